Context: an optimization exercise on an open-source flow, tuned for small area, a short achievable clock period and few clock cycles. The choices shown serve that exercise and are no tape-out recipe. RTL that was checked went through simulation tests only; none was proved equivalent to the original. Runs are listed by start time; runs that overlapped did not see each other's results, and the first one shown may already differ from the original design. Some runs may be left out. An edit can pass the tests and still lose a function that they never use. Only the layout flow was run in runs 2 and 3; the RTL was not checked for function there. Power is estimated from default activity; no workload was simulated.

==> flow/run.sh <==
#!/bin/bash
# synth_recipe.tcl (not shown) runs the flow's synth.tcl, then flattens the netlist and writes it again
# the make line also repeats each setting of config.mk as NAME=value (left out here)
make -C /OpenROAD-flow-scripts/flow DESIGN_CONFIG=/design/flow/config.mk WORK_HOME=/design/flow/orfs CLKGATE_MAP_FILE= SYNTH_SCRIPT=/design/flow/synth_recipe.tcl finish
==> flow/constraint.sdc <==
create_clock -name core_clock -period 10.0 [get_ports {clk}]
set_input_delay 2.0000 -clock core_clock [delete_from_list [all_inputs] [get_ports {clk}]]
set_output_delay 2.0000 -clock core_clock [all_outputs]
set_load 0.01 [all_outputs]
==> flow/config.mk <==
export PLATFORM = sky130hd
export DESIGN_NAME = axi_mem_slave
export DESIGN_NICKNAME = axi_mem_slave
export VERILOG_FILES = /design/flow/design.v
export SDC_FILE = /design/flow/constraint.sdc
export NUM_CORES = 4
export LEC_CHECK = 0
export CAP_MARGIN = 20
export CORE_MARGIN = 2
export CORE_UTILIZATION = 25
export SLEW_MARGIN = 20
==> flow/design.v <==
package axi_bus_pkg;
    typedef logic [31:0] addr_t;
    typedef logic [31:0] data_t;
    typedef logic [3:0]  strb_t;
    typedef logic [3:0]  id_t;
    typedef logic [3:0]  len_t;
    typedef logic [2:0]  size_t;
    typedef logic [1:0]  burst_t;
    typedef logic [1:0]  resp_t;
    typedef logic [6:0]  mem_idx_t;
    localparam int MEM_BYTES = 128;
    localparam size_t MAX_SIZE = 3'd2;
    localparam burst_t BURST_FIXED = 2'd0;
    localparam burst_t BURST_INCR  = 2'd1;
    localparam resp_t RESP_OKAY   = 2'd0;
    localparam resp_t RESP_SLVERR = 2'd2;
    localparam resp_t RESP_DECERR = 2'd3;
endpackage
package slave_state_pkg;
    typedef enum logic [1:0] {
        wr_idle,
        wr_addr,
        wr_data,
        wr_resp
    } wr_state_t;
    typedef enum logic [1:0] {
        rd_idle,
        rd_addr,
        rd_data,
        rd_err
    } rd_state_t;
endpackage
module byte_mem (
    input  logic        clk,
    input  logic        resetn,
    input  logic        wr_en,
    input  logic [6:0]  wr_addr,
    input  logic [31:0] wr_data,
    input  logic [3:0]  wr_strb,
    input  logic [6:0]  rd_addr,
    output logic [31:0] rd_data
);
    logic [1:0] wr_off;
    logic [4:0] wr_row;
    logic [1:0] rd_off;
    logic [4:0] rd_row;
    logic [7:0] pack_byte [4];
    logic [3:0] pack_en;
    logic [3:0] bank_we;
    logic [4:0] bank_wrow [4];
    logic [7:0] bank_wd [4];
    logic [4:0] bank_rrow [4];
    logic [7:0] bank_q [4];
    assign wr_off = wr_addr[1:0];
    assign wr_row = wr_addr[6:2];
    assign rd_off = rd_addr[1:0];
    assign rd_row = rd_addr[6:2];
    always_comb begin
        logic [2:0] n;
        n = '0;
        pack_en = '0;
        for (int k = 0; k < 4; k++) begin
            pack_byte[k] = '0;
        end
        for (int lane = 0; lane < 4; lane++) begin
            if (wr_strb[lane]) begin
                pack_byte[n[1:0]] = wr_data[8*lane +: 8];
                pack_en[n[1:0]]   = 1'b1;
                n = n + 3'd1;
            end
        end
    end
    always_comb begin
        for (int b = 0; b < 4; b++) begin
            bank_we[b]   = wr_en && pack_en[2'(b) - wr_off];
            bank_wd[b]   = pack_byte[2'(b) - wr_off];
            bank_wrow[b] = wr_row + ((2'(b) < wr_off) ? 5'd1 : 5'd0);
            bank_rrow[b] = rd_row + ((2'(b) < rd_off) ? 5'd1 : 5'd0);
        end
    end
    for (genvar b = 0; b < 4; b++) begin : g_bank
        logic [255:0] rows;
        logic [7:0]   wd_one;
        logic [7:0]   wd_zero;
        assign wd_one  = bank_wd[b] | {8{!resetn}};
        assign wd_zero = bank_wd[b] & {8{resetn}};
        for (genvar r = 0; r < 32; r++) begin : g_row
            localparam logic [7:0] INIT = 8'(4 * r + b);
            logic       en;
            logic [7:0] d;
            assign en = !resetn || (bank_we[b] && bank_wrow[b] == 5'(r));
            for (genvar j = 0; j < 8; j++) begin : g_bit
                assign d[j] = INIT[j] ? wd_one[j] : wd_zero[j];
            end
            always_ff @(posedge clk) begin
                if (en)
                    rows[8*r +: 8] <= d;
            end
        end
        assign bank_q[b] = rows[8*bank_rrow[b] +: 8];
    end
    always_comb begin
        for (int k = 0; k < 4; k++)
            rd_data[8*k +: 8] = bank_q[2'(k) + rd_off];
    end
endmodule
module axi_mem_slave (
    input  logic                 clk,
    input  logic                 resetn,
    input  logic                 awvalid,
    input  axi_bus_pkg::id_t     awid,
    input  axi_bus_pkg::addr_t   awaddr,
    input  axi_bus_pkg::len_t    awlen,
    input  axi_bus_pkg::size_t   awsize,
    input  axi_bus_pkg::burst_t  awburst,
    output logic                 awready,
    input  logic                 wvalid,
    input  axi_bus_pkg::data_t   wdata,
    input  axi_bus_pkg::id_t     wid,
    input  axi_bus_pkg::strb_t   wstrb,
    input  logic                 wlast,
    output logic                 wready,
    input  logic                 bready,
    output logic                 bvalid,
    output axi_bus_pkg::resp_t   bresp,
    output axi_bus_pkg::id_t     bid,
    input  logic                 arvalid,
    input  axi_bus_pkg::id_t     arid,
    input  axi_bus_pkg::addr_t   araddr,
    input  axi_bus_pkg::len_t    arlen,
    input  axi_bus_pkg::size_t   arsize,
    input  axi_bus_pkg::burst_t  arburst,
    output logic                 arready,
    input  logic                 rready,
    output logic                 rvalid,
    output axi_bus_pkg::data_t   rdata,
    output logic                 rlast,
    output axi_bus_pkg::resp_t   rresp,
    output axi_bus_pkg::id_t     rid
);
    function automatic axi_bus_pkg::resp_t req_resp(axi_bus_pkg::addr_t addr, axi_bus_pkg::size_t size);
        if (addr >= axi_bus_pkg::MEM_BYTES)
            req_resp = axi_bus_pkg::RESP_SLVERR;
        else if (size > axi_bus_pkg::MAX_SIZE)
            req_resp = axi_bus_pkg::RESP_DECERR;
        else
            req_resp = axi_bus_pkg::RESP_OKAY;
    endfunction
    logic        aw_wait;
    logic        wready_q;
    logic        bvalid_q;
    logic [3:0]  w_len;
    logic [3:0]  w_num;
    logic        w_fixed;
    axi_bus_pkg::resp_t bresp_q;
    axi_bus_pkg::id_t   bid_q;
    logic        pend_valid;
    logic [31:0] pend_data;
    logic [3:0]  pend_strb;
    logic [6:0]  pend_addr;
    logic hs_aw, hs_w, hs_b;
    logic w_done;
    logic mem_wr_en;
    assign hs_aw = awvalid && aw_wait;
    assign hs_w  = wvalid && wready_q;
    assign hs_b  = bvalid_q && bready;
    assign w_done = (hs_w && (aw_wait ? (hs_aw && awlen == 4'd0) : (w_len == w_num)))
                 || (hs_aw && !hs_w && pend_valid && awlen == 4'd0);
    always_ff @(posedge clk) begin
        if (!resetn) begin
            aw_wait    <= 1'b1;
            wready_q   <= 1'b1;
            bvalid_q   <= 1'b0;
            w_num      <= '0;
            pend_valid <= 1'b0;
        end else begin
            logic aw_wait_n, bvalid_n, pend_valid_n;
            aw_wait_n    = hs_b || (aw_wait && !hs_aw);
            bvalid_n     = w_done || (bvalid_q && !bready);
            pend_valid_n = hs_w || (pend_valid && aw_wait);
            aw_wait    <= aw_wait_n;
            bvalid_q   <= bvalid_n;
            pend_valid <= pend_valid_n;
            wready_q   <= !bvalid_n && !(aw_wait_n && pend_valid_n);
            w_num      <= hs_b ? 4'd0 : w_num + 4'(hs_w);
        end
    end
    always_ff @(posedge clk) begin
        if (hs_aw) begin
            w_len   <= awlen;
            w_fixed <= (awburst == axi_bus_pkg::BURST_FIXED);
            bresp_q <= req_resp(awaddr, awsize);
            bid_q   <= awid;
        end
    end
    always_ff @(posedge clk) begin
        if (wready_q)
            pend_data <= wdata;
        if (hs_w)
            pend_strb <= wstrb;
        else if (hs_aw && !pend_valid)
            pend_strb <= '0;
        if (hs_aw)
            pend_addr <= awaddr[6:0];
        else if (hs_w && !aw_wait && !w_fixed)
            pend_addr <= pend_addr + 7'($countones(pend_strb));
    end
    assign mem_wr_en = pend_valid && !aw_wait && (bresp_q == axi_bus_pkg::RESP_OKAY);
    assign awready = aw_wait;
    assign wready  = wready_q;
    assign bvalid  = bvalid_q;
    assign bresp   = bresp_q;
    assign bid     = bid_q;
    logic        ar_wait;
    logic        rvalid_q;
    logic        rlast_q;
    logic        r_first;
    logic [6:0]  r_addr;
    logic        r_fixed;
    logic [3:0]  r_mask;
    logic [3:0]  r_cnt;
    axi_bus_pkg::resp_t rresp_q;
    axi_bus_pkg::id_t   rid_q;
    logic [31:0] rdata_q;
    logic [31:0] mem_word;
    logic hs_ar, hs_r, fetch;
    axi_bus_pkg::resp_t ar_resp;
    logic [2:0]  r_step;
    assign hs_ar = arvalid && ar_wait;
    assign hs_r  = rvalid_q && rready;
    assign fetch = r_first || (hs_r && !rlast_q);
    assign ar_resp = req_resp(araddr, arsize);
    assign r_step = r_mask[2] ? 3'd4 : (r_mask[1] ? 3'd2 : 3'd1);
    always_ff @(posedge clk) begin
        if (!resetn) begin
            ar_wait  <= 1'b1;
            rvalid_q <= 1'b0;
            r_first  <= 1'b0;
        end else begin
            ar_wait  <= (ar_wait && !arvalid) || (hs_r && rlast_q);
            rvalid_q <= fetch || (rvalid_q && !hs_r);
            r_first  <= hs_ar;
        end
    end
    always_ff @(posedge clk) begin
        if (hs_ar) begin
            r_addr  <= araddr[6:0];
            r_fixed <= (arburst == axi_bus_pkg::BURST_FIXED);
            r_cnt   <= arlen;
            rresp_q <= ar_resp;
            rid_q   <= arid;
            r_mask  <= (ar_resp != axi_bus_pkg::RESP_OKAY) ? 4'b0000 :
                       (arsize[1] ? 4'b1111 : (arsize[0] ? 4'b0011 : 4'b0001));
        end else if (fetch) begin
            if (!r_fixed)
                r_addr <= r_addr + 7'(r_step);
            r_cnt <= r_cnt - 4'd1;
        end
    end
    always_ff @(posedge clk) begin
        if (fetch) begin
            rlast_q <= (r_cnt == 4'd0) || !r_mask[0];
            for (int k = 0; k < 4; k++)
                rdata_q[8*k +: 8] <= mem_word[8*k +: 8] & {8{r_mask[k]}};
        end
    end
    assign arready = ar_wait;
    assign rvalid  = rvalid_q;
    assign rdata   = rdata_q;
    assign rlast   = rlast_q;
    assign rresp   = rresp_q;
    assign rid     = rid_q;
    byte_mem mem (
        .clk     (clk),
        .resetn  (resetn),
        .wr_en   (mem_wr_en),
        .wr_addr (pend_addr),
        .wr_data (pend_data),
        .wr_strb (pend_strb),
        .rd_addr (r_addr),
        .rd_data (mem_word)
    );
endmodule
==> results of run 1 <==
## synthesized netlist by cell type (14+ instances only)
master / number
edfxtp_1: 1132
mux4_2: 254
o21ai_0: 160
nand2_1: 155
clkbuf_1: 84
mux2i_1: 80
nand3_1: 73
nor2_1: 68
a21oi_1: 57
buf_2: 54
nand2b_1: 48
a22oi_1: 46
mux2_2: 39
inv_1: 31
and2_1: 29
o2bb2ai_1: 28
ha_1: 27
nor2b_1: 24
a221oi_1: 23
xnor2_1: 19
buf_1: 16
and3_1: 14
xor2_1: 14
## cell families after synthesis
group                    count (synthesis)
XOR/XNOR                                34
buffers and inverters                  194
AND/OR/NAND/NOR                        478
AO/OA/AOI/OAI                          430
adder cells (fa/ha/maj)                 32
multiplexers                           373
flip-flops                            1143
## per-stage QoR
stage               utilization  instance area (sq um)  power [mW]
CTS                       0.300                  57100        13.3
floorplan                     -                  47900        8.03
global placement          0.280                  53400        9.02
detailed placement        0.280                  53400        9.10
finish                    0.300                  57100        13.2
global route              0.300                  57100        13.7
## worst max-delay path: cells and delay by family, from the launching register on
kind            cells  cell delay [ns]
flops               1             0.70
compound gates      4             2.48
fa+ha+maj           1             0.58
simple gates        3             0.81
## flip-flops by register name, indices dropped and copies added, names as in the netlist, 2 cells and up
name / flops
pend_addr: 7
bresp_q: 2
bid_q: 4
mem.g_bank.rows: 1024
rdata_q: 32
r_cnt: 4
pend_strb: 4
rresp_q: 2
w_num: 4
r_addr: 7
rid_q: 4
pend_data: 32
w_len: 4
r_mask: 3
## area by class of cell
type / count / area, sq um
Clock buffer: 129 / 2820
Sequential cell: 1143 / 34200
Tap cell: 2511 / 3140
Timing Repair Buffer: 326 / 2910
Antenna cell: 1 / 2.50
Clock inverter: 75 / 865
Inverter: 32 / 120
Multi-Input combinational cell: 1347 / 13000
Fill cell: 18500 / 133000
## layout by cell type, fill, tap and decap left out, drive strengths merged, types with 12 or more instances in the layout
cell           count
a221oi            23
nor3              13
nor2              68
ha                27
nand3             73
nand2b            48
inv               34
xor2              14
a32oi             13
a21oi             57
or2               12
nand2            155
a41o              13
mux4             254
buf              145
clkdlybuf4s50    181
clkbuf           129
and2              34
mux2              39
o21ai            169
xnor2             20
mux2i             80
clkinv            53
bufinv            14
a31oi             13
edfxtp          1132
a22oi             46
nor2b             24
and3              14
o2bb2ai           28
## power breakdown
group	internal, mW	switching, mW
combinational	1.08	1.63
clock	2.40	1.82
sequential	6.08	0.188
## worst paths after layout
path	depth (start not counted)	end	startpoint
min	2	ar_wait$_SDFF_PN1_	ar_wait$_SDFF_PN1_
max reg2reg	8	mem.g_bank[1].rows[187]$_DFFE_PP_	pend_strb[0]$_SDFFCE_PN0P_
min reg2reg	2	ar_wait$_SDFF_PN1_	ar_wait$_SDFF_PN1_
max	8	mem.g_bank[1].rows[187]$_DFFE_PP_	pend_strb[0]$_SDFFCE_PN0P_
## routing by layer
layer	vias up	global-route usage	part of all wire
met4	0	0.0518	0.041
li1	11500	-	-
met3	185	0.0204	0.060
met2	888	0.212	0.50
met1	13500	0.156	0.40
met5	-	0	0
==> results by group, run 1 <==
Run status
  • Status: no timing/DRC/antenna violations

Yosys
  • Cell area after synthesis: 47900 sq um
  • Post-synth top area cell: edfxtp_1
  • Post-Syn Nets: 2854
  • Sequential area share after synthesis: 0.714
  • Post-synth ARST share: 0
  • Ys flop type: edfxtp_1
  • Simple-gate share of the synthesized area: 0.0497
  • Synthesized flop and latch total: 1143
  • Synth Instances: 2684
  • Top post-synthesis cells by area: edfxtp_1, mux4_2, mux2i_1
  • Mux cell area share after synthesis: 0.145
  • Largest family of logic cells by synthesized area: multiplexers
  • Syn_area_per_cell: 17.9 sq um
  • Yosys cell types: 67
  • EDFF count, synth: 1132
  • Ys Warns: 7
  • Post-synthesis adder-cell area fraction: 0.00914
  • Post-synth top area share: 0.709
  • Compound-Gate Fraction of Synth Area: 0.0582
  • Post-synthesis xor/xnor area fraction: 0.00661

Floorplanning
  • Core ar.: 190000 sq um
  • Initial Utilization: 0.252
  • Num rows: 160
  • Chip height: 442 um
  • I/O pin total: 188
  • Chip width: 442 um
  • Die footprint: 195000 sq um

Clock network
  • CTS tree: done
  • Total CTS buffers: 110
  • Setup repair bufs after CTS: 0
  • CTS Hold Bufs: 0
  • CTS sink count: 1143
  • Resized Gates After CTS: 0
  • H-tree Lvls: 3
  • Clk pin slew, worst setup/hold paths: 0.06 ns
  • Clk buf depth: 3
  • CTS root buffer: clkbuf_16
  • Worst skew pair latency: 0.76 ns

STA
  • Final TNS setup: 0 ns
  • Hold slack final: 0.520 ns
  • Hold Fails Final Rpt: 0
  • Final critical-path share of the clock period: 0.502
  • Fin crit period: 5.02 ns
  • Max Slew Vio Count: 0
  • Worst Tran Pin Value: 1.09 ns
  • Final setup vio count: 0
  • Final setup margin: 4.98 ns
  • Clock Skews: 0.0828 ns
  • Rel. slew slack: 0.270
  • RSZ-0062 raised after global routing: false
  • Max Fclk: 0.199 GHz

Worst setup path
  • CP arrival: 5.35 ns
  • CP startpoint kind: register
  • CP peak stage delay: 0.87 ns
  • CP max FO: 15
  • CP Cell Sequence: ha_1, and2b_2, o21bai_2, a31oi_1, nand2_1, a211oi_1, nand3_1, o21ai_1
  • Worst setup EP type: register
  • R2r setup slk: 4.98 ns
  • CP max-delay cell: o21ai_1
  • Critical path class: register to register
  • Critical Path RT: 10.33 ns

Global route
  • Vias in the first global route: 26.1k
  • Pin count of the biggest net entering global routing: 84
  • Antenna violations before repair: 0
  • Global Route Usage Sum: 0.124
  • First-pass GRT wire length: 179000 um
  • Grt total ovfl: 0

Detailed routing
  • Routed len/inst: 22.4 um
  • DRT iter0 DRCs: 2793
  • Drt drc: 0
  • Final WL: 125000 um
  • Antenna viol nets, final: 0
  • Via density: 4.68
  • Initial DRT Pass Iterations: 8
  • Vias: 26.0k

Place
  • Placement Setup Slack: 4.98 ns
  • Placed insts: 5359
  • Final HPWL DP: 83500 um
  • Buffers on Ports: 182
  • RePlAce Congestion: 0.811

Min path
  • Worst min path class: register to register

Power and ir drop
  • Worst VDD drop: 0.197 mV
  • Leakage Power: 19.0 nW
  • Power density cells: 231 nW/um^2

Layout
  • Area Overhead vs Synth: 19.2%
  • Share of cells above drive strength 1: 0.211
  • Fin cells: 5564
  • Nets: 3130

Job
  • Total of max-cap violations: 0
Testbench counts, summed over its fixed seeds: cycles 32,135.
==> run 2: changes to the inputs <==
--- a/flow/design.v
+++ b/flow/design.v
@@ -51,6 +51,9 @@
     logic [7:0] bank_wd [4];
     logic [4:0] bank_rrow [4];
     logic [7:0] bank_q [4];
+    logic       init;
+    always_ff @(posedge clk)
+        init <= !resetn;
     assign wr_off = wr_addr[1:0];
     assign wr_row = wr_addr[6:2];
     assign rd_off = rd_addr[1:0];
@@ -82,13 +85,13 @@
         logic [255:0] rows;
         logic [7:0]   wd_one;
         logic [7:0]   wd_zero;
-        assign wd_one  = bank_wd[b] | {8{!resetn}};
-        assign wd_zero = bank_wd[b] & {8{resetn}};
+        assign wd_one  = bank_wd[b] | {8{init}};
+        assign wd_zero = bank_wd[b] & {8{!init}};
         for (genvar r = 0; r < 32; r++) begin : g_row
             localparam logic [7:0] INIT = 8'(4 * r + b);
             logic       en;
             logic [7:0] d;
-            assign en = !resetn || (bank_we[b] && bank_wrow[b] == 5'(r));
+            assign en = init || (bank_we[b] && bank_wrow[b] == 5'(r));
             for (genvar j = 0; j < 8; j++) begin : g_bit
                 assign d[j] = INIT[j] ? wd_one[j] : wd_zero[j];
             end
@@ -194,7 +197,7 @@
         end
     end
     always_ff @(posedge clk) begin
-        if (wready_q)
+        if (!(pend_valid && aw_wait))
             pend_data <= wdata;
         if (hs_w)
             pend_strb <= wstrb;
--- a/flow/config.mk
+++ b/flow/config.mk
@@ -8,4 +8,5 @@
 export CAP_MARGIN = 20
 export CORE_MARGIN = 2
 export CORE_UTILIZATION = 25
+export CTS_BUF_LIST = sky130_fd_sc_hd__clkbuf_4 sky130_fd_sc_hd__clkbuf_8
 export SLEW_MARGIN = 20
==> run 2 against run 1 <==
  * Critical path type unchanged
  * Synthesized cell count rose by 4.4%
  * Sequential power barely moved
  * Cell count rose by 4.8%
  * Largest power group unchanged
  * Register-to-register slack improved by 0.03 ns
  * Worst hold slack got worse by 0.010 ns
  * Maximum frequency rose by 0.65%
  * Largest cell class unchanged
  * Area after synthesis rose by 2.2%
  * Total power fell by 1.4%
  * Design area rose by 0.62%
  * Combinational power rose by 3%
==> results by group, run 2 <==
Run status
  • Status: no timing/DRC/antenna violations (unchanged)

Worst setup path
  • Buf/Inv on CP: 2 (was 0)
  • Cell family with most CP delay: simple AND/OR/NAND/NOR gates (was compound AO/OA/AOI/OAI gates)
  • Worst setup EP type: register (unchanged)
  • CP Cell Sequence: nor2_1, inv_1, ha_4, ha_2, buf_4, mux4_2, mux2i_1, o21ai_1, nand4_1, nor2_1, or3_1 (was ha_1, and2b_2, o21bai_2, a31oi_1, nand2_1, a211oi_1, nand3_1, o21ai_1)
  • Worst path depth: 11 (was 8)
  • CP startpoint kind: register (unchanged)
  • CP peak stage delay: 0.91 ns (was 0.87 ns)
  • CP max FO: 33 (was 15)
  • FF-to-FF path depth: 11 (was 8)
  • Critical path class: register to register (unchanged)
  • CP max-delay cell: ha_2 (was o21ai_1)
  • CP arrival: 5.58 ns (was 5.35 ns)
  • Crit-path most repeated cell: nor2_1
  • Critical Path RT: 10.59 ns (was 10.33 ns)

Clock network
  • H-tree Lvls: 4 (was 3)
  • Resized Gates After CTS: 0 (unchanged)
  • Setup repair bufs after CTS: 0 (unchanged)
  • Worst skew pair latency: 0.95 ns (was 0.76 ns)
  • CTS Hold Bufs: 0 (unchanged)
  • Total CTS buffers: 180 (was 110)
  • CTS root buffer: clkbuf_8 (was clkbuf_16)
  • Clk pin slew, worst setup/hold paths: 0.06 ns (about the same)
  • CTS sink count: 1144 (was 1143)
  • Clk buf depth: 3 (unchanged)
  • CTS tree: done (unchanged)

Yosys
  • Syn_area_per_cell: 17.5 sq um (was 17.9 sq um)
  • Top post-synthesis cells by area: edfxtp_1, mux4_2, mux2i_1 (unchanged)
  • Post-synthesis xor/xnor area fraction: 0.00572 (was 0.00661)
  • Ys flop type: edfxtp_1 (unchanged)
  • Most frequent cell after synthesis: edfxtp_1 (unchanged)
  • Mux cell area share after synthesis: 0.134 (was 0.145)
  • Post-synth top area cell: edfxtp_1 (unchanged)
  • Ys Warns: 7 (unchanged)
  • Yosys cell types: 84 (was 67)
  • Simple-gate share of the synthesized area: 0.0503 (was 0.0497)
  • EDFF count, synth: 1132 (unchanged)
  • Post-synthesis adder-cell area fraction: 0.00895 (was 0.00914)
  • Post-Syn Nets: 2973 (was 2854)
  • Cell area after synthesis: 49000 sq um (was 47900 sq um)
  • Compound-Gate Fraction of Synth Area: 0.0783 (was 0.0582)
  • Sequential area share after synthesis: 0.699 (was 0.714)
  • Top cell types by occurrence after synthesis: edfxtp_1, mux4_2, nand2_1 (was edfxtp_1, mux4_2, o21ai_0)
  • Post-synth ARST share: 0 (unchanged)
  • Synthesized flop and latch total: 1144 (was 1143)
  • Largest family of logic cells by synthesized area: multiplexers (unchanged)
  • Post-synth top area share: 0.694 (was 0.709)
  • Synth Instances: 2803 (was 2684)

Job
  • Total of max-cap violations: 0 (unchanged)

Floorplanning
  • Chip width: 447 um (was 442 um)
  • Chip height: 447 um (was 442 um)
  • Die footprint: 199000 sq um (was 195000 sq um)
  • Core ar.: 195000 sq um (was 190000 sq um)
  • Num rows: 162 (was 160)
  • Initial Utilization: 0.251 (was 0.252)
  • I/O pin total: 188 (unchanged)

Layout
  • Nets: 3231 (was 3130)
  • Filler cell count in the final layout: 19.2k (was 18.5k)
  • Share of cells above drive strength 1: 0.205 (was 0.211)
  • Most frequent cells in the layout: edfxtp_1, mux4_2, clkbuf_8, clkdlybuf4s50_1, nand2_1 (was edfxtp_1, mux4_2, clkdlybuf4s50_1)
  • Max reg flops: 1024 (unchanged)
  • Commonest non-fill, non-tap cell in the layout: edfxtp_1 (unchanged)
  • Top flop regs: mem.g_bank.rows: 1024 flops, pend_data: 32 flops, rdata_q: 32 flops (unchanged)
  • Area Overhead vs Synth: 17.4% (was 19.2%)
  • Top reg by flops: mem.g_bank.rows (unchanged)

STA
  • Fin crit period: 4.99 ns (was 5.02 ns)
  • Clock Skews: 0.0972 ns (was 0.0828 ns)
  • Final setup vio count: 0 (unchanged)
  • Max Slew Vio Count: 0 (unchanged)
  • Final setup margin: 5.01 ns (was 4.98 ns)
  • Hold Fails Final Rpt: 0 (unchanged)
  • Max Fclk: 0.201 GHz (was 0.199 GHz)
  • Final TNS setup: 0 ns (unchanged)
  • Rel. slew slack: 0.214 (was 0.270)
  • RSZ-0062 raised after global routing: false (unchanged)
  • Final critical-path share of the clock period: 0.499 (was 0.502)
  • Worst Tran Pin Value: 1.18 ns (was 1.09 ns)

Min path
  • WHS Path Cells: 2 (unchanged)
  • Worst min path class: register to register (unchanged)

Detailed routing
  • Drt drc: 0 (unchanged)
  • Via density: 4.71 (was 4.68)
  • Vias: 27.5k (was 26.0k)
  • Initial DRT Pass Iterations: 8 (unchanged)
  • DRT iter0 DRCs: 2904 (was 2793)
  • Routed len/inst: 22.7 um (was 22.4 um)
  • Final WL: 132000 um (was 125000 um)
  • Antenna viol nets, final: 0 (unchanged)

Place
  • Final HPWL DP: 88800 um (was 83500 um)
  • RePlAce Congestion: 0.839 (was 0.811)
  • Placement Setup Slack: 4.98 ns (about the same)
  • Buffers on Ports: 182 (unchanged)

Power and ir drop
  • Leakage Power: 19.4 nW (was 19.0 nW)
  • Worst VDD drop: 0.135 mV (was 0.197 mV)
  • Power density cells: 226 nW/um^2 (was 231 nW/um^2)

Global route
  • Grt total ovfl: 0 (unchanged)
  • Antenna violations before repair: 13 (was 0)
  • Pin count of the biggest net entering global routing: 114 (was 84)
  • First-pass GRT wire length: 190000 um (was 179000 um)
  • Vias in the first global route: 27.6k (was 26.1k)
  • Global Route Usage Sum: 0.130 (was 0.124)
run 2: changes by cell type after synthesis, sizes merged, moves of 34 or more:
cell / delta
nand3: -44
o21ai: -114
o22ai: +43
a21o: +50
o21bai: +79
nor2: +34
nor2b: +37
mux2i: +39
run 2: metrics by stage:
step	util	std cells	total power [mW]	hold slack [ns]	cell area, sq um
2_1_floorplan	-	2803	8.12	0.478	49000
3_3_place_gp	0.276	5501	9.07	0.494	53800
3_5_place_dp	0.276	5503	9.16	0.496	53800
4_1_cts	0.295	5823	13.1	0.513	57400
5_1_grt	0.295	5829	13.5	0.560	57500
6_report	0.295	5832	13.0	0.510	57500
run 2: layout make-up:
| class | count | area [sq um] | area share |
|---|---|---|---|
| Antenna cell | 9 | 22.5 | 0.000392 |
| Clock buffer | 244 | 2970 | 0.0517 |
| Clock inverter | 76 | 666 | 0.0116 |
| Inverter | 65 | 244 | 0.00425 |
| Multi-Input combinational cell | 1437 | 13800 | 0.241 |
| Sequential cell | 1144 | 34200 | 0.596 |
| Tap cell | 2624 | 3280 | 0.0571 |
| Timing Repair Buffer | 233 | 2210 | 0.0384 |
run 2: worst reg2reg max path: stages, from the launching register on:
cell and delay (ns):
edfxtp_1 0.55, nor2_1 0.46, inv_1 0.20, ha_4 0.23
ha_2 0.91, buf_4 0.59, mux4_2 0.39, mux2i_1 0.44
o21ai_1 0.15, nand4_1 0.25, nor2_1 0.06, or3_1 0.43
run 2: cells by family after synthesis:
group                    Yosys count
AND/OR/NAND/NOR                  483
adder cells (fa/ha/maj)           32
multiplexers                     373
flip-flops                      1144
XOR/XNOR                          29
AO/OA/AOI/OAI                    520
buffers and inverters            222
run 2: routing by layer:
| metal | GRT usage | vias to the layer above | routed length, um |
|---|---|---|---|
| met4 | 0.0541 | 0 | 5280 |
| li1 | - | 12000 | - |
| met1 | 0.161 | 14200 | 51900 |
| met3 | 0.0225 | 240 | 7780 |
| met5 | 0 | - | 0 |
| met2 | 0.224 | 997 | 67200 |
run 2: power breakdown:
part	switching, mW	internal [mW]
registers	0.187	6.07
clock network	1.92	2.05
logic	1.69	1.09
total	3.80	9.21
run 2: path summary, 6_finish.rpt:
check / start / slack (ns) / to
max: r_addr[1]$_DFFE_PP_ / 5.01 / rdata_q[23]$_DFFE_PP_
min: ar_wait$_SDFF_PN1_ / 0.51 / ar_wait$_SDFF_PN1_
max reg2reg: r_addr[1]$_DFFE_PP_ / 5.01 / rdata_q[23]$_DFFE_PP_
min reg2reg: ar_wait$_SDFF_PN1_ / 0.51 / ar_wait$_SDFF_PN1_
==> run 3: changes to the inputs <==
--- a/flow/config.mk
+++ b/flow/config.mk
@@ -7,6 +7,7 @@
 export LEC_CHECK = 0
 export CAP_MARGIN = 20
 export CORE_MARGIN = 2
-export CORE_UTILIZATION = 25
+export CORE_UTILIZATION = 40
 export CTS_BUF_LIST = sky130_fd_sc_hd__clkbuf_4 sky130_fd_sc_hd__clkbuf_8
+export SETUP_SLACK_MARGIN = 5
 export SLEW_MARGIN = 20
==> run 3 against run 2 <==
  * Setup slack improved by 0.18 ns
  * Synthesized cell count did not move
  * Global-route usage grew 7.5 points
  * Non-clock buffer count down 3
  * Via count increased by 2.3%
  * Register-to-register slack gained 0.18 ns
  * Routed wire length fell by 1.6%
  * Cell count down 17%
  * Largest power group unchanged
==> results by group, run 3 <==
STA
  • Max Fclk: 0.208 GHz (was 0.201 GHz)
  • Rel. slew slack: 0.258 (was 0.214)
  • Max Slew Vio Count: 0 (unchanged)
  • Fin crit period: 4.81 ns (was 4.99 ns)
  • Final setup vio count: 0 (unchanged)
  • Worst Tran Pin Value: 1.11 ns (was 1.18 ns)
  • Final critical-path share of the clock period: 0.481 (was 0.499)
  • Clock Skews: 0.0400 ns (was 0.0972 ns)
  • Final TNS setup: 0 ns (unchanged)
  • Hold Fails Final Rpt: 0 (unchanged)
  • RSZ-0062 raised after global routing: false (unchanged)

Layout
  • Nets: 3230 (was 3231)
  • Commonest non-fill, non-tap cell in the layout: edfxtp_1 (unchanged)
  • Area taken by multi-input logic gates: 13900 sq um (was 13800 sq um)
  • Area Overhead vs Synth: 14.8% (was 17.4%)
  • Filler cell count in the final layout: 10.2k (was 19.2k)
  • Register area: 34200 sq um (unchanged)
  • Max reg flops: 1024 (unchanged)
  • Top reg by flops: mem.g_bank.rows (unchanged)
  • Share of cells above drive strength 1: 0.209 (was 0.205)
  • Most frequent cells in the layout: edfxtp_1, mux4_2, clkbuf_8 (was edfxtp_1, mux4_2, clkbuf_8, clkdlybuf4s50_1, nand2_1)
  • Design Area, Final: 56200 sq um (was 57500 sq um)
  • Top flop regs: mem.g_bank.rows: 1024 flops, pend_data: 32 flops, rdata_q: 32 flops (unchanged)

Run status
  • Status: no timing/DRC/antenna violations (unchanged)

Job
  • Total of max-cap violations: 0 (unchanged)

Worst setup path
  • Buf/Inv on CP: 2 (unchanged)
  • Critical Path RT: 10.62 ns (was 10.59 ns)
  • R2r setup slk: 5.19 ns (was 5.01 ns)
  • CP peak stage delay: 0.57 ns (was 0.91 ns)
  • Critical path class: register to register (unchanged)
  • Cell family with most CP delay: simple AND/OR/NAND/NOR gates (unchanged)
  • CP Cell Sequence: nor2_4, inv_1, ha_4, ha_2, buf_6, mux4_2, mux2_2, o21ai_0, a221o_1, nor2_1, or3_1 (was nor2_1, inv_1, ha_4, ha_2, buf_4, mux4_2, mux2i_1, o21ai_1, nand4_1, nor2_1, or3_1)
  • CP startpoint kind: register (unchanged)
  • CP max FO: 51 (was 33)
  • Worst setup path start: r_addr[1]$_DFFE_PP_ (unchanged)
  • CP arrival: 5.42 ns (was 5.58 ns)
  • CP max-delay cell: edfxtp_1 (was ha_2)
  • RR Startpoint: r_addr[1]$_DFFE_PP_ (unchanged)
  • Worst setup EP type: register (unchanged)

Clock network
  • CTS Hold Bufs: 0 (unchanged)
  • Worst skew pair latency: 0.90 ns (was 0.95 ns)
  • Clk buf depth: 3 (unchanged)
  • Clk pin slew, worst setup/hold paths: 0.06 ns (about the same)
  • H-tree Lvls: 4 (unchanged)
  • Total CTS buffers: 182 (was 180)
  • CTS tree: done (unchanged)
  • CTS sink count: 1144 (unchanged)
  • CTS root buffer: clkbuf_8 (unchanged)

Detailed routing
  • Highest Signal Layer: met5 (was met4)
  • Met1 Routed Length: 54300 um (was 51900 um)
  • Via density: 5.81 (was 4.71)
  • DRT iter0 DRCs: 3098 (was 2904)
  • Final WL: 130000 um (was 132000 um)
  • Initial DRT Pass Iterations: 6 (was 8)
  • Drt drc: 0 (unchanged)
  • Met2 routed WL: 61100 um (was 67200 um)
  • Vias: 28.1k (was 27.5k)
  • Routed len/inst: 26.9 um (was 22.7 um)
  • Antenna viol nets, final: 0 (unchanged)
  • WL met3: 10800 um (was 7780 um)

Floorplanning
  • Initial Utilization: 0.403 (was 0.251)
  • Num rows: 128 (was 162)
  • Core ar.: 122000 sq um (was 195000 sq um)
  • I/O pin total: 188 (unchanged)
  • Die footprint: 125000 sq um (was 199000 sq um)
  • Chip width: 354 um (was 447 um)
  • Chip height: 354 um (was 447 um)

Yosys
  • Post-synth top area cell: edfxtp_1 (unchanged)
  • Ys flop type: edfxtp_1 (unchanged)
  • Most frequent cell after synthesis: edfxtp_1 (unchanged)
  • Yosys cell types: 84 (unchanged)
  • Synthesized flop and latch total: 1144 (unchanged)
  • Post-synth ARST share: 0 (unchanged)
  • Post-synth top area share: 0.694 (unchanged)
  • Cell area after synthesis: 49000 sq um (unchanged)
  • EDFF count, synth: 1132 (unchanged)
  • Sequential area share after synthesis: 0.699 (unchanged)
  • Syn_area_per_cell: 17.5 sq um (unchanged)
  • Post-Syn Nets: 2973 (unchanged)
  • Top post-synthesis cells by area: edfxtp_1, mux4_2, mux2i_1 (unchanged)
  • Top cell types by occurrence after synthesis: edfxtp_1, mux4_2, nand2_1 (unchanged)
  • Synth Instances: 2803 (unchanged)
  • Ys Warns: 7 (unchanged)

Global route
  • Vias in the first global route: 28.3k (was 27.6k)
  • Grt total ovfl: 0 (unchanged)
  • First-pass GRT wire length: 188000 um (was 190000 um)
  • Global Route Usage Sum: 0.205 (was 0.130)
  • Antenna violations before repair: 7 (was 13)
  • Pin count of the biggest net entering global routing: 95 (was 114)

Place
  • Placed inst area: 52500 sq um (was 53800 sq um)
  • RePlAce Congestion: 0.870 (was 0.839)
  • Final HPWL DP: 85300 um (was 88800 um)
  • Buffers on Ports: 182 (unchanged)

Min path
  • Worst min path class: register to register (unchanged)
  • Hold path start: ar_wait$_SDFF_PN1_ (unchanged)

Power and ir drop
  • Power density cells: 231 nW/um^2 (was 226 nW/um^2)
  • Leakage Power: 19.4 nW (about the same)
  • Worst VDD drop: 0.120 mV (was 0.135 mV)
==> run 3: cell counts after synthesis <==
Identical to the previous run, type by type.
==> run 3: through the flow <==
| step | setup slack (ns) | hold slack (ns) | utilization | power (mW) | cells |
|---|---|---|---|---|---|
| after global routing | 5.06 | 0.572 | 0.462 | 13.5 | 4831 |
| after CTS | 5.01 | 0.522 | 0.461 | 13.1 | 4828 |
| after global placement | 4.28 | 0.486 | 0.431 | 9.02 | 4499 |
| final | 5.19 | 0.514 | 0.462 | 13.0 | 4835 |
| after floorplan | 5.78 | 0.478 | - | 8.12 | 2803 |
| after detailed placement | 4.16 | 0.503 | 0.432 | 9.15 | 4499 |
==> run 3: per-layer routing <==
| layer | up-vias | global-route usage |
|---|---|---|
| met5 | - | 0 |
| met4 | 2 | 0.0692 |
| met3 | 241 | 0.0418 |
| met2 | 1368 | 0.323 |
| met1 | 14500 | 0.287 |
| li1 | 12000 | - |
==> run 3: worst paths after layout <==
kind              cells past startpoint                    to
hold reg to reg                       2    ar_wait$_SDFF_PN1_
setup reg to reg                     11  rdata_q[6]$_DFFE_PP_
setup / recovery                     11  rdata_q[6]$_DFFE_PP_
hold / removal                        2    ar_wait$_SDFF_PN1_
==> run 3: kinds of logic (layout without fill, tap and decap cells) <==
logic type | after synthesis | after routing | share of synthesized area
AOI/OAI and AO/OA | 520 | 520 | 0.0783
DFF | 1144 | 1144 | 0.699
buffers and inverters | 222 | 623 | 0.0233
and+or+nand+nor | 483 | 483 | 0.0503
muxes | 373 | 373 | 0.134
xor gates and xnor gates | 29 | 29 | 0.00573
adders and majority gates | 32 | 32 | 0.00895
other | 0 | 6 | 0
==> run 3: layout make-up <==
class	instances	area share
antenna	6	0.000267
clock buffer	236	0.0525
clock inverter	92	0.0115
inverter	65	0.00434
multi-input combinational	1437	0.247
sequential	1144	0.609
tap	1625	0.0362
timing repair buffer	230	0.0394
==> run 3: timing repair <==
item                       in CTS  in global routing
pin swaps                       1                  0
setup endpoints to repair      32                 17
setup buffers                   1                  0
hold endpoints to repair        0                  0
resized for setup               4                  3
==> run 3: tightest hold or removal path, delay by kind of cell (launching register included) <==
family,cells,cell delay [ns]
AND/OR/NAND/NOR,2,0.14
flip-flops,1,0.32
==> run 3: power breakdown <==
group          switching (mW)  total (mW)  internal, mW  leakage [nW]
Clock                    1.87        3.94          2.07          1.89
Combinational            1.71        2.80          1.09          6.16
Sequential              0.190        6.26          6.07          11.3
==> run 4: changes to the inputs <==
--- a/flow/design.v
+++ b/flow/design.v
@@ -36,17 +36,21 @@
     input  logic        wr_en,
     input  logic [6:0]  wr_addr,
     input  logic [31:0] wr_data,
-    input  logic [3:0]  wr_strb,
-    input  logic [6:0]  rd_addr,
+    input  logic [1:0]  wr_sel0,
+    input  logic [1:0]  wr_sel1,
+    input  logic [1:0]  wr_sel2,
+    input  logic [1:0]  wr_sel3,
+    input  logic [3:0]  wr_ben,
+    input  logic [1:0]  rd_off,
+    input  logic [4:0]  rd_row0,
+    input  logic [4:0]  rd_row1,
+    input  logic [4:0]  rd_row2,
+    input  logic [4:0]  rd_row3,
     output logic [31:0] rd_data
 );
     logic [1:0] wr_off;
     logic [4:0] wr_row;
-    logic [1:0] rd_off;
-    logic [4:0] rd_row;
-    logic [7:0] pack_byte [4];
-    logic [3:0] pack_en;
-    logic [3:0] bank_we;
+    logic [1:0] bank_sel [4];
     logic [4:0] bank_wrow [4];
     logic [7:0] bank_wd [4];
     logic [4:0] bank_rrow [4];
@@ -56,42 +60,33 @@
         init <= !resetn;
     assign wr_off = wr_addr[1:0];
     assign wr_row = wr_addr[6:2];
-    assign rd_off = rd_addr[1:0];
-    assign rd_row = rd_addr[6:2];
-    always_comb begin
-        logic [2:0] n;
-        n = '0;
-        pack_en = '0;
-        for (int k = 0; k < 4; k++) begin
-            pack_byte[k] = '0;
-        end
-        for (int lane = 0; lane < 4; lane++) begin
-            if (wr_strb[lane]) begin
-                pack_byte[n[1:0]] = wr_data[8*lane +: 8];
-                pack_en[n[1:0]]   = 1'b1;
-                n = n + 3'd1;
-            end
-        end
-    end
+    assign bank_sel[0] = wr_sel0;
+    assign bank_sel[1] = wr_sel1;
+    assign bank_sel[2] = wr_sel2;
+    assign bank_sel[3] = wr_sel3;
+    assign bank_rrow[0] = rd_row0;
+    assign bank_rrow[1] = rd_row1;
+    assign bank_rrow[2] = rd_row2;
+    assign bank_rrow[3] = rd_row3;
     always_comb begin
         for (int b = 0; b < 4; b++) begin
-            bank_we[b]   = wr_en && pack_en[2'(b) - wr_off];
-            bank_wd[b]   = pack_byte[2'(b) - wr_off];
+            bank_wd[b]   = wr_data[8*bank_sel[b] +: 8];
             bank_wrow[b] = wr_row + ((2'(b) < wr_off) ? 5'd1 : 5'd0);
-            bank_rrow[b] = rd_row + ((2'(b) < rd_off) ? 5'd1 : 5'd0);
         end
     end
     for (genvar b = 0; b < 4; b++) begin : g_bank
         logic [255:0] rows;
         logic [7:0]   wd_one;
         logic [7:0]   wd_zero;
+        logic         we;
         assign wd_one  = bank_wd[b] | {8{init}};
         assign wd_zero = bank_wd[b] & {8{!init}};
+        assign we      = wr_en && wr_ben[b];
         for (genvar r = 0; r < 32; r++) begin : g_row
             localparam logic [7:0] INIT = 8'(4 * r + b);
             logic       en;
             logic [7:0] d;
-            assign en = init || (bank_we[b] && bank_wrow[b] == 5'(r));
+            assign en = init || (we && bank_wrow[b] == 5'(r));
             for (genvar j = 0; j < 8; j++) begin : g_bit
                 assign d[j] = INIT[j] ? wd_one[j] : wd_zero[j];
             end
@@ -161,9 +156,16 @@
     logic [31:0] pend_data;
     logic [3:0]  pend_strb;
     logic [6:0]  pend_addr;
+    logic [1:0]  pend_sel [4];
+    logic [3:0]  pend_ben;
     logic hs_aw, hs_w, hs_b;
     logic w_done;
     logic mem_wr_en;
+    logic [6:0]  w_next;
+    logic [6:0]  w_addr;
+    logic [3:0]  w_strb;
+    logic [1:0]  w_sel [4];
+    logic [3:0]  w_ben;
     assign hs_aw = awvalid && aw_wait;
     assign hs_w  = wvalid && wready_q;
     assign hs_b  = bvalid_q && bready;
@@ -189,24 +191,48 @@
         end
     end
     always_ff @(posedge clk) begin
-        if (hs_aw) begin
+        if (aw_wait) begin
             w_len   <= awlen;
             w_fixed <= (awburst == axi_bus_pkg::BURST_FIXED);
             bresp_q <= req_resp(awaddr, awsize);
             bid_q   <= awid;
         end
     end
+    assign w_next = pend_addr + (w_fixed ? 7'd0 : 7'($countones(pend_strb)));
+    assign w_addr = aw_wait ? awaddr[6:0] : w_next;
+    assign w_strb = (pend_valid && aw_wait) ? pend_strb : wstrb;
+    always_comb begin
+        logic [2:0] n;
+        logic [1:0] slot_lane [4];
+        logic [3:0] slot_en;
+        n = '0;
+        slot_en = '0;
+        for (int k = 0; k < 4; k++)
+            slot_lane[k] = '0;
+        for (int lane = 0; lane < 4; lane++) begin
+            if (w_strb[lane]) begin
+                slot_lane[n[1:0]] = 2'(lane);
+                slot_en[n[1:0]]   = 1'b1;
+                n = n + 3'd1;
+            end
+        end
+        for (int b = 0; b < 4; b++) begin
+            w_sel[b] = slot_lane[2'(b) - w_addr[1:0]];
+            w_ben[b] = slot_en[2'(b) - w_addr[1:0]];
+        end
+    end
     always_ff @(posedge clk) begin
         if (!(pend_valid && aw_wait))
             pend_data <= wdata;
         if (hs_w)
             pend_strb <= wstrb;
-        else if (hs_aw && !pend_valid)
+        else if (aw_wait && !pend_valid)
             pend_strb <= '0;
-        if (hs_aw)
-            pend_addr <= awaddr[6:0];
-        else if (hs_w && !aw_wait && !w_fixed)
-            pend_addr <= pend_addr + 7'($countones(pend_strb));
+        if (aw_wait || hs_w)
+            pend_addr <= w_addr;
+        pend_ben <= w_ben;
+        for (int b = 0; b < 4; b++)
+            pend_sel[b] <= w_sel[b];
     end
     assign mem_wr_en = pend_valid && !aw_wait && (bresp_q == axi_bus_pkg::RESP_OKAY);
     assign awready = aw_wait;
@@ -219,6 +245,8 @@
     logic        rlast_q;
     logic        r_first;
     logic [6:0]  r_addr;
+    logic [4:0]  r_row [4];
+    logic [6:0]  r_addr_n;
     logic        r_fixed;
     logic [3:0]  r_mask;
     logic [3:0]  r_cnt;
@@ -245,9 +273,16 @@
             r_first  <= hs_ar;
         end
     end
+    assign r_addr_n = ar_wait ? araddr[6:0] : r_addr + 7'(r_step);
+    always_ff @(posedge clk) begin
+        if (ar_wait || (fetch && !r_fixed)) begin
+            r_addr <= r_addr_n;
+            for (int b = 0; b < 4; b++)
+                r_row[b] <= 5'((r_addr_n + 7'(3 - b)) >> 2);
+        end
+    end
     always_ff @(posedge clk) begin
-        if (hs_ar) begin
-            r_addr  <= araddr[6:0];
+        if (ar_wait) begin
             r_fixed <= (arburst == axi_bus_pkg::BURST_FIXED);
             r_cnt   <= arlen;
             rresp_q <= ar_resp;
@@ -255,8 +290,6 @@
             r_mask  <= (ar_resp != axi_bus_pkg::RESP_OKAY) ? 4'b0000 :
                        (arsize[1] ? 4'b1111 : (arsize[0] ? 4'b0011 : 4'b0001));
         end else if (fetch) begin
-            if (!r_fixed)
-                r_addr <= r_addr + 7'(r_step);
             r_cnt <= r_cnt - 4'd1;
         end
     end
@@ -279,8 +312,16 @@
         .wr_en   (mem_wr_en),
         .wr_addr (pend_addr),
         .wr_data (pend_data),
-        .wr_strb (pend_strb),
-        .rd_addr (r_addr),
+        .wr_sel0 (pend_sel[0]),
+        .wr_sel1 (pend_sel[1]),
+        .wr_sel2 (pend_sel[2]),
+        .wr_sel3 (pend_sel[3]),
+        .wr_ben  (pend_ben),
+        .rd_off  (r_addr[1:0]),
+        .rd_row0 (r_row[0]),
+        .rd_row1 (r_row[1]),
+        .rd_row2 (r_row[2]),
+        .rd_row3 (r_row[3]),
         .rd_data (mem_word)
     );
 endmodule
==> run 4 against run 3 <==
  * Area after synthesis shrank 1.1%
  * Via count shrank 8.8%
  * Sequential share of layout area grew 2.1 points
  * Largest power group unchanged
  * Highest routed layer is now met4
==> results by group, run 4 <==
Place
  • RePlAce Congestion: 0.814 (was 0.870)
  • Buffers on Ports: 182 (unchanged)
  • Final HPWL DP: 79200 um (was 85300 um)

Yosys
  • Top cell types by occurrence after synthesis: edfxtp_1, mux4_2, o22ai_1 (was edfxtp_1, mux4_2, nand2_1)
  • Yosys cell types: 64 (was 84)
  • Post-synth top area cell: edfxtp_1 (unchanged)
  • Top post-synthesis cells by area: edfxtp_1, mux4_2, o22ai_1 (was edfxtp_1, mux4_2, mux2i_1)
  • Cell area after synthesis: 48400 sq um (was 49000 sq um)
  • Synthesized flop and latch total: 1171 (was 1144)
  • Ys flop type: edfxtp_1 (unchanged)
  • EDFF count, synth: 1147 (was 1132)
  • Post-synth top area share: 0.712 (was 0.694)
  • Synth Instances: 2539 (was 2803)
  • Post-Syn Nets: 2709 (was 2973)
  • Post-synth ARST share: 0 (unchanged)
  • Most frequent cell after synthesis: edfxtp_1 (unchanged)
  • Sequential area share after synthesis: 0.722 (was 0.699)
  • Ys Warns: 15 (was 7)
  • Syn_area_per_cell: 19.1 sq um (was 17.5 sq um)

Layout
  • Top reg by flops: mem.g_bank.rows (unchanged)
  • Most frequent cells in the layout: edfxtp_1, mux4_2, clkbuf_8 (unchanged)
  • Top flop regs: mem.g_bank.rows: 1024 flops, pend_data: 32 flops, rdata_q: 32 flops (unchanged)
  • Area Overhead vs Synth: 14.5% (was 14.8%)
  • Share of cells above drive strength 1: 0.233 (was 0.209)
  • Max reg flops: 1024 (unchanged)
  • Nets: 2969 (was 3230)
  • Commonest non-fill, non-tap cell in the layout: edfxtp_1 (unchanged)

Worst setup path
  • CP arrival: 2.38 ns (was 5.42 ns)
  • Critical path class: register to output pin (was register to register)
  • CP max FO: 20 (was 51)
  • Critical Path RT: 8.00 ns (was 10.62 ns)
  • CP startpoint kind: register (unchanged)
  • Worst setup EP type: output pin (was register)

Clock network
  • Setup repair bufs after CTS: 0 (was 1)
  • CTS sink count: 1171 (was 1144)
  • Worst skew pair latency: 0.86 ns (was 0.90 ns)
  • CTS tree: done (unchanged)
  • Clk pin slew, worst setup/hold paths: 0.06 ns (about the same)
  • Clk buf depth: 3 (unchanged)
  • Total CTS buffers: 181 (was 182)
  • Resized Gates After CTS: 0 (was 4)
  • CTS Hold Bufs: 0 (unchanged)
  • CTS root buffer: clkbuf_8 (unchanged)
  • H-tree Lvls: 4 (unchanged)

Detailed routing
  • Drt drc: 0 (unchanged)
  • Antenna viol nets, final: 0 (unchanged)
  • Initial DRT Pass Iterations: 5 (was 6)
  • Final WL: 120000 um (was 130000 um)
  • Via density: 5.62 (was 5.81)
  • DRT iter0 DRCs: 2596 (was 3098)
  • Routed len/inst: 26.3 um (was 26.9 um)
  • Vias: 25.6k (was 28.1k)

Global route
  • Grt total ovfl: 0 (unchanged)
  • Pin count of the biggest net entering global routing: 94 (was 95)
  • First-pass GRT wire length: 174000 um (was 188000 um)
  • Global Route Usage Sum: 0.194 (was 0.205)
  • Antenna violations before repair: 2 (was 7)
  • Vias in the first global route: 26.5k (was 28.3k)

STA
  • Final critical-path share of the clock period: 0.438 (was 0.481)
  • Hold Fails Final Rpt: 0 (unchanged)
  • RSZ-0062 raised after global routing: false (unchanged)
  • Clock Skews: 0.0607 ns (was 0.0400 ns)
  • Rel. slew slack: 0.202 (was 0.258)
  • Final TNS setup: 0 ns (unchanged)
  • Max Slew Vio Count: 0 (unchanged)
  • Final setup vio count: 0 (unchanged)
  • Max Fclk: 0.228 GHz (was 0.208 GHz)
  • Fin crit period: 4.38 ns (was 4.81 ns)
  • Worst Tran Pin Value: 1.19 ns (was 1.11 ns)

Power and ir drop
  • Worst VDD drop: 0.127 mV (was 0.120 mV)
  • Overall Power: 13.9 mW (was 13.0 mW)
  • Leakage Power: 18.4 nW (was 19.4 nW)
  • Power density cells: 251 nW/um^2 (was 231 nW/um^2)

Min path
  • Worst min path class: register to register (unchanged)

Floorplanning
  • Chip width: 352 um (was 354 um)
  • Initial Utilization: 0.403 (about the same)
  • I/O pin total: 188 (unchanged)
  • Die footprint: 124000 sq um (was 125000 sq um)
  • Core ar.: 120000 sq um (was 122000 sq um)
  • Chip height: 352 um (was 354 um)
  • Num rows: 127 (was 128)

Job
  • Total of max-cap violations: 0 (unchanged)

Run status
  • Status: no timing/DRC/antenna violations (unchanged)
## run 4: cell families (layout without fill, tap and decap cells)
kind of cell	count (synthesis)	in the layout	synth area share
other cells	0	1	0
fa+ha+maj	32	32	0.00889
xor+xnor	32	32	0.00579
compound gates	393	393	0.0558
mux	328	328	0.146
flops	1171	1171	0.722
buf+inv	177	580	0.0186
simple gates	406	406	0.0438
## run 4: critical path, stage by stage, from the launching register on
cell and delay [ns]:
dfxtp_1 0.58, buf_4 0.35, clkdlybuf4s50_1 0.59
## run 4: where the power goes
| part | internal, mW | switching (mW) | total, mW |
|---|---|---|---|
| Combinational | 1.23 | 1.79 | 3.02 |
| Sequential | 6.60 | 0.335 | 6.94 |
| Clock | 2.10 | 1.85 | 3.95 |
## run 4: final timing paths
path | startpoint | end | slack (ns) | cells after the start
max | aw_wait$_SDFF_PN1_ | awready | 5.62 | 2
max reg2reg | r_addr[2]$_DFFE_PP_ | r_row[0][4]$_DFFE_PP_ | 5.89 | 9
min reg2reg | rvalid_q$_SDFF_PN0_ | rvalid_q$_SDFF_PN0_ | 0.52 | 2
min | rvalid_q$_SDFF_PN0_ | rvalid_q$_SDFF_PN0_ | 0.52 | 2
## run 4: through the flow
step | instance area, sq um | utilization | hold slack [ns] | worst slack (ns) | std cells
after floorplan | 48400 | - | 0.478 | 5.84 | 2539
after global placement | 51800 | 0.432 | 0.501 | 5.40 | 4228
after detailed placement | 51800 | 0.432 | 0.519 | 5.29 | 4228
after CTS | 55400 | 0.462 | 0.525 | 5.52 | 4554
after global routing | 55400 | 0.462 | 0.568 | 5.46 | 4555
final | 55400 | 0.462 | 0.524 | 5.62 | 4555
## run 4: final cells by class
class                      instances  area (sq um)
inverter                          31           116
antenna                            1          2.50
timing repair buffer             223          2130
fill                           10000         64500
clock inverter                    84           624
sequential                      1171         34900
multi-input combinational       1191         12600
clock buffer                     242          2970
tap                             1612          2020
## run 4: metal layers
metal  vias to the layer above  part of all wire  global-route usage
met5                         -                 0                   0
met4                         0             0.018              0.0515
met3                       161             0.062              0.0374
met2                       930              0.49               0.318
met1                     13500              0.43               0.267
li1                      11100                 -                   -
Testbench counts for the RTL of run 4, summed over its fixed seeds: cycles 32,135.
==> run 5: changes to the inputs <==
==> flow/flow/run.sh (new file) <==
#!/bin/bash
# The standard layout (standard.sh, unchanged ORFS steps) with these settings:
#  - port buffers of buf_2 instead of the resizer's default pick (a slow delay cell)
#  - repair_timing aims for 6.7 ns of setup slack at the design's 10 ns clock
# ORFS writes each step's log under orfs/logs; make's own output goes to standard_run.log.
set -euo pipefail
bash standard.sh \
  "BUFFER_PORTS_ARGS=-buffer_cell sky130_fd_sc_hd__buf_2" \
  SETUP_SLACK_MARGIN=6.7 \
  finish > standard_run.log 2>&1
==> flow/standard.sh (new file) <==
#!/bin/bash
# synth_recipe.tcl (not shown) runs the flow's synth.tcl, then flattens the netlist and writes it again
# the make line also repeats each setting of config.mk as NAME=value (left out here)
make -C /OpenROAD-flow-scripts/flow DESIGN_CONFIG=/design/flow/config.mk WORK_HOME=/design/flow/orfs CLKGATE_MAP_FILE= SYNTH_SCRIPT=/design/flow/synth_recipe.tcl "${@:-finish}"
--- a/flow/config.mk
+++ b/flow/config.mk
@@ -8,6 +8,4 @@
 export CAP_MARGIN = 20
 export CORE_MARGIN = 2
 export CORE_UTILIZATION = 40
-export CTS_BUF_LIST = sky130_fd_sc_hd__clkbuf_4 sky130_fd_sc_hd__clkbuf_8
-export SETUP_SLACK_MARGIN = 5
 export SLEW_MARGIN = 20
removed: flow/run.sh
==> run 5 against run 4 <==
  * Largest cell class unchanged
  * Die area unchanged
  * Critical path depth up 10
  * Cell count down 1.6%
  * Routed wire length down 0.82%
  * Combinational power up 5%
  * First-iteration DRC count up 2.7%
  * Sequential share of layout area down 0.28 points
  * Largest power group unchanged
  * Synthesized cell count unchanged
  * Maximum frequency up 31%
  * Area after synthesis unchanged
  * Clock power up 8.9%
  * Still clean on timing, DRC and antenna
==> results by group, run 5 <==
Clock network
  • CTS tree: done (unchanged)
  • H-tree Lvls: 3 (was 4)
  • Worst skew pair latency: 0.70 ns (was 0.86 ns)
  • Clk buf depth: 3 (unchanged)
  • CTS sink count: 1171 (unchanged)
  • Clk pin slew, worst setup/hold paths: 0.06 ns (about the same)
  • CTS root buffer: clkbuf_16 (was clkbuf_8)
  • Total CTS buffers: 117 (was 181)

STA
  • Fin crit period: 3.34 ns (was 4.38 ns)
  • Final TNS setup: 0 ns (unchanged)
  • Hold Fails Final Rpt: 0 (unchanged)
  • Worst Tran Pin Value: 1.10 ns (was 1.19 ns)
  • Final setup vio count: 0 (unchanged)
  • Clock Skews: 0.0176 ns (was 0.0607 ns)
  • Final critical-path share of the clock period: 0.334 (was 0.438)
  • Rel. slew slack: 0.263 (was 0.202)
  • RSZ-0062 raised after global routing: true (was false)
  • Max Slew Vio Count: 0 (unchanged)
  • Max Fclk: 0.299 GHz (was 0.228 GHz)

Detailed routing
  • Routed len/inst: 26.5 um (was 26.3 um)
  • Final WL: 119000 um (was 120000 um)
  • Drt drc: 0 (unchanged)
  • Vias: 25.6k (about the same)
  • Via density: 5.71 (was 5.62)
  • DRT iter0 DRCs: 2666 (was 2596)
  • Initial DRT Pass Iterations: 6 (was 5)
  • Antenna viol nets, final: 0 (unchanged)

Global route
  • Grt total ovfl: 0 (unchanged)
  • First-pass GRT wire length: 170000 um (was 174000 um)
  • Pin count of the biggest net entering global routing: 93 (was 94)
  • Vias in the first global route: 25.7k (was 26.5k)
  • Global Route Usage Sum: 0.189 (was 0.194)
  • Antenna violations before repair: 5 (was 2)

Floorplanning
  • Chip width: 352 um (unchanged)
  • I/O pin total: 188 (unchanged)
  • Core ar.: 120000 sq um (unchanged)
  • Num rows: 127 (unchanged)
  • Die footprint: 124000 sq um (unchanged)
  • Chip height: 352 um (unchanged)
  • Initial Utilization: 0.403 (unchanged)

Yosys
  • Yosys cell types: 64 (unchanged)
  • Top post-synthesis cells by area: edfxtp_1, mux4_2, o22ai_1 (unchanged)
  • Synthesized flop and latch total: 1171 (unchanged)
  • Sequential area share after synthesis: 0.722 (unchanged)
  • Post-synth top area cell: edfxtp_1 (unchanged)
  • Synth Instances: 2539 (unchanged)
  • Post-synth top area share: 0.712 (unchanged)
  • Top cell types by occurrence after synthesis: edfxtp_1, mux4_2, o22ai_1 (unchanged)
  • Ys Warns: 15 (unchanged)
  • EDFF count, synth: 1147 (unchanged)
  • Syn_area_per_cell: 19.1 sq um (unchanged)
  • Most frequent cell after synthesis: edfxtp_1 (unchanged)
  • Cell area after synthesis: 48400 sq um (unchanged)
  • Post-Syn Nets: 2709 (unchanged)
  • Ys flop type: edfxtp_1 (unchanged)
  • Post-synth ARST share: 0 (unchanged)

Layout
  • Design Area, Final: 55700 sq um (was 55400 sq um)
  • Nets: 2935 (was 2969)
  • Share of cells above drive strength 1: 0.298 (was 0.233)
  • Commonest non-fill, non-tap cell in the layout: edfxtp_1 (unchanged)
  • Top flop regs: mem.g_bank.rows: 1024 flops, pend_data: 32 flops, rdata_q: 32 flops (unchanged)
  • Max reg flops: 1024 (unchanged)
  • Most frequent cells in the layout: edfxtp_1, mux4_2, buf_2 (was edfxtp_1, mux4_2, clkbuf_8)
  • Top reg by flops: mem.g_bank.rows (unchanged)
  • Area Overhead vs Synth: 15.1% (was 14.5%)

Worst setup path
  • CP startpoint kind: register (unchanged)
  • Worst setup EP type: register (was output pin)
  • Critical path class: register to register (was register to output pin)
  • CP arrival: 3.91 ns (was 2.38 ns)
  • Critical Path RT: 10.57 ns (was 8.00 ns)
  • CP max FO: 5 (was 20)

Power and ir drop
  • Worst VDD drop: 0.150 mV (was 0.127 mV)
  • Power density cells: 259 nW/um^2 (was 251 nW/um^2)
  • Leakage Power: 18.8 nW (was 18.4 nW)

Place
  • Placed inst area: 51000 sq um (was 51800 sq um)
  • RePlAce Congestion: 0.899 (was 0.814)
  • Buffers on Ports: 182 (unchanged)
  • Final HPWL DP: 78700 um (was 79200 um)

Job
  • Total of max-cap violations: 0 (unchanged)

Run status
  • Status: no timing/DRC/antenna violations (unchanged)

Min path
  • Worst min path class: register to register (unchanged)
-- run 5: cell types whose count changed in the layout (fill, tap and decap cells not counted), sizes merged, moves of 5 or more --
cell,previous run,this run
buf,41,251
bufinv,6,11
clkbuf,242,147
clkdlybuf4s50,182,0
clkinv,69,56
clkinvlp,2,7
inv,38,33
-- run 5: layout make-up --
type	count	area, sq um
diodes	2	5.00
clock buffers	146	3070
clock inverters	76	741
fillers	10000	64300
inverters	31	125
multi-input cells	1191	13200
flip-flops and latches	1171	34900
well taps	1612	2020
repair buffers	253	1630
-- run 5: worst paths after layout --
kind                                                 start                      to  slack, ns  depth (start not counted)
worst max-delay path            pend_strb[1]$_SDFFCE_PN0P_  pend_sel[2][0]$_DFF_P_       6.66                         12
worst min-delay path                   rvalid_q$_SDFF_PN0_     rvalid_q$_SDFF_PN0_       0.51                          2
worst max register to register  pend_strb[1]$_SDFFCE_PN0P_  pend_sel[2][0]$_DFF_P_       6.66                         12
worst min register to register         rvalid_q$_SDFF_PN0_     rvalid_q$_SDFF_PN0_       0.51                          2
-- run 5: critical path, stage by stage (launching register included) --
cell and delay [ns]:
edfxtp_1 0.41, fa_1 0.50, ha_1 0.29, nor2b_4 0.19
ha_4 0.16, inv_2 0.04, fa_1 0.51, inv_1 0.05
mux2_4 0.31, ha_4 0.20, mux2_4 0.27, a221oi_2 0.23
a21oi_1 0.06
-- run 5: cell families after synthesis --
family / share of synthesized area
buffers and inverters: 0.0186
AOI/OAI and AO/OA: 0.0558
DFF: 0.722
muxes: 0.146
and+or+nand+nor: 0.0438
xor gates and xnor gates: 0.00579
adders and majority gates: 0.00889
-- run 5: report_power, final --
part	switching [mW]	total, mW	internal [mW]
Sequential	0.325	6.93	6.60
Clock	1.84	4.30	2.47
Combinational	1.88	3.17	1.29
Total	4.05	14.4	10.4
-- run 5: metal layers --
| layer | wire (um) | part of all wire | GRT usage |
|---|---|---|---|
| met1 | 50700 | 0.43 | 0.269 |
| met2 | 56000 | 0.47 | 0.302 |
| met3 | 8870 | 0.075 | 0.0325 |
| met4 | 3200 | 0.027 | 0.0529 |
| met5 | 0 | 0 | 0 |
-- run 5: per-stage QoR --
stage               setup slack [ns]  utilization  power, mW  instances  hold WS, ns
floorplan                       6.37            -       8.89       2539        0.491
global placement                6.06        0.425       9.92       4225        0.499
detailed placement              5.95        0.425       10.1       4226        0.510
CTS                             6.46        0.461       14.4       4463        0.519
global route                    6.54        0.464       14.9       4480        0.546
finish                          6.66        0.464       14.4       4482        0.512
-- run 5: what timing repair did --
action                                 4_1_cts  5_1_grt
endpoints found under the hold margin        0        0
hold buffers                                 0        0
setup buffers                               14       16
resized for setup                           77       53
pin swaps                                    0        7
gates cloned                                 1        1
setup endpoints to repair                  280      297
==> run 6: changes to the inputs <==
--- a/flow/design.v
+++ b/flow/design.v
@@ -144,9 +144,10 @@
         else
             req_resp = axi_bus_pkg::RESP_OKAY;
     endfunction
-    logic        aw_wait;
-    logic        wready_q;
-    logic        bvalid_q;
+    logic        aw_wait, aw_busy, awready_q;
+    logic        wready_q, w_stall, wready_o;
+    logic        bvalid_q, b_idle, bvalid_o;
+    logic        w_err;
     logic [3:0]  w_len;
     logic [3:0]  w_num;
     logic        w_fixed;
@@ -166,6 +167,9 @@
     logic [3:0]  w_strb;
     logic [1:0]  w_sel [4];
     logic [3:0]  w_ben;
+    assign aw_wait  = !aw_busy;
+    assign wready_q = !w_stall;
+    assign bvalid_q = !b_idle;
     assign hs_aw = awvalid && aw_wait;
     assign hs_w  = wvalid && wready_q;
     assign hs_b  = bvalid_q && bready;
@@ -173,20 +177,27 @@
                  || (hs_aw && !hs_w && pend_valid && awlen == 4'd0);
     always_ff @(posedge clk) begin
         if (!resetn) begin
-            aw_wait    <= 1'b1;
-            wready_q   <= 1'b1;
-            bvalid_q   <= 1'b0;
+            aw_busy    <= 1'b0;
+            awready_q  <= 1'b1;
+            w_stall    <= 1'b0;
+            wready_o   <= 1'b1;
+            b_idle     <= 1'b1;
+            bvalid_o   <= 1'b0;
             w_num      <= '0;
             pend_valid <= 1'b0;
         end else begin
-            logic aw_wait_n, bvalid_n, pend_valid_n;
+            logic aw_wait_n, bvalid_n, pend_valid_n, wready_n;
             aw_wait_n    = hs_b || (aw_wait && !hs_aw);
             bvalid_n     = w_done || (bvalid_q && !bready);
             pend_valid_n = hs_w || (pend_valid && aw_wait);
-            aw_wait    <= aw_wait_n;
-            bvalid_q   <= bvalid_n;
+            wready_n     = !bvalid_n && !(aw_wait_n && pend_valid_n);
+            aw_busy    <= !aw_wait_n;
+            awready_q  <= aw_wait_n;
+            b_idle     <= !bvalid_n;
+            bvalid_o   <= bvalid_n;
+            w_stall    <= !wready_n;
+            wready_o   <= wready_n;
             pend_valid <= pend_valid_n;
-            wready_q   <= !bvalid_n && !(aw_wait_n && pend_valid_n);
             w_num      <= hs_b ? 4'd0 : w_num + 4'(hs_w);
         end
     end
@@ -195,6 +206,7 @@
             w_len   <= awlen;
             w_fixed <= (awburst == axi_bus_pkg::BURST_FIXED);
             bresp_q <= req_resp(awaddr, awsize);
+            w_err   <= (req_resp(awaddr, awsize) != axi_bus_pkg::RESP_OKAY);
             bid_q   <= awid;
         end
     end
@@ -234,19 +246,18 @@
         for (int b = 0; b < 4; b++)
             pend_sel[b] <= w_sel[b];
     end
-    assign mem_wr_en = pend_valid && !aw_wait && (bresp_q == axi_bus_pkg::RESP_OKAY);
-    assign awready = aw_wait;
-    assign wready  = wready_q;
-    assign bvalid  = bvalid_q;
+    assign mem_wr_en = pend_valid && !aw_wait && !w_err;
+    assign awready = awready_q;
+    assign wready  = wready_o;
+    assign bvalid  = bvalid_o;
     assign bresp   = bresp_q;
     assign bid     = bid_q;
-    logic        ar_wait;
-    logic        rvalid_q;
-    logic        rlast_q;
+    logic        ar_wait, ar_busy, arready_q;
+    logic        rvalid_q, r_idle, rvalid_o;
+    logic        rlast_q, r_more, rlast_o;
     logic        r_first;
-    logic [6:0]  r_addr;
+    logic [1:0]  r_off;
     logic [4:0]  r_row [4];
-    logic [6:0]  r_addr_n;
     logic        r_fixed;
     logic [3:0]  r_mask;
     logic [3:0]  r_cnt;
@@ -257,6 +268,9 @@
     logic hs_ar, hs_r, fetch;
     axi_bus_pkg::resp_t ar_resp;
     logic [2:0]  r_step;
+    assign ar_wait  = !ar_busy;
+    assign rvalid_q = !r_idle;
+    assign rlast_q  = !r_more;
     assign hs_ar = arvalid && ar_wait;
     assign hs_r  = rvalid_q && rready;
     assign fetch = r_first || (hs_r && !rlast_q);
@@ -264,21 +278,32 @@
     assign r_step = r_mask[2] ? 3'd4 : (r_mask[1] ? 3'd2 : 3'd1);
     always_ff @(posedge clk) begin
         if (!resetn) begin
-            ar_wait  <= 1'b1;
-            rvalid_q <= 1'b0;
-            r_first  <= 1'b0;
+            ar_busy   <= 1'b0;
+            arready_q <= 1'b1;
+            r_idle    <= 1'b1;
+            rvalid_o  <= 1'b0;
+            r_first   <= 1'b0;
         end else begin
-            ar_wait  <= (ar_wait && !arvalid) || (hs_r && rlast_q);
-            rvalid_q <= fetch || (rvalid_q && !hs_r);
-            r_first  <= hs_ar;
+            logic ar_wait_n, rvalid_n;
+            ar_wait_n = (ar_wait && !arvalid) || (hs_r && rlast_q);
+            rvalid_n  = fetch || (rvalid_q && !hs_r);
+            ar_busy   <= !ar_wait_n;
+            arready_q <= ar_wait_n;
+            r_idle    <= !rvalid_n;
+            rvalid_o  <= rvalid_n;
+            r_first   <= hs_ar;
         end
     end
-    assign r_addr_n = ar_wait ? araddr[6:0] : r_addr + 7'(r_step);
     always_ff @(posedge clk) begin
-        if (ar_wait || (fetch && !r_fixed)) begin
-            r_addr <= r_addr_n;
+        if (ar_wait) begin
+            r_off <= araddr[1:0];
+            for (int b = 0; b < 4; b++)
+                r_row[b] <= araddr[6:2] + ((2'(b) < araddr[1:0]) ? 5'd1 : 5'd0);
+        end else if (fetch && !r_fixed) begin
+            r_off <= r_off + 2'(r_step);
             for (int b = 0; b < 4; b++)
-                r_row[b] <= 5'((r_addr_n + 7'(3 - b)) >> 2);
+                if (3'(2'(r_off - 2'(b) - 2'd1)) + r_step >= 3'd4)
+                    r_row[b] <= r_row[b] + 5'd1;
         end
     end
     always_ff @(posedge clk) begin
@@ -295,15 +320,16 @@
     end
     always_ff @(posedge clk) begin
         if (fetch) begin
-            rlast_q <= (r_cnt == 4'd0) || !r_mask[0];
+            r_more  <= !((r_cnt == 4'd0) || !r_mask[0]);
+            rlast_o <= (r_cnt == 4'd0) || !r_mask[0];
             for (int k = 0; k < 4; k++)
                 rdata_q[8*k +: 8] <= mem_word[8*k +: 8] & {8{r_mask[k]}};
         end
     end
-    assign arready = ar_wait;
-    assign rvalid  = rvalid_q;
+    assign arready = arready_q;
+    assign rvalid  = rvalid_o;
     assign rdata   = rdata_q;
-    assign rlast   = rlast_q;
+    assign rlast   = rlast_o;
     assign rresp   = rresp_q;
     assign rid     = rid_q;
     byte_mem mem (
@@ -317,7 +343,7 @@
         .wr_sel2 (pend_sel[2]),
         .wr_sel3 (pend_sel[3]),
         .wr_ben  (pend_ben),
-        .rd_off  (r_addr[1:0]),
+        .rd_off  (r_off),
         .rd_row0 (r_row[0]),
         .rd_row1 (r_row[1]),
         .rd_row2 (r_row[2]),
==> flow/flow/run.sh (replaced) <==
#!/bin/bash
# The standard layout (standard.sh, unchanged ORFS steps) with these settings:
#  - port buffers of buf_2 instead of the resizer's default pick (a slow delay cell)
#  - clock tree of clkbuf_16 with sink clusters of up to 30 flip-flops
#  - repair_timing aims for 6.9 ns of setup slack at the design's 10 ns clock
# ORFS writes each step's log under orfs/logs; make's own output goes to standard_run.log.
set -euo pipefail
bash standard.sh \
  "BUFFER_PORTS_ARGS=-buffer_cell sky130_fd_sc_hd__buf_2" \
  CTS_CLUSTER_SIZE=30 CTS_CLUSTER_DIAMETER=80 \
  "CTS_BUF_LIST=sky130_fd_sc_hd__clkbuf_16" \
  SETUP_SLACK_MARGIN=6.9 \
  finish > standard_run.log 2>&1
==> run 6 against run 5 <==
  * Sequential power is essentially flat
  * Clock-buffer cell count decreased by 89
  * Flip-flop and latch count increased by 6
  * Critical endpoint unchanged
  * Largest cell class unchanged
  * Critical path type unchanged
  * Area after synthesis grew 3.4%
  * Highest routed layer is now met5
  * Still clean
  * Utilization is 0.72 points lower
  * Design area increased by 1.7%
  * Via count grew 4.7%
  * Non-clock buffer count rose by 58
  * Clock power fell by 36%
  * Cell count is 4.2% higher
==> results by group, run 6 <==
Run status
  • Status: no timing/DRC/antenna violations (unchanged)

Worst setup path
  • Worst setup EP type: register (unchanged)
  • R2r setup slk: 6.67 ns (was 6.66 ns)
  • CP startpoint kind: register (unchanged)
  • Critical path class: register to register (unchanged)
  • Critical Path RT: 10.57 ns (about the same)
  • Cell family with most CP delay: adder cells (unchanged)
  • FF-to-FF path depth: 11 (was 12)
  • Worst setup path start: pend_strb[1]$_SDFFCE_PN0P_ (unchanged)
  • Crit-path most repeated cell: ha_4
  • Worst path depth: 11 (was 12)
  • CP arrival: 3.90 ns (was 3.91 ns)
  • RR Startpoint: pend_strb[1]$_SDFFCE_PN0P_ (unchanged)
  • Buf/Inv on CP: 1 (was 2)
  • CP Cell Sequence: fa_1, ha_4, ha_4, nor2b_4, fa_1, mux2i_4, buf_4, ha_4, mux2_4, a221oi_2, a21oi_1 (was fa_1, ha_1, nor2b_4, ha_4, inv_2, fa_1, inv_1, mux2_4, ha_4, mux2_4, a221oi_2, a21oi_1)
  • Worst reg2reg endpoint: pend_sel[2][0]$_DFF_P_ (unchanged)
  • CP max FO: 10 (was 5)
  • CP peak stage delay: 0.60 ns (was 0.51 ns)
  • Crit path capture: pend_sel[2][0]$_DFF_P_ (unchanged)
  • CP max-delay cell: fa_1 (unchanged)

Clock network
  • CTS sink count: 1177 (was 1171)
  • CTS Hold Bufs: 0 (unchanged)
  • H-tree Lvls: 2 (was 3)
  • CTS tree: done (unchanged)
  • Clk pin slew, worst setup/hold paths: 0.11 ns (was 0.06 ns)
  • CTS root buffer: clkbuf_16 (unchanged)
  • Clk buf depth: 3 (unchanged)
  • Worst skew pair latency: 0.70 ns (about the same)
  • Total CTS buffers: 54 (was 117)

Yosys
  • Post-Syn Nets: 2982 (was 2709)
  • Cell area after synthesis: 50100 sq um (was 48400 sq um)
  • Top cell types by occurrence after synthesis: edfxtp_1, mux2i_1, mux4_2 (was edfxtp_1, mux4_2, o22ai_1)
  • Most frequent cell after synthesis: edfxtp_1 (unchanged)
  • Top post-synthesis cells by area: edfxtp_1, mux4_2, mux2i_1 (was edfxtp_1, mux4_2, o22ai_1)
  • Ys Warns: 15 (unchanged)
  • Post-synth ARST share: 0 (unchanged)
  • Syn_area_per_cell: 17.9 sq um (was 19.1 sq um)
  • Post-synth top area share: 0.689 (was 0.712)
  • Ys flop type: edfxtp_1 (unchanged)
  • Synthesized flop and latch total: 1177 (was 1171)
  • Synth Instances: 2794 (was 2539)
  • Yosys cell types: 68 (was 64)
  • Sequential area share after synthesis: 0.700 (was 0.722)
  • EDFF count, synth: 1148 (was 1147)
  • Post-synth top area cell: edfxtp_1 (unchanged)

STA
  • Final TNS setup: 0 ns (unchanged)
  • Max Fclk: 0.300 GHz (was 0.299 GHz)
  • Rel. slew slack: 0.268 (was 0.263)
  • Worst Tran Pin Value: 1.10 ns (about the same)
  • Hold Fails Final Rpt: 0 (unchanged)
  • Final critical-path share of the clock period: 0.333 (was 0.334)
  • Final setup vio count: 0 (unchanged)
  • Fin crit period: 3.33 ns (was 3.34 ns)
  • Clock Skews: 0.0351 ns (was 0.0176 ns)
  • Max Slew Vio Count: 0 (unchanged)
  • RSZ-0062 raised after global routing: true (unchanged)

Detailed routing
  • Antenna viol nets, final: 0 (unchanged)
  • Routed len/inst: 26.8 um (was 26.5 um)
  • Final WL: 125000 um (was 119000 um)
  • Vias: 26.8k (was 25.6k)
  • Initial DRT Pass Iterations: 5 (was 6)
  • Drt drc: 0 (unchanged)
  • Via density: 5.75 (was 5.71)
  • DRT iter0 DRCs: 2456 (was 2666)

Layout
  • Max reg flops: 1024 (unchanged)
  • Top reg by flops: mem.g_bank.rows (unchanged)
  • Top flop regs: mem.g_bank.rows: 1024 flops, pend_data: 32 flops, rdata_q: 32 flops (unchanged)
  • Nets: 3171 (was 2935)
  • Commonest non-fill, non-tap cell in the layout: edfxtp_1 (unchanged)
  • Most frequent cells in the layout: edfxtp_1, mux2i_1, buf_2 (was edfxtp_1, mux4_2, buf_2)
  • Area Overhead vs Synth: 13.2% (was 15.1%)
  • Share of cells above drive strength 1: 0.284 (was 0.298)
  • Core Util, Final: 0.457 (was 0.464)

Global route
  • Vias in the first global route: 27.0k (was 25.7k)
  • Grt total ovfl: 0 (unchanged)
  • First-pass GRT wire length: 181000 um (was 170000 um)
  • Global Route Usage Sum: 0.193 (was 0.189)
  • Antenna violations before repair: 16 (was 5)
  • Pin count of the biggest net entering global routing: 106 (was 93)

Job
  • Total of max-cap violations: 0 (unchanged)

Floorplanning
  • Num rows: 129 (was 127)
  • Chip width: 358 um (was 352 um)
  • Core ar.: 124000 sq um (was 120000 sq um)
  • Chip height: 358 um (was 352 um)
  • Initial Utilization: 0.404 (was 0.403)
  • Die footprint: 128000 sq um (was 124000 sq um)
  • I/O pin total: 188 (unchanged)

Min path
  • WHS Path Cells: 2 (unchanged)
  • Worst min path class: register to register (unchanged)

Power and ir drop
  • Worst VDD drop: 0.137 mV (was 0.150 mV)
  • Overall Power: 13.0 mW (was 14.4 mW)
  • Leakage Power: 19.3 nW (was 18.8 nW)
  • Power density cells: 229 nW/um^2 (was 259 nW/um^2)

Place
  • Buffers on Ports: 182 (unchanged)
  • Final HPWL DP: 83500 um (was 78700 um)
  • RePlAce Congestion: 0.851 (was 0.899)
==> run 6: cell families after synthesis <==
group / after synthesis / synth area share
XOR/XNOR: 41 / 0.00717
AND/OR/NAND/NOR: 319 / 0.0331
multiplexers: 437 / 0.139
adder cells (fa/ha/maj): 50 / 0.0131
buffers and inverters: 219 / 0.0258
AO/OA/AOI/OAI: 551 / 0.0815
flip-flops: 1177 / 0.700
==> run 6: per-stage QoR <==
stage               std cells  cell area [sq um]  setup slack, ns  hold slack (ns)
floorplan                2794              50200             6.13            0.500
global placement         4478              52300             5.74            0.520
detailed placement       4479              52400             5.62            0.560
CTS                      4634              55800             6.65            0.583
global route             4665              56600             6.56            0.613
finish                   4669              56700             6.67            0.573
==> run 6: routing by layer <==
metal / up-vias / track usage / share of wire
met2: 892 / 0.329 / 0.50
met1: 14000 / 0.257 / 0.41
met5: - / 0 / 0.00041
li1: 11800 / - / -
met3: 166 / 0.0275 / 0.061
met4: 8 / 0.0560 / 0.030
==> run 6: where the power goes <==
part / total, mW / switching [mW] / internal [mW]
clock network: 2.74 / 1.61 / 1.13
registers: 6.94 / 0.330 / 6.61
logic: 3.31 / 2.02 / 1.29
==> run 6: area by class of cell <==
cell class	instances	area, sq um
multi-input combinational	1398	15000
timing repair buffer	311	2480
inverter	41	160
tap	1637	2050
clock inverter	38	423
fill	10500	67300
antenna	10	25.0
clock buffer	57	1430
sequential	1177	35100
==> run 6: how the worst min path moves through the flow <==
stage / start / end
detailed placement: w_num[3]$_SDFF_PP0_ / w_num[3]$_SDFF_PP0_
global route: w_num[3]$_SDFF_PP0_ / w_num[3]$_SDFF_PP0_
global placement: w_num[3]$_SDFF_PP0_ / w_num[3]$_SDFF_PP0_
CTS: w_num[3]$_SDFF_PP0_ / w_num[3]$_SDFF_PP0_
floorplan: w_num[3]$_SDFF_PP0_ / w_num[3]$_SDFF_PP0_
finish: w_num[3]$_SDFF_PP0_ / w_num[3]$_SDFF_PP0_
==> run 6: worst min-delay path, delay by kind of cell, from the launching register on <==
family           cells  cell delay [ns]
XOR/XNOR             1             0.08
AND/OR/NAND/NOR      1             0.07
flip-flops           1             0.39
==> run 6: timing repair <==
| action | CTS | global route |
|---|---|---|
| resized for setup | 192 | 88 |
| setup buffers | 57 | 23 |
| pin swaps | 34 | 29 |
| endpoints found under the setup margin | 842 | 705 |
| cloned | 3 | 1 |
Testbench counts for the RTL of run 6, summed over its fixed seeds: cycles 32,135.
==> run 7: changes to the inputs <==
--- a/flow/config.mk
+++ b/flow/config.mk
@@ -7,5 +7,5 @@
 export LEC_CHECK = 0
 export CAP_MARGIN = 20
 export CORE_MARGIN = 2
-export CORE_UTILIZATION = 40
+export CORE_UTILIZATION = 55
 export SLEW_MARGIN = 20
==> run 7 against run 6 <==
  * Critical path type is now register to output pin
  * Global-route usage up 7.1 points
  * Critical path depth shrank 10
  * Clock-buffer cell count down 6
  * Combinational power barely moved
  * Die area shrank 27%
  * Non-clock buffer count is 8 higher
  * Worst hold slack worse by 0.0079 ns
  * Area after synthesis stayed put
  * Total power down 1.4%
  * Highest routed layer unchanged
  * Flip-flop and latch count did not move
==> results by group, run 7 <==
Run status
  • Status: no timing/DRC/antenna violations (unchanged)

Yosys
  • Post-synth ARST share: 0 (unchanged)
  • Post-Syn Nets: 2982 (unchanged)
  • Sequential area share after synthesis: 0.700 (unchanged)
  • Syn_area_per_cell: 17.9 sq um (unchanged)
  • Most frequent cell after synthesis: edfxtp_1 (unchanged)
  • Post-synth top area share: 0.689 (unchanged)
  • Yosys cell types: 68 (unchanged)
  • Top post-synthesis cells by area: edfxtp_1, mux4_2, mux2i_1 (unchanged)
  • Synthesized flop and latch total: 1177 (unchanged)
  • Top cell types by occurrence after synthesis: edfxtp_1, mux2i_1, mux4_2 (unchanged)
  • Ys Warns: 15 (unchanged)
  • Cell area after synthesis: 50100 sq um (unchanged)
  • Ys flop type: edfxtp_1 (unchanged)
  • EDFF count, synth: 1148 (unchanged)
  • Post-synth top area cell: edfxtp_1 (unchanged)
  • Synth Instances: 2794 (unchanged)

STA
  • Max Fclk: 0.299 GHz (was 0.300 GHz)
  • Fin crit period: 3.34 ns (was 3.33 ns)
  • Clock Skews: 0.0216 ns (was 0.0351 ns)
  • Final setup margin: 6.66 ns (was 6.67 ns)
  • Hold Fails Final Rpt: 0 (unchanged)
  • Final TNS setup: 0 ns (unchanged)
  • Max Slew Vio Count: 0 (unchanged)
  • RSZ-0062 raised after global routing: true (unchanged)
  • Final setup vio count: 0 (unchanged)
  • Hold slack final: 0.565 ns (was 0.573 ns)
  • Worst Tran Pin Value: 1.13 ns (was 1.10 ns)
  • Final critical-path share of the clock period: 0.334 (was 0.333)
  • Rel. slew slack: 0.249 (was 0.268)

Clock network
  • Total CTS buffers: 49 (was 54)
  • Worst skew pair latency: 0.66 ns (was 0.70 ns)
  • H-tree Lvls: 2 (unchanged)
  • Clk pin slew, worst setup/hold paths: 0.11 ns (about the same)
  • CTS root buffer: clkbuf_16 (unchanged)
  • Clk buf depth: 3 (unchanged)
  • CTS sink count: 1177 (unchanged)
  • CTS Hold Bufs: 0 (unchanged)
  • CTS tree: done (unchanged)

Detailed routing
  • Initial DRT Pass Iterations: 5 (unchanged)
  • Vias: 27.1k (was 26.8k)
  • Drt drc: 0 (unchanged)
  • Routed len/inst: 29.7 um (was 26.8 um)
  • Final WL: 125000 um (about the same)
  • Via density: 6.45 (was 5.75)
  • Antenna viol nets, final: 0 (unchanged)
  • DRT iter0 DRCs: 3030 (was 2456)

Layout
  • Max reg flops: 1024 (unchanged)
  • Core Util, Final: 0.617 (was 0.457)
  • Commonest non-fill, non-tap cell in the layout: edfxtp_1 (unchanged)
  • Area Overhead vs Synth: 11.2% (was 13.2%)
  • Share of cells above drive strength 1: 0.276 (was 0.284)
  • Fin cells: 4202 (was 4669)
  • Nets: 3175 (was 3171)
  • Top reg by flops: mem.g_bank.rows (unchanged)
  • Most frequent cells in the layout: edfxtp_1, mux2i_1, buf_2 (unchanged)
  • Top flop regs: mem.g_bank.rows: 1024 flops, pend_data: 32 flops, rdata_q: 32 flops (unchanged)
  • Design Area, Final: 55600 sq um (was 56700 sq um)

Worst setup path
  • Cell family with most CP delay: flip-flops (was adder cells)
  • Buf/Inv on CP: 1 (unchanged)
  • Critical Path RT: 8.00 ns (was 10.57 ns)
  • Worst setup EP type: output pin (was register)
  • CP arrival: 1.34 ns (was 3.90 ns)
  • RR Startpoint: pend_strb[1]$_SDFFCE_PN0P_ (unchanged)
  • CP max-delay cell: edfxtp_1 (was fa_1)
  • CP startpoint kind: register (unchanged)
  • CP peak stage delay: 0.50 ns (was 0.60 ns)
  • FF-to-FF path depth: 11 (unchanged)
  • CP max FO: 1 (was 10)
  • Critical path class: register to output pin (was register to register)
  • CP Cell Sequence: buf_2 (was fa_1, ha_4, ha_4, nor2b_4, fa_1, mux2i_4, buf_4, ha_4, mux2_4, a221oi_2, a21oi_1)
  • Worst reg2reg endpoint: pend_sel[2][0]$_DFF_P_ (unchanged)
  • R2r setup slk: 6.81 ns (was 6.67 ns)

Power and ir drop
  • Leakage Power: 19.2 nW (was 19.3 nW)
  • Sw Share: 0.300 (was 0.305)
  • Seq pwr share: 0.542 (was 0.534)
  • Internal power: 8.97 mW (was 9.03 mW)
  • Switching power total: 3.85 mW (was 3.97 mW)
  • Overall Power: 12.8 mW (was 13.0 mW)
  • Clock Power Share: 0.198 (was 0.211)
  • Combinational power share: 0.260 (was 0.255)
  • Power density cells: 230 nW/um^2 (was 229 nW/um^2)
  • Worst VDD drop: 0.189 mV (was 0.137 mV)

Place
  • Buffers on Ports: 182 (unchanged)
  • Placed insts: 4018 (was 4479)
  • RePlAce Congestion: 0.855 (was 0.851)
  • Final HPWL DP: 81100 um (was 83500 um)
  • Placement Setup Slack: 5.71 ns (was 5.62 ns)
  • Placed inst area: 51800 sq um (was 52400 sq um)

Min path
  • Hold path start: w_num[3]$_SDFF_PP0_ (unchanged)
  • Hold endpoint: w_num[3]$_SDFF_PP0_ (unchanged)
  • WHS Path Cells: 2 (unchanged)
  • Worst min path class: register to register (unchanged)

Global route
  • Pin count of the biggest net entering global routing: 99 (was 106)
  • GR met1 Demand/Resource: 0.386 (was 0.257)
  • Grt peak-use layer: met2 (unchanged)
  • Global Route Usage Sum: 0.264 (was 0.193)
  • Grt met3 use: 0.0353 (was 0.0275)
  • Met2 Use GR: 0.428 (was 0.329)
  • Vias in the first global route: 26.7k (was 27.0k)
  • First-pass GRT wire length: 180000 um (was 181000 um)
  • Antenna violations before repair: 21 (was 16)
  • Grt total ovfl: 0 (unchanged)

Floorplanning
  • I/O pin total: 188 (unchanged)
  • Num rows: 110 (was 129)
  • Core ar.: 90100 sq um (was 124000 sq um)
  • Chip width: 306 um (was 358 um)
  • Chip height: 306 um (was 358 um)
  • Die footprint: 93400 sq um (was 128000 sq um)
  • Initial Utilization: 0.555 (was 0.404)

Job
  • Total of max-cap violations: 0 (unchanged)
## run 7: cell counts after synthesis
No cell type changed its count.
## run 7: kinds of logic (layout without fill, tap and decap cells)
kind of cell / Yosys count / in the layout / synth area share
flip-flops: 1177 / 1177 / 0.700
buffers and inverters: 219 / 441 / 0.0258
XOR/XNOR: 41 / 41 / 0.00717
AND/OR/NAND/NOR: 319 / 319 / 0.0331
multiplexers: 437 / 437 / 0.139
AO/OA/AOI/OAI: 551 / 551 / 0.0815
adder cells (fa/ha/maj): 50 / 50 / 0.0131
other: 0 / 10 / 0
## run 7: area by class of cell
type                            instances  area, sq um
Sequential cell                      1177        35100
Fill cell                            6475        34500
Multi-Input combinational cell       1398        14800
Timing Repair Buffer                  319         2530
Tap cell                             1176         1470
Clock buffer                           51         1280
Clock inverter                         29          295
Inverter                               41          164
Antenna cell                           10         25.0
Timing Repair inverter                  1         7.51
## run 7: power by group through the flow
stage	Combinational [mW]	Sequential, mW	Clock (mW)
after global placement	2.89	7.03	0
after detailed placement	2.96	7.09	0
after CTS	3.20	6.96	2.58
after global routing	3.54	7.03	2.74
after floorplan	2.06	6.87	0
final	3.34	6.95	2.53
## run 7: what timing repair did
action                                  4_1_cts  5_1_grt
gates cloned                                  2        3
pin swaps                                    28       31
resized for setup                           178       61
endpoints found under the setup margin      814      679
setup buffers                                51       37
## run 7: worst reg2reg max path: stages, from the launching register on
cell and delay (ns):
edfxtp_1 0.44, fa_1 0.59, ha_4 0.14, ha_4 0.19
nor2b_4 0.13, fa_1 0.58, mux2i_4 0.10, buf_6 0.17
ha_4 0.18, mux2_4 0.28, a221oi_2 0.22, a21oi_1 0.07
## run 7: worst max-delay path by stage
stage | slack [ns] | depth (start not counted) | from | endpoint
2_1_floorplan | 6.13 | 8 | wstrb[2] | pend_ben[2]$_DFF_P_
3_3_place_gp | 5.78 | 8 | wstrb[2] | pend_ben[2]$_DFF_P_
3_5_place_dp | 5.71 | 7 | wstrb[2] | pend_ben[0]$_DFF_P_
4_1_cts | 6.63 | 1 | rresp_q[0]$_DFFE_PN_ | rresp[0]
5_1_grt | 6.64 | 11 | pend_strb[1]$_SDFFCE_PN0P_ | pend_sel[1][0]$_DFF_P_
6_report | 6.66 | 1 | rresp_q[0]$_DFFE_PN_ | rresp[0]
## run 7: layer usage
| metal | part of all wire | vias to the layer above |
|---|---|---|
| li1 | - | 11700 |
| met4 | 0.024 | 12 |
| met2 | 0.48 | 968 |
| met5 | 0.00062 | - |
| met3 | 0.068 | 167 |
| met1 | 0.42 | 14200 |
==> run 8: changes to the inputs <==
--- a/flow/design.v
+++ b/flow/design.v
@@ -256,8 +256,9 @@
     logic        rvalid_q, r_idle, rvalid_o;
     logic        rlast_q, r_more, rlast_o;
     logic        r_first;
-    logic [1:0]  r_off;
+    logic [6:0]  r_addr;
     logic [4:0]  r_row [4];
+    logic [6:0]  r_addr_n;
     logic        r_fixed;
     logic [3:0]  r_mask;
     logic [3:0]  r_cnt;
@@ -294,16 +295,12 @@
             r_first   <= hs_ar;
         end
     end
+    assign r_addr_n = ar_wait ? araddr[6:0] : r_addr + 7'(r_step);
     always_ff @(posedge clk) begin
-        if (ar_wait) begin
-            r_off <= araddr[1:0];
-            for (int b = 0; b < 4; b++)
-                r_row[b] <= araddr[6:2] + ((2'(b) < araddr[1:0]) ? 5'd1 : 5'd0);
-        end else if (fetch && !r_fixed) begin
-            r_off <= r_off + 2'(r_step);
+        if (ar_wait || (fetch && !r_fixed)) begin
+            r_addr <= r_addr_n;
             for (int b = 0; b < 4; b++)
-                if (3'(2'(r_off - 2'(b) - 2'd1)) + r_step >= 3'd4)
-                    r_row[b] <= r_row[b] + 5'd1;
+                r_row[b] <= 5'((r_addr_n + 7'(3 - b)) >> 2);
         end
     end
     always_ff @(posedge clk) begin
@@ -343,7 +340,7 @@
         .wr_sel2 (pend_sel[2]),
         .wr_sel3 (pend_sel[3]),
         .wr_ben  (pend_ben),
-        .rd_off  (r_off),
+        .rd_off  (r_addr[1:0]),
         .rd_row0 (r_row[0]),
         .rd_row1 (r_row[1]),
         .rd_row2 (r_row[2]),
==> flow/flow/run.sh (replaced) <==
#!/bin/bash
# The standard layout (standard.sh, unchanged ORFS steps) with these settings:
#  - port buffers of buf_2 instead of the resizer's default pick (a slow delay cell)
#  - clock tree of clkbuf_16 with sink clusters of up to 30 flip-flops
#  - repair_timing aims for 6.8 ns of setup slack at the design's 10 ns clock
# ORFS writes each step's log under orfs/logs; make's own output goes to standard_run.log.
set -euo pipefail
bash standard.sh \
  "BUFFER_PORTS_ARGS=-buffer_cell sky130_fd_sc_hd__buf_2" \
  CTS_CLUSTER_SIZE=30 CTS_CLUSTER_DIAMETER=80 \
  "CTS_BUF_LIST=sky130_fd_sc_hd__clkbuf_16" \
  SETUP_SLACK_MARGIN=6.8 \
  finish > standard_run.log 2>&1
--- a/flow/config.mk
+++ b/flow/config.mk
@@ -7,5 +7,5 @@
 export LEC_CHECK = 0
 export CAP_MARGIN = 20
 export CORE_MARGIN = 2
-export CORE_UTILIZATION = 55
+export CORE_UTILIZATION = 40
 export SLEW_MARGIN = 20
==> run 8 against run 7 <==
  * Maximum frequency shrank 5.4%
  * Area after synthesis shrank 1.3%
  * Sequential share of layout area grew 0.44 points
  * Highest routed layer unchanged
  * Global-route usage shrank 7.1 points
  * Die area grew 35%
  * Via count shrank 0.84%
  * Synthesized cell count grew 4.4%
  * Still clean on timing, DRC and antenna
  * Clock skew grew 0.030 ns
  * Setup slack lost 0.19 ns
  * Combinational power is essentially flat
  * Worst hold slack lost 0.0086 ns
==> results by group, run 8 <==
STA
  • Rel. slew slack: 0.269 (was 0.249)
  • Max Slew Vio Count: 0 (unchanged)
  • Fin crit period: 3.53 ns (was 3.34 ns)
  • Hold Fails Final Rpt: 0 (unchanged)
  • Clock Skews: 0.0519 ns (was 0.0216 ns)
  • Final critical-path share of the clock period: 0.353 (was 0.334)
  • Max Fclk: 0.283 GHz (was 0.299 GHz)
  • RSZ-0062 raised after global routing: true (unchanged)
  • Worst Tran Pin Value: 1.09 ns (was 1.13 ns)
  • Final TNS setup: 0 ns (unchanged)
  • Final setup vio count: 0 (unchanged)

Yosys
  • Synthesized flop and latch total: 1177 (unchanged)
  • Post-synth top area share: 0.698 (was 0.689)
  • Ys Warns: 15 (unchanged)
  • Post-synth top area cell: edfxtp_1 (unchanged)
  • Yosys cell types: 59 (was 68)
  • Syn_area_per_cell: 16.9 sq um (was 17.9 sq um)
  • Post-synthesis xor/xnor area fraction: 0.00532 (was 0.00717)
  • EDFF count, synth: 1148 (unchanged)
  • Sequential area share after synthesis: 0.710 (was 0.700)
  • Top cell types by occurrence after synthesis: edfxtp_1, mux2i_1, a22oi_1 (was edfxtp_1, mux2i_1, mux4_2)
  • Post-Syn Nets: 3089 (was 2982)
  • Synth Instances: 2916 (was 2794)
  • Post-synth ARST share: 0 (unchanged)
  • Largest family of logic cells by synthesized area: multiplexers (unchanged)
  • Top post-synthesis cells by area: edfxtp_1, mux2i_1, mux4_2 (was edfxtp_1, mux4_2, mux2i_1)
  • Ys flop type: edfxtp_1 (unchanged)
  • Post-synthesis adder-cell area fraction: 0.00947 (was 0.0131)
  • Compound-Gate Fraction of Synth Area: 0.0815 (about the same)
  • Mux cell area share after synthesis: 0.137 (was 0.139)
  • Simple-gate share of the synthesized area: 0.0378 (was 0.0331)
  • Cell area after synthesis: 49400 sq um (was 50100 sq um)
  • Most frequent cell after synthesis: edfxtp_1 (unchanged)

Detailed routing
  • Met2 routed WL: 58000 um (was 60200 um)
  • Met1 Routed Length: 55900 um (was 53100 um)
  • Highest Signal Layer: met5 (unchanged)
  • Via density: 5.68 (was 6.45)
  • Antenna viol nets, final: 0 (unchanged)
  • Initial DRT Pass Iterations: 7 (was 5)
  • DRT iter0 DRCs: 2833 (was 3030)
  • Drt drc: 0 (unchanged)
  • Final WL: 125000 um (about the same)
  • WL met3: 8840 um (was 8540 um)
  • Routed len/inst: 26.4 um (was 29.7 um)
  • Vias: 26.9k (was 27.1k)

Job
  • Total of max-cap violations: 0 (unchanged)

Min path
  • Worst min path class: register to register (unchanged)

Layout
  • Top reg by flops: mem.g_bank.rows (unchanged)
  • Filler cell count in the final layout: 10.5k (was 6475)
  • Core Util, Final: 0.452 (was 0.617)
  • Share of cells above drive strength 1: 0.222 (was 0.276)
  • Most frequent cells in the layout: edfxtp_1, mux2i_1, a22oi_1 (was edfxtp_1, mux2i_1, buf_2)
  • Area Overhead vs Synth: 11.9% (was 11.2%)
  • Nets: 3245 (was 3175)
  • Max reg flops: 1024 (unchanged)
  • Fin cells: 4737 (was 4202)
  • Commonest non-fill, non-tap cell in the layout: edfxtp_1 (unchanged)
  • Top flop regs: mem.g_bank.rows: 1024 flops, pend_data: 32 flops, rdata_q: 32 flops (unchanged)

Run status
  • Status: no timing/DRC/antenna violations (unchanged)

Floorplanning
  • Die footprint: 126000 sq um (was 93400 sq um)
  • Chip height: 355 um (was 306 um)
  • Chip width: 355 um (was 306 um)
  • Core ar.: 122000 sq um (was 90100 sq um)
  • Initial Utilization: 0.404 (was 0.555)
  • Num rows: 128 (was 110)
  • I/O pin total: 188 (unchanged)

Power and ir drop
  • Leakage Power: 19.4 nW (was 19.2 nW)
  • Worst VDD drop: 0.194 mV (was 0.189 mV)
  • Power density cells: 232 nW/um^2 (was 230 nW/um^2)

Place
  • RePlAce Congestion: 0.812 (was 0.855)
  • Placed insts: 4588 (was 4018)
  • Final HPWL DP: 78900 um (was 81100 um)
  • Buffers on Ports: 182 (unchanged)

Clock network
  • Total CTS buffers: 52 (was 49)
  • CTS root buffer: clkbuf_16 (unchanged)
  • Worst skew pair latency: 0.71 ns (was 0.66 ns)
  • Clk pin slew, worst setup/hold paths: 0.10 ns (was 0.11 ns)
  • H-tree Lvls: 2 (unchanged)
  • Clk buf depth: 3 (unchanged)
  • CTS sink count: 1177 (unchanged)
  • CTS tree: done (unchanged)

Worst setup path
  • CP max-delay cell: edfxtp_1 (unchanged)
  • CP peak stage delay: 0.64 ns (was 0.50 ns)
  • Critical Path RT: 8.00 ns (about the same)
  • CP startpoint kind: register (unchanged)
  • CP arrival: 1.53 ns (was 1.34 ns)
  • Critical path class: register to output pin (unchanged)
  • CP Cell Sequence: buf_2 (unchanged)
  • Buf/Inv on CP: 1 (unchanged)
  • Cell family with most CP delay: flip-flops (unchanged)
  • CP max FO: 1 (unchanged)
  • Worst setup EP type: output pin (unchanged)

Global route
  • First-pass GRT wire length: 179000 um (was 180000 um)
  • Pin count of the biggest net entering global routing: 129 (was 99)
  • Global Route Usage Sum: 0.194 (was 0.264)
  • Antenna violations before repair: 6 (was 21)
  • Vias in the first global route: 26.0k (was 26.7k)
  • Grt total ovfl: 0 (unchanged)
## run 8: cell types whose count changed in the layout (fill, tap and decap cells not counted), moves of 16 or more
cell      before  now
mux4_2       167  112
o21bai_4      42   24
o21ai_0       52   17
o21bai_2       6   28
o21ai_1       22    2
o22ai_1       24    3
mux2i_1      211  397
o221ai_1      27    6
a21oi_1       92  128
buf_12        28    6
a221oi_1      65    2
mux4_1        27    0
a22oi_2       17    1
a22oi_1       43  203
## run 8: area by class of cell
cell class,count,area (sq um),area share
Timing Repair Buffer,278,1950,0.0353
Inverter,35,150,0.00272
Tap cell,1625,2030,0.0368
Multi-Input combinational cell,1527,14300,0.258
Timing Repair inverter,1,5.00,0.0000906
Sequential cell,1177,35100,0.635
Antenna cell,5,12.5,0.000226
Clock inverter,35,413,0.00747
Clock buffer,54,1350,0.0245
## run 8: worst paths after layout
| path | cells past startpoint | slack (ns) | start | to |
|---|---|---|---|---|
| worst max-delay path | 1 | 6.47 | rdata_q[16]$_DFFE_PP_ | rdata[16] |
| worst max register to register | 13 | 6.62 | pend_strb[2]$_SDFFCE_PN0P_ | pend_sel[0][0]$_DFF_P_ |
| worst min register to register | 2 | 0.56 | w_num[2]$_SDFF_PP0_ | w_num[2]$_SDFF_PP0_ |
| worst min-delay path | 2 | 0.56 | w_num[2]$_SDFF_PP0_ | w_num[2]$_SDFF_PP0_ |
## run 8: per-stage QoR
| step | total power [mW] | hold slack, ns | worst slack [ns] | cell area (sq um) |
|---|---|---|---|---|
| after global routing | 13.3 | 0.588 | 6.42 | 55200 |
| after CTS | 12.8 | 0.568 | 6.49 | 54700 |
| after detailed placement | 9.98 | 0.532 | 5.77 | 52000 |
| after floorplan | 8.82 | 0.498 | 6.34 | 49500 |
| after global placement | 9.92 | 0.535 | 5.77 | 52000 |
| final | 12.8 | 0.556 | 6.47 | 55300 |
## run 8: logic make-up (layout without fill, tap and decap cells)
logic type	after synthesis	count (layout)
flip-flops	1177	1177
AO/OA/AOI/OAI	575	575
multiplexers	532	532
AND/OR/NAND/NOR	355	355
buffers and inverters	212	403
adder cells (fa/ha/maj)	35	35
XOR/XNOR	30	30
other	0	5
## run 8: report_power, final
part	switching [mW]	leakage, nW	internal, mW	total [mW]
registers	0.296	11.3	6.46	6.76
clock network	1.60	0.873	1.11	2.71
logic	2.09	7.23	1.27	3.37
total	3.99	19.4	8.85	12.8
## run 8: timing repair
item,in CTS,in global routing
setup buffers,29,18
pin swaps,15,14
hold buffers,0,0
gates cloned,5,2
gates resized for setup,121,70
endpoints found under the setup margin,793,533
## run 8: per-layer routing
layer  up-vias  track usage
met5         -            0
met3       108       0.0289
li1      11900            -
met1     13900        0.286
met2       937        0.304
met4         2       0.0423
Testbench counts for the RTL of run 8, summed over its fixed seeds: cycles 32,135.
==> run 9: changes to the inputs <==
--- a/flow/design.v
+++ b/flow/design.v
@@ -95,13 +95,33 @@
                     rows[8*r +: 8] <= d;
             end
         end
-        assign bank_q[b] = rows[8*bank_rrow[b] +: 8];
+        logic [31:0] rsel;
+        always_comb begin
+            for (int r = 0; r < 32; r++)
+                rsel[r] = (bank_rrow[b] == 5'(r));
+        end
+        row_sel u_sel (
+            .rows (rows),
+            .sel  (rsel),
+            .q    (bank_q[b])
+        );
     end
     always_comb begin
         for (int k = 0; k < 4; k++)
             rd_data[8*k +: 8] = bank_q[2'(k) + rd_off];
     end
 endmodule
+module row_sel (
+    input  logic [255:0] rows,
+    input  logic [31:0]  sel,
+    output logic [7:0]   q
+);
+    always_comb begin
+        q = '0;
+        for (int r = 0; r < 32; r++)
+            q = q | (rows[8*r +: 8] & {8{sel[r]}});
+    end
+endmodule
 module axi_mem_slave (
     input  logic                 clk,
     input  logic                 resetn,
--- a/flow/config.mk
+++ b/flow/config.mk
@@ -7,5 +7,7 @@
 export LEC_CHECK = 0
 export CAP_MARGIN = 20
 export CORE_MARGIN = 2
-export CORE_UTILIZATION = 40
+export CORE_UTILIZATION = 55
 export SLEW_MARGIN = 20
+export SYNTH_HIERARCHICAL = 1
+export SYNTH_MINIMUM_KEEP_SIZE = 0
==> run 9 against run 8 <==
  * Critical path depth rose by 7
  * Register-to-register slack improved by 0.12 ns
  * Cell count down 8.9%
==> results by group, run 9 <==
Run status
  • Status: no timing/DRC/antenna violations (unchanged)

Layout
  • Commonest non-fill, non-tap cell in the layout: edfxtp_1 (unchanged)
  • Nets: 3298 (was 3245)
  • Design Area, Final: 52800 sq um (was 55300 sq um)
  • Filler cell count in the final layout: 6408 (was 10.5k)
  • Area Overhead vs Synth: 10.4% (was 11.9%)
  • Max reg flops: 1024 (unchanged)
  • Fin cells: 4317 (was 4737)
  • Register area: 35100 sq um (about the same)
  • Area taken by multi-input logic gates: 12600 sq um (was 14300 sq um)
  • Top flop regs: mem.g_bank.rows: 1024 flops, pend_data: 32 flops, rdata_q: 32 flops (unchanged)
  • Top reg by flops: mem.g_bank.rows (unchanged)
  • Share of cells above drive strength 1: 0.236 (was 0.222)
  • Most frequent cells in the layout: edfxtp_1, a22oi_1, buf_2 (was edfxtp_1, mux2i_1, a22oi_1)

Worst setup path
  • Buf/Inv on CP: 1 (unchanged)
  • CP Cell Sequence: buf_8, mux2_4, fa_2, and2_4, mux2_4, nor4_4, a41oi_2, mux2_4 (was buf_2)
  • Worst setup EP type: register (was output pin)
  • Critical Path RT: 10.53 ns (was 8.00 ns)
  • CP arrival: 3.89 ns (was 1.53 ns)
  • Critical path class: input port to register (was register to output pin)
  • Cell family with most CP delay: multiplexers (was flip-flops)
  • CP max-delay cell: fa_2 (was edfxtp_1)
  • CP startpoint kind: input port (was register)
  • Crit-path most repeated cell: mux2_4
  • CP max FO: 4 (was 1)
  • CP peak stage delay: 0.47 ns (was 0.64 ns)

STA
  • Worst Tran Pin Value: 1.00 ns (was 1.09 ns)
  • RSZ-0062 raised after global routing: true (unchanged)
  • Fin crit period: 3.36 ns (was 3.53 ns)
  • Rel. slew slack: 0.330 (was 0.269)
  • Final setup vio count: 0 (unchanged)
  • Final TNS setup: 0 ns (unchanged)
  • Clock Skews: 0.0444 ns (was 0.0519 ns)
  • Max Fclk: 0.298 GHz (was 0.283 GHz)
  • Max Slew Vio Count: 0 (unchanged)
  • Final critical-path share of the clock period: 0.336 (was 0.353)
  • Hold Fails Final Rpt: 0 (unchanged)

Detailed routing
  • Initial DRT Pass Iterations: 6 (was 7)
  • Routed len/inst: 29.2 um (was 26.4 um)
  • Final WL: 126000 um (was 125000 um)
  • DRT iter0 DRCs: 3477 (was 2833)
  • Drt drc: 0 (unchanged)
  • Antenna viol nets, final: 0 (unchanged)
  • Vias: 28.4k (was 26.9k)
  • Via density: 6.57 (was 5.68)

Global route
  • Vias in the first global route: 27.5k (was 26.0k)
  • First-pass GRT wire length: 183000 um (was 179000 um)
  • Pin count of the biggest net entering global routing: 81 (was 129)
  • Antenna violations before repair: 14 (was 6)
  • Grt total ovfl: 0 (unchanged)
  • Global Route Usage Sum: 0.278 (was 0.194)

Floorplanning
  • Die footprint: 89300 sq um (was 126000 sq um)
  • Chip width: 299 um (was 355 um)
  • Chip height: 299 um (was 355 um)
  • Num rows: 108 (was 128)
  • Initial Utilization: 0.553 (was 0.404)
  • I/O pin total: 188 (unchanged)
  • Core ar.: 86500 sq um (was 122000 sq um)

Yosys
  • Synth Instances: 2963 (was 2916)
  • Top post-synthesis cells by area: edfxtp_1, a22oi_1, mux4_2 (was edfxtp_1, mux2i_1, mux4_2)
  • Ys Warns: 26 (was 15)
  • Top cell types by occurrence after synthesis: edfxtp_1, a22oi_1, nor2_1 (was edfxtp_1, mux2i_1, a22oi_1)
  • Post-synth top area share: 0.721 (was 0.698)
  • Synthesized flop and latch total: 1177 (unchanged)
  • Sequential area share after synthesis: 0.733 (was 0.710)
  • Syn_area_per_cell: 16.1 sq um (was 16.9 sq um)
  • Most frequent cell after synthesis: edfxtp_1 (unchanged)
  • Ys flop type: edfxtp_1 (unchanged)
  • Post-synth ARST share: 0 (unchanged)
  • Post-Syn Nets: 3136 (was 3089)
  • EDFF count, synth: 1148 (unchanged)
  • Cell area after synthesis: 47800 sq um (was 49400 sq um)
  • Yosys cell types: 70 (was 59)
  • Post-synth top area cell: edfxtp_1 (unchanged)

Min path
  • Worst min path class: register to register (unchanged)

Clock network
  • Total CTS buffers: 48 (was 52)
  • CTS Hold Bufs: 0 (unchanged)
  • Worst skew pair latency: 0.67 ns (was 0.71 ns)
  • Clk pin slew, worst setup/hold paths: 0.10 ns (about the same)
  • CTS sink count: 1177 (unchanged)
  • CTS root buffer: clkbuf_16 (unchanged)
  • H-tree Lvls: 2 (unchanged)
  • CTS tree: done (unchanged)
  • Clk buf depth: 3 (unchanged)

Job
  • Total of max-cap violations: 0 (unchanged)

Place
  • Final HPWL DP: 87500 um (was 78900 um)
  • Placed inst area: 49500 sq um (was 52000 sq um)
  • RePlAce Congestion: 0.895 (was 0.812)
  • Buffers on Ports: 182 (unchanged)
  • Placed insts: 4147 (was 4588)

Power and ir drop
  • Internal power: 8.48 mW (was 8.85 mW)
  • Seq pwr share: 0.574 (was 0.526)
  • Switching power total: 3.50 mW (was 3.99 mW)
  • Worst VDD drop: 0.158 mV (was 0.194 mV)
  • Clock Power Share: 0.208 (was 0.211)
  • Power density cells: 227 nW/um^2 (was 232 nW/um^2)
  • Leakage Power: 17.5 nW (was 19.4 nW)
  • Sw Share: 0.292 (was 0.311)
  • Combinational power share: 0.218 (was 0.262)
==> run 9: cell count changes after synthesis, moves of 40 or more <==
cell      before  now
and2_1        14   72
a22oi_1      204  515
buf_2         20   60
nor2b_1       57   14
o21bai_1      68    0
o21ai_0       22   63
a21oi_1      134   20
mux4_2       112   64
mux2i_1      402   11
nand4_1        5  136
nor2_1        74  179
==> run 9: worst register-to-register path: cells and delay by family, from the launching register on <==
family                   cells  cell delay [ns]
AND/OR/NAND/NOR              2             0.22
multiplexers                 1             0.15
flip-flops                   1             0.43
adder cells (fa/ha/maj)      5             1.78
AO/OA/AOI/OAI                2             0.38
buffers and inverters        2             0.20
==> run 9: cell type report <==
type	instances	share of cell area
clock inverter	35	0.00605
sequential	1177	0.664
inverter	35	0.00277
multi-input combinational	1553	0.239
tap	1155	0.0274
antenna	3	0.000142
clock buffer	49	0.0232
timing repair buffer	310	0.0372
==> run 9: modules after synthesis (local to each module, per instance) <==
module | copies in the design | flip-flops and latches | cells inside | area [sq um]
axi_mem_slave | 1 | 152 | 520 | 6890
row_sel | 4 | 0 | 200 | 1420
byte_mem | 1 | 1025 | 1643 | 35200
==> run 9: through the flow <==
step / setup slack, ns / power [mW] / hold WS [ns] / utilization
after floorplan: 6.08 / 8.20 / 0.500 / -
after global placement: 5.71 / 9.16 / 0.531 / 0.572
after detailed placement: 5.71 / 9.26 / 0.544 / 0.572
after CTS: 6.69 / 11.8 / 0.569 / 0.595
after global routing: 6.61 / 12.4 / 0.584 / 0.610
final: 6.64 / 12.0 / 0.564 / 0.610
==> run 9: layer usage <==
layer,share of wire,global-route usage
met1,0.42,0.413
met2,0.47,0.435
met3,0.085,0.0462
met4,0.027,0.0683
met5,0.00048,0
==> run 9: cells by family (layout without fill, tap and decap cells) <==
family	after synthesis	after routing	synth area share
flip-flops	1177	1177	0.733
AO/OA/AOI/OAI	721	721	0.111
AND/OR/NAND/NOR	666	666	0.0760
buffers and inverters	233	429	0.0260
multiplexers	92	92	0.0368
XOR/XNOR	39	39	0.00730
adder cells (fa/ha/maj)	35	35	0.00979
other	0	3	0
==> run 9: final timing paths <==
kind	start	to	slack (ns)	depth (start not counted)
setup / recovery	wstrb[2]	pend_ben[1]$_DFF_P_	6.64	8
hold reg to reg	w_num[3]$_SDFF_PP0_	w_num[3]$_SDFF_PP0_	0.56	2
hold / removal	w_num[3]$_SDFF_PP0_	w_num[3]$_SDFF_PP0_	0.56	2
setup reg to reg	pend_strb[1]$_SDFFCE_PN0P_	pend_sel[1][0]$_DFF_P_	6.74	12
==> run 9: what timing repair did <==
item,4_1_cts,5_1_grt
setup buffers,29,53
gates resized for setup,71,222
setup endpoints to repair,618,243
pin swaps,15,77
==> run 9: power by group through the flow <==
stage,Combinational (mW),Clock (mW),Sequential (mW)
global route,2.75,2.69,6.95
floorplan,1.39,0,6.81
CTS,2.39,2.54,6.87
global placement,2.20,0,6.95
finish,2.61,2.49,6.88
detailed placement,2.26,0,7.00
Testbench counts for the RTL of run 9, summed over its fixed seeds: cycles 32,135.
==> run 10: changes to the inputs <==
--- a/flow/design.v
+++ b/flow/design.v
@@ -225,32 +225,43 @@
         if (aw_wait) begin
             w_len   <= awlen;
             w_fixed <= (awburst == axi_bus_pkg::BURST_FIXED);
-            bresp_q <= req_resp(awaddr, awsize);
             w_err   <= (req_resp(awaddr, awsize) != axi_bus_pkg::RESP_OKAY);
+            bresp_q <= req_resp(awaddr, awsize);
             bid_q   <= awid;
         end
     end
     assign w_next = pend_addr + (w_fixed ? 7'd0 : 7'($countones(pend_strb)));
     assign w_addr = aw_wait ? awaddr[6:0] : w_next;
+    function automatic logic [11:0] slots(logic [3:0] strb);
+        logic [7:0] lane;
+        logic [3:0] en;
+        case (strb)
+            4'b0000: begin lane = 8'b00_00_00_00; en = 4'b0000; end
+            4'b0001: begin lane = 8'b00_00_00_00; en = 4'b0001; end
+            4'b0010: begin lane = 8'b00_00_00_01; en = 4'b0001; end
+            4'b0011: begin lane = 8'b00_00_01_00; en = 4'b0011; end
+            4'b0100: begin lane = 8'b00_00_00_10; en = 4'b0001; end
+            4'b0101: begin lane = 8'b00_00_10_00; en = 4'b0011; end
+            4'b0110: begin lane = 8'b00_00_10_01; en = 4'b0011; end
+            4'b0111: begin lane = 8'b00_10_01_00; en = 4'b0111; end
+            4'b1000: begin lane = 8'b00_00_00_11; en = 4'b0001; end
+            4'b1001: begin lane = 8'b00_00_11_00; en = 4'b0011; end
+            4'b1010: begin lane = 8'b00_00_11_01; en = 4'b0011; end
+            4'b1011: begin lane = 8'b00_11_01_00; en = 4'b0111; end
+            4'b1100: begin lane = 8'b00_00_11_10; en = 4'b0011; end
+            4'b1101: begin lane = 8'b00_11_10_00; en = 4'b0111; end
+            4'b1110: begin lane = 8'b00_11_10_01; en = 4'b0111; end
+            default: begin lane = 8'b11_10_01_00; en = 4'b1111; end
+        endcase
+        slots = {en, lane};
+    endfunction
     assign w_strb = (pend_valid && aw_wait) ? pend_strb : wstrb;
     always_comb begin
-        logic [2:0] n;
-        logic [1:0] slot_lane [4];
-        logic [3:0] slot_en;
-        n = '0;
-        slot_en = '0;
-        for (int k = 0; k < 4; k++)
-            slot_lane[k] = '0;
-        for (int lane = 0; lane < 4; lane++) begin
-            if (w_strb[lane]) begin
-                slot_lane[n[1:0]] = 2'(lane);
-                slot_en[n[1:0]]   = 1'b1;
-                n = n + 3'd1;
-            end
-        end
+        logic [11:0] sl;
+        sl = slots(w_strb);
         for (int b = 0; b < 4; b++) begin
-            w_sel[b] = slot_lane[2'(b) - w_addr[1:0]];
-            w_ben[b] = slot_en[2'(b) - w_addr[1:0]];
+            w_sel[b] = sl[2*2'(2'(b) - w_addr[1:0]) +: 2];
+            w_ben[b] = sl[8 + 2'(2'(b) - w_addr[1:0])];
         end
     end
     always_ff @(posedge clk) begin
--- a/flow/config.mk
+++ b/flow/config.mk
@@ -7,7 +7,7 @@
 export LEC_CHECK = 0
 export CAP_MARGIN = 20
 export CORE_MARGIN = 2
-export CORE_UTILIZATION = 55
+export CORE_UTILIZATION = 65
 export SLEW_MARGIN = 20
 export SYNTH_HIERARCHICAL = 1
 export SYNTH_MINIMUM_KEEP_SIZE = 0
==> run 10 against run 9 <==
  * Critical path depth is 7 lower
  * Design area decreased by 2.9%
  * First-iteration DRC count is 2.4% higher
  * Clock power shrank 3%
  * Non-clock buffer count down 38
  * Via count fell by 1.3%
  * Routed wire length shrank 5.9%
  * Synthesized cell count down 0.44%
  * Area after synthesis is 0.54% lower
  * Combinational power decreased by 12%
  * Setup slack improved by 0.12 ns
  * Still clean on timing, DRC and antenna
  * Sequential power down 2%
==> results by group, run 10 <==
Layout
  • Max reg flops: 1024 (unchanged)
  • Share of cells above drive strength 1: 0.185 (was 0.236)
  • Most frequent cells in the layout: edfxtp_1, a22oi_1, buf_2 (unchanged)
  • Area Overhead vs Synth: 7.75% (was 10.4%)
  • Core Util, Final: 0.704 (was 0.610)
  • Design Area, Final: 51200 sq um (was 52800 sq um)
  • Commonest non-fill, non-tap cell in the layout: edfxtp_1 (unchanged)
  • Top reg by flops: mem.g_bank.rows (unchanged)
  • Nets: 3237 (was 3298)
  • Top flop regs: mem.g_bank.rows: 1024 flops, pend_data: 32 flops, rdata_q: 32 flops (unchanged)

Floorplanning
  • Chip height: 274 um (was 299 um)
  • Core ar.: 72700 sq um (was 86500 sq um)
  • Num rows: 99 (was 108)
  • Initial Utilization: 0.654 (was 0.553)
  • I/O pin total: 188 (unchanged)
  • Die footprint: 75300 sq um (was 89300 sq um)
  • Chip width: 274 um (was 299 um)

Yosys
  • Syn_area_per_cell: 16.1 sq um (about the same)
  • Largest family of logic cells by synthesized area: compound AO/OA/AOI/OAI gates (unchanged)
  • Compound-Gate Fraction of Synth Area: 0.110 (was 0.111)
  • Post-synth top area cell: edfxtp_1 (unchanged)
  • Most frequent cell after synthesis: edfxtp_1 (unchanged)
  • Cell area after synthesis: 47500 sq um (was 47800 sq um)
  • EDFF count, synth: 1148 (unchanged)
  • Ys Warns: 24 (was 26)
  • Top post-synthesis cells by area: edfxtp_1, a22oi_1, mux4_2 (unchanged)
  • Top cell types by occurrence after synthesis: edfxtp_1, a22oi_1, nor2_1 (unchanged)
  • Post-synth ARST share: 0 (unchanged)
  • Sequential area share after synthesis: 0.737 (was 0.733)
  • Mux cell area share after synthesis: 0.0351 (was 0.0368)
  • Simple-gate share of the synthesized area: 0.0751 (was 0.0760)
  • Synthesized flop and latch total: 1177 (unchanged)
  • Post-synth top area share: 0.725 (was 0.721)
  • Post-synthesis adder-cell area fraction: 0.00782 (was 0.00979)
  • Yosys cell types: 70 (unchanged)
  • Post-synthesis xor/xnor area fraction: 0.00903 (was 0.00730)
  • Post-Syn Nets: 3115 (was 3136)
  • Ys flop type: edfxtp_1 (unchanged)
  • Synth Instances: 2950 (was 2963)

Clock network
  • Clk buf depth: 3 (unchanged)
  • Clk pin slew, worst setup/hold paths: 0.11 ns (was 0.10 ns)
  • CTS sink count: 1177 (unchanged)
  • Total CTS buffers: 47 (was 48)
  • CTS root buffer: clkbuf_16 (unchanged)
  • Worst skew pair latency: 0.64 ns (was 0.67 ns)
  • H-tree Lvls: 2 (unchanged)
  • CTS tree: done (unchanged)

Global route
  • Pin count of the biggest net entering global routing: 76 (was 81)
  • Global Route Usage Sum: 0.316 (was 0.278)
  • Grt total ovfl: 0 (unchanged)
  • First-pass GRT wire length: 173000 um (was 183000 um)
  • Vias in the first global route: 26.8k (was 27.5k)
  • Antenna violations before repair: 8 (was 14)

STA
  • Hold Fails Final Rpt: 0 (unchanged)
  • Final setup vio count: 0 (unchanged)
  • RSZ-0062 raised after global routing: true (unchanged)
  • Final TNS setup: 0 ns (unchanged)
  • Fin crit period: 3.24 ns (was 3.36 ns)
  • Clock Skews: 0.0352 ns (was 0.0444 ns)
  • Max Slew Vio Count: 0 (unchanged)
  • Final critical-path share of the clock period: 0.324 (was 0.336)
  • Worst Tran Pin Value: 1.08 ns (was 1.00 ns)
  • Max Fclk: 0.309 GHz (was 0.298 GHz)
  • Rel. slew slack: 0.273 (was 0.330)

Detailed routing
  • Final WL: 119000 um (was 126000 um)
  • Via density: 6.89 (was 6.57)
  • Met1 Routed Length: 47800 um (was 53000 um)
  • Vias: 28.0k (was 28.4k)
  • Routed len/inst: 29.2 um (about the same)
  • Drt drc: 0 (unchanged)
  • Met2 routed WL: 56800 um (was 59000 um)
  • WL met3: 11300 um (was 10800 um)
  • Antenna viol nets, final: 0 (unchanged)
  • DRT iter0 DRCs: 3562 (was 3477)
  • Highest Signal Layer: met5 (unchanged)
  • Initial DRT Pass Iterations: 6 (unchanged)

Power and ir drop
  • Combinational power share: 0.200 (was 0.218)
  • Internal power: 8.23 mW (was 8.48 mW)
  • Clock Power Share: 0.210 (was 0.208)
  • Overall Power: 11.5 mW (was 12.0 mW)
  • Switching power total: 3.23 mW (was 3.50 mW)
  • Sw Share: 0.282 (was 0.292)
  • Worst VDD drop: 0.201 mV (was 0.158 mV)
  • Seq pwr share: 0.590 (was 0.574)
  • Leakage Power: 17.0 nW (was 17.5 nW)
  • Power density cells: 224 nW/um^2 (was 227 nW/um^2)

Worst setup path
  • Critical Path RT: 8.00 ns (was 10.53 ns)
  • CP max-delay cell: edfxtp_1 (was fa_2)
  • Worst setup EP type: output pin (was register)
  • CP max FO: 1 (was 4)
  • CP arrival: 1.24 ns (was 3.89 ns)
  • Critical path class: register to output pin (was input port to register)
  • CP peak stage delay: 0.44 ns (was 0.47 ns)
  • Cell family with most CP delay: flip-flops (was multiplexers)
  • Buf/Inv on CP: 1 (unchanged)
  • CP startpoint kind: register (was input port)
  • CP Cell Sequence: buf_2 (was buf_8, mux2_4, fa_2, and2_4, mux2_4, nor4_4, a41oi_2, mux2_4)

Place
  • Buffers on Ports: 182 (unchanged)
  • RePlAce Congestion: 0.936 (was 0.895)
  • Placed inst area: 49000 sq um (was 49500 sq um)
  • Final HPWL DP: 81800 um (was 87500 um)

Min path
  • Worst min path class: register to register (unchanged)

Run status
  • Status: no timing/DRC/antenna violations (unchanged)

Job
  • Total of max-cap violations: 0 (unchanged)
[run 10: repair_timing]
item / in CTS / in global routing
setup endpoints to repair: 410 / 251
hold buffers: 0 / 0
setup buffers: 22 / 23
gates resized for setup: 56 / 64
pin swaps: 11 / 32
[run 10: cell type report]
type / count / area (sq um)
multi-input combinational: 1545 / 11800
clock buffer: 49 / 1230
clock inverter: 32 / 255
tap: 959 / 1200
antenna: 3 / 7.51
timing repair buffer: 272 / 1600
inverter: 29 / 116
fill: 4764 / 21500
sequential: 1177 / 35100
[run 10: logic make-up after synthesis]
kind of cell	Yosys count
AND/OR/NAND/NOR	668
XOR/XNOR	46
AO/OA/AOI/OAI	720
adder cells (fa/ha/maj)	28
flip-flops	1177
buffers and inverters	228
multiplexers	83
[run 10: modules after synthesis, one instance, submodules excluded]
module / cells inside / flip-flops and latches / copies in the design / cell area, sq um
axi_mem_slave: 507 / 152 / 1 / 6630
byte_mem: 1643 / 1025 / 1 / 35200
row_sel: 200 / 0 / 4 / 1420
[run 10: final timing paths]
check	start	to	slack, ns	cells after the start
max	rdata_q[12]$_DFFE_PP_	rdata[12]	6.76	1
max reg2reg	r_row[2][1]$_DFFE_PP_	rdata_q[25]$_DFFE_PP_	6.80	9
min reg2reg	w_num[3]$_SDFF_PP0_	w_num[3]$_SDFF_PP0_	0.59	2
min	w_num[3]$_SDFF_PP0_	w_num[3]$_SDFF_PP0_	0.59	2
[run 10: worst reg2reg max path, delay by kind of cell, from the launching register on]
| kind | cells | cell delay [ns] |
|---|---|---|
| mux | 1 | 0.50 |
| simple gates | 5 | 1.43 |
| buf+inv | 2 | 0.33 |
| flops | 1 | 0.46 |
| compound gates | 1 | 0.22 |
[run 10: metal layers]
metal,global-route usage,up-vias
met5,0,-
met4,0.0715,4
met3,0.0561,177
met2,0.508,1467
met1,0.459,14300
li1,-,12100
[run 10: power groups by stage]
stage / registers (mW) / logic [mW] / clock network (mW)
4_1_cts: 6.77 / 2.19 / 2.43
3_5_place_dp: 6.89 / 2.09 / 0
6_report: 6.77 / 2.29 / 2.41
2_1_floorplan: 6.73 / 1.31 / 0
5_1_grt: 6.84 / 2.41 / 2.60
3_3_place_gp: 6.85 / 2.05 / 0
[run 10: per-stage QoR]
step	std cells	worst slack (ns)	hold WS [ns]
6_report	4066	6.76	0.585
5_1_grt	4063	6.64	0.619
4_1_cts	4040	6.70	0.586
3_5_place_dp	3937	6.04	0.564
3_3_place_gp	3934	6.10	0.522
2_1_floorplan	2950	6.77	0.500
Testbench counts for the RTL of run 10, summed over its fixed seeds: cycles 32,135.
==> run 11: changes to the inputs <==
--- a/flow/design.v
+++ b/flow/design.v
@@ -41,7 +41,6 @@
     input  logic [1:0]  wr_sel2,
     input  logic [1:0]  wr_sel3,
     input  logic [3:0]  wr_ben,
-    input  logic [1:0]  rd_off,
     input  logic [4:0]  rd_row0,
     input  logic [4:0]  rd_row1,
     input  logic [4:0]  rd_row2,
@@ -107,8 +106,8 @@
         );
     end
     always_comb begin
-        for (int k = 0; k < 4; k++)
-            rd_data[8*k +: 8] = bank_q[2'(k) + rd_off];
+        for (int b = 0; b < 4; b++)
+            rd_data[8*b +: 8] = bank_q[b];
     end
 endmodule
 module row_sel (
@@ -184,6 +183,8 @@
     logic mem_wr_en;
     logic [6:0]  w_next;
     logic [6:0]  w_addr;
+    logic [1:0]  nxt_off;
+    logic [1:0]  w_off;
     logic [3:0]  w_strb;
     logic [1:0]  w_sel [4];
     logic [3:0]  w_ben;
@@ -232,6 +233,7 @@
     end
     assign w_next = pend_addr + (w_fixed ? 7'd0 : 7'($countones(pend_strb)));
     assign w_addr = aw_wait ? awaddr[6:0] : w_next;
+    assign w_off  = aw_wait ? awaddr[1:0] : nxt_off;
     function automatic logic [11:0] slots(logic [3:0] strb);
         logic [7:0] lane;
         logic [3:0] en;
@@ -260,8 +262,8 @@
         logic [11:0] sl;
         sl = slots(w_strb);
         for (int b = 0; b < 4; b++) begin
-            w_sel[b] = sl[2*2'(2'(b) - w_addr[1:0]) +: 2];
-            w_ben[b] = sl[8 + 2'(2'(b) - w_addr[1:0])];
+            w_sel[b] = sl[2*2'(2'(b) - w_off) +: 2];
+            w_ben[b] = sl[8 + 2'(2'(b) - w_off)];
         end
     end
     always_ff @(posedge clk) begin
@@ -273,6 +275,14 @@
             pend_strb <= '0;
         if (aw_wait || hs_w)
             pend_addr <= w_addr;
+        if (aw_wait) begin
+            if ((hs_w || pend_valid) && (awburst != axi_bus_pkg::BURST_FIXED))
+                nxt_off <= awaddr[1:0] + 2'($countones(w_strb));
+            else
+                nxt_off <= awaddr[1:0];
+        end else if (hs_w && !w_fixed) begin
+            nxt_off <= nxt_off + 2'($countones(wstrb));
+        end
         pend_ben <= w_ben;
         for (int b = 0; b < 4; b++)
             pend_sel[b] <= w_sel[b];
@@ -296,7 +306,9 @@
     axi_bus_pkg::resp_t rresp_q;
     axi_bus_pkg::id_t   rid_q;
     logic [31:0] rdata_q;
-    logic [31:0] mem_word;
+    logic [31:0] bank_word;
+    logic [3:0]  r_lsel [4];
+    logic [3:0]  mask_n;
     logic hs_ar, hs_r, fetch;
     axi_bus_pkg::resp_t ar_resp;
     logic [2:0]  r_step;
@@ -327,11 +339,17 @@
         end
     end
     assign r_addr_n = ar_wait ? araddr[6:0] : r_addr + 7'(r_step);
+    assign mask_n = ar_wait ? ((ar_resp != axi_bus_pkg::RESP_OKAY) ? 4'b0000 :
+                               (arsize[1] ? 4'b1111 : (arsize[0] ? 4'b0011 : 4'b0001)))
+                            : r_mask;
     always_ff @(posedge clk) begin
         if (ar_wait || (fetch && !r_fixed)) begin
             r_addr <= r_addr_n;
             for (int b = 0; b < 4; b++)
                 r_row[b] <= 5'((r_addr_n + 7'(3 - b)) >> 2);
+            for (int k = 0; k < 4; k++)
+                for (int b = 0; b < 4; b++)
+                    r_lsel[k][b] <= mask_n[k] && (2'(b) == 2'(2'(k) + r_addr_n[1:0]));
         end
     end
     always_ff @(posedge clk) begin
@@ -340,8 +358,7 @@
             r_cnt   <= arlen;
             rresp_q <= ar_resp;
             rid_q   <= arid;
-            r_mask  <= (ar_resp != axi_bus_pkg::RESP_OKAY) ? 4'b0000 :
-                       (arsize[1] ? 4'b1111 : (arsize[0] ? 4'b0011 : 4'b0001));
+            r_mask  <= mask_n;
         end else if (fetch) begin
             r_cnt <= r_cnt - 4'd1;
         end
@@ -350,8 +367,13 @@
         if (fetch) begin
             r_more  <= !((r_cnt == 4'd0) || !r_mask[0]);
             rlast_o <= (r_cnt == 4'd0) || !r_mask[0];
-            for (int k = 0; k < 4; k++)
-                rdata_q[8*k +: 8] <= mem_word[8*k +: 8] & {8{r_mask[k]}};
+            for (int k = 0; k < 4; k++) begin
+                logic [7:0] lane;
+                lane = '0;
+                for (int b = 0; b < 4; b++)
+                    lane = lane | (bank_word[8*b +: 8] & {8{r_lsel[k][b]}});
+                rdata_q[8*k +: 8] <= lane;
+            end
         end
     end
     assign arready = arready_q;
@@ -371,11 +393,10 @@
         .wr_sel2 (pend_sel[2]),
         .wr_sel3 (pend_sel[3]),
         .wr_ben  (pend_ben),
-        .rd_off  (r_addr[1:0]),
         .rd_row0 (r_row[0]),
         .rd_row1 (r_row[1]),
         .rd_row2 (r_row[2]),
         .rd_row3 (r_row[3]),
-        .rd_data (mem_word)
+        .rd_data (bank_word)
     );
 endmodule
--- a/flow/config.mk
+++ b/flow/config.mk
@@ -7,7 +7,7 @@
 export LEC_CHECK = 0
 export CAP_MARGIN = 20
 export CORE_MARGIN = 2
-export CORE_UTILIZATION = 65
+export CORE_UTILIZATION = 55
 export SLEW_MARGIN = 20
 export SYNTH_HIERARCHICAL = 1
 export SYNTH_MINIMUM_KEEP_SIZE = 0
==> run 11 against run 10 <==
  * Still clean on timing, DRC and antenna
  * Critical path depth unchanged
  * Utilization down 11 points
  * Design area up 0.69%
  * First-iteration DRC count down 11%
  * Total power down 2.4%
  * Clock power up 2%
  * Die area up 19%
  * Global-route usage down 3.9 points
  * Worst hold slack worse by 0.020 ns
  * Critical path type unchanged
==> results by group, run 11 <==
STA
  • Final critical-path share of the clock period: 0.335 (was 0.324)
  • Max Slew Vio Count: 0 (unchanged)
  • Worst Tran Pin Value: 0.971 ns (was 1.08 ns)
  • Hold Fails Final Rpt: 0 (unchanged)
  • Clock Skews: 0.0235 ns (was 0.0352 ns)
  • Final TNS setup: 0 ns (unchanged)
  • RSZ-0062 raised after global routing: true (unchanged)
  • Fin crit period: 3.35 ns (was 3.24 ns)
  • Max Fclk: 0.299 GHz (was 0.309 GHz)
  • Rel. slew slack: 0.353 (was 0.273)
  • Final setup vio count: 0 (unchanged)

Floorplanning
  • Die footprint: 90000 sq um (was 75300 sq um)
  • Num rows: 108 (was 99)
  • Initial Utilization: 0.555 (was 0.654)
  • I/O pin total: 188 (unchanged)
  • Chip width: 300 um (was 274 um)
  • Core ar.: 86800 sq um (was 72700 sq um)
  • Chip height: 300 um (was 274 um)

Worst setup path
  • CP startpoint kind: register (unchanged)
  • Critical Path RT: 8.00 ns (about the same)
  • Worst setup EP type: output pin (unchanged)
  • Cell family with most CP delay: flip-flops (unchanged)
  • R2r setup slk: 6.86 ns (was 6.80 ns)
  • Buf/Inv on CP: 1 (unchanged)
  • Critical path class: register to output pin (unchanged)
  • CP arrival: 1.35 ns (was 1.24 ns)
  • CP max-delay cell: edfxtp_1 (unchanged)
  • CP Cell Sequence: buf_6 (was buf_2)
  • CP max FO: 1 (unchanged)
  • CP peak stage delay: 0.52 ns (was 0.44 ns)

Run status
  • Status: no timing/DRC/antenna violations (unchanged)

Clock network
  • CTS sink count: 1196 (was 1177)
  • CTS tree: done (unchanged)
  • Clk buf depth: 3 (unchanged)
  • H-tree Lvls: 2 (unchanged)
  • Worst skew pair latency: 0.64 ns (about the same)
  • Clk pin slew, worst setup/hold paths: 0.12 ns (was 0.11 ns)
  • CTS Hold Bufs: 0 (unchanged)
  • CTS root buffer: clkbuf_16 (unchanged)
  • Total CTS buffers: 49 (was 47)

Power and ir drop
  • Worst VDD drop: 0.176 mV (was 0.201 mV)
  • Power density cells: 217 nW/um^2 (was 224 nW/um^2)
  • Leakage Power: 17.2 nW (was 17.0 nW)
  • Overall Power: 11.2 mW (was 11.5 mW)

Layout
  • Area Overhead vs Synth: 7.06% (was 7.75%)
  • Filler cell count in the final layout: 6655 (was 4764)
  • Top flop regs: mem.g_bank.rows: 1024 flops, pend_data: 32 flops, rdata_q: 32 flops (unchanged)
  • Commonest non-fill, non-tap cell in the layout: edfxtp_1 (unchanged)
  • Max reg flops: 1024 (unchanged)
  • Fin cells: 4335 (was 4066)
  • Core Util, Final: 0.595 (was 0.704)
  • Share of cells above drive strength 1: 0.144 (was 0.185)
  • Most frequent cells in the layout: edfxtp_1, a22oi_1, nor2_1 (was edfxtp_1, a22oi_1, buf_2)
  • Nets: 3326 (was 3237)
  • Top reg by flops: mem.g_bank.rows (unchanged)

Detailed routing
  • Final WL: 126000 um (was 119000 um)
  • DRT iter0 DRCs: 3186 (was 3562)
  • Initial DRT Pass Iterations: 5 (was 6)
  • Antenna viol nets, final: 0 (unchanged)
  • Via density: 6.53 (was 6.89)
  • Routed len/inst: 29.0 um (was 29.2 um)
  • Drt drc: 0 (unchanged)
  • Vias: 28.3k (was 28.0k)

Yosys
  • Top cell types by occurrence after synthesis: edfxtp_1, a22oi_1, nor2_1 (unchanged)
  • Syn_area_per_cell: 15.7 sq um (was 16.1 sq um)
  • Ys flop type: edfxtp_1 (unchanged)
  • Cell area after synthesis: 48200 sq um (was 47500 sq um)
  • Post-synth top area cell: edfxtp_1 (unchanged)
  • Post-synth ARST share: 0 (unchanged)
  • Post-synth top area share: 0.727 (was 0.725)
  • Post-Syn Nets: 3245 (was 3115)
  • Synthesized flop and latch total: 1196 (was 1177)
  • Ys Warns: 26 (was 24)
  • Yosys cell types: 67 (was 70)
  • EDFF count, synth: 1167 (was 1148)
  • Top post-synthesis cells by area: edfxtp_1, a22oi_1, nand4_1 (was edfxtp_1, a22oi_1, mux4_2)
  • Synth Instances: 3076 (was 2950)
  • Sequential area share after synthesis: 0.739 (was 0.737)
  • Most frequent cell after synthesis: edfxtp_1 (unchanged)

Job
  • Total of max-cap violations: 0 (unchanged)

Global route
  • Antenna violations before repair: 7 (was 8)
  • Grt total ovfl: 0 (unchanged)
  • Global Route Usage Sum: 0.277 (was 0.316)
  • Pin count of the biggest net entering global routing: 81 (was 76)
  • Vias in the first global route: 27.6k (was 26.8k)
  • First-pass GRT wire length: 184000 um (was 173000 um)

Place
  • RePlAce Congestion: 0.916 (was 0.936)
  • Buffers on Ports: 182 (unchanged)
  • Final HPWL DP: 89100 um (was 81800 um)
  • Placed insts: 4246 (was 3937)

Min path
  • Worst min path class: register to register (unchanged)
-- run 11: metal layers --
metal	GRT usage	vias up	wire, um
li1	-	12400	-
met4	0.0644	10	2940
met1	0.399	14500	53000
met5	0	-	76
met3	0.0480	159	10200
met2	0.446	1197	59600
-- run 11: cell type report --
| type | count | area, sq um | area share |
|---|---|---|---|
| multi-input combinational | 1626 | 11400 | 0.222 |
| tap | 1155 | 1450 | 0.0280 |
| sequential | 1196 | 35600 | 0.691 |
| timing repair buffer | 243 | 1410 | 0.0272 |
| inverter | 41 | 170 | 0.00330 |
| antenna | 3 | 7.51 | 0.000146 |
| clock inverter | 21 | 233 | 0.00451 |
| clock buffer | 50 | 1250 | 0.0243 |
-- run 11: cell families after synthesis --
group | synth area share
DFF | 0.739
AOI/OAI and AO/OA | 0.121
and+or+nand+nor | 0.0750
buffers and inverters | 0.0272
muxes | 0.0193
xor gates and xnor gates | 0.00901
adders and majority gates | 0.00914
-- run 11: worst min-delay path: stages (launching register included) --
cell,delay [ns]
dfxtp_1,0.38
xor2_1,0.08
nor2_1,0.07
-- run 11: final timing paths --
kind                                           start                   end  cells after the start
worst max-delay path            rresp_q[1]$_DFFE_PN_              rresp[1]                      1
worst min-delay path             w_num[3]$_SDFF_PP0_   w_num[3]$_SDFF_PP0_                      2
worst max register to register   r_addr[4]$_DFFE_PP_  rdata_q[2]$_DFFE_PP_                      7
worst min register to register   w_num[3]$_SDFF_PP0_   w_num[3]$_SDFF_PP0_                      2
-- run 11: power by group --
group          switching [mW]  internal, mW
sequential              0.289          6.39
combinational            1.46         0.577
clock                    1.48         0.989
-- run 11: what timing repair did --
item	CTS	global route
resized for setup	23	27
setup buffers	4	11
setup endpoints to repair	120	140
pin swaps	3	3
-- run 11: stage by stage --
step	setup WS [ns]	hold slack (ns)	cell area, sq um
after floorplan	6.12	0.500	48300
after global routing	6.61	0.590	51600
final	6.65	0.566	51600
after global placement	5.80	0.519	49800
after detailed placement	5.81	0.547	49800
after CTS	6.62	0.572	51400
-- run 11: modules after synthesis, one instance, submodules excluded --
module | flops+latches | times used
axi_mem_slave | 171 | 1
byte_mem | 1025 | 1
row_sel | 0 | 4
Testbench counts for the RTL of run 11, summed over its fixed seeds: cycles 32,135.
==> run 12: changes to the inputs <==
==> flow/design.v: back to that of run 10 <==
--- a/flow/config.mk
+++ b/flow/config.mk
@@ -7,7 +7,7 @@
 export LEC_CHECK = 0
 export CAP_MARGIN = 20
 export CORE_MARGIN = 2
-export CORE_UTILIZATION = 55
+export CORE_UTILIZATION = 75
 export SLEW_MARGIN = 20
 export SYNTH_HIERARCHICAL = 1
 export SYNTH_MINIMUM_KEEP_SIZE = 0
==> run 12 against run 11 <==
  * Clock-buffer cell count is 1 lower
  * Total power rose by 1.9%
  * Routed wire length fell by 7.4%
  * Worst hold slack got worse by 0.0078 ns
  * Maximum frequency up 4.0%
  * Register-to-register slack lost 0.08 ns
  * First-iteration DRC count is 40% higher
  * Global-route usage increased by 7.8 points
  * Synthesized cell count is 4.1% lower
  * Clock skew rose by 0.011 ns
  * Cell count fell by 9.5%
  * Via count rose by 0.90%
==> results by group, run 12 <==
Run status
  • Status: no timing/DRC/antenna violations (unchanged)

Global route
  • Pin count of the biggest net entering global routing: 82 (was 81)
  • Antenna violations before repair: 6 (was 7)
  • Global Route Usage Sum: 0.355 (was 0.277)
  • Vias in the first global route: 27.7k (was 27.6k)
  • First-pass GRT wire length: 172000 um (was 184000 um)
  • Grt total ovfl: 0 (unchanged)

Yosys
  • Post-synth top area cell: edfxtp_1 (unchanged)
  • Ys flop type: edfxtp_1 (unchanged)
  • Yosys cell types: 70 (was 67)
  • Post-Syn Nets: 3115 (was 3245)
  • Post-synth ARST share: 0 (unchanged)
  • Cell area after synthesis: 47500 sq um (was 48200 sq um)
  • Most frequent cell after synthesis: edfxtp_1 (unchanged)
  • Sequential area share after synthesis: 0.737 (was 0.739)
  • Top cell types by occurrence after synthesis: edfxtp_1, a22oi_1, nor2_1 (unchanged)
  • Ys Warns: 24 (was 26)
  • Synthesized flop and latch total: 1177 (was 1196)
  • Post-synth top area share: 0.725 (was 0.727)
  • EDFF count, synth: 1148 (was 1167)
  • Synth Instances: 2950 (was 3076)
  • Syn_area_per_cell: 16.1 sq um (was 15.7 sq um)
  • Top post-synthesis cells by area: edfxtp_1, a22oi_1, mux4_2 (was edfxtp_1, a22oi_1, nand4_1)

Clock network
  • CTS root buffer: clkbuf_16 (unchanged)
  • H-tree Lvls: 2 (unchanged)
  • Clk pin slew, worst setup/hold paths: 0.10 ns (was 0.12 ns)
  • CTS tree: done (unchanged)
  • Total CTS buffers: 46 (was 49)
  • CTS sink count: 1177 (was 1196)
  • CTS Hold Bufs: 0 (unchanged)
  • Worst skew pair latency: 0.65 ns (was 0.64 ns)
  • Clk buf depth: 3 (unchanged)

Detailed routing
  • DRT iter0 DRCs: 4455 (was 3186)
  • Initial DRT Pass Iterations: 7 (was 5)
  • Antenna viol nets, final: 0 (unchanged)
  • Routed len/inst: 29.6 um (was 29.0 um)
  • Via density: 7.28 (was 6.53)
  • Drt drc: 0 (unchanged)
  • Vias: 28.6k (was 28.3k)
  • Final WL: 116000 um (was 126000 um)

STA
  • Rel. slew slack: 0.268 (was 0.353)
  • Max Fclk: 0.311 GHz (was 0.299 GHz)
  • Final TNS setup: 0 ns (unchanged)
  • Clock Skews: 0.0341 ns (was 0.0235 ns)
  • Hold Fails Final Rpt: 0 (unchanged)
  • Max Slew Vio Count: 0 (unchanged)
  • Final setup vio count: 0 (unchanged)
  • Worst Tran Pin Value: 1.10 ns (was 0.971 ns)
  • Fin crit period: 3.22 ns (was 3.35 ns)
  • Final critical-path share of the clock period: 0.322 (was 0.335)
  • RSZ-0062 raised after global routing: true (unchanged)

Layout
  • Fin cells: 3925 (was 4335)
  • Nets: 3215 (was 3326)
  • Max reg flops: 1024 (unchanged)
  • Share of cells above drive strength 1: 0.186 (was 0.144)
  • Most frequent cells in the layout: edfxtp_1, a22oi_1, buf_2 (was edfxtp_1, a22oi_1, nor2_1)
  • Top reg by flops: mem.g_bank.rows (unchanged)
  • Commonest non-fill, non-tap cell in the layout: edfxtp_1 (unchanged)
  • Top flop regs: mem.g_bank.rows: 1024 flops, pend_data: 32 flops, rdata_q: 32 flops (unchanged)
  • Area Overhead vs Synth: 7.06% (about the same)

Min path
  • Worst min path class: register to register (unchanged)

Worst setup path
  • CP startpoint kind: register (unchanged)
  • CP max FO: 8 (was 1)
  • Worst setup EP type: register (was output pin)
  • Critical Path RT: 10.39 ns (was 8.00 ns)
  • CP arrival: 3.61 ns (was 1.35 ns)
  • Critical path class: register to register (was register to output pin)

Floorplanning
  • Initial Utilization: 0.756 (was 0.555)
  • Core ar.: 62900 sq um (was 86800 sq um)
  • I/O pin total: 188 (unchanged)
  • Chip height: 256 um (was 300 um)
  • Num rows: 92 (was 108)
  • Chip width: 256 um (was 300 um)
  • Die footprint: 65400 sq um (was 90000 sq um)

Job
  • Total of max-cap violations: 0 (unchanged)

Power and ir drop
  • Power density cells: 224 nW/um^2 (was 217 nW/um^2)
  • Leakage Power: 16.9 nW (was 17.2 nW)
  • Worst VDD drop: 0.255 mV (was 0.176 mV)

Place
  • Final HPWL DP: 80600 um (was 89100 um)
  • RePlAce Congestion: 0.951 (was 0.916)
  • Buffers on Ports: 182 (unchanged)
  • Placed insts: 3817 (was 4246)
## run 12: cell type report
cell class	instances	area [sq um]
diodes	5	12.5
clock buffers	49	1230
clock inverters	23	150
fillers	3294	12000
inverters	29	116
multi-input cells	1545	11800
flip-flops and latches	1177	35100
well taps	846	1060
repair buffers	251	1440
## run 12: metrics by stage
stage / area (sq um) / setup WS (ns) / power (mW) / utilization / hold WS, ns
floorplan: 47600 / 6.77 / 8.04 / - / 0.500
global placement: 48800 / 6.09 / 8.83 / 0.776 / 0.516
detailed placement: 48800 / 5.92 / 8.96 / 0.776 / 0.532
CTS: 50400 / 6.76 / 11.2 / 0.802 / 0.561
global route: 50900 / 6.64 / 11.7 / 0.810 / 0.589
finish: 50900 / 6.78 / 11.4 / 0.810 / 0.558
## run 12: cell families after synthesis
| group | Yosys count | share of synthesized area |
|---|---|---|
| xor gates and xnor gates | 46 | 0.00903 |
| DFF | 1177 | 0.737 |
| and+or+nand+nor | 668 | 0.0751 |
| muxes | 83 | 0.0351 |
| AOI/OAI and AO/OA | 720 | 0.110 |
| buffers and inverters | 228 | 0.0256 |
| adders and majority gates | 28 | 0.00782 |
## run 12: what timing repair did
item / CTS / global route
gates cloned: 0 / 0
pin swaps: 0 / 36
endpoints found under the setup margin: 465 / 200
gates resized for setup: 39 / 107
setup buffers: 19 / 12
## run 12: worst paths after layout
path / startpoint / endpoint / slack, ns / depth (start not counted)
hold reg to reg: w_num[3]$_SDFF_PP0_ / w_num[3]$_SDFF_PP0_ / 0.56 / 2
setup reg to reg: r_row[1][3]$_DFFE_PP_ / rdata_q[17]$_DFFE_PP_ / 6.78 / 7
setup / recovery: r_row[1][3]$_DFFE_PP_ / rdata_q[17]$_DFFE_PP_ / 6.78 / 7
hold / removal: w_num[3]$_SDFF_PP0_ / w_num[3]$_SDFF_PP0_ / 0.56 / 2
## run 12: critical path: stages, from the launching register on
cell and delay, ns:
edfxtp_1 0.61, or3_1 0.26, nor2_1 0.18, a22oi_1 0.30, nand4_1 0.24, or4_4 0.67
mux4_2 0.49, and2_1 0.18
## run 12: per-module statistics from Yosys (local to each module, per instance)
| module | flip-flops and latches | area [sq um] | times used |
|---|---|---|---|
| byte_mem | 1025 | 35200 | 1 |
| axi_mem_slave | 152 | 6630 | 1 |
| row_sel | 0 | 1420 | 4 |
## run 12: where the power goes
part | internal (mW) | leakage, nW | switching [mW] | total (mW)
clock network | 0.927 | 0.727 | 1.39 | 2.32
registers | 6.45 | 11.3 | 0.338 | 6.79
logic | 0.796 | 4.82 | 1.50 | 2.29
total | 8.18 | 16.9 | 3.22 | 11.4
## run 12: per-layer routing
layer / global-route usage / vias to the layer above / share of wire
li1: - / 12000 / -
met1: 0.510 / 14100 / 0.36
met2: 0.558 / 2199 / 0.47
met3: 0.0776 / 286 / 0.13
met4: 0.116 / 2 / 0.037
met5: 0 / - / 0.00011
Testbench counts for the RTL of run 12, summed over its fixed seeds: cycles 32,135.
==> run 13: changes to the inputs <==
--- a/flow/design.v
+++ b/flow/design.v
@@ -41,7 +41,6 @@
     input  logic [1:0]  wr_sel2,
     input  logic [1:0]  wr_sel3,
     input  logic [3:0]  wr_ben,
-    input  logic [1:0]  rd_off,
     input  logic [4:0]  rd_row0,
     input  logic [4:0]  rd_row1,
     input  logic [4:0]  rd_row2,
@@ -107,8 +106,8 @@
         );
     end
     always_comb begin
-        for (int k = 0; k < 4; k++)
-            rd_data[8*k +: 8] = bank_q[2'(k) + rd_off];
+        for (int b = 0; b < 4; b++)
+            rd_data[8*b +: 8] = bank_q[b];
     end
 endmodule
 module row_sel (
@@ -296,7 +295,9 @@
     axi_bus_pkg::resp_t rresp_q;
     axi_bus_pkg::id_t   rid_q;
     logic [31:0] rdata_q;
-    logic [31:0] mem_word;
+    logic [31:0] bank_word;
+    logic [3:0]  r_lsel [4];
+    logic [3:0]  mask_n;
     logic hs_ar, hs_r, fetch;
     axi_bus_pkg::resp_t ar_resp;
     logic [2:0]  r_step;
@@ -327,11 +328,17 @@
         end
     end
     assign r_addr_n = ar_wait ? araddr[6:0] : r_addr + 7'(r_step);
+    assign mask_n = ar_wait ? ((ar_resp != axi_bus_pkg::RESP_OKAY) ? 4'b0000 :
+                               (arsize[1] ? 4'b1111 : (arsize[0] ? 4'b0011 : 4'b0001)))
+                            : r_mask;
     always_ff @(posedge clk) begin
         if (ar_wait || (fetch && !r_fixed)) begin
             r_addr <= r_addr_n;
             for (int b = 0; b < 4; b++)
                 r_row[b] <= 5'((r_addr_n + 7'(3 - b)) >> 2);
+            for (int k = 0; k < 4; k++)
+                for (int b = 0; b < 4; b++)
+                    r_lsel[k][b] <= mask_n[k] && (2'(b) == 2'(2'(k) + r_addr_n[1:0]));
         end
     end
     always_ff @(posedge clk) begin
@@ -340,8 +347,7 @@
             r_cnt   <= arlen;
             rresp_q <= ar_resp;
             rid_q   <= arid;
-            r_mask  <= (ar_resp != axi_bus_pkg::RESP_OKAY) ? 4'b0000 :
-                       (arsize[1] ? 4'b1111 : (arsize[0] ? 4'b0011 : 4'b0001));
+            r_mask  <= mask_n;
         end else if (fetch) begin
             r_cnt <= r_cnt - 4'd1;
         end
@@ -350,8 +356,13 @@
         if (fetch) begin
             r_more  <= !((r_cnt == 4'd0) || !r_mask[0]);
             rlast_o <= (r_cnt == 4'd0) || !r_mask[0];
-            for (int k = 0; k < 4; k++)
-                rdata_q[8*k +: 8] <= mem_word[8*k +: 8] & {8{r_mask[k]}};
+            for (int k = 0; k < 4; k++) begin
+                logic [7:0] lane;
+                lane = '0;
+                for (int b = 0; b < 4; b++)
+                    lane = lane | (bank_word[8*b +: 8] & {8{r_lsel[k][b]}});
+                rdata_q[8*k +: 8] <= lane;
+            end
         end
     end
     assign arready = arready_q;
@@ -371,11 +382,10 @@
         .wr_sel2 (pend_sel[2]),
         .wr_sel3 (pend_sel[3]),
         .wr_ben  (pend_ben),
-        .rd_off  (r_addr[1:0]),
         .rd_row0 (r_row[0]),
         .rd_row1 (r_row[1]),
         .rd_row2 (r_row[2]),
         .rd_row3 (r_row[3]),
-        .rd_data (mem_word)
+        .rd_data (bank_word)
     );
 endmodule
--- a/flow/config.mk
+++ b/flow/config.mk
@@ -7,7 +7,7 @@
 export LEC_CHECK = 0
 export CAP_MARGIN = 20
 export CORE_MARGIN = 2
-export CORE_UTILIZATION = 75
+export CORE_UTILIZATION = 65
 export SLEW_MARGIN = 20
 export SYNTH_HIERARCHICAL = 1
 export SYNTH_MINIMUM_KEEP_SIZE = 0
==> run 13 against run 12 <==
  * Flip-flop and latch count up 17
  * Clock power up 3%
  * Cell count up 4.5%
  * Routed wire length up 4.3%
  * Area after synthesis up 0.82%
  * Setup slack worse by 0.13 ns
  * Utilization down 11 points
  * Sequential power up 1%
  * Maximum frequency down 4.0%
  * Design area up 0.51%
  * First-iteration DRC count down 9.5%
  * Worst hold slack better by 0.0065 ns
  * Critical endpoint is now pend_ben[0]$_DFF_P_
==> results by group, run 13 <==
Clock network
  • CTS Hold Bufs: 0 (unchanged)
  • CTS tree: done (unchanged)
  • Worst skew pair latency: 0.65 ns (about the same)
  • Clk pin slew, worst setup/hold paths: 0.11 ns (was 0.10 ns)
  • CTS sink count: 1194 (was 1177)
  • H-tree Lvls: 2 (unchanged)
  • Total CTS buffers: 48 (was 46)
  • Clk buf depth: 3 (unchanged)
  • CTS root buffer: clkbuf_16 (unchanged)

Job
  • Total of max-cap violations: 0 (unchanged)

Worst setup path
  • CP startpoint kind: register (unchanged)
  • CP max FO: 6 (was 8)
  • Worst setup EP type: register (unchanged)
  • FF-to-FF path depth: 10 (was 7)
  • CP arrival: 3.86 ns (was 3.61 ns)
  • Critical Path RT: 10.51 ns (was 10.39 ns)
  • Critical path class: register to register (unchanged)
  • R2r setup slk: 6.65 ns (was 6.78 ns)

Power and ir drop
  • Combinational power share: 0.192 (was 0.201)
  • Clock Power Share: 0.209 (was 0.203)
  • Power density cells: 224 nW/um^2 (about the same)
  • Switching power total: 3.36 mW (was 3.22 mW)
  • Worst VDD drop: 0.173 mV (was 0.255 mV)
  • Sw Share: 0.293 (was 0.283)
  • Overall Power: 11.5 mW (was 11.4 mW)
  • Internal power: 8.11 mW (was 8.18 mW)
  • Leakage Power: 17.2 nW (was 16.9 nW)
  • Seq pwr share: 0.599 (was 0.596)

Yosys
  • Synthesized flop and latch total: 1194 (was 1177)
  • Top cell types by occurrence after synthesis: edfxtp_1, a22oi_1, nor2_1 (unchanged)
  • Yosys cell types: 78 (was 70)
  • Post-synth top area cell: edfxtp_1 (unchanged)
  • Post-synth top area share: 0.730 (was 0.725)
  • Syn_area_per_cell: 15.9 sq um (was 16.1 sq um)
  • Top post-synthesis cells by area: edfxtp_1, a22oi_1, nand4_1 (was edfxtp_1, a22oi_1, mux4_2)
  • Synth Instances: 3020 (was 2950)
  • Ys Warns: 26 (was 24)
  • Post-Syn Nets: 3185 (was 3115)
  • Sequential area share after synthesis: 0.742 (was 0.737)
  • EDFF count, synth: 1165 (was 1148)
  • Post-synth ARST share: 0 (unchanged)
  • Cell area after synthesis: 47900 sq um (was 47500 sq um)
  • Ys flop type: edfxtp_1 (unchanged)
  • Most frequent cell after synthesis: edfxtp_1 (unchanged)

STA
  • Hold Fails Final Rpt: 0 (unchanged)
  • Final setup vio count: 0 (unchanged)
  • Clock Skews: 0.0250 ns (was 0.0341 ns)
  • Max Fclk: 0.298 GHz (was 0.311 GHz)
  • Worst Tran Pin Value: 1.08 ns (was 1.10 ns)
  • Rel. slew slack: 0.280 (was 0.268)
  • Max Slew Vio Count: 0 (unchanged)
  • Final critical-path share of the clock period: 0.335 (was 0.322)
  • Hold slack final: 0.564 ns (was 0.558 ns)
  • RSZ-0062 raised after global routing: true (unchanged)
  • Fin crit period: 3.35 ns (was 3.22 ns)
  • Final TNS setup: 0 ns (unchanged)
  • Final setup margin: 6.65 ns (was 6.78 ns)

Global route
  • First-pass GRT wire length: 176000 um (was 172000 um)
  • Global Route Usage Sum: 0.319 (was 0.355)
  • Grt total ovfl: 0 (unchanged)
  • Pin count of the biggest net entering global routing: 101 (was 82)
  • Antenna violations before repair: 2 (was 6)
  • Vias in the first global route: 27.2k (was 27.7k)

Floorplanning
  • Initial Utilization: 0.657 (was 0.756)
  • Core ar.: 73000 sq um (was 62900 sq um)
  • Num rows: 99 (was 92)
  • Die footprint: 75900 sq um (was 65400 sq um)
  • Chip width: 276 um (was 256 um)
  • I/O pin total: 188 (unchanged)
  • Chip height: 276 um (was 256 um)

Detailed routing
  • Via density: 6.97 (was 7.28)
  • Routed len/inst: 29.6 um (about the same)
  • Vias: 28.6k (about the same)
  • Final WL: 121000 um (was 116000 um)
  • Antenna viol nets, final: 0 (unchanged)
  • DRT iter0 DRCs: 4034 (was 4455)
  • Drt drc: 0 (unchanged)
  • Initial DRT Pass Iterations: 18 (was 7)

Place
  • RePlAce Congestion: 0.964 (was 0.951)
  • Buffers on Ports: 182 (unchanged)
  • Placed insts: 4001 (was 3817)
  • Final HPWL DP: 85000 um (was 80600 um)
  • Placed inst area: 49400 sq um (was 48800 sq um)
  • Placement Setup Slack: 5.82 ns (was 5.92 ns)

Layout
  • Top reg by flops: mem.g_bank.rows (unchanged)
  • Share of cells above drive strength 1: 0.150 (was 0.186)
  • Max reg flops: 1024 (unchanged)
  • Design Area, Final: 51200 sq um (was 50900 sq um)
  • Nets: 3273 (was 3215)
  • Fin cells: 4100 (was 3925)
  • # diodes: 0 (was 5)
  • Core Util, Final: 0.701 (was 0.810)
  • Commonest non-fill, non-tap cell in the layout: edfxtp_1 (unchanged)
  • Most frequent cells in the layout: edfxtp_1, a22oi_1, nor2_1 (was edfxtp_1, a22oi_1, buf_2)
  • Top flop regs: mem.g_bank.rows: 1024 flops, pend_data: 32 flops, rdata_q: 32 flops (unchanged)
  • Area Overhead vs Synth: 6.73% (was 7.06%)
  • Filler cell count in the final layout: 4718 (was 3294)

Min path
  • Worst min path class: register to register (unchanged)
  • WHS Path Cells: 2 (unchanged)

Run status
  • Status: no timing/DRC/antenna violations (unchanged)
==> run 13: changes by cell type in the layout (fill, tap and decap cells not counted), sizes merged, moves of 17 or more <==
cell    delta
a22oi     +67
and2      -39
mux4      -32
nand2     +31
inv       +18
edfxtp    +17
==> run 13: final timing paths <==
path	from	to
worst max-delay path	pend_strb[3]$_SDFFCE_PN0P_	pend_ben[0]$_DFF_P_
worst min-delay path	w_num[3]$_SDFF_PP0_	w_num[3]$_SDFF_PP0_
worst max register to register	pend_strb[3]$_SDFFCE_PN0P_	pend_ben[0]$_DFF_P_
worst min register to register	w_num[3]$_SDFF_PP0_	w_num[3]$_SDFF_PP0_
==> run 13: final cells by class <==
class	count	area (sq um)	share of cell area
clock buffer	49	1230	0.0240
tap	959	1200	0.0235
multi-input combinational	1584	11400	0.223
timing repair buffer	244	1400	0.0274
inverter	36	139	0.00272
clock inverter	34	228	0.00445
sequential	1194	35600	0.695
==> run 13: power by group through the flow <==
stage	logic [mW]	registers [mW]	clock network, mW
5_1_grt	2.32	6.93	2.59
2_1_floorplan	1.27	6.81	0
4_1_cts	2.12	6.86	2.41
3_3_place_gp	2.03	6.94	0
3_5_place_dp	2.08	6.98	0
6_report	2.20	6.86	2.40
==> run 13: cells by family (layout without fill, tap and decap cells) <==
family                     Yosys count  after routing  share of synthesized area
and+or+nand+nor                    674            674                     0.0738
adders and majority gates           27             27                    0.00752
buffers and inverters              242            363                     0.0265
DFF                               1194           1194                      0.742
muxes                               57             57                     0.0209
AOI/OAI and AO/OA                  783            783                      0.121
xor gates and xnor gates            43             43                    0.00801
==> run 13: layer usage <==
| metal | part of all wire | GRT usage | up-vias | wire length [um] |
|---|---|---|---|---|
| li1 | - | - | 12300 | - |
| met1 | 0.41 | 0.485 | 14400 | 49400 |
| met2 | 0.46 | 0.493 | 1714 | 56200 |
| met3 | 0.10 | 0.0518 | 175 | 12700 |
| met4 | 0.025 | 0.0731 | 6 | 2980 |
| met5 | 0.00097 | 0.00877 | - | 118 |
==> run 13: what timing repair did <==
| action | 4_1_cts | 5_1_grt |
|---|---|---|
| endpoints found under the hold margin | 0 | 0 |
| setup buffers | 5 | 10 |
| resized for setup | 19 | 31 |
| endpoints found under the setup margin | 230 | 218 |
| pin swaps | 1 | 9 |
==> run 13: per-module statistics from Yosys (local to each module, per instance) <==
| module | cells inside | area (sq um) |
|---|---|---|
| axi_mem_slave | 617 | 7780 |
| row_sel | 200 | 1420 |
| byte_mem | 1603 | 34500 |
==> run 13: critical path, cell delays in order, from the launching register on <==
cell	delay, ns
edfxtp_1	0.49
fa_1	0.50
ha_1	0.30
nor2b_4	0.15
ha_4	0.14
inv_2	0.04
fa_1	0.59
o21ai_4	0.10
buf_4	0.18
o211a_1	0.26
a2111oi_4	0.47
Testbench counts for the RTL of run 13, summed over its fixed seeds: cycles 32,135.
==> run 14: changes to the inputs <==
--- a/flow/design.v
+++ b/flow/design.v
@@ -41,6 +41,7 @@
     input  logic [1:0]  wr_sel2,
     input  logic [1:0]  wr_sel3,
     input  logic [3:0]  wr_ben,
+    input  logic [1:0]  rd_off,
     input  logic [4:0]  rd_row0,
     input  logic [4:0]  rd_row1,
     input  logic [4:0]  rd_row2,
@@ -106,8 +107,8 @@
         );
     end
     always_comb begin
-        for (int b = 0; b < 4; b++)
-            rd_data[8*b +: 8] = bank_q[b];
+        for (int k = 0; k < 4; k++)
+            rd_data[8*k +: 8] = bank_q[2'(k) + rd_off];
     end
 endmodule
 module row_sel (
@@ -183,6 +184,7 @@
     logic mem_wr_en;
     logic [6:0]  w_next;
     logic [6:0]  w_addr;
+    logic [1:0]  w_off;
     logic [3:0]  w_strb;
     logic [1:0]  w_sel [4];
     logic [3:0]  w_ben;
@@ -231,6 +233,17 @@
     end
     assign w_next = pend_addr + (w_fixed ? 7'd0 : 7'($countones(pend_strb)));
     assign w_addr = aw_wait ? awaddr[6:0] : w_next;
+    logic [1:0] pend_cnt4;
+    always_comb begin
+        case (pend_strb)
+            4'b0000, 4'b1111:                   pend_cnt4 = 2'd0;
+            4'b0001, 4'b0010, 4'b0100, 4'b1000: pend_cnt4 = 2'd1;
+            4'b0111, 4'b1011, 4'b1101, 4'b1110: pend_cnt4 = 2'd3;
+            default:                            pend_cnt4 = 2'd2;
+        endcase
+    end
+    assign w_off = aw_wait ? awaddr[1:0]
+                           : pend_addr[1:0] + (w_fixed ? 2'd0 : pend_cnt4);
     function automatic logic [11:0] slots(logic [3:0] strb);
         logic [7:0] lane;
         logic [3:0] en;
@@ -259,8 +272,8 @@
         logic [11:0] sl;
         sl = slots(w_strb);
         for (int b = 0; b < 4; b++) begin
-            w_sel[b] = sl[2*2'(2'(b) - w_addr[1:0]) +: 2];
-            w_ben[b] = sl[8 + 2'(2'(b) - w_addr[1:0])];
+            w_sel[b] = sl[2*2'(2'(b) - w_off) +: 2];
+            w_ben[b] = sl[8 + 2'(2'(b) - w_off)];
         end
     end
     always_ff @(posedge clk) begin
@@ -295,9 +308,7 @@
     axi_bus_pkg::resp_t rresp_q;
     axi_bus_pkg::id_t   rid_q;
     logic [31:0] rdata_q;
-    logic [31:0] bank_word;
-    logic [3:0]  r_lsel [4];
-    logic [3:0]  mask_n;
+    logic [31:0] mem_word;
     logic hs_ar, hs_r, fetch;
     axi_bus_pkg::resp_t ar_resp;
     logic [2:0]  r_step;
@@ -328,17 +339,11 @@
         end
     end
     assign r_addr_n = ar_wait ? araddr[6:0] : r_addr + 7'(r_step);
-    assign mask_n = ar_wait ? ((ar_resp != axi_bus_pkg::RESP_OKAY) ? 4'b0000 :
-                               (arsize[1] ? 4'b1111 : (arsize[0] ? 4'b0011 : 4'b0001)))
-                            : r_mask;
     always_ff @(posedge clk) begin
         if (ar_wait || (fetch && !r_fixed)) begin
             r_addr <= r_addr_n;
             for (int b = 0; b < 4; b++)
                 r_row[b] <= 5'((r_addr_n + 7'(3 - b)) >> 2);
-            for (int k = 0; k < 4; k++)
-                for (int b = 0; b < 4; b++)
-                    r_lsel[k][b] <= mask_n[k] && (2'(b) == 2'(2'(k) + r_addr_n[1:0]));
         end
     end
     always_ff @(posedge clk) begin
@@ -347,7 +352,8 @@
             r_cnt   <= arlen;
             rresp_q <= ar_resp;
             rid_q   <= arid;
-            r_mask  <= mask_n;
+            r_mask  <= (ar_resp != axi_bus_pkg::RESP_OKAY) ? 4'b0000 :
+                       (arsize[1] ? 4'b1111 : (arsize[0] ? 4'b0011 : 4'b0001));
         end else if (fetch) begin
             r_cnt <= r_cnt - 4'd1;
         end
@@ -356,13 +362,8 @@
         if (fetch) begin
             r_more  <= !((r_cnt == 4'd0) || !r_mask[0]);
             rlast_o <= (r_cnt == 4'd0) || !r_mask[0];
-            for (int k = 0; k < 4; k++) begin
-                logic [7:0] lane;
-                lane = '0;
-                for (int b = 0; b < 4; b++)
-                    lane = lane | (bank_word[8*b +: 8] & {8{r_lsel[k][b]}});
-                rdata_q[8*k +: 8] <= lane;
-            end
+            for (int k = 0; k < 4; k++)
+                rdata_q[8*k +: 8] <= mem_word[8*k +: 8] & {8{r_mask[k]}};
         end
     end
     assign arready = arready_q;
@@ -382,10 +383,11 @@
         .wr_sel2 (pend_sel[2]),
         .wr_sel3 (pend_sel[3]),
         .wr_ben  (pend_ben),
+        .rd_off  (r_addr[1:0]),
         .rd_row0 (r_row[0]),
         .rd_row1 (r_row[1]),
         .rd_row2 (r_row[2]),
         .rd_row3 (r_row[3]),
-        .rd_data (bank_word)
+        .rd_data (mem_word)
     );
 endmodule
==> run 14 against run 13 <==
  * Sequential share of layout area shrank 1.4 points
  * Register-to-register slack improved by 0.02 ns
  * Sequential power shrank 2%
  * Clock skew rose by 0.013 ns
  * Flip-flop and latch count is 15 lower
  * Utilization is 0.48 points higher
  * Critical path type unchanged
  * Largest cell class unchanged
==> results by group, run 14 <==
Detailed routing
  • DRT iter0 DRCs: 4088 (was 4034)
  • Final WL: 120000 um (was 121000 um)
  • Drt drc: 0 (unchanged)
  • Routed len/inst: 29.3 um (was 29.6 um)
  • Antenna viol nets, final: 0 (unchanged)
  • Vias: 28.5k (was 28.6k)
  • Initial DRT Pass Iterations: 8 (was 18)
  • Via density: 6.95 (was 6.97)

Layout
  • Most frequent cells in the layout: edfxtp_1, a22oi_1, buf_2 (was edfxtp_1, a22oi_1, nor2_1)
  • Top flop regs: mem.g_bank.rows: 1024 flops, pend_data: 32 flops, rdata_q: 32 flops (unchanged)
  • Commonest non-fill, non-tap cell in the layout: edfxtp_1 (unchanged)
  • Max reg flops: 1024 (unchanged)
  • Top reg by flops: mem.g_bank.rows (unchanged)
  • Area Overhead vs Synth: 7.42% (was 6.73%)
  • Share of cells above drive strength 1: 0.188 (was 0.150)
  • Nets: 3277 (was 3273)
  • Filler cell count in the final layout: 4688 (was 4718)

Yosys
  • Post-synth top area cell: edfxtp_1 (unchanged)
  • Ys flop type: edfxtp_1 (unchanged)
  • Synth Instances: 3003 (was 3020)
  • Cell area after synthesis: 47900 sq um (about the same)
  • Post-synth ARST share: 0 (unchanged)
  • Most frequent cell after synthesis: edfxtp_1 (unchanged)
  • Yosys cell types: 78 (unchanged)
  • Top post-synthesis cells by area: edfxtp_1, a22oi_1, mux4_2 (was edfxtp_1, a22oi_1, nand4_1)
  • Post-Syn Nets: 3172 (was 3185)
  • EDFF count, synth: 1148 (was 1165)
  • Synthesized flop and latch total: 1179 (was 1194)
  • Top cell types by occurrence after synthesis: edfxtp_1, a22oi_1, nor2_1 (unchanged)
  • Sequential area share after synthesis: 0.732 (was 0.742)
  • Syn_area_per_cell: 16.0 sq um (was 15.9 sq um)
  • Ys Warns: 24 (was 26)
  • Post-synth top area share: 0.719 (was 0.730)

STA
  • Hold Fails Final Rpt: 0 (unchanged)
  • Clock Skews: 0.0379 ns (was 0.0250 ns)
  • Worst Tran Pin Value: 1.03 ns (was 1.08 ns)
  • RSZ-0062 raised after global routing: true (unchanged)
  • Final setup margin: 6.67 ns (was 6.65 ns)
  • Max Slew Vio Count: 0 (unchanged)
  • Max Fclk: 0.301 GHz (was 0.298 GHz)
  • Final critical-path share of the clock period: 0.333 (was 0.335)
  • Final TNS setup: 0 ns (unchanged)
  • Rel. slew slack: 0.309 (was 0.280)
  • Final setup vio count: 0 (unchanged)
  • Hold slack final: 0.576 ns (was 0.564 ns)
  • Fin crit period: 3.33 ns (was 3.35 ns)

Global route
  • Pin count of the biggest net entering global routing: 85 (was 101)
  • Grt met3 use: 0.0632 (was 0.0518)
  • Met2 Use GR: 0.492 (was 0.493)
  • First-pass GRT wire length: 175000 um (was 176000 um)
  • Antenna violations before repair: 7 (was 2)
  • Vias in the first global route: 27.3k (was 27.2k)
  • GR met1 Demand/Resource: 0.469 (was 0.485)
  • Grt peak-use layer: met2 (unchanged)
  • Grt total ovfl: 0 (unchanged)
  • Global Route Usage Sum: 0.317 (was 0.319)

Clock network
  • Total CTS buffers: 47 (was 48)
  • CTS sink count: 1179 (was 1194)
  • Clk buf depth: 3 (unchanged)
  • Worst skew pair latency: 0.66 ns (was 0.65 ns)
  • H-tree Lvls: 2 (unchanged)
  • CTS Hold Bufs: 0 (unchanged)
  • CTS tree: done (unchanged)
  • CTS root buffer: clkbuf_16 (unchanged)
  • Clk pin slew, worst setup/hold paths: 0.11 ns (about the same)

Worst setup path
  • CP max FO: 7 (was 6)
  • Critical Path RT: 10.41 ns (was 10.51 ns)
  • RR Startpoint: r_row[2][4]$_DFFE_PP_ (was pend_strb[3]$_SDFFCE_PN0P_)
  • Critical path class: register to register (unchanged)
  • Worst setup EP type: register (unchanged)
  • CP startpoint kind: register (unchanged)
  • CP arrival: 3.73 ns (was 3.86 ns)
  • Worst setup path start: r_row[2][4]$_DFFE_PP_ (was pend_strb[3]$_SDFFCE_PN0P_)

Power and ir drop
  • Power density cells: 219 nW/um^2 (was 224 nW/um^2)
  • Worst VDD drop: 0.189 mV (was 0.173 mV)
  • Overall Power: 11.3 mW (was 11.5 mW)
  • Leakage Power: 17.3 nW (was 17.2 nW)

Job
  • Total of max-cap violations: 0 (unchanged)

Floorplanning
  • I/O pin total: 188 (unchanged)
  • Chip height: 276 um (about the same)
  • Die footprint: 75900 sq um (about the same)
  • Chip width: 276 um (about the same)
  • Initial Utilization: 0.657 (about the same)
  • Core ar.: 73000 sq um (unchanged)
  • Num rows: 99 (unchanged)

Place
  • Buffers on Ports: 182 (unchanged)
  • Final HPWL DP: 83800 um (was 85000 um)
  • Placement Setup Slack: 6.18 ns (was 5.82 ns)
  • RePlAce Congestion: 0.958 (was 0.964)

Min path
  • Hold path start: w_num[3]$_SDFF_PP0_ (unchanged)
  • Worst min path class: register to register (unchanged)

Run status
  • Status: no timing/DRC/antenna violations (unchanged)
[run 14: final cells by class]
class / count / area, sq um / area share
diodes: 2 / 5.00 / 0.0000972
clock buffers: 49 / 1230 / 0.0238
clock inverters: 37 / 225 / 0.00437
inverters: 34 / 136 / 0.00265
multi-input cells: 1584 / 12100 / 0.235
flip-flops and latches: 1179 / 35100 / 0.682
well taps: 959 / 1200 / 0.0233
repair buffers: 262 / 1520 / 0.0294
[run 14: per-stage QoR]
step | area [sq um] | instances | utilization
after floorplan | 48000 | 3003 | -
after global placement | 49300 | 3986 | 0.676
after detailed placement | 49300 | 3988 | 0.676
after CTS | 51000 | 4089 | 0.699
after global routing | 51500 | 4105 | 0.706
final | 51500 | 4106 | 0.706
[run 14: critical path, stage by stage, from the launching register on]
cell      delay, ns
edfxtp_1       0.53
buf_6          0.19
nand3b_1       0.22
buf_6          0.17
nor2_4         0.07
a22oi_2        0.20
nand4_1        0.32
or4_4          0.70
mux4_2         0.51
and2_1         0.17
[run 14: worst paths after layout]
check / slack (ns) / cells after the start / end
worst min register to register: 0.58 / 2 / w_num[3]$_SDFF_PP0_
worst max register to register: 6.67 / 9 / rdata_q[31]$_DFFE_PP_
worst max-delay path: 6.67 / 9 / rdata_q[31]$_DFFE_PP_
worst min-delay path: 0.58 / 2 / w_num[3]$_SDFF_PP0_
[run 14: modules after synthesis (local to each module, per instance)]
module         cells inside  flops+latches  area, sq um
axi_mem_slave           558            154         6920
row_sel                 200              0         1420
byte_mem               1645           1025        35300
[run 14: metal layers]
metal  up-vias  wire length [um]
li1      12200                 -
met1     14300             47200
met2      1779             55800
met3       199             14100
met4         4              3200
met5         -                34
[run 14: kinds of logic (layout without fill, tap and decap cells)]
| family | after synthesis | in the layout | share of synthesized area |
|---|---|---|---|
| mux | 84 | 84 | 0.0347 |
| fa+ha+maj | 31 | 31 | 0.00856 |
| compound gates | 729 | 729 | 0.111 |
| other cells | 0 | 2 | 0 |
| flops | 1179 | 1179 | 0.732 |
| simple gates | 691 | 691 | 0.0772 |
| xor+xnor | 49 | 49 | 0.00973 |
| buf+inv | 240 | 382 | 0.0271 |
[run 14: where the power goes]
part           total (mW)  internal (mW)  switching, mW
logic                2.22          0.763           1.46
registers            6.69           6.39          0.296
clock network        2.37          0.945           1.43
[run 14: repair_timing]
| item | 4_1_cts | 5_1_grt |
|---|---|---|
| setup buffers | 15 | 14 |
| pin swaps | 8 | 39 |
| resized for setup | 41 | 101 |
| endpoints found under the setup margin | 545 | 179 |
Testbench counts for the RTL of run 14, summed over its fixed seeds: cycles 32,135.
==> run 15: changes to the inputs <==
--- a/flow/design.v
+++ b/flow/design.v
@@ -35,6 +35,7 @@
     input  logic        resetn,
     input  logic        wr_en,
     input  logic [6:0]  wr_addr,
+    input  logic [4:0]  wr_row1,
     input  logic [31:0] wr_data,
     input  logic [1:0]  wr_sel0,
     input  logic [1:0]  wr_sel1,
@@ -71,7 +72,7 @@
     always_comb begin
         for (int b = 0; b < 4; b++) begin
             bank_wd[b]   = wr_data[8*bank_sel[b] +: 8];
-            bank_wrow[b] = wr_row + ((2'(b) < wr_off) ? 5'd1 : 5'd0);
+            bank_wrow[b] = (2'(b) < wr_off) ? wr_row1 : wr_row;
         end
     end
     for (genvar b = 0; b < 4; b++) begin : g_bank
@@ -177,6 +178,7 @@
     logic [31:0] pend_data;
     logic [3:0]  pend_strb;
     logic [6:0]  pend_addr;
+    logic [4:0]  pend_row1;
     logic [1:0]  pend_sel [4];
     logic [3:0]  pend_ben;
     logic hs_aw, hs_w, hs_b;
@@ -283,8 +285,10 @@
             pend_strb <= wstrb;
         else if (aw_wait && !pend_valid)
             pend_strb <= '0;
-        if (aw_wait || hs_w)
+        if (aw_wait || hs_w) begin
             pend_addr <= w_addr;
+            pend_row1 <= w_addr[6:2] + 5'd1;
+        end
         pend_ben <= w_ben;
         for (int b = 0; b < 4; b++)
             pend_sel[b] <= w_sel[b];
@@ -377,6 +381,7 @@
         .resetn  (resetn),
         .wr_en   (mem_wr_en),
         .wr_addr (pend_addr),
+        .wr_row1 (pend_row1),
         .wr_data (pend_data),
         .wr_sel0 (pend_sel[0]),
         .wr_sel1 (pend_sel[1]),
==> run 15 against run 14 <==
  * Non-clock buffer count down 3
  * Critical path depth down 8
  * First-iteration DRC count up 0.29%
  * Design area up 0.67%
  * Largest power group unchanged
  * Critical path type is now register to output pin
  * Still clean on timing, DRC and antenna
==> results by group, run 15 <==
Worst setup path
  • Critical path class: register to output pin (was register to register)
  • Cell family with most CP delay: flip-flops (was simple AND/OR/NAND/NOR gates)
  • CP arrival: 1.31 ns (was 3.73 ns)
  • CP peak stage delay: 0.48 ns (was 0.70 ns)
  • FF-to-FF path depth: 6 (was 9)
  • R2r setup slk: 6.69 ns (was 6.67 ns)
  • CP max FO: 2 (was 7)
  • Worst setup path start: w_err$_DFFE_PN_ (was r_row[2][4]$_DFFE_PP_)
  • Worst setup EP type: output pin (was register)
  • Worst path depth: 1 (was 9)
  • Buf/Inv on CP: 1 (was 2)
  • Critical Path RT: 8.00 ns (was 10.41 ns)
  • CP Cell Sequence: buf_2 (was buf_6, nand3b_1, buf_6, nor2_4, a22oi_2, nand4_1, or4_4, mux4_2, and2_1)
  • CP startpoint kind: register (unchanged)
  • Worst reg2reg endpoint: mem.g_bank[2].rows[112]$_DFFE_PP_ (was rdata_q[31]$_DFFE_PP_)
  • RR Startpoint: aw_busy$_SDFF_PN0_ (was r_row[2][4]$_DFFE_PP_)
  • Crit path capture: bresp[1] (was rdata_q[31]$_DFFE_PP_)
  • CP max-delay cell: edfxtp_1 (was or4_4)

Power and ir drop
  • Switching power total: 3.41 mW (was 3.18 mW)
  • Combinational power share: 0.211 (was 0.197)
  • Power density cells: 225 nW/um^2 (was 219 nW/um^2)
  • Worst VDD drop: 0.202 mV (was 0.189 mV)
  • Leakage Power: 17.3 nW (about the same)
  • Clock Power Share: 0.199 (was 0.210)
  • Internal power: 8.26 mW (was 8.10 mW)
  • Seq pwr share: 0.590 (was 0.593)
  • Overall Power: 11.7 mW (was 11.3 mW)
  • Sw Share: 0.292 (was 0.282)

Yosys
  • Ys Warns: 24 (unchanged)
  • Post-Syn Nets: 3162 (was 3172)
  • Top cell types by occurrence after synthesis: edfxtp_1, a22oi_1, nor2_1 (unchanged)
  • Synth Instances: 2998 (was 3003)
  • Post-synth ARST share: 0 (unchanged)
  • Syn_area_per_cell: 16.1 sq um (was 16.0 sq um)
  • Ys flop type: edfxtp_1 (unchanged)
  • EDFF count, synth: 1153 (was 1148)
  • Cell area after synthesis: 48200 sq um (was 47900 sq um)
  • Post-synth top area cell: edfxtp_1 (unchanged)
  • Yosys cell types: 75 (was 78)
  • Sequential area share after synthesis: 0.732 (about the same)
  • Top post-synthesis cells by area: edfxtp_1, a22oi_1, mux4_2 (unchanged)
  • Post-synth top area share: 0.719 (about the same)
  • Synthesized flop and latch total: 1184 (was 1179)
  • Most frequent cell after synthesis: edfxtp_1 (unchanged)

Clock network
  • Clk buf depth: 3 (unchanged)
  • CTS sink count: 1184 (was 1179)
  • Worst skew pair latency: 0.67 ns (was 0.66 ns)
  • Total CTS buffers: 47 (unchanged)
  • Clk pin slew, worst setup/hold paths: 0.10 ns (was 0.11 ns)
  • CTS tree: done (unchanged)
  • CTS root buffer: clkbuf_16 (unchanged)
  • H-tree Lvls: 2 (unchanged)

Place
  • Buffers on Ports: 182 (unchanged)
  • Placed insts: 3971 (was 3988)
  • RePlAce Congestion: 0.948 (was 0.958)
  • Final HPWL DP: 85100 um (was 83800 um)

Layout
  • Commonest non-fill, non-tap cell in the layout: edfxtp_1 (unchanged)
  • Area Overhead vs Synth: 7.67% (was 7.42%)
  • Max reg flops: 1024 (unchanged)
  • Top reg by flops: mem.g_bank.rows (unchanged)
  • Fin cells: 4085 (was 4106)
  • Share of cells above drive strength 1: 0.186 (was 0.188)
  • Core Util, Final: 0.708 (was 0.706)
  • Top flop regs: mem.g_bank.rows: 1024 flops, pend_data: 32 flops, rdata_q: 32 flops (unchanged)
  • Most frequent cells in the layout: edfxtp_1, a22oi_1, buf_2 (unchanged)
  • Nets: 3265 (was 3277)

Detailed routing
  • Vias: 28.7k (was 28.5k)
  • Antenna viol nets, final: 0 (unchanged)
  • DRT iter0 DRCs: 4100 (was 4088)
  • Final WL: 122000 um (was 120000 um)
  • Initial DRT Pass Iterations: 6 (was 8)
  • Via density: 7.02 (was 6.95)
  • Drt drc: 0 (unchanged)
  • Routed len/inst: 30.0 um (was 29.3 um)

STA
  • Max Fclk: 0.302 GHz (was 0.301 GHz)
  • Final TNS setup: 0 ns (unchanged)
  • Hold Fails Final Rpt: 0 (unchanged)
  • Final setup vio count: 0 (unchanged)
  • Clock Skews: 0.0391 ns (was 0.0379 ns)
  • Worst Tran Pin Value: 1.30 ns (was 1.03 ns)
  • Hold slack final: 0.560 ns (was 0.576 ns)
  • Max Slew Vio Count: 0 (unchanged)
  • Final critical-path share of the clock period: 0.331 (was 0.333)
  • RSZ-0062 raised after global routing: true (unchanged)
  • Rel. slew slack: 0.136 (was 0.309)
  • Fin crit period: 3.31 ns (was 3.33 ns)

Global route
  • Vias in the first global route: 27.2k (was 27.3k)
  • Global Route Usage Sum: 0.314 (was 0.317)
  • Pin count of the biggest net entering global routing: 80 (was 85)
  • Antenna violations before repair: 5 (was 7)
  • First-pass GRT wire length: 177000 um (was 175000 um)
  • Grt total ovfl: 0 (unchanged)

Floorplanning
  • Chip height: 276 um (about the same)
  • Die footprint: 76300 sq um (was 75900 sq um)
  • Initial Utilization: 0.658 (was 0.657)
  • Num rows: 99 (unchanged)
  • I/O pin total: 188 (unchanged)
  • Core ar.: 73200 sq um (was 73000 sq um)
  • Chip width: 276 um (about the same)

Job
  • Total of max-cap violations: 0 (unchanged)

Min path
  • Hold path start: w_num[2]$_SDFF_PP0_ (was w_num[3]$_SDFF_PP0_)
  • Worst min path class: register to register (unchanged)

Run status
  • Status: no timing/DRC/antenna violations (unchanged)
## run 15: power by group through the flow
stage	Clock [mW]	Sequential (mW)	Combinational [mW]
floorplan	0	6.81	1.37
global placement	0	6.96	2.18
detailed placement	0	7.00	2.23
CTS	2.34	6.88	2.31
global route	2.51	6.95	2.57
finish	2.33	6.88	2.46
## run 15: cell type report
type / instances / area, sq um
well taps: 959 / 1200
inverters: 33 / 130
clock inverters: 23 / 176
flip-flops and latches: 1184 / 35300
multi-input cells: 1576 / 12400
diodes: 4 / 10.0
fillers: 4774 / 21400
clock buffers: 47 / 1180
repair buffers: 259 / 1510
## run 15: repair_timing
item                       CTS  global route
gates resized for setup     59           102
pin swaps                    4            29
hold buffers                 0             0
setup buffers               12            28
setup endpoints to repair  987           423
## run 15: per-stage QoR
stage / cell area (sq um) / setup slack, ns
floorplan: 48300 / 6.65
global placement: 49600 / 5.92
detailed placement: 49600 / 5.78
CTS: 51200 / 6.67
global route: 51800 / 6.59
finish: 51800 / 6.69
## run 15: per-module statistics from Yosys, one instance, submodules excluded
| module | area [sq um] | times used | cells inside | flip-flops and latches |
|---|---|---|---|---|
| axi_mem_slave | 7070 | 1 | 556 | 159 |
| byte_mem | 35400 | 1 | 1642 | 1025 |
| row_sel | 1420 | 4 | 200 | 0 |
## run 15: tightest hold or removal path: cells and delay by family, from the launching register on
kind / cells / cell delay (ns)
and+or+nand+nor: 1 / 0.04
xor gates and xnor gates: 1 / 0.14
DFF: 1 / 0.36
## run 15: cell families (layout without fill, tap and decap cells)
family,count (synthesis),in the layout,synth area share
AOI/OAI and AO/OA,768,768,0.118
xor gates and xnor gates,39,39,0.00709
adders and majority gates,26,26,0.00722
buffers and inverters,238,362,0.0258
DFF,1184,1184,0.732
muxes,89,89,0.0357
other,0,4,0
and+or+nand+nor,654,654,0.0744
## run 15: worst min-delay path by stage
stage / slack (ns) / endpoint / depth (start not counted)
floorplan: 0.50 / w_num[3]$_SDFF_PP0_ / 2
global placement: 0.52 / w_num[3]$_SDFF_PP0_ / 2
detailed placement: 0.54 / w_num[3]$_SDFF_PP0_ / 2
CTS: 0.56 / w_num[2]$_SDFF_PP0_ / 2
global route: 0.59 / w_num[2]$_SDFF_PP0_ / 2
finish: 0.56 / w_num[2]$_SDFF_PP0_ / 2
## run 15: layer usage
metal / track usage / wire, um / up-vias / share of wire
li1: - / - / 12200 / -
met1: 0.460 / 48400 / 14500 / 0.40
met2: 0.496 / 57700 / 1701 / 0.47
met3: 0.0542 / 12700 / 214 / 0.10
met4: 0.0866 / 3610 / 2 / 0.029
met5: 0 / 17 / - / 0.00014
Testbench counts for the RTL of run 15, summed over its fixed seeds: cycles 32,135.
==> run 16: changes to the inputs <==
==> flow/design.v: back to that of run 10 <==
==> flow/flow/run.sh (replaced) <==
#!/bin/bash
# The standard layout (standard.sh, unchanged ORFS steps) with these settings:
#  - port buffers of buf_2 instead of the resizer's default pick (a slow delay cell)
#  - clock tree of clkbuf_16 with sink clusters of up to 30 flip-flops
#  - repair_timing aims for 6.8 ns of setup slack at the design's 10 ns clock
#  - the resizer may change a cell for one of another footprint
# ORFS writes each step's log under orfs/logs; make's own output goes to standard_run.log.
set -euo pipefail
bash standard.sh \
  "BUFFER_PORTS_ARGS=-buffer_cell sky130_fd_sc_hd__buf_2" \
  CTS_CLUSTER_SIZE=30 CTS_CLUSTER_DIAMETER=80 \
  "CTS_BUF_LIST=sky130_fd_sc_hd__clkbuf_16" \
  SETUP_SLACK_MARGIN=6.8 MATCH_CELL_FOOTPRINT=0 \
  finish > standard_run.log 2>&1
==> run 16 against run 15 <==
  * Worst hold slack better by 0.0069 ns
  * Global-route usage about the same
  * First-iteration DRC count down 12%
  * Non-clock buffer count down 7
  * Routed wire length down 3.5%
  * Maximum frequency up 2.5%
  * Total power down 2.3%
  * Register-to-register slack better by 0.12 ns
  * Via count down 2.7%
  * Setup slack better by 0.081 ns
  * Sequential power down 1%
  * Critical endpoint is now rdata[12]
  * Largest cell class unchanged
  * Highest routed layer unchanged
==> results by group, run 16 <==
Layout
  • Commonest non-fill, non-tap cell in the layout: edfxtp_1 (unchanged)
  • Nets: 3217 (was 3265)
  • Area Overhead vs Synth: 7.36% (was 7.67%)
  • Share of cells above drive strength 1: 0.184 (was 0.186)
  • Top reg by flops: mem.g_bank.rows (unchanged)
  • Top flop regs: mem.g_bank.rows: 1024 flops, pend_data: 32 flops, rdata_q: 32 flops (unchanged)
  • Max reg flops: 1024 (unchanged)
  • Most frequent cells in the layout: edfxtp_1, a22oi_1, buf_2 (unchanged)

Worst setup path
  • CP max-delay cell: edfxtp_1 (unchanged)
  • Cell family with most CP delay: flip-flops (unchanged)
  • Worst setup EP type: output pin (unchanged)
  • CP arrival: 1.23 ns (was 1.31 ns)
  • CP startpoint kind: register (unchanged)
  • RR Startpoint: r_addr[2]$_DFFE_PP_ (was aw_busy$_SDFF_PN0_)
  • R2r setup slk: 6.81 ns (was 6.69 ns)
  • Critical path class: register to output pin (unchanged)
  • CP Cell Sequence: buf_2 (unchanged)
  • Buf/Inv on CP: 1 (unchanged)
  • FF-to-FF path depth: 8 (was 6)
  • Worst reg2reg endpoint: rdata_q[13]$_DFFE_PP_ (was mem.g_bank[2].rows[112]$_DFFE_PP_)
  • CP max FO: 1 (was 2)
  • Critical Path RT: 8.00 ns (about the same)
  • CP peak stage delay: 0.44 ns (was 0.48 ns)

Yosys
  • Post-synth top area cell: edfxtp_1 (unchanged)
  • Syn_area_per_cell: 16.1 sq um (about the same)
  • Ys Warns: 24 (unchanged)
  • EDFF count, synth: 1148 (was 1153)
  • Top cell types by occurrence after synthesis: edfxtp_1, a22oi_1, nor2_1 (unchanged)
  • Post-Syn Nets: 3115 (was 3162)
  • Cell area after synthesis: 47500 sq um (was 48200 sq um)
  • Synth Instances: 2950 (was 2998)
  • Sequential area share after synthesis: 0.737 (was 0.732)
  • Ys flop type: edfxtp_1 (unchanged)
  • Post-synth ARST share: 0 (unchanged)
  • Top post-synthesis cells by area: edfxtp_1, a22oi_1, mux4_2 (unchanged)
  • Synthesized flop and latch total: 1177 (was 1184)
  • Post-synth top area share: 0.725 (was 0.719)
  • Yosys cell types: 70 (was 75)
  • Most frequent cell after synthesis: edfxtp_1 (unchanged)

Power and ir drop
  • Sw Share: 0.283 (was 0.292)
  • Seq pwr share: 0.595 (was 0.590)
  • Worst VDD drop: 0.186 mV (was 0.202 mV)
  • Leakage Power: 16.9 nW (was 17.3 nW)
  • Overall Power: 11.4 mW (was 11.7 mW)
  • Internal power: 8.17 mW (was 8.26 mW)
  • Clock Power Share: 0.208 (was 0.199)
  • Power density cells: 223 nW/um^2 (was 225 nW/um^2)
  • Switching power total: 3.23 mW (was 3.41 mW)
  • Combinational power share: 0.197 (was 0.211)

STA
  • Final critical-path share of the clock period: 0.323 (was 0.331)
  • Worst Tran Pin Value: 1.14 ns (was 1.30 ns)
  • Fin crit period: 3.23 ns (was 3.31 ns)
  • Hold Fails Final Rpt: 0 (unchanged)
  • Final TNS setup: 0 ns (unchanged)
  • Clock Skews: 0.0184 ns (was 0.0391 ns)
  • Max Fclk: 0.309 GHz (was 0.302 GHz)
  • Rel. slew slack: 0.235 (was 0.136)
  • RSZ-0062 raised after global routing: true (unchanged)
  • Max Slew Vio Count: 0 (unchanged)
  • Final setup vio count: 0 (unchanged)

Global route
  • First-pass GRT wire length: 172000 um (was 177000 um)
  • Vias in the first global route: 26.8k (was 27.2k)
  • Grt total ovfl: 0 (unchanged)
  • Global Route Usage Sum: 0.314 (about the same)
  • Antenna violations before repair: 8 (was 5)
  • Pin count of the biggest net entering global routing: 85 (was 80)

Floorplanning
  • I/O pin total: 188 (unchanged)
  • Core ar.: 72700 sq um (was 73200 sq um)
  • Num rows: 99 (unchanged)
  • Die footprint: 75300 sq um (was 76300 sq um)
  • Chip height: 274 um (was 276 um)
  • Initial Utilization: 0.654 (was 0.658)
  • Chip width: 274 um (was 276 um)

Clock network
  • Clk pin slew, worst setup/hold paths: 0.11 ns (was 0.10 ns)
  • Total CTS buffers: 47 (unchanged)
  • Worst skew pair latency: 0.64 ns (was 0.67 ns)
  • Clk buf depth: 3 (unchanged)
  • H-tree Lvls: 2 (unchanged)
  • CTS sink count: 1177 (was 1184)
  • CTS tree: done (unchanged)
  • CTS root buffer: clkbuf_16 (unchanged)

Min path
  • Worst min path class: register to register (unchanged)
  • WHS Path Cells: 2 (unchanged)
  • Hold endpoint: w_num[3]$_SDFF_PP0_ (was w_num[2]$_SDFF_PP0_)
  • Hold path start: w_num[3]$_SDFF_PP0_ (was w_num[2]$_SDFF_PP0_)

Detailed routing
  • Final WL: 118000 um (was 122000 um)
  • Routed len/inst: 29.2 um (was 30.0 um)
  • Vias: 27.9k (was 28.7k)
  • Antenna viol nets, final: 0 (unchanged)
  • Drt drc: 0 (unchanged)
  • DRT iter0 DRCs: 3595 (was 4100)
  • Via density: 6.89 (was 7.02)
  • Initial DRT Pass Iterations: 6 (unchanged)

Place
  • RePlAce Congestion: 0.954 (was 0.948)
  • Buffers on Ports: 182 (unchanged)
  • Final HPWL DP: 82700 um (was 85100 um)

Run status
  • Status: no timing/DRC/antenna violations (unchanged)

Job
  • Total of max-cap violations: 0 (unchanged)
==> run 16: worst reg2reg max path, stage by stage, from the launching register on <==
cell and delay, ns:
edfxtp_1 0.55, buf_4 0.21, nand2b_4 0.15, nor2_1 0.19, a22oi_1 0.33, nand4_1 0.20
or4_4 0.65, mux4_2 0.51, and2_1 0.17
==> run 16: worst max path at each step <==
stage,from,endpoint,cells past startpoint
floorplan,rready,r_addr[0]$_DFFE_PP_,3
global placement,awaddr[0],pend_sel[3][1]$_DFF_P_,6
detailed placement,awaddr[0],pend_sel[3][1]$_DFF_P_,6
CTS,rdata_q[4]$_DFFE_PP_,rdata[4],1
global route,rdata_q[12]$_DFFE_PP_,rdata[12],1
finish,rdata_q[12]$_DFFE_PP_,rdata[12],1
==> run 16: layout make-up <==
| cell class | count | area, sq um |
|---|---|---|
| clock buffers | 50 | 1250 |
| clock inverters | 30 | 193 |
| multi-input cells | 1545 | 11700 |
| fillers | 4749 | 21700 |
| well taps | 959 | 1200 |
| repair buffers | 252 | 1460 |
| flip-flops and latches | 1177 | 35100 |
| diodes | 3 | 7.51 |
| inverters | 29 | 120 |
==> run 16: kinds of logic after synthesis <==
kind of cell	synth area share
AOI/OAI and AO/OA	0.110
xor gates and xnor gates	0.00903
adders and majority gates	0.00782
buffers and inverters	0.0256
DFF	0.737
muxes	0.0351
and+or+nand+nor	0.0751
==> run 16: Yosys stat by module, one instance, submodules excluded <==
module	flops+latches	cells
axi_mem_slave	152	507
byte_mem	1025	1643
row_sel	0	200
==> run 16: per-layer routing <==
| metal | share of wire | GRT usage |
|---|---|---|
| met1 | 0.41 | 0.457 |
| met2 | 0.47 | 0.499 |
| met3 | 0.089 | 0.0497 |
| met4 | 0.033 | 0.0932 |
| met5 | 0.00024 | 0 |
==> run 16: per-stage QoR <==
| stage | setup WS [ns] | utilization | hold slack (ns) | cell area, sq um | cells |
|---|---|---|---|---|---|
| global route | 6.73 | 0.702 | 0.588 | 51000 | 4043 |
| CTS | 6.74 | 0.696 | 0.571 | 50600 | 4023 |
| detailed placement | 5.94 | 0.673 | 0.546 | 48900 | 3930 |
| floorplan | 6.78 | - | 0.500 | 47600 | 2950 |
| global placement | 6.07 | 0.672 | 0.522 | 48900 | 3927 |
| finish | 6.77 | 0.702 | 0.567 | 51000 | 4045 |
==> run 16: power groups by stage <==
stage	sequential [mW]	combinational [mW]	clock, mW
finish	6.78	2.25	2.37
global route	6.84	2.37	2.57
CTS	6.78	2.17	2.40
detailed placement	6.89	2.10	0
global placement	6.85	2.04	0
floorplan	6.73	1.31	0
==> run 16: repair_timing <==
action                     CTS  global route
pin swaps                    1            13
hold buffers                 0             0
setup endpoints to repair  591           286
hold endpoints to repair     0             0
gates resized for setup     47            75
setup buffers               13            19
Testbench counts for the RTL of run 16, summed over its fixed seeds: cycles 32,135.
==> run 17: changes to the inputs <==
==> flow/flow/run.sh (replaced) <==
#!/bin/bash
# The standard layout (standard.sh, unchanged ORFS steps) with these settings:
#  - port buffers of buf_2 instead of the resizer's default pick (a slow delay cell)
#  - clock tree of clkbuf_16 with sink clusters of up to 30 flip-flops
#  - repair_timing aims for 6.9 ns of setup slack at the design's 10 ns clock
# ORFS writes each step's log under orfs/logs; make's own output goes to standard_run.log.
set -euo pipefail
bash standard.sh \
  "BUFFER_PORTS_ARGS=-buffer_cell sky130_fd_sc_hd__buf_2" \
  CTS_CLUSTER_SIZE=30 CTS_CLUSTER_DIAMETER=80 \
  "CTS_BUF_LIST=sky130_fd_sc_hd__clkbuf_16" \
  SETUP_SLACK_MARGIN=6.9 \
  finish > standard_run.log 2>&1
--- a/flow/config.mk
+++ b/flow/config.mk
@@ -7,7 +7,7 @@
 export LEC_CHECK = 0
 export CAP_MARGIN = 20
 export CORE_MARGIN = 2
-export CORE_UTILIZATION = 65
+export CORE_UTILIZATION = 70
 export SLEW_MARGIN = 20
 export SYNTH_HIERARCHICAL = 1
 export SYNTH_MINIMUM_KEEP_SIZE = 0
==> run 17 against run 16 <==
  * Total power rose by 0.56%
  * Design area rose by 0.88%
  * Global-route usage rose by 2.2 points
  * Critical path depth did not move
  * Synthesized cell count did not move
  * Routed wire length fell by 0.47%
==> results by group, run 17 <==
Worst setup path
  • CP arrival: 1.28 ns (was 1.23 ns)
  • CP Cell Sequence: buf_2 (unchanged)
  • CP startpoint kind: register (unchanged)
  • Critical path class: register to output pin (unchanged)
  • Worst setup EP type: output pin (unchanged)
  • Buf/Inv on CP: 1 (unchanged)
  • CP max-delay cell: edfxtp_1 (unchanged)
  • CP max FO: 2 (was 1)
  • Cell family with most CP delay: flip-flops (unchanged)
  • Critical Path RT: 8.00 ns (about the same)
  • CP peak stage delay: 0.47 ns (was 0.44 ns)

Global route
  • Global Route Usage Sum: 0.336 (was 0.314)
  • Pin count of the biggest net entering global routing: 81 (was 85)
  • First-pass GRT wire length: 173000 um (was 172000 um)
  • Antenna violations before repair: 8 (unchanged)
  • Vias in the first global route: 27.6k (was 26.8k)
  • Grt total ovfl: 0 (unchanged)

Power and ir drop
  • Leakage Power: 17.1 nW (was 16.9 nW)
  • Power density cells: 223 nW/um^2 (about the same)
  • Worst VDD drop: 0.255 mV (was 0.186 mV)

Clock network
  • CTS root buffer: clkbuf_16 (unchanged)
  • H-tree Lvls: 2 (unchanged)
  • CTS sink count: 1177 (unchanged)
  • Worst skew pair latency: 0.66 ns (was 0.64 ns)
  • Total CTS buffers: 46 (was 47)
  • Clk buf depth: 3 (unchanged)
  • CTS Hold Bufs: 0 (unchanged)
  • Clk pin slew, worst setup/hold paths: 0.11 ns (about the same)
  • CTS tree: done (unchanged)

Yosys
  • Ys flop type: edfxtp_1 (unchanged)
  • Synthesized flop and latch total: 1177 (unchanged)
  • Post-Syn Nets: 3115 (unchanged)
  • Cell area after synthesis: 47500 sq um (unchanged)
  • EDFF count, synth: 1148 (unchanged)
  • Post-synth top area share: 0.725 (unchanged)
  • Synth Instances: 2950 (unchanged)
  • Top post-synthesis cells by area: edfxtp_1, a22oi_1, mux4_2 (unchanged)
  • Most frequent cell after synthesis: edfxtp_1 (unchanged)
  • Ys Warns: 24 (unchanged)
  • Post-synth ARST share: 0 (unchanged)
  • Syn_area_per_cell: 16.1 sq um (unchanged)
  • Sequential area share after synthesis: 0.737 (unchanged)
  • Top cell types by occurrence after synthesis: edfxtp_1, a22oi_1, nor2_1 (unchanged)
  • Yosys cell types: 70 (unchanged)
  • Post-synth top area cell: edfxtp_1 (unchanged)

Floorplanning
  • Num rows: 95 (was 99)
  • I/O pin total: 188 (unchanged)
  • Chip width: 265 um (was 274 um)
  • Die footprint: 70000 sq um (was 75300 sq um)
  • Initial Utilization: 0.708 (was 0.654)
  • Chip height: 265 um (was 274 um)
  • Core ar.: 67200 sq um (was 72700 sq um)

STA
  • Final TNS setup: 0 ns (unchanged)
  • Max Fclk: 0.304 GHz (was 0.309 GHz)
  • Hold Fails Final Rpt: 0 (unchanged)
  • Final setup vio count: 0 (unchanged)
  • RSZ-0062 raised after global routing: true (unchanged)
  • Fin crit period: 3.28 ns (was 3.23 ns)
  • Final critical-path share of the clock period: 0.328 (was 0.323)
  • Hold slack final: 0.583 ns (was 0.567 ns)
  • Worst Tran Pin Value: 0.994 ns (was 1.14 ns)
  • Max Slew Vio Count: 0 (unchanged)
  • Rel. slew slack: 0.337 (was 0.235)
  • Clock Skews: 0.0313 ns (was 0.0184 ns)

Layout
  • Core Util, Final: 0.767 (was 0.702)
  • Commonest non-fill, non-tap cell in the layout: edfxtp_1 (unchanged)
  • Nets: 3242 (was 3217)
  • Filler cell count in the final layout: 3861 (was 4749)
  • Area Overhead vs Synth: 8.31% (was 7.36%)
  • Most frequent cells in the layout: edfxtp_1, a22oi_1, buf_2 (unchanged)
  • Top flop regs: mem.g_bank.rows: 1024 flops, pend_data: 32 flops, rdata_q: 32 flops (unchanged)
  • Top reg by flops: mem.g_bank.rows (unchanged)
  • Max reg flops: 1024 (unchanged)
  • Share of cells above drive strength 1: 0.212 (was 0.184)

Detailed routing
  • DRT iter0 DRCs: 3761 (was 3595)
  • Final WL: 118000 um (about the same)
  • Initial DRT Pass Iterations: 6 (unchanged)
  • Via density: 7.11 (was 6.89)
  • Routed len/inst: 29.6 um (was 29.2 um)
  • Drt drc: 0 (unchanged)
  • Antenna viol nets, final: 0 (unchanged)
  • Vias: 28.3k (was 27.9k)

Place
  • Final HPWL DP: 81100 um (was 82700 um)
  • Buffers on Ports: 182 (unchanged)
  • RePlAce Congestion: 0.964 (was 0.954)

Run status
  • Status: no timing/DRC/antenna violations (unchanged)

Job
  • Total of max-cap violations: 0 (unchanged)

Min path
  • Worst min path class: register to register (unchanged)
## run 17: cell counts after synthesis
Identical to the previous run, type by type.
## run 17: worst min-delay path, cell delays in order (launching register included)
cell and delay [ns]:
dfxtp_1 0.38, xor2_1 0.08, nor2_1 0.09
## run 17: timing repair
item	CTS	global route
pin swaps	20	40
resized for setup	121	102
setup endpoints to repair	496	335
setup buffers	28	25
## run 17: Yosys stat by module (local to each module, per instance)
module         cells inside  cell area, sq um  times used
axi_mem_slave           507              6630           1
byte_mem               1643             35200           1
row_sel                 200              1420           4
## run 17: worst paths after layout
| kind | from | end | cells after the start | slack, ns |
|---|---|---|---|---|
| min | w_num[3]$_SDFF_PP0_ | w_num[3]$_SDFF_PP0_ | 2 | 0.58 |
| max | w_err$_DFFE_PN_ | bresp[1] | 1 | 6.72 |
| max reg2reg | r_row[2][2]$_DFFE_PP_ | rdata_q[30]$_DFFE_PP_ | 7 | 6.85 |
| min reg2reg | w_num[3]$_SDFF_PP0_ | w_num[3]$_SDFF_PP0_ | 2 | 0.58 |
## run 17: kinds of logic after synthesis
| family | after synthesis | synth area share |
|---|---|---|
| compound gates | 720 | 0.110 |
| xor+xnor | 46 | 0.00903 |
| fa+ha+maj | 28 | 0.00782 |
| buf+inv | 228 | 0.0256 |
| flops | 1177 | 0.737 |
| mux | 83 | 0.0351 |
| simple gates | 668 | 0.0751 |
## run 17: layout make-up
type | instances | area, sq um | area share
repair buffers | 278 | 1710 | 0.0332
clock inverters | 21 | 114 | 0.00221
clock buffers | 50 | 1250 | 0.0243
well taps | 873 | 1090 | 0.0212
diodes | 5 | 12.5 | 0.000243
flip-flops and latches | 1177 | 35100 | 0.681
inverters | 29 | 118 | 0.00228
multi-input cells | 1545 | 12100 | 0.236
## run 17: metal layers
layer	wire [um]	up-vias	track usage	part of all wire
met5	40	-	0	0.00034
met4	4740	6	0.125	0.040
met3	12700	265	0.0638	0.11
met2	55700	1846	0.534	0.47
met1	44400	14100	0.474	0.38
li1	-	12100	-	-
## run 17: power breakdown
group          switching [mW]  total [mW]  internal (mW)
Sequential              0.326        6.78           6.45
Combinational            1.53        2.37          0.847
Clock                    1.40        2.32          0.918
## run 17: per-stage QoR
step           setup WS (ns)  total power [mW]  cell area, sq um  cells
6_report                6.72              11.5             51500   3978
4_1_cts                 6.68              11.3             50800   3947
3_5_place_dp            5.99              8.96             48800   3848
2_1_floorplan           6.77              8.04             47600   2950
3_3_place_gp            6.08              8.85             48800   3846
5_1_grt                 6.67              11.8             51500   3975
==> run 18: changes to the inputs <==
==> flow/design.v: back to that of run 13 <==
==> flow/flow/run.sh (replaced) <==
#!/bin/bash
# The standard layout (standard.sh, unchanged ORFS steps) with these settings:
#  - port buffers of buf_2 instead of the resizer's default pick (a slow delay cell)
#  - clock tree of clkbuf_16 with sink clusters of up to 30 flip-flops
#  - repair_timing aims for 6.8 ns of setup slack at the design's 10 ns clock
#  - the resizer may change a cell for one of another footprint
# ORFS writes each step's log under orfs/logs; make's own output goes to standard_run.log.
set -euo pipefail
bash standard.sh \
  "BUFFER_PORTS_ARGS=-buffer_cell sky130_fd_sc_hd__buf_2" \
  CTS_CLUSTER_SIZE=30 CTS_CLUSTER_DIAMETER=80 \
  "CTS_BUF_LIST=sky130_fd_sc_hd__clkbuf_16" \
  SETUP_SLACK_MARGIN=6.8 MATCH_CELL_FOOTPRINT=0 \
  finish > standard_run.log 2>&1
--- a/flow/config.mk
+++ b/flow/config.mk
@@ -7,7 +7,7 @@
 export LEC_CHECK = 0
 export CAP_MARGIN = 20
 export CORE_MARGIN = 2
-export CORE_UTILIZATION = 70
+export CORE_UTILIZATION = 65
 export SLEW_MARGIN = 20
 export SYNTH_HIERARCHICAL = 1
 export SYNTH_MINIMUM_KEEP_SIZE = 0
==> run 18 against run 17 <==
  * Synthesized cell count increased by 2.4%
  * Die area rose by 8.4%
  * Critical path depth grew 6
  * Utilization decreased by 6.5 points
  * Register-to-register slack worse by 0.07 ns
  * Cell count up 3.1%
  * Sequential power up 1%
  * Clock skew fell by 0.0067 ns
  * Sequential share of layout area grew 1.4 points
  * Clock power rose by 3%
  * Largest power group unchanged
==> results by group, run 18 <==
Global route
  • Vias in the first global route: 27.4k (was 27.6k)
  • Global Route Usage Sum: 0.319 (was 0.336)
  • Grt total ovfl: 0 (unchanged)
  • Pin count of the biggest net entering global routing: 81 (unchanged)
  • First-pass GRT wire length: 177000 um (was 173000 um)
  • Antenna violations before repair: 2 (was 8)

Yosys
  • Post-Syn Nets: 3185 (was 3115)
  • Post-synth top area cell: edfxtp_1 (unchanged)
  • Post-synth top area share: 0.730 (was 0.725)
  • Ys flop type: edfxtp_1 (unchanged)
  • Sequential area share after synthesis: 0.742 (was 0.737)
  • Synth Instances: 3020 (was 2950)
  • Synthesized flop and latch total: 1194 (was 1177)
  • Mux cell area share after synthesis: 0.0209 (was 0.0351)
  • Cell area after synthesis: 47900 sq um (was 47500 sq um)
  • Compound-Gate Fraction of Synth Area: 0.121 (was 0.110)
  • Simple-gate share of the synthesized area: 0.0738 (was 0.0751)
  • Post-synthesis adder-cell area fraction: 0.00752 (was 0.00782)
  • Post-synthesis xor/xnor area fraction: 0.00801 (was 0.00903)
  • Syn_area_per_cell: 15.9 sq um (was 16.1 sq um)
  • EDFF count, synth: 1165 (was 1148)
  • Most frequent cell after synthesis: edfxtp_1 (unchanged)
  • Top cell types by occurrence after synthesis: edfxtp_1, a22oi_1, nor2_1 (unchanged)
  • Yosys cell types: 78 (was 70)
  • Largest family of logic cells by synthesized area: compound AO/OA/AOI/OAI gates (unchanged)
  • Top post-synthesis cells by area: edfxtp_1, a22oi_1, nand4_1 (was edfxtp_1, a22oi_1, mux4_2)
  • Ys Warns: 26 (was 24)
  • Post-synth ARST share: 0 (unchanged)

STA
  • Hold Fails Final Rpt: 0 (unchanged)
  • Final setup vio count: 0 (unchanged)
  • Clock Skews: 0.0246 ns (was 0.0313 ns)
  • RSZ-0062 raised after global routing: true (unchanged)
  • Worst Tran Pin Value: 0.958 ns (was 0.994 ns)
  • Max Fclk: 0.310 GHz (was 0.304 GHz)
  • Final critical-path share of the clock period: 0.322 (was 0.328)
  • Final TNS setup: 0 ns (unchanged)
  • Max Slew Vio Count: 0 (unchanged)
  • Fin crit period: 3.22 ns (was 3.28 ns)
  • Rel. slew slack: 0.361 (was 0.337)

Power and ir drop
  • Power density cells: 224 nW/um^2 (was 223 nW/um^2)
  • Switching power total: 3.37 mW (was 3.25 mW)
  • Leakage Power: 17.1 nW (about the same)
  • Internal power: 8.12 mW (was 8.22 mW)
  • Sw Share: 0.293 (was 0.283)
  • Seq pwr share: 0.598 (was 0.591)
  • Worst VDD drop: 0.171 mV (was 0.255 mV)
  • Combinational power share: 0.194 (was 0.207)
  • Clock Power Share: 0.208 (was 0.202)

Worst setup path
  • CP max-delay cell: or4_1 (was edfxtp_1)
  • CP arrival: 3.62 ns (was 1.28 ns)
  • CP startpoint kind: register (unchanged)
  • Worst setup EP type: register (was output pin)
  • Critical path class: register to register (was register to output pin)
  • CP max FO: 12 (was 2)
  • Cell family with most CP delay: simple AND/OR/NAND/NOR gates (was flip-flops)
  • CP peak stage delay: 0.71 ns (was 0.47 ns)
  • Crit-path most repeated cell: a22oi_1
  • Critical Path RT: 10.40 ns (was 8.00 ns)
  • CP Cell Sequence: nand2b_2, nor2_1, a22oi_1, nand4_1, or4_1, a22oi_1, nand2_1 (was buf_2)
  • Buf/Inv on CP: 0 (was 1)

Detailed routing
  • WL met3: 11900 um (was 12700 um)
  • Antenna viol nets, final: 0 (unchanged)
  • Routed len/inst: 29.6 um (about the same)
  • Met2 routed WL: 56400 um (was 55700 um)
  • Initial DRT Pass Iterations: 6 (unchanged)
  • Met1 Routed Length: 49300 um (was 44400 um)
  • Highest Signal Layer: met5 (unchanged)
  • DRT iter0 DRCs: 3821 (was 3761)
  • Vias: 28.6k (was 28.3k)
  • Via density: 6.98 (was 7.11)
  • Drt drc: 0 (unchanged)
  • Final WL: 122000 um (was 118000 um)

Floorplanning
  • Core ar.: 73000 sq um (was 67200 sq um)
  • I/O pin total: 188 (unchanged)
  • Num rows: 99 (was 95)
  • Chip width: 276 um (was 265 um)
  • Initial Utilization: 0.657 (was 0.708)
  • Chip height: 276 um (was 265 um)
  • Die footprint: 75900 sq um (was 70000 sq um)

Run status
  • Status: no timing/DRC/antenna violations (unchanged)

Clock network
  • CTS tree: done (unchanged)
  • Worst skew pair latency: 0.65 ns (was 0.66 ns)
  • Clk buf depth: 3 (unchanged)
  • CTS root buffer: clkbuf_16 (unchanged)
  • CTS sink count: 1194 (was 1177)
  • H-tree Lvls: 2 (unchanged)
  • Total CTS buffers: 48 (was 46)
  • Clk pin slew, worst setup/hold paths: 0.12 ns (was 0.11 ns)

Layout
  • Top flop regs: mem.g_bank.rows: 1024 flops, pend_data: 32 flops, rdata_q: 32 flops (unchanged)
  • Commonest non-fill, non-tap cell in the layout: edfxtp_1 (unchanged)
  • Max reg flops: 1024 (unchanged)
  • Fin cells: 4102 (was 3978)
  • Most frequent cells in the layout: edfxtp_1, a22oi_1, nor2_1 (was edfxtp_1, a22oi_1, buf_2)
  • Top reg by flops: mem.g_bank.rows (unchanged)
  • Area Overhead vs Synth: 6.75% (was 8.31%)
  • Share of cells above drive strength 1: 0.149 (was 0.212)
  • Nets: 3277 (was 3242)
  • Filler cell count in the final layout: 4731 (was 3861)

Min path
  • Worst min path class: register to register (unchanged)

Place
  • Buffers on Ports: 182 (unchanged)
  • Placed insts: 3999 (was 3848)
  • RePlAce Congestion: 0.942 (was 0.964)
  • Final HPWL DP: 85200 um (was 81100 um)

Job
  • Total of max-cap violations: 0 (unchanged)
==> run 18: cell count changes after synthesis, sizes merged, moves of 13 or more <==
| cell | previous run | this run |
|---|---|---|
| a22oi | 517 | 584 |
| and2 | 70 | 31 |
| edfxtp | 1148 | 1165 |
| mux4 | 64 | 32 |
| nand2 | 81 | 112 |
| o21ai | 69 | 56 |
==> run 18: what timing repair did <==
action | in CTS | in global routing
endpoints found under the setup margin | 414 | 200
resized for setup | 16 | 33
setup buffers | 5 | 15
endpoints found under the hold margin | 0 | 0
pin swaps | 0 | 5
cloned | 0 | 1
hold buffers | 0 | 0
==> run 18: cells by family (layout without fill, tap and decap cells) <==
group	count (synthesis)	in the layout
AOI/OAI and AO/OA	783	783
xor gates and xnor gates	43	43
adders and majority gates	27	27
buffers and inverters	242	363
DFF	1194	1194
muxes	57	57
other	0	2
and+or+nand+nor	674	674
==> run 18: through the flow <==
step	hold WS [ns]	worst slack, ns	area (sq um)	util	power, mW
final	0.567	6.78	51200	0.701	11.5
after global routing	0.604	6.75	51200	0.701	11.9
after CTS	0.573	6.75	50900	0.697	11.4
after detailed placement	0.543	6.18	49400	0.677	9.08
after global placement	0.528	6.22	49300	0.676	8.98
after floorplan	0.500	6.70	48100	-	8.08
==> run 18: final cells by class <==
cell class / instances / area [sq um] / area share
Clock inverter: 30 / 218 / 0.00426
Timing Repair Buffer: 248 / 1450 / 0.0283
Inverter: 36 / 146 / 0.00286
Clock buffer: 49 / 1230 / 0.0240
Tap cell: 959 / 1200 / 0.0235
Multi-Input combinational cell: 1584 / 11400 / 0.222
Antenna cell: 2 / 5.00 / 0.0000978
Sequential cell: 1194 / 35600 / 0.695
==> run 18: metal layers <==
metal / global-route usage / up-vias
li1: - / 12300
met3: 0.0526 / 225
met1: 0.475 / 14400
met4: 0.0909 / 2
met5: 0 / -
met2: 0.496 / 1666
==> run 18: path summary, 6_finish.rpt <==
check | cells past startpoint | end | startpoint | slack, ns
hold reg to reg | 2 | w_num[3]$_SDFF_PP0_ | w_num[3]$_SDFF_PP0_ | 0.57
setup reg to reg | 7 | rdata_q[17]$_DFFE_PP_ | r_row[3][1]$_DFFE_PP_ | 6.78
hold / removal | 2 | w_num[3]$_SDFF_PP0_ | w_num[3]$_SDFF_PP0_ | 0.57
setup / recovery | 7 | rdata_q[17]$_DFFE_PP_ | r_row[3][1]$_DFFE_PP_ | 6.78
==> run 18: power groups by stage <==
stage          clock network [mW]  registers, mW  logic, mW
2_1_floorplan                   0           6.81       1.27
3_3_place_gp                    0           6.94       2.05
3_5_place_dp                    0           6.98       2.10
4_1_cts                      2.42           6.86       2.12
5_1_grt                      2.59           6.92       2.35
6_report                     2.39           6.86       2.23
==> run 18: worst register-to-register path: stages (launching register included) <==
cell	delay (ns)
edfxtp_1	0.65
nand2b_2	0.38
nor2_1	0.22
a22oi_1	0.37
nand4_1	0.27
or4_1	0.71
a22oi_1	0.28
nand2_1	0.10
==> run 18: Yosys stat by module (local to each module, per instance) <==
module         times used  flops+latches  cells inside
axi_mem_slave           1            169           617
byte_mem                1           1025          1603
row_sel                 4              0           200
Testbench counts for the RTL of run 18, summed over its fixed seeds: cycles 32,135.
==> run 19: changes to the inputs <==
==> flow/design.v: back to that of run 15 <==
==> run 19 against run 18 <==
  * Still clean
  * Sequential share of layout area decreased by 1.6 points
  * Worst hold slack got worse by 0.017 ns
  * Flip-flop and latch count shrank 10
  * Critical path depth decreased by 6
  * Cell count hardly changed
  * Synthesized cell count fell by 0.73%
  * Register-to-register slack lost 0.02 ns
  * Critical endpoint is now bresp[1]
  * Largest cell class unchanged
==> results by group, run 19 <==
Worst setup path
  • Worst reg2reg endpoint: rdata_q[25]$_DFFE_PP_ (was rdata_q[17]$_DFFE_PP_)
  • CP startpoint kind: register (unchanged)
  • CP peak stage delay: 0.45 ns (was 0.71 ns)
  • Critical Path RT: 8.00 ns (was 10.40 ns)
  • Critical path class: register to output pin (was register to register)
  • Worst setup EP type: output pin (was register)
  • CP max FO: 2 (was 12)
  • Worst setup path start: w_err$_DFFE_PN_ (was r_row[3][1]$_DFFE_PP_)
  • R2r setup slk: 6.76 ns (was 6.78 ns)
  • CP max-delay cell: edfxtp_1 (was or4_1)
  • Buf/Inv on CP: 1 (was 0)
  • FF-to-FF path depth: 7 (unchanged)
  • CP arrival: 1.26 ns (was 3.62 ns)
  • RR Startpoint: r_row[2][4]$_DFFE_PP_ (was r_row[3][1]$_DFFE_PP_)
  • CP Cell Sequence: buf_2 (was nand2b_2, nor2_1, a22oi_1, nand4_1, or4_1, a22oi_1, nand2_1)
  • Cell family with most CP delay: flip-flops (was simple AND/OR/NAND/NOR gates)

Power and ir drop
  • Overall Power: 11.8 mW (was 11.5 mW)
  • Worst VDD drop: 0.163 mV (was 0.171 mV)
  • Power density cells: 227 nW/um^2 (was 224 nW/um^2)
  • Leakage Power: 17.4 nW (was 17.1 nW)

Clock network
  • Clk pin slew, worst setup/hold paths: 0.11 ns (was 0.12 ns)
  • Total CTS buffers: 47 (was 48)
  • Clk buf depth: 3 (unchanged)
  • H-tree Lvls: 2 (unchanged)
  • Worst skew pair latency: 0.64 ns (was 0.65 ns)
  • CTS sink count: 1184 (was 1194)
  • CTS root buffer: clkbuf_16 (unchanged)
  • CTS tree: done (unchanged)

STA
  • Rel. slew slack: 0.179 (was 0.361)
  • Fin crit period: 3.26 ns (was 3.22 ns)
  • Clock Skews: 0.0212 ns (was 0.0246 ns)
  • Max Fclk: 0.307 GHz (was 0.310 GHz)
  • Final setup margin: 6.74 ns (was 6.78 ns)
  • Worst Tran Pin Value: 1.23 ns (was 0.958 ns)
  • Final TNS setup: 0 ns (unchanged)
  • Final critical-path share of the clock period: 0.326 (was 0.322)
  • Max Slew Vio Count: 0 (unchanged)
  • Final setup vio count: 0 (unchanged)
  • RSZ-0062 raised after global routing: true (unchanged)
  • Hold Fails Final Rpt: 0 (unchanged)

Job
  • Total of max-cap violations: 0 (unchanged)

Yosys
  • Syn_area_per_cell: 16.1 sq um (was 15.9 sq um)
  • Sequential area share after synthesis: 0.732 (was 0.742)
  • Synth Instances: 2998 (was 3020)
  • Most frequent cell after synthesis: edfxtp_1 (unchanged)
  • Yosys cell types: 75 (was 78)
  • Synthesized flop and latch total: 1184 (was 1194)
  • Top cell types by occurrence after synthesis: edfxtp_1, a22oi_1, nor2_1 (unchanged)
  • Cell area after synthesis: 48200 sq um (was 47900 sq um)
  • Top post-synthesis cells by area: edfxtp_1, a22oi_1, mux4_2 (was edfxtp_1, a22oi_1, nand4_1)
  • Post-Syn Nets: 3162 (was 3185)
  • Post-synth ARST share: 0 (unchanged)
  • Post-synth top area share: 0.719 (was 0.730)
  • Ys flop type: edfxtp_1 (unchanged)
  • Post-synth top area cell: edfxtp_1 (unchanged)
  • EDFF count, synth: 1153 (was 1165)
  • Ys Warns: 24 (was 26)

Layout
  • Share of cells above drive strength 1: 0.191 (was 0.149)
  • # diodes: 0 (was 2)
  • Nets: 3277 (unchanged)
  • Commonest non-fill, non-tap cell in the layout: edfxtp_1 (unchanged)
  • Top flop regs: mem.g_bank.rows: 1024 flops, pend_data: 32 flops, rdata_q: 32 flops (unchanged)
  • Area Overhead vs Synth: 7.85% (was 6.75%)
  • Most frequent cells in the layout: edfxtp_1, a22oi_1, buf_2 (was edfxtp_1, a22oi_1, nor2_1)
  • Top reg by flops: mem.g_bank.rows (unchanged)
  • Filler cell count in the final layout: 4738 (was 4731)
  • Register area: 35300 sq um (was 35600 sq um)
  • Area taken by multi-input logic gates: 12300 sq um (was 11400 sq um)
  • Core Util, Final: 0.709 (was 0.701)
  • Max reg flops: 1024 (unchanged)

Global route
  • Pin count of the biggest net entering global routing: 96 (was 81)
  • Antenna violations before repair: 1 (was 2)
  • Global Route Usage Sum: 0.314 (was 0.319)
  • First-pass GRT wire length: 177000 um (about the same)
  • Grt total ovfl: 0 (unchanged)
  • Vias in the first global route: 27.1k (was 27.4k)

Run status
  • Status: no timing/DRC/antenna violations (unchanged)

Detailed routing
  • Routed len/inst: 29.8 um (was 29.6 um)
  • Via density: 7.00 (was 6.98)
  • Met1 Routed Length: 48800 um (was 49300 um)
  • Antenna viol nets, final: 0 (unchanged)
  • Highest Signal Layer: met4 (was met5)
  • Initial DRT Pass Iterations: 7 (was 6)
  • Drt drc: 0 (unchanged)
  • Vias: 28.7k (was 28.6k)
  • WL met3: 12400 um (was 11900 um)
  • Final WL: 122000 um (about the same)
  • DRT iter0 DRCs: 4259 (was 3821)
  • Met2 routed WL: 56900 um (was 56400 um)

Place
  • RePlAce Congestion: 0.941 (was 0.942)
  • Placement Setup Slack: 6.27 ns (was 6.18 ns)
  • Final HPWL DP: 84900 um (was 85200 um)
  • Buffers on Ports: 182 (unchanged)

Floorplanning
  • Num rows: 99 (unchanged)
  • Core ar.: 73200 sq um (was 73000 sq um)
  • Initial Utilization: 0.658 (was 0.657)
  • Chip height: 276 um (about the same)
  • I/O pin total: 188 (unchanged)
  • Chip width: 276 um (about the same)
  • Die footprint: 76300 sq um (was 75900 sq um)

Min path
  • Hold endpoint: w_num[3]$_SDFF_PP0_ (unchanged)
  • Hold path start: w_num[3]$_SDFF_PP0_ (unchanged)
  • Worst min path class: register to register (unchanged)
  • WHS Path Cells: 2 (unchanged)
-- run 19: cell count changes after synthesis, moves of 29 or more --
| cell | previous run | this run |
|---|---|---|
| or2_1 | 0 | 29 |
| nor2b_1 | 14 | 43 |
| nand2_1 | 111 | 61 |
| o21ai_0 | 55 | 22 |
| o21bai_1 | 1 | 32 |
| a22oi_1 | 580 | 513 |
| mux4_2 | 32 | 64 |
-- run 19: timing repair --
item,CTS,global route
hold buffers,0,0
pin swaps,8,26
endpoints found under the setup margin,338,150
gates resized for setup,45,99
setup buffers,7,44
-- run 19: per-layer routing --
metal,global-route usage,vias to the layer above
li1,-,12300
met5,0,-
met4,0.0862,0
met2,0.490,1765
met3,0.0528,228
met1,0.466,14500
-- run 19: cell type report --
cell class,instances,share of cell area
well taps,959,0.0231
multi-input cells,1576,0.237
clock buffers,49,0.0236
repair buffers,271,0.0308
inverters,33,0.00255
flip-flops and latches,1184,0.679
clock inverters,26,0.00419
-- run 19: worst max-delay path by stage --
stage                             endpoint  slack [ns]  cells after the start
CTS                 pend_row1[3]$_DFFE_PP_        6.69                     11
finish                            bresp[1]        6.74                      1
floorplan           pend_sel[0][0]$_DFF_P_        6.66                      7
global route                      bresp[1]        6.70                      1
global placement       pend_ben[1]$_DFF_P_        6.27                      5
detailed placement     rvalid_o$_SDFF_PN0_        6.27                      6
-- run 19: power breakdown --
group / switching, mW / total [mW] / internal, mW
Combinational: 1.65 / 2.50 / 0.844
Sequential: 0.358 / 6.88 / 6.52
Clock: 1.43 / 2.41 / 0.987
-- run 19: cell families (layout without fill, tap and decap cells) --
kind of cell,count (synthesis),after routing,synth area share
mux,89,89,0.0357
fa+ha+maj,26,26,0.00722
compound gates,768,768,0.118
simple gates,654,654,0.0744
flops,1184,1184,0.732
xor+xnor,39,39,0.00709
buf+inv,238,379,0.0258
-- run 19: modules after synthesis (local to each module, per instance) --
| module | flip-flops and latches | copies in the design | area, sq um | cells |
|---|---|---|---|---|
| row_sel | 0 | 4 | 1420 | 200 |
| axi_mem_slave | 159 | 1 | 7070 | 556 |
| byte_mem | 1025 | 1 | 35400 | 1642 |
-- run 19: metrics by stage --
step | cells | area, sq um | hold WS (ns)
finish | 4098 | 51900 | 0.550
global placement | 3972 | 49600 | 0.520
detailed placement | 3972 | 49600 | 0.521
CTS | 4054 | 51200 | 0.555
global route | 4098 | 51900 | 0.597
floorplan | 2998 | 48300 | 0.498
-- run 19: worst reg2reg max path, stage by stage, from the launching register on --
cell and delay, ns:
edfxtp_1 0.64, or3_4 0.25, nor2_1 0.17, a22oi_1 0.28
nand4_1 0.30, or4_4 0.68, mux4_2 0.52, and2_4 0.17
Testbench counts for the RTL of run 19, summed over its fixed seeds: cycles 32,135.

separate check: timing with driven ports:
The flow's constraints put no driver on any port. The routed layouts listed below were extracted and timed again, unchanged, in two steps.
Step 1 assumes that a clkbuf_16 drives the clock port and a buf_2 every other input.
Step 2 moves the port delays by t, midway between the first and last clock arrival at a register: inputs arrive t later, outputs are due t later. That takes back most of the time a late clock gives input paths.
a / b / c = ideal ports / drivers / drivers and shift; a / b = the first two.
run	t, ns	slack for setup (ns)	worst data-port slew with drivers (ns)
run 1	0.787	4.980 / 4.980 / 4.980	0.07
run 2	0.966	5.013 / 5.013 / 5.013	0.19
run 3	0.945	5.193 / 5.193 / 5.193	0.17
run 4	0.912	5.623 / 5.549 / 5.292	0.08
run 5	0.767	6.659 / 6.616 / 6.019	0.08
run 6	0.760	6.671 / 6.633 / 6.025	0.18
run 7	0.718	6.660 / 6.589 / 5.984	0.16
run 8	0.750	6.469 / 6.404 / 6.061	0.20
run 9	0.714	6.645 / 6.667 / 5.954	0.12
run 10	0.696	6.761 / 6.691 / 6.322	0.05
run 11	0.707	6.654 / 6.582 / 6.014	0.15
run 12	0.704	6.783 / 6.717 / 6.234	0.11
run 13	0.709	6.648 / 6.648 / 6.260	0.07
run 14	0.706	6.673 / 6.673 / 6.301	0.10
run 15	0.716	6.687 / 6.618 / 6.248	0.08
run 16	0.698	6.768 / 6.701 / 6.191	0.13
run 17	0.704	6.715 / 6.650 / 6.309	0.12
run 18	0.702	6.777 / 6.732 / 6.247	0.07
run 19	0.704	6.742 / 6.669 / 6.253	0.08
After both steps every run listed still meets setup and hold. For run 9, which loses most, drivers alone change the setup slack by +0.022 ns; drivers and shift together by -0.691 ns.
